Source: an optimization exercise on an open RTL-to-GDS flow (aim: small area, a short achievable clock period and few clock cycles per item). Production flows keep margins and buffers that such runs may drop.
Where RTL was checked, it was by simulation tests only, not by an equivalence proof against the original.
Order is by start time. A run may have started before the one above it ended, and the first run may already hold edits.
Not every run is shown, and edits may drop behaviour that the tests do not exercise.
Only the layout flow was run in runs 1 to 5, 7, 11 to 14, 18 and 19; the RTL was not checked for function there.
Power is estimated from default activity; no workload was simulated.

$ cat flow/run.sh
#!/bin/bash
# synth_recipe.tcl (not shown) runs the flow's synth.tcl, then flattens the netlist and writes it again
# the make line also repeats each setting of config.mk as NAME=value (left out here)
make -C /OpenROAD-flow-scripts/flow DESIGN_CONFIG=/design/flow/config.mk WORK_HOME=/design/flow/orfs CLKGATE_MAP_FILE= SYNTH_SCRIPT=/design/flow/synth_recipe.tcl finish
$ cat flow/config.mk
export PLATFORM = sky130hd
export DESIGN_NAME = ipm_dmx
export DESIGN_NICKNAME = ipm_dmx
export VERILOG_FILES = /design/flow/design.v
export SDC_FILE = /design/flow/constraint.sdc
export NUM_CORES = 4
export LEC_CHECK = 0
export CAP_MARGIN = 20
export CORE_AREA = 5 5 435 145
export DIE_AREA = 0 0 440 150
export SLEW_MARGIN = 20
$ cat flow/constraint.sdc
create_clock -name core_clock -period 5.0 [get_ports {clk}]
set_input_delay 1.0000 -clock core_clock [delete_from_list [all_inputs] [get_ports {clk}]]
set_output_delay 1.0000 -clock core_clock [all_outputs]
set_load 0.01 [all_outputs]
$ cat flow/design.v
package dmx_pkg;
    localparam int NUM_PE = 16;
    localparam int LANE_W = 16;
    localparam int CNT_W  = 8;
    localparam int SEL_W  = $clog2(NUM_PE);
    typedef enum logic [2:0] {
        PROC_IDLE = 3'd0,
        PROC_MXV  = 3'd1,
        PROC_MTXV = 3'd2,
        PROC_VXV  = 3'd3
    } proc_e;
    typedef logic [NUM_PE-1:0][LANE_W-1:0] lane_vec_t;
    typedef struct packed {
        proc_e            proc;
        logic [CNT_W-1:0] cnt0;
        logic [CNT_W-1:0] cnt1;
        logic [CNT_W-1:0] cnt2;
    } dmx_cfg_t;
    typedef struct packed {
        logic valid;
        logic last;
        logic bcast;
    } beat_tag_t;
endpackage
module dmx_loop_cnt (
    input  logic     clk,
    input  logic     load_i,
    input  logic     accept_i,
    input  dmx_pkg::dmx_cfg_t lim_i,
    output logic     rep_last_o,
    output logic     beat_last_o
);
    logic [dmx_pkg::CNT_W-1:0] cnt0;
    logic [dmx_pkg::CNT_W-1:0] cnt1;
    logic [dmx_pkg::CNT_W-1:0] cnt2;
    logic [dmx_pkg::CNT_W-1:0] rld0;
    logic [dmx_pkg::CNT_W-1:0] rld1;
    logic z0, z1, z2;
    assign z0 = (cnt0 == '0);
    assign z1 = (cnt1 == '0);
    assign z2 = (cnt2 == '0);
    always_ff @(posedge clk) begin
        if (load_i) begin
            cnt0 <= lim_i.cnt0;
            cnt1 <= lim_i.cnt1;
            cnt2 <= lim_i.cnt2;
            rld0 <= lim_i.cnt0;
            rld1 <= lim_i.cnt1;
        end else if (accept_i) begin
            if (z0) begin
                cnt0 <= rld0;
                if (z1) begin
                    cnt1 <= rld1;
                    cnt2 <= cnt2 - 1'b1;
                end else begin
                    cnt1 <= cnt1 - 1'b1;
                end
            end else begin
                cnt0 <= cnt0 - 1'b1;
            end
        end
    end
    assign rep_last_o  = z0;
    assign beat_last_o = z0 && z1 && z2;
endmodule
module dmx_ctrl (
    input  logic      clk,
    input  logic      rstn,
    input  logic      cfg_valid_i,
    input  dmx_pkg::dmx_cfg_t  cfg_i,
    output logic      cfg_ready_o,
    input  logic      dram_empty_i,
    input  logic      smem_empty_i,
    input  logic      out_free_i,
    input  logic      rep_last_i,
    input  logic      beat_last_i,
    output logic      load_o,
    output logic      accept_o,
    output logic      dram_pop_o,
    output logic      smem_pop_o,
    output logic      bcast_o,
    output dmx_pkg::dmx_cfg_t  nxt_cfg_o
);
    logic     nxt_v;
    logic     nxt_bc;
    dmx_pkg::dmx_cfg_t nxt_cfg;
    logic     cur_v;
    logic     cur_bc;
    logic     cfg_take;
    logic     cur_free;
    assign cfg_ready_o = !nxt_v;
    assign cfg_take    = cfg_valid_i && !nxt_v;
    assign accept_o   = cur_v && !smem_empty_i && !dram_empty_i && out_free_i;
    assign smem_pop_o = accept_o;
    assign dram_pop_o = accept_o && rep_last_i;
    assign cur_free = !cur_v || (accept_o && beat_last_i);
    assign load_o   = nxt_v && cur_free;
    always_ff @(posedge clk) begin
        if (!rstn) begin
            nxt_v <= 1'b0;
        end else if (cfg_take) begin
            nxt_v <= (cfg_i.proc != dmx_pkg::PROC_IDLE);
        end else if (load_o) begin
            nxt_v <= 1'b0;
        end
    end
    always_ff @(posedge clk) begin
        if (cfg_take) begin
            nxt_cfg <= cfg_i;
            nxt_bc  <= (cfg_i.proc == dmx_pkg::PROC_MXV) || (cfg_i.proc == dmx_pkg::PROC_VXV);
        end
    end
    always_ff @(posedge clk) begin
        if (!rstn) begin
            cur_v <= 1'b0;
        end else if (cur_free) begin
            cur_v <= nxt_v;
        end
    end
    always_ff @(posedge clk) begin
        if (load_o) begin
            cur_bc <= nxt_bc;
        end
    end
    assign bcast_o   = cur_bc;
    assign nxt_cfg_o = nxt_cfg;
endmodule
module dmx_datapath (
    input  logic             clk,
    input  logic             rstn,
    input  logic             ready_i,
    input  logic             accept_i,
    input  logic             bcast_i,
    input  dmx_pkg::lane_vec_t        dram_data_i,
    input  dmx_pkg::lane_vec_t        smem_data_i,
    input  logic [dmx_pkg::SEL_W-1:0] smem_sel_i,
    output dmx_pkg::lane_vec_t        dout_weight_o,
    output dmx_pkg::lane_vec_t        dout_act_o,
    output logic             valid_o,
    output logic             out_free_o
);
    logic                       valid_q;
    dmx_pkg::lane_vec_t         w_q;
    dmx_pkg::lane_vec_t         a_q;
    logic [dmx_pkg::LANE_W-1:0] bc_lane;
    logic [dmx_pkg::NUM_PE*dmx_pkg::LANE_W-1:0] smem_flat;
    assign smem_flat  = smem_data_i;
    assign bc_lane    = smem_flat[smem_sel_i*dmx_pkg::LANE_W +: dmx_pkg::LANE_W];
    assign out_free_o = !valid_q || ready_i;
    always_ff @(posedge clk) begin
        if (!rstn) begin
            valid_q <= 1'b0;
        end else if (out_free_o) begin
            valid_q <= accept_i;
        end
    end
    always_ff @(posedge clk) begin
        if (out_free_o) begin
            w_q <= dram_data_i;
            if (bcast_i) begin
                a_q <= {dmx_pkg::NUM_PE{bc_lane}};
            end else begin
                a_q <= smem_data_i;
            end
        end
    end
    assign dout_weight_o = w_q;
    assign dout_act_o    = a_q;
    assign valid_o       = valid_q;
endmodule
module ipm_dmx (
    input  logic             clk,
    input  logic             rstn,
    input  logic             cfg_valid_i,
    input  dmx_pkg::dmx_cfg_t         cfg_i,
    output logic             cfg_ready_o,
    input  dmx_pkg::lane_vec_t        dram_data_i,
    input  logic             dram_empty_i,
    output logic             dram_pop_o,
    input  dmx_pkg::lane_vec_t        smem_data_i,
    input  logic [dmx_pkg::SEL_W-1:0] smem_sel_i,
    input  logic             smem_empty_i,
    output logic             smem_pop_o,
    output dmx_pkg::lane_vec_t        dout_weight_o,
    output dmx_pkg::lane_vec_t        dout_act_o,
    output logic             valid_o,
    input  logic             ready_i
);
    logic      accept;
    logic      load;
    logic      rep_last;
    logic      beat_last;
    logic      out_free;
    logic      bcast;
    dmx_pkg::dmx_cfg_t  nxt_cfg;
    dmx_ctrl u_ctrl (
        .clk          (clk),
        .rstn         (rstn),
        .cfg_valid_i  (cfg_valid_i),
        .cfg_i        (cfg_i),
        .cfg_ready_o  (cfg_ready_o),
        .dram_empty_i (dram_empty_i),
        .smem_empty_i (smem_empty_i),
        .out_free_i   (out_free),
        .rep_last_i   (rep_last),
        .beat_last_i  (beat_last),
        .load_o       (load),
        .accept_o     (accept),
        .dram_pop_o   (dram_pop_o),
        .smem_pop_o   (smem_pop_o),
        .bcast_o      (bcast),
        .nxt_cfg_o    (nxt_cfg)
    );
    dmx_loop_cnt u_loop_cnt (
        .clk         (clk),
        .load_i      (load),
        .accept_i    (accept),
        .lim_i       (nxt_cfg),
        .rep_last_o  (rep_last),
        .beat_last_o (beat_last)
    );
    dmx_datapath u_datapath (
        .clk           (clk),
        .rstn          (rstn),
        .ready_i       (ready_i),
        .accept_i      (accept),
        .bcast_i       (bcast),
        .dram_data_i   (dram_data_i),
        .smem_data_i   (smem_data_i),
        .smem_sel_i    (smem_sel_i),
        .dout_weight_o (dout_weight_o),
        .dout_act_o    (dout_act_o),
        .valid_o       (valid_o),
        .out_free_o    (out_free)
    );
endmodule
==> flow_metrics.env, run 1 <==
export IMPL_critPathTopFamily="buffers and inverters"
export IMPL_fillers=4692
export IMPL_yosysSeqAreaShare=0.748
export IMPL_pre_cts_ws_ns=1.03
export IMPL_synth_compound_area_frac=0.0913
export IMPL_syn_area_per_cell_um2=15.4
export IMPL_synth_fa_ha_area_frac=0.00322
export IMPL_clock_path_buffers=3
export IMPL_crit_chain="inv_1 > ha_1 > nor3b_2 > nand4_2 > inv_2 > clkdlybuf4s50_1"
export IMPL_max_vdd_ir_drop_v=0.000225
export IMPL_rows=51
export IMPL_ys_types=53
export IMPL_grtUsageTotal=0.391
export IMPL_synth_nets=2070
export IMPL_cts_max_level=2
export IMPL_yosys_register_bits=581
export IMPL_die_y_um=150
export IMPL_clk_pin_slew_ns=0.07
export IMPL_cp_required_ns=4.00
export IMPL_skew_ns=0.0321
export IMPL_io_pins=1065
export IMPL_grt_max_degree=179
export IMPL_viasPerCell=5.40
export IMPL_synth_common_cells="edfxtp_1, o21ai_0, inv_1, mux2i_1, clkbuf_1"
export IMPL_vias=18700
export IMPL_clock_latency_ns=0.63
export IMPL_leakagePower_uw=0.0142
export IMPL_cp_start_kind="flop"
export IMPL_synthMostInstantiatedCell="edfxtp_1"
export IMPL_die_w_um=440
export IMPL_synth_edf_count=578
export IMPL_run_status="finished clean"
export IMPL_gr_usage_met1=0.523
export IMPL_cts_setup_buffers=0
export IMPL_clock_fmax_ghz=0.270
export IMPL_drt_initial_drc_count=3236
export IMPL_synth_xor_area_frac=0.00376
export IMPL_core_um2=59600
export IMPL_synthSimpleGateAreaFrac=0.0206
export IMPL_slowest_delay_ns=0.61
export IMPL_grt_busiest_layer="met2"
export IMPL_drive_above_1_share=0.0675
export IMPL_yosysWarnings=3
export IMPL_synth_area_leaders="edfxtp_1, o21ai_0, inv_1, mux4_2, mux2i_1"
export IMPL_antenna_found_initial=89
export IMPL_cts_sinks=581
export IMPL_synthMuxAreaShare=0.0732
export IMPL_synth_async_reset_ratio=0
export IMPL_netlist_instances=1515
export IMPL_hold_violations=0
export IMPL_wirelength_mm=134
export IMPL_powerDensity_nw_per_um2=333
export IMPL_hpwlAfterDp_mm=112
export IMPL_critPathBufInv=3
export IMPL_ys_flop_type="edfxtp_1"
export IMPL_portBuffers=1064
export IMPL_crit_slowest_cell="clkdlybuf4s50_1"
export IMPL_maxSlewViolCount=0
export IMPL_yosysTopAreaCell="edfxtp_1"
export IMPL_cts_root_buf="clkbuf_16"
export IMPL_cts_tree="done"
export IMPL_synth_comb_area_leader="compound AO/OA/AOI/OAI gates"
export IMPL_cts_resized=0
export IMPL_grt_pass1_wl_mm=167
export IMPL_area_growth_syn_to_layout_pct=56.4
export IMPL_grt_use_met3=0.247
export IMPL_initial_utilization=0.391
export IMPL_grt_pass1_vias=16800
export IMPL_period_share=0.742
export IMPL_cap_viol_max_count=0
export IMPL_finalSetupViolations=0
export IMPL_dp_cells=3340
export IMPL_worst_slew_pin_slew_ns=1.01
export IMPL_place_congestion=1.13
export IMPL_ant_nets=0
export IMPL_crit_arrival_ns=2.71
export IMPL_final_nets=3124
export IMPL_firstDrtPassIters=6
export IMPL_grtUsageMet2=0.546
export IMPL_dieArea_um2=66000
export IMPL_numCtsBuffers=48
export IMPL_fin_crit_ns=3.71
export IMPL_synth_area_um2=23300
export IMPL_path_class="flop to output pin"
export IMPL_ctsHoldBuffers=0
export IMPL_final_cells=3466
export IMPL_drc_errors=0
export IMPL_rsz0062_at_grt="no"
export IMPL_path_max_fanout=5
export IMPL_worst_slack_ns=1.29
export IMPL_endpoint_kind="output pin"
export IMPL_routedWlPerCell_um=38.7
export IMPL_max_slew_margin=0.329
export IMPL_yosysTopAreaCellShare=0.745
export IMPL_hold_path_class="flop to flop"
export IMPL_grt_overflow=0
==> layout by cell type, fill, tap and decap left out, types with 17 or more instances in the layout <==
master,count
clkdlybuf4s50_1,1061
edfxtp_1,578
o21ai_0,270
inv_1,267
mux2i_1,66
clkbuf_16,49
diode_2,36
nand2_1,36
mux4_2,32
a21oi_1,23
mux2_4,23
nor2_1,22
clkinv_1,18
a22oi_1,17
==> cells by family after synthesis <==
| family | Yosys count |
|---|---|
| AND/OR/NAND/NOR | 93 |
| AO/OA/AOI/OAI | 358 |
| flip-flops | 581 |
| XOR/XNOR | 10 |
| buffers and inverters | 346 |
| adder cells (fa/ha/maj) | 6 |
| multiplexers | 121 |
==> where the power goes <==
| part | total, µW | internal, µW | switching [µW] |
|---|---|---|---|
| logic | 2210 | 1180 | 1030 |
| clock network | 3920 | 2000 | 1920 |
| registers | 5970 | 5810 | 159 |
| total | 12100 | 9000 | 3110 |
==> sequential cells by signal, summed over array words and instances, names as in the netlist, 8 cells and up <==
signal	flops
u_datapath.w_q	256
u_ctrl.nxt_cfg	24
u_datapath.a_q	256
u_loop_cnt.rld1	8
u_loop_cnt.cnt2	8
u_loop_cnt.cnt1	8
u_loop_cnt.rld0	8
u_loop_cnt.cnt0	8
==> layer usage <==
metal	up-vias	wire length, µm
li1	7639	-
met1	9451	51700
met2	1287	56500
met3	228	23400
met4	104	1760
met5	-	680
==> per-stage QoR <==
stage	hold slack [ns]	utilization	area (µm²)	power, µW	TNS [ns]
after CTS	0.423	0.609	36300	12100	0
final	0.423	0.611	36400	12100	0
after global routing	0.445	0.610	36300	12400	0
after detailed placement	0.407	0.584	34800	8260	0
after global placement	0.410	0.584	34800	8240	0
after floorplan	0.400	-	23300	6700	-2486.05
==> worst paths after layout <==
kind / start / endpoint / slack [ns] / cells past startpoint
max: u_loop_cnt.cnt0[0] / dram_pop_o / 1.29 / 6
min: u_ctrl.nxt_bc / u_ctrl.cur_bc / 0.42 / 0
max reg2reg: u_loop_cnt.cnt0[0] / u_loop_cnt.rld0[6] / 2.05 / 7
min reg2reg: u_ctrl.nxt_bc / u_ctrl.cur_bc / 0.42 / 0
==> final cells by class <==
class / instances / area [µm²] / area share
clock inverter: 36 / 270 / 0.00742
tap: 821 / 1030 / 0.0282
sequential: 581 / 17400 / 0.478
antenna: 36 / 90.1 / 0.00247
timing repair buffer: 1080 / 10800 / 0.297
inverter: 270 / 1020 / 0.0280
clock buffer: 54 / 1240 / 0.0342
multi-input combinational: 588 / 4520 / 0.124
==> inputs of run 2 (changes only) <==
--- a/flow/design.v
+++ b/flow/design.v
@@ -27,6 +27,7 @@
     input  logic     load_i,
     input  logic     accept_i,
     input  dmx_pkg::dmx_cfg_t lim_i,
+    input  logic [2:0] lim_z_i,
     output logic     rep_last_o,
     output logic     beat_last_o
 );
@@ -35,28 +36,36 @@
     logic [dmx_pkg::CNT_W-1:0] cnt2;
     logic [dmx_pkg::CNT_W-1:0] rld0;
     logic [dmx_pkg::CNT_W-1:0] rld1;
+    logic rld0_z, rld1_z;
     logic z0, z1, z2;
-    assign z0 = (cnt0 == '0);
-    assign z1 = (cnt1 == '0);
-    assign z2 = (cnt2 == '0);
     always_ff @(posedge clk) begin
         if (load_i) begin
-            cnt0 <= lim_i.cnt0;
-            cnt1 <= lim_i.cnt1;
-            cnt2 <= lim_i.cnt2;
-            rld0 <= lim_i.cnt0;
-            rld1 <= lim_i.cnt1;
+            cnt0   <= lim_i.cnt0;
+            cnt1   <= lim_i.cnt1;
+            cnt2   <= lim_i.cnt2;
+            rld0   <= lim_i.cnt0;
+            rld1   <= lim_i.cnt1;
+            rld0_z <= lim_z_i[0];
+            rld1_z <= lim_z_i[1];
+            z0     <= lim_z_i[0];
+            z1     <= lim_z_i[1];
+            z2     <= lim_z_i[2];
         end else if (accept_i) begin
             if (z0) begin
                 cnt0 <= rld0;
+                z0   <= rld0_z;
                 if (z1) begin
                     cnt1 <= rld1;
+                    z1   <= rld1_z;
                     cnt2 <= cnt2 - 1'b1;
+                    z2   <= (cnt2 == 8'd1);
                 end else begin
                     cnt1 <= cnt1 - 1'b1;
+                    z1   <= (cnt1 == 8'd1);
                 end
             end else begin
                 cnt0 <= cnt0 - 1'b1;
+                z0   <= (cnt0 == 8'd1);
             end
         end
     end
@@ -79,10 +88,12 @@
     output logic      dram_pop_o,
     output logic      smem_pop_o,
     output logic      bcast_o,
-    output dmx_pkg::dmx_cfg_t  nxt_cfg_o
+    output dmx_pkg::dmx_cfg_t  nxt_cfg_o,
+    output logic [2:0] nxt_z_o
 );
     logic     nxt_v;
     logic     nxt_bc;
+    logic [2:0] nxt_z;
     dmx_pkg::dmx_cfg_t nxt_cfg;
     logic     cur_v;
     logic     cur_bc;
@@ -108,6 +119,7 @@
         if (cfg_take) begin
             nxt_cfg <= cfg_i;
             nxt_bc  <= (cfg_i.proc == dmx_pkg::PROC_MXV) || (cfg_i.proc == dmx_pkg::PROC_VXV);
+            nxt_z   <= {cfg_i.cnt2 == '0, cfg_i.cnt1 == '0, cfg_i.cnt0 == '0};
         end
     end
     always_ff @(posedge clk) begin
@@ -124,6 +136,7 @@
     end
     assign bcast_o   = cur_bc;
     assign nxt_cfg_o = nxt_cfg;
+    assign nxt_z_o   = nxt_z;
 endmodule
 module dmx_datapath (
     input  logic             clk,
@@ -193,6 +206,7 @@
     logic      out_free;
     logic      bcast;
     dmx_pkg::dmx_cfg_t  nxt_cfg;
+    logic [2:0] nxt_z;
     dmx_ctrl u_ctrl (
         .clk          (clk),
         .rstn         (rstn),
@@ -209,13 +223,15 @@
         .dram_pop_o   (dram_pop_o),
         .smem_pop_o   (smem_pop_o),
         .bcast_o      (bcast),
-        .nxt_cfg_o    (nxt_cfg)
+        .nxt_cfg_o    (nxt_cfg),
+        .nxt_z_o      (nxt_z)
     );
     dmx_loop_cnt u_loop_cnt (
         .clk         (clk),
         .load_i      (load),
         .accept_i    (accept),
         .lim_i       (nxt_cfg),
+        .lim_z_i     (nxt_z),
         .rep_last_o  (rep_last),
         .beat_last_o (beat_last)
     );
==> flow/flow/run.sh (new file) <==
#!/bin/bash
# Standard layout (standard.sh, unchanged synthesis), with the port
# buffers made from the smallest buffer instead of the resizer's default pick.
set -o pipefail
bash standard.sh BUFFER_PORTS_ARGS="-buffer_cell sky130_fd_sc_hd__buf_1" finish > standard.log 2>&1
==> flow/standard.sh (new file) <==
#!/bin/bash
# synth_recipe.tcl (not shown) runs the flow's synth.tcl, then flattens the netlist and writes it again
# the make line also repeats each setting of config.mk as NAME=value (left out here)
make -C /OpenROAD-flow-scripts/flow DESIGN_CONFIG=/design/flow/config.mk WORK_HOME=/design/flow/orfs CLKGATE_MAP_FILE= SYNTH_SCRIPT=/design/flow/synth_recipe.tcl "${@:-finish}"
--- a/flow/config.mk
+++ b/flow/config.mk
@@ -5,7 +5,9 @@
 export SDC_FILE = /design/flow/constraint.sdc
 export NUM_CORES = 4
 export LEC_CHECK = 0
+export ABC_CLOCK_PERIOD_IN_PS = 2400
 export CAP_MARGIN = 20
-export CORE_AREA = 5 5 435 145
-export DIE_AREA = 0 0 440 150
+export CORE_AREA = 5 5 375 375
+export DIE_AREA = 0 0 380 380
+export SETUP_SLACK_MARGIN = 2.6
 export SLEW_MARGIN = 20
removed: flow/run.sh
==> run 2 against run 1 <==
  * Cell count increased by 32%
  * Via count increased by 3.4%
  * Largest power group unchanged
  * Sequential power increased by 3%
  * Still clean on timing, DRC and antenna
  * Synthesized cell count increased by 6.5%
  * Worst setup slack improved by 0.97 ns
  * Design area decreased by 5.3%
==> flow_metrics.env, run 2 <==
export IMPL_crit_start="ready_i"
export IMPL_grt_overflow=0
export IMPL_place_congestion=0.953
export IMPL_netlist_instances=1614
export IMPL_p_total_uw=13200
export IMPL_firstDrtPassIters=6
export IMPL_cp_start_kind="input pin"
export IMPL_initial_utilization=0.187
export IMPL_synth_area_um2=25400
export IMPL_path_class="input pin to output pin"
export IMPL_yosysTopAreaCellShare=0.694
export IMPL_ys_types=47
export IMPL_reg2reg_depth=5
export IMPL_worst_slew_pin_slew_ns=0.957
export IMPL_finalSetupViolations=0
export IMPL_numCtsBuffers=73
export IMPL_synth_nets=2169
export IMPL_grt_max_degree=147
export IMPL_reg_largest_list="u_datapath.a_q (256), u_datapath.w_q (256), u_ctrl.nxt_cfg (24)"
export IMPL_clk_pin_slew_ns=0.06
export IMPL_min_delay_start="u_ctrl.nxt_bc"
export IMPL_drive_above_1_share=0.170
export IMPL_syn_area_per_cell_um2=15.7
export IMPL_clock_path_buffers=3
export IMPL_max_slew_margin=0.362
export IMPL_powerDensity_nw_per_um2=381
export IMPL_final_util=0.254
export IMPL_yosys_register_bits=589
export IMPL_rows=135
export IMPL_antenna_found_initial=115
export IMPL_viasPerCell=4.22
export IMPL_period_share=0.547
export IMPL_critPathBufInv=4
export IMPL_reg2reg_slack_ns=2.69
export IMPL_ys_flop_type="edfxtp_1"
export IMPL_wirelength_mm=136
export IMPL_yosysWarnings=3
export IMPL_cts_tree="done"
export IMPL_synth_async_reset_ratio=0
export IMPL_drt_initial_drc_count=1653
export IMPL_maxSlewViolCount=0
export IMPL_die_y_um=380
export IMPL_slowest_delay_ns=0.18
export IMPL_synthMostInstantiatedCell="edfxtp_1"
export IMPL_area_growth_syn_to_layout_pct=36.0
export IMPL_hold_path_class="flop to flop"
export IMPL_skew_ns=0.0233
export IMPL_reg2reg_to="u_datapath.w_q[31]"
export IMPL_die_w_um=380
export IMPL_endpoint_kind="output pin"
export IMPL_ant_nets=0
export IMPL_r2r_start="u_datapath.valid_q"
export IMPL_core_um2=136000
export IMPL_yosysSeqAreaShare=0.696
export IMPL_clock_fmax_ghz=0.365
export IMPL_cp_required_ns=4.00
export IMPL_clock_latency_ns=0.65
export IMPL_critPathTopFamily="simple AND/OR/NAND/NOR gates"
export IMPL_hold_violations=0
export IMPL_final_common_cell="buf_1"
export IMPL_grt_pass1_wl_mm=177
export IMPL_io_pins=1065
export IMPL_cts_root_buf="clkbuf_16"
export IMPL_cts_max_level=3
export IMPL_fin_crit_ns=2.74
export IMPL_portBuffers=1064
export IMPL_final_nets=3269
export IMPL_path_depth=7
export IMPL_path_max_fanout=3
export IMPL_hpwlAfterDp_mm=110
export IMPL_cap_viol_max_count=0
export IMPL_leakagePower_uw=0.0129
export IMPL_yosysTopAreaCell="edfxtp_1"
export IMPL_crit_path_end="dram_pop_o"
export IMPL_vias=19300
export IMPL_drc_errors=0
export IMPL_grt_pass1_vias=19400
export IMPL_crit_slowest_cell="and2_4"
export IMPL_rsz0062_at_grt="yes"
export IMPL_ctsHoldBuffers=0
export IMPL_grtUsageTotal=0.180
export IMPL_run_status="finished clean"
export IMPL_routedWlPerCell_um=29.7
export IMPL_crit_chain="buf_8 > nor2b_4 > clkinvlp_4 > and2_4 > nand2_4 > inv_4 > buf_6"
export IMPL_synth_common_cells="edfxtp_1, nand2b_1, nand3_2, mux2i_1, nand3_1"
export IMPL_hold_depth=0
export IMPL_dieArea_um2=144000
export IMPL_synth_area_leaders="edfxtp_1, nand3_2, nand2b_1, mux2i_1, nand3_1"
export IMPL_cts_sinks=589
export IMPL_synth_edf_count=586
export IMPL_final_cell_mix="buf_1, edfxtp_1, nand2b_1"
export IMPL_max_vdd_ir_drop_v=0.000201
export IMPL_crit_arrival_ns=1.74
## run 2: how the worst min path moves through the flow
stage	endpoint	slack (ns)
global placement	u_ctrl.cur_bc	0.40
CTS	u_ctrl.cur_bc	0.41
global route	u_ctrl.cur_bc	0.42
finish	u_ctrl.cur_bc	0.42
floorplan	u_ctrl.cur_bc	0.40
detailed placement	u_ctrl.cur_bc	0.41
## run 2: power by group
| part | switching [µW] | leakage (µW) | internal, µW | total [µW] |
|---|---|---|---|---|
| clock | 2200 | 0.00109 | 2900 | 5100 |
| sequential | 202 | 0.00618 | 5960 | 6160 |
| combinational | 1260 | 0.00566 | 639 | 1900 |
## run 2: metal layers
layer	wire (µm)	global-route usage
met4	4960	0.0600
met2	66400	0.309
met5	141	0
met3	12800	0.0617
met1	51500	0.210
## run 2: through the flow
stage | TNS (ns) | worst slack (ns) | cell area [µm²] | cells | hold WS [ns]
after floorplan | -2313.91 | -5.26 | 25400 | 1614 | 0.400
after global placement | 0 | 1.37 | 31200 | 4378 | 0.402
after detailed placement | 0 | 1.30 | 31200 | 4378 | 0.407
after CTS | 0 | 2.29 | 34200 | 4544 | 0.414
after global routing | 0 | 2.24 | 34500 | 4565 | 0.425
final | 0 | 2.26 | 34500 | 4579 | 0.415
## run 2: kinds of logic (layout without fill, tap and decap cells)
family | Yosys count | in the layout | share of synthesized area
AO/OA/AOI/OAI | 105 | 105 | 0.0278
XOR/XNOR | 11 | 11 | 0.00380
adder cells (fa/ha/maj) | 6 | 6 | 0.00296
buffers and inverters | 116 | 1274 | 0.0313
flip-flops | 589 | 589 | 0.696
multiplexers | 143 | 143 | 0.0571
other | 0 | 26 | 0
AND/OR/NAND/NOR | 644 | 644 | 0.181
## run 2: cell type report
cell class | instances | area (µm²)
fillers | 14400 | 101000
flip-flops and latches | 589 | 17700
multi-input cells | 909 | 7180
repair buffers | 1127 | 5040
well taps | 1781 | 2230
clock buffers | 95 | 1930
clock inverters | 38 | 319
diodes | 26 | 65.1
inverters | 14 | 58.8
## run 2: worst reg2reg max path, stage by stage (launching register included)
cell and delay (ns):
dfxtp_2 0.32, nor2b_4 0.13, clkinvlp_4 0.07, buf_4 0.28, buf_12 0.30, buf_12 0.57
## run 2: timing repair
action                                  CTS  global route
pin swaps                                 7             7
endpoints found under the setup margin  516           197
setup buffers                            33             8
endpoints found under the hold margin     0             0
resized for setup                       130            20
gates cloned                              0             1
==> inputs of run 3 (changes only) <==
--- a/flow/design.v
+++ b/flow/design.v
@@ -81,6 +81,8 @@
     input  logic      dram_empty_i,
     input  logic      smem_empty_i,
     input  logic      out_free_i,
+    input  logic      ready_i,
+    input  logic      valid_i,
     input  logic      rep_last_i,
     input  logic      beat_last_i,
     output logic      load_o,
@@ -101,9 +103,23 @@
     logic     cur_free;
     assign cfg_ready_o = !nxt_v;
     assign cfg_take    = cfg_valid_i && !nxt_v;
-    assign accept_o   = cur_v && !smem_empty_i && !dram_empty_i && out_free_i;
-    assign smem_pop_o = accept_o;
-    assign dram_pop_o = accept_o && rep_last_i;
+    dmx_pop u_smem_pop (
+        .go_i      (cur_v),
+        .a_empty_i (smem_empty_i),
+        .b_empty_i (dram_empty_i),
+        .ready_i   (ready_i),
+        .valid_i   (valid_i),
+        .pop_o     (smem_pop_o)
+    );
+    dmx_pop u_dram_pop (
+        .go_i      (cur_v && rep_last_i),
+        .a_empty_i (smem_empty_i),
+        .b_empty_i (dram_empty_i),
+        .ready_i   (ready_i),
+        .valid_i   (valid_i),
+        .pop_o     (dram_pop_o)
+    );
+    assign accept_o = smem_pop_o;
     assign cur_free = !cur_v || (accept_o && beat_last_i);
     assign load_o   = nxt_v && cur_free;
     always_ff @(posedge clk) begin
@@ -137,6 +153,16 @@
     assign bcast_o   = cur_bc;
     assign nxt_cfg_o = nxt_cfg;
     assign nxt_z_o   = nxt_z;
+endmodule
+module dmx_pop (
+    input  logic go_i,
+    input  logic a_empty_i,
+    input  logic b_empty_i,
+    input  logic ready_i,
+    input  logic valid_i,
+    output logic pop_o
+);
+    assign pop_o = go_i && !a_empty_i && !b_empty_i && (ready_i || !valid_i);
 endmodule
 module dmx_datapath (
     input  logic             clk,
@@ -167,19 +193,63 @@
             valid_q <= accept_i;
         end
     end
-    always_ff @(posedge clk) begin
-        if (out_free_o) begin
-            w_q <= dram_data_i;
-            if (bcast_i) begin
-                a_q <= {dmx_pkg::NUM_PE{bc_lane}};
-            end else begin
-                a_q <= smem_data_i;
-            end
-        end
+    logic                       ld;
+    logic                       ld_uni;
+    logic                       hold;
+    logic [dmx_pkg::LANE_W-1:0] ld_bc_lane;
+    logic [dmx_pkg::NUM_PE*dmx_pkg::LANE_W-1:0] dram_flat;
+    logic [dmx_pkg::NUM_PE*dmx_pkg::LANE_W-1:0] w_flat;
+    logic [dmx_pkg::NUM_PE*dmx_pkg::LANE_W-1:0] a_flat;
+    assign dram_flat = dram_data_i;
+    assign w_q       = w_flat;
+    assign a_q       = a_flat;
+    assign ld         = out_free_o;
+    assign hold       = !out_free_o;
+    assign ld_uni     = out_free_o && !bcast_i;
+    assign ld_bc_lane = bc_lane & {dmx_pkg::LANE_W{out_free_o && bcast_i}};
+    for (genvar l = 0; l < dmx_pkg::NUM_PE; l++) begin : g_lane
+        dmx_lane_reg u_w (
+            .clk    (clk),
+            .d_i    (dram_flat[l*dmx_pkg::LANE_W +: dmx_pkg::LANE_W]),
+            .ld_i   (ld),
+            .hold_i (hold),
+            .q_o    (w_flat[l*dmx_pkg::LANE_W +: dmx_pkg::LANE_W])
+        );
+        dmx_act_reg u_a (
+            .clk    (clk),
+            .d_i    (smem_flat[l*dmx_pkg::LANE_W +: dmx_pkg::LANE_W]),
+            .bc_i   (ld_bc_lane),
+            .ld_i   (ld_uni),
+            .hold_i (hold),
+            .q_o    (a_flat[l*dmx_pkg::LANE_W +: dmx_pkg::LANE_W])
+        );
     end
     assign dout_weight_o = w_q;
     assign dout_act_o    = a_q;
     assign valid_o       = valid_q;
+endmodule
+module dmx_lane_reg (
+    input  logic                       clk,
+    input  logic [dmx_pkg::LANE_W-1:0] d_i,
+    input  logic                       ld_i,
+    input  logic                       hold_i,
+    output logic [dmx_pkg::LANE_W-1:0] q_o
+);
+    always_ff @(posedge clk) begin
+        q_o <= (d_i & {dmx_pkg::LANE_W{ld_i}}) | (q_o & {dmx_pkg::LANE_W{hold_i}});
+    end
+endmodule
+module dmx_act_reg (
+    input  logic                       clk,
+    input  logic [dmx_pkg::LANE_W-1:0] d_i,
+    input  logic [dmx_pkg::LANE_W-1:0] bc_i,
+    input  logic                       ld_i,
+    input  logic                       hold_i,
+    output logic [dmx_pkg::LANE_W-1:0] q_o
+);
+    always_ff @(posedge clk) begin
+        q_o <= (d_i & {dmx_pkg::LANE_W{ld_i}}) | (q_o & {dmx_pkg::LANE_W{hold_i}}) | bc_i;
+    end
 endmodule
 module ipm_dmx (
     input  logic             clk,
@@ -216,6 +286,8 @@
         .dram_empty_i (dram_empty_i),
         .smem_empty_i (smem_empty_i),
         .out_free_i   (out_free),
+        .ready_i      (ready_i),
+        .valid_i      (valid_o),
         .rep_last_i   (rep_last),
         .beat_last_i  (beat_last),
         .load_o       (load),
--- a/flow/config.mk
+++ b/flow/config.mk
@@ -7,7 +7,9 @@
 export LEC_CHECK = 0
 export ABC_CLOCK_PERIOD_IN_PS = 2400
 export CAP_MARGIN = 20
-export CORE_AREA = 5 5 375 375
-export DIE_AREA = 0 0 380 380
-export SETUP_SLACK_MARGIN = 2.6
+export CORE_AREA = 5 5 435 145
+export DIE_AREA = 0 0 440 150
+export SETUP_SLACK_MARGIN = 2.7
 export SLEW_MARGIN = 20
+export SYNTH_HIERARCHICAL = 1
+export SYNTH_MINIMUM_KEEP_SIZE = 0
==> run 3 against run 2 <==
  * Cell count down 24%
  * Synthesized area shrank 13%
  * Die area fell by 54%
  * Critical path type unchanged
  * Sequential cell count stayed put
  * Wire length shrank 13%
  * Non-clock buffer count grew 22
  * Register-to-register slack gained 0.19 ns
  * Design area shrank 15%
  * Largest power group unchanged
  * Sequential share of layout area down 8.5 points
  * First-iteration DRC count grew 54%
  * Still clean
  * Highest routed layer unchanged
  * Worst setup slack better by 0.16 ns
==> flow_metrics.env, run 3 <==
export IMPL_path_class="input pin to output pin"
export IMPL_leakagePower_uw=0.0106
export IMPL_crit_arrival_ns=1.58
export IMPL_cp_start_kind="input pin"
export IMPL_drt_initial_drc_count=2542
export IMPL_holdWs_ns=0.450
export IMPL_critPathBufInv=3
export IMPL_reg_largest_list="u_datapath.g_lane.u_a.q_o (256), u_datapath.g_lane.u_w.q_o (256), u_ctrl.nxt_cfg (24)"
export IMPL_synth_area_um2=22100
export IMPL_firstDrtPassIters=5
export IMPL_synth_nets=2098
export IMPL_skew_ns=0.0187
export IMPL_wirelength_mm=119
export IMPL_numCtsBuffers=49
export IMPL_worst_slew_pin_slew_ns=0.983
export IMPL_endpoint_kind="output pin"
export IMPL_hold_violations=0
export IMPL_clock_fmax_ghz=0.387
export IMPL_cts_tree="done"
export IMPL_core_um2=59600
export IMPL_fin_crit_ns=2.58
export IMPL_grtUsageTotal=0.335
export IMPL_finalSetupViolations=0
export IMPL_crit_slowest_cell="nor4b_4"
export IMPL_clock_latency_ns=0.61
export IMPL_drive_above_1_share=0.168
export IMPL_cts_sinks=589
export IMPL_clock_path_buffers=3
export IMPL_portBuffers=1064
export IMPL_final_common_cell="buf_1"
export IMPL_run_status="finished clean"
export IMPL_grt_pass1_wl_mm=155
export IMPL_max_slew_margin=0.345
export IMPL_dp_cells=3295
export IMPL_cts_root_buf="clkbuf_16"
export IMPL_maxSlewViolCount=0
export IMPL_slowest_delay_ns=0.19
export IMPL_cap_viol_max_count=0
export IMPL_crit_chain="buf_8 > buf_4 > nor2b_4 > nor4b_4 > buf_2"
export IMPL_antenna_found_initial=52
export IMPL_viasPerCell=5.88
export IMPL_grt_max_degree=206
export IMPL_die_w_um=440
export IMPL_drc_errors=0
export IMPL_final_cells=3486
export IMPL_ctsHoldBuffers=0
export IMPL_die_y_um=150
export IMPL_max_vdd_ir_drop_v=0.000256
export IMPL_ant_nets=0
export IMPL_vias=20500
export IMPL_reg2reg_slack_ns=2.88
export IMPL_cp_required_ns=4.00
export IMPL_setup_tns_ns=0
export IMPL_hpwlAfterDp_mm=90.0
export IMPL_rows=51
export IMPL_io_pins=1065
export IMPL_syn_area_per_cell_um2=14.4
export IMPL_grt_overflow=0
export IMPL_powerDensity_nw_per_um2=398
export IMPL_critPathTopFamily="buffers and inverters"
export IMPL_clk_pin_slew_ns=0.07
export IMPL_initial_utilization=0.372
export IMPL_netlist_instances=1543
export IMPL_routedWlPerCell_um=34.0
export IMPL_place_congestion=1.00
export IMPL_period_share=0.516
export IMPL_cts_max_level=2
export IMPL_final_cell_mix="buf_1, dfxtp_1, a22o_1"
export IMPL_path_max_fanout=2
export IMPL_yosysWarnings=11
export IMPL_final_nets=3149
export IMPL_grt_pass1_vias=18500
export IMPL_dieArea_um2=66000
export IMPL_area_growth_syn_to_layout_pct=32.7
export IMPL_hold_path_class="flop to flop"
export IMPL_rsz0062_at_grt="yes"
==> run 3: worst paths after layout <==
kind                                     from                  to  depth (start not counted)
worst max-delay path                  ready_i          dram_pop_o                          5
worst min-delay path            u_ctrl.nxt_bc       u_ctrl.cur_bc                          0
worst max register to register  u_loop_cnt.z1  u_loop_cnt.cnt0[5]                          7
worst min register to register  u_ctrl.nxt_bc       u_ctrl.cur_bc                          0
==> run 3: metal layers <==
layer | vias to the layer above | wire [µm] | global-route usage
met5 | - | 160 | 0
met4 | 24 | 4040 | 0.0998
met3 | 263 | 14100 | 0.111
met2 | 1413 | 53100 | 0.511
met1 | 10300 | 47400 | 0.453
li1 | 8509 | - | -
==> run 3: final cells by class <==
type                    instances  area (µm²)
multi-input cells             793        8700
fillers                      5562       30200
clock inverters                22         229
repair buffers               1149        5290
clock buffers                  70        1480
inverters                      12        56.3
diodes                         30        75.1
flip-flops and latches        589       12500
well taps                     821        1030
==> run 3: where the power goes <==
group / switching, µW / total [µW] / internal, µW
combinational: 1170 / 2030 / 855
clock: 1930 / 4210 / 2280
sequential: 258 / 5470 / 5220
total: 3360 / 11700 / 8350
==> run 3: repair_timing <==
action                                  CTS  global route
endpoints found under the setup margin  438           301
setup buffers                            32            16
resized for setup                       162            48
pin swaps                                20            19
gates cloned                             16             5
==> run 3: per-stage QoR <==
step	setup slack, ns	utilization	cell area, µm²	power, µW
after floorplan	1.93	-	22300	6430
after global placement	0.966	0.434	25900	7250
after detailed placement	0.955	0.434	25900	7270
after CTS	2.41	0.485	28900	11700
after global routing	2.40	0.492	29300	12100
final	2.42	0.493	29400	11700
==> inputs of run 4 (changes only) <==
--- a/flow/config.mk
+++ b/flow/config.mk
@@ -7,8 +7,8 @@
 export LEC_CHECK = 0
 export ABC_CLOCK_PERIOD_IN_PS = 2400
 export CAP_MARGIN = 20
-export CORE_AREA = 5 5 435 145
-export DIE_AREA = 0 0 440 150
+export CORE_AREA = 5 5 325 325
+export DIE_AREA = 0 0 330 330
 export SETUP_SLACK_MARGIN = 2.7
 export SLEW_MARGIN = 20
 export SYNTH_HIERARCHICAL = 1
==> run 4 against run 3 <==
  * Design area up 4.4%
  * Core utilization decreased by 19 points
  * Clock skew up 0.0063 ns
  * Worst hold slack worse by 0.010 ns
  * Critical path depth down 1
  * Die area increased by 65%
  * Power grew 9.4%
  * Via count shrank 3.2%
  * Cell count increased by 17%
  * Largest cell class unchanged
==> flow_metrics.env, run 4 <==
export IMPL_run_status="finished clean"
export IMPL_cellInternalPower_uw=9230
export IMPL_leakagePower_uw=0.0111
export IMPL_io_pins=1065
export IMPL_dpl_cell_area_um2=26800
export IMPL_clock_path_buffers=3
export IMPL_hold_violations=0
export IMPL_path_max_fanout=3
export IMPL_yosysWarnings=11
export IMPL_area_growth_syn_to_layout_pct=38.6
export IMPL_dieArea_um2=109000
export IMPL_worst_slack_ns=2.43
export IMPL_rows=117
export IMPL_cts_sinks=589
export IMPL_clk_pin_slew_ns=0.06
export IMPL_slowest_delay_ns=0.25
export IMPL_grtUsageTotal=0.211
export IMPL_r2r_start="u_datapath.valid_q"
export IMPL_hpwlAfterDp_mm=98.4
export IMPL_synth_area_um2=22100
export IMPL_die_w_um=330
export IMPL_hold_path_class="flop to flop"
export IMPL_pre_cts_ws_ns=0.940
export IMPL_numCtsBuffers=70
export IMPL_grt_pass1_vias=19000
export IMPL_min_to="u_ctrl.cur_bc"
export IMPL_cp_required_ns=4.00
export IMPL_crit_arrival_ns=1.57
export IMPL_clock_latency_ns=0.63
export IMPL_fin_crit_ns=2.57
export IMPL_grt_pass1_wl_mm=162
export IMPL_cts_tree="done"
export IMPL_crit_slowest_cell="nor4b_4"
export IMPL_ctsHoldBuffers=0
export IMPL_antenna_found_initial=73
export IMPL_powerDensity_nw_per_um2=417
export IMPL_clock_power_share=0.413
export IMPL_path_class="input pin to output pin"
export IMPL_core_um2=102000
export IMPL_cts_max_level=3
export IMPL_routedWlPerCell_um=30.3
export IMPL_firstDrtPassIters=9
export IMPL_fillers=10500
export IMPL_final_common_cell="buf_1"
export IMPL_holdWs_ns=0.439
export IMPL_cts_root_buf="clkbuf_16"
export IMPL_p_seq_frac=0.430
export IMPL_reg2reg_depth=5
export IMPL_final_util=0.302
export IMPL_reg2reg_slack_ns=2.74
export IMPL_p_sw_uw=3580
export IMPL_grt_max_degree=193
export IMPL_grt_overflow=0
export IMPL_cp_start_kind="input pin"
export IMPL_max_slew_margin=0.273
export IMPL_ant_nets=0
export IMPL_initial_utilization=0.218
export IMPL_reg_largest_list="u_datapath.g_lane.u_a.q_o (256), u_datapath.g_lane.u_w.q_o (256), u_ctrl.nxt_cfg (24)"
export IMPL_setup_tns_ns=0
export IMPL_maxSlewViolCount=0
export IMPL_reg2reg_to="u_datapath.g_lane[6].u_a.q_o[15]"
export IMPL_vias=19800
export IMPL_place_congestion=0.919
export IMPL_portBuffers=1064
export IMPL_drive_above_1_share=0.196
export IMPL_viasPerCell=4.86
export IMPL_power_frac_comb=0.157
export IMPL_clock_fmax_ghz=0.389
export IMPL_synth_nets=2098
export IMPL_fin_area_um2=30700
export IMPL_drt_initial_drc_count=1910
export IMPL_die_y_um=330
export IMPL_worst_slew_pin_slew_ns=1.09
export IMPL_netlist_instances=1543
export IMPL_syn_area_per_cell_um2=14.4
export IMPL_final_cell_mix="buf_1, dfxtp_1, a22o_1"
export IMPL_min_delay_start="u_ctrl.nxt_bc"
export IMPL_hold_depth=0
export IMPL_switching_share=0.280
export IMPL_finalSetupViolations=0
export IMPL_period_share=0.515
export IMPL_drc_errors=0
export IMPL_final_nets=3182
export IMPL_skew_ns=0.0251
export IMPL_wirelength_mm=124
export IMPL_max_vdd_ir_drop_v=0.000242
export IMPL_crit_chain="buf_8 > nor2b_4 > nor4b_4 > buf_2"
export IMPL_rsz0062_at_grt="yes"
export IMPL_endpoint_kind="output pin"
export IMPL_cap_viol_max_count=0
run 4: cell count changes in the layout (fill, tap and decap cells not counted), moves of 7 or more:
cell / change
buf_1: -53
mux2i_1: +7
buf_12: +9
clkbuf_16: +17
buf_2: +38
buf_4: +21
o22ai_4: -9
buf_6: +8
clkbuf_1: +7
run 4: power groups by stage:
stage | Clock [µW] | Sequential (µW) | Combinational [µW]
2_1_floorplan | 0 | 5700 | 728
3_3_place_gp | 0 | 5600 | 1790
3_5_place_dp | 0 | 5600 | 1800
4_1_cts | 5420 | 5500 | 2010
5_1_grt | 5580 | 5540 | 2140
6_report | 5290 | 5510 | 2010
run 4: worst max-delay path by stage:
stage / slack (ns) / end / startpoint
floorplan: 1.93 / u_datapath.g_lane[0].u_a.q_o[14] / ready_i
global placement: 0.97 / u_datapath.g_lane[9].u_a.q_o[1] / smem_sel_i[0]
detailed placement: 0.94 / u_datapath.g_lane[5].u_a.q_o[0] / smem_sel_i[0]
CTS: 2.40 / smem_pop_o / u_datapath.valid_q
global route: 2.39 / smem_pop_o / ready_i
finish: 2.43 / smem_pop_o / ready_i
run 4: cell type report:
cell class                 instances  area [µm²]  area share
sequential                       589       12600       0.409
multi-input combinational        787        8450       0.275
timing repair buffer            1167        5510       0.179
clock buffer                      94        1960      0.0640
tap                             1368        1710      0.0558
clock inverter                    28         372      0.0121
antenna                           31        77.6     0.00253
inverter                          12        56.3     0.00183
run 4: timing repair:
action / 4_1_cts / 5_1_grt
gates cloned: 6 / 2
setup buffers: 44 / 5
setup endpoints to repair: 452 / 301
hold endpoints to repair: 0 / 0
resized for setup: 227 / 25
pin swaps: 17 / 10
run 4: through the flow:
step / total power, µW / instances
2_1_floorplan: 6430 / 1543
3_3_place_gp: 7380 / 3866
3_5_place_dp: 7390 / 3866
4_1_cts: 12900 / 4038
5_1_grt: 13300 / 4068
6_report: 12800 / 4076
run 4: worst max-delay path, delay by kind of cell:
kind,cells,cell delay [ns]
and+or+nand+nor,2,0.29
buffers and inverters,2,0.28
run 4: layer usage:
metal  wire length, µm  GRT usage
met5                13          0
met4              5470     0.0860
met3             12600     0.0687
met2             61200      0.367
met1             44300      0.241
==> inputs of run 5 (changes only) <==
--- a/flow/config.mk
+++ b/flow/config.mk
@@ -9,7 +9,7 @@
 export CAP_MARGIN = 20
 export CORE_AREA = 5 5 325 325
 export DIE_AREA = 0 0 330 330
-export SETUP_SLACK_MARGIN = 2.7
+export SETUP_SLACK_MARGIN = 2.4
 export SLEW_MARGIN = 20
 export SYNTH_HIERARCHICAL = 1
 export SYNTH_MINIMUM_KEEP_SIZE = 0
==> run 5 against run 4 <==
  * Worst setup slack worse by 0.0025 ns
  * Sequential share of layout area rose by 1.9 points
  * Wire length fell by 9.0%
  * Sequential power barely moved
  * Design area is 4.5% lower
  * First-iteration DRC count rose by 5.0%
  * Still clean on timing, DRC and antenna
  * Worst hold slack worse by 0.018 ns
  * Largest cell class unchanged
==> flow_metrics.env, run 5 <==
export IMPL_crit_chain="buf_6 > nor4b_4 > buf_2"
export IMPL_fillers=10700
export IMPL_rows=117
export IMPL_endpoint_kind="output pin"
export IMPL_firstDrtPassIters=6
export IMPL_initial_utilization=0.218
export IMPL_yosysWarnings=11
export IMPL_crit_arrival_ns=1.58
export IMPL_hold_depth=0
export IMPL_antenna_found_initial=42
export IMPL_grt_pass1_wl_mm=148
export IMPL_drive_above_1_share=0.139
export IMPL_worst_slew_pin_slew_ns=1.03
export IMPL_dieArea_um2=109000
export IMPL_netlist_instances=1543
export IMPL_hold_violations=0
export IMPL_cts_root_buf="clkbuf_16"
export IMPL_vias=19300
export IMPL_drc_errors=0
export IMPL_maxSlewViolCount=0
export IMPL_core_um2=102000
export IMPL_max_slew_margin=0.316
export IMPL_clock_latency_ns=0.63
export IMPL_reg_largest_list="u_datapath.g_lane.u_a.q_o (256), u_datapath.g_lane.u_w.q_o (256), u_ctrl.nxt_cfg (24)"
export IMPL_critPathBufInv=2
export IMPL_place_congestion=0.949
export IMPL_grt_pass1_vias=18500
export IMPL_ctsHoldBuffers=0
export IMPL_skew_ns=0.0223
export IMPL_cp_start_kind="input pin"
export IMPL_hpwlAfterDp_mm=89.1
export IMPL_wirelength_mm=112
export IMPL_synth_area_um2=22100
export IMPL_fin_crit_ns=2.58
export IMPL_cp_required_ns=4.00
export IMPL_clk_pin_slew_ns=0.06
export IMPL_period_share=0.515
export IMPL_grt_overflow=0
export IMPL_area_growth_syn_to_layout_pct=32.3
export IMPL_io_pins=1065
export IMPL_viasPerCell=4.82
export IMPL_final_cells=4009
export IMPL_leakagePower_uw=0.0105
export IMPL_clock_fmax_ghz=0.388
export IMPL_routedWlPerCell_um=28.0
export IMPL_path_max_fanout=2
export IMPL_clock_path_buffers=3
export IMPL_r2r_start="u_ctrl.cur_bc"
export IMPL_slowest_delay_ns=0.28
export IMPL_synth_nets=2098
export IMPL_min_delay_start="u_ctrl.nxt_bc"
export IMPL_grt_max_degree=190
export IMPL_max_vdd_ir_drop_v=0.000213
export IMPL_regArea_um2=12500
export IMPL_die_y_um=330
export IMPL_final_cell_mix="buf_1, dfxtp_1, a22o_1"
export IMPL_syn_area_per_cell_um2=14.4
export IMPL_dp_cells=3853
export IMPL_finalSetupViolations=0
export IMPL_cts_tree="done"
export IMPL_reg2reg_to="u_datapath.g_lane[12].u_a.q_o[14]"
export IMPL_path_class="input pin to output pin"
export IMPL_min_to="u_ctrl.cur_bc"
export IMPL_rsz0062_at_grt="no"
export IMPL_run_status="finished clean"
export IMPL_numCtsBuffers=67
export IMPL_die_w_um=330
export IMPL_critPathTopFamily="buffers and inverters"
export IMPL_crit_slowest_cell="nor4b_4"
export IMPL_reg2reg_depth=5
export IMPL_hold_path_class="flop to flop"
export IMPL_cap_viol_max_count=0
export IMPL_powerDensity_nw_per_um2=424
export IMPL_multi_input_area_um2=8140
export IMPL_final_nets=3123
export IMPL_portBuffers=1064
export IMPL_cts_max_level=3
export IMPL_final_common_cell="buf_1"
export IMPL_drt_initial_drc_count=2006
export IMPL_grtUsageTotal=0.191
export IMPL_cts_sinks=589
export IMPL_ant_nets=0
export IMPL_reg2reg_slack_ns=2.64
export IMPL_setup_tns_ns=0
[run 5: what timing repair did]
item | in CTS | in global routing
gates cloned | 1 | 1
endpoints found under the setup margin | 370 | 317
pin swaps | 3 | 2
setup buffers | 12 | 0
gates resized for setup | 30 | 30
[run 5: cell type report]
| type | instances | share of cell area |
|---|---|---|
| antenna | 20 | 0.00171 |
| clock buffer | 95 | 0.0674 |
| clock inverter | 27 | 0.0101 |
| inverter | 12 | 0.00192 |
| multi-input combinational | 786 | 0.278 |
| sequential | 589 | 0.428 |
| tap | 1368 | 0.0584 |
| timing repair buffer | 1112 | 0.155 |
[run 5: worst max path at each step]
stage                              from                               end  slack (ns)  cells after the start
after detailed placement        ready_i  u_datapath.g_lane[4].u_a.q_o[12]        1.01                      6
after floorplan                 ready_i  u_datapath.g_lane[0].u_a.q_o[14]        1.93                      6
after global placement          ready_i  u_datapath.g_lane[1].u_a.q_o[12]        1.02                      6
after CTS                 smem_sel_i[2]   u_datapath.g_lane[3].u_a.q_o[3]        2.27                      5
after global routing       smem_empty_i                        dram_pop_o        2.38                      3
final                      dram_empty_i                        smem_pop_o        2.42                      3
[run 5: stage by stage]
stage / hold WS, ns / worst slack (ns) / total power [µW] / util / instance area, µm²
final: 0.421 / 2.42 / 12400 / 0.288 / 29300
after global routing: 0.441 / 2.38 / 12900 / 0.288 / 29300
after CTS: 0.425 / 2.27 / 12500 / 0.286 / 29100
after global placement: 0.403 / 1.02 / 7330 / 0.262 / 26600
after floorplan: 0.400 / 1.93 / 6420 / - / 22300
after detailed placement: 0.408 / 1.01 / 7340 / 0.262 / 26600
[run 5: routing by layer]
metal  GRT usage  share of wire  vias up
li1            -              -     8418
met1       0.252           0.41     9516
met2       0.274           0.43     1204
met3      0.0879           0.13      175
met4      0.0716          0.027       14
met5           0         0.0010        -
[run 5: report_power, final]
group / total, µW / internal, µW / leakage, µW / switching (µW)
logic: 1780 / 727 / 0.00434 / 1050
clock network: 5120 / 3030 / 0.00112 / 2090
registers: 5520 / 5220 / 0.00504 / 302
==> inputs of run 6 (changes only) <==
--- a/flow/design.v
+++ b/flow/design.v
@@ -119,7 +119,14 @@
         .valid_i   (valid_i),
         .pop_o     (dram_pop_o)
     );
-    assign accept_o = smem_pop_o;
+    dmx_accept u_accept (
+        .go_i      (cur_v),
+        .a_empty_i (smem_empty_i),
+        .b_empty_i (dram_empty_i),
+        .ready_i   (ready_i),
+        .valid_i   (valid_i),
+        .accept_o  (accept_o)
+    );
     assign cur_free = !cur_v || (accept_o && beat_last_i);
     assign load_o   = nxt_v && cur_free;
     always_ff @(posedge clk) begin
@@ -164,6 +171,16 @@
 );
     assign pop_o = go_i && !a_empty_i && !b_empty_i && (ready_i || !valid_i);
 endmodule
+module dmx_accept (
+    input  logic go_i,
+    input  logic a_empty_i,
+    input  logic b_empty_i,
+    input  logic ready_i,
+    input  logic valid_i,
+    output logic accept_o
+);
+    assign accept_o = go_i && !a_empty_i && !b_empty_i && (ready_i || !valid_i);
+endmodule
 module dmx_datapath (
     input  logic             clk,
     input  logic             rstn,
--- a/flow/config.mk
+++ b/flow/config.mk
@@ -9,7 +9,7 @@
 export CAP_MARGIN = 20
 export CORE_AREA = 5 5 325 325
 export DIE_AREA = 0 0 330 330
-export SETUP_SLACK_MARGIN = 2.4
+export SETUP_SLACK_MARGIN = 2.7
 export SLEW_MARGIN = 20
 export SYNTH_HIERARCHICAL = 1
 export SYNTH_MINIMUM_KEEP_SIZE = 0
==> run 6 against run 5 <==
  * Core utilization up 1.3 points
  * Cell count up 1.7%
  * Wire length up 12%
  * Sequential power down 0.7%
  * Clock-buffer cell count up 4
  * Power up 3.3%
  * Clock skew down 0.0061 ns
  * Critical endpoint is now dram_pop_o
==> flow_metrics.env, run 6 <==
export IMPL_powerDensity_nw_per_um2=419
export IMPL_reg_largest_list="u_datapath.g_lane.u_a.q_o (256), u_datapath.g_lane.u_w.q_o (256), u_ctrl.nxt_cfg (24)"
export IMPL_clock_path_buffers=3
export IMPL_vias=19800
export IMPL_p_sw_uw=3590
export IMPL_routedWlPerCell_um=30.9
export IMPL_holdWs_ns=0.441
export IMPL_portBuffers=1064
export IMPL_dieArea_um2=109000
export IMPL_path_class="input pin to output pin"
export IMPL_cts_sinks=589
export IMPL_grt_max_degree=191
export IMPL_cts_tree="done"
export IMPL_ant_nets=0
export IMPL_critPathTopFamily="buffers and inverters"
export IMPL_initial_utilization=0.218
export IMPL_grt_pass1_wl_mm=163
export IMPL_final_cell_mix="buf_1, dfxtp_1, a22o_1"
export IMPL_p_seq_frac=0.427
export IMPL_clock_latency_ns=0.62
export IMPL_rsz0062_at_grt="yes"
export IMPL_drive_above_1_share=0.198
export IMPL_crit_chain="buf_6 > nor4b_4 > buf_2"
export IMPL_place_congestion=0.905
export IMPL_cp_required_ns=4.00
export IMPL_clock_power_share=0.415
export IMPL_final_common_cell="buf_1"
export IMPL_reg2reg_slack_ns=2.78
export IMPL_core_um2=102000
export IMPL_grt_overflow=0
export IMPL_wirelength_mm=126
export IMPL_cts_max_level=3
export IMPL_rows=117
export IMPL_grt_pass1_vias=18900
export IMPL_numCtsBuffers=70
export IMPL_clk_pin_slew_ns=0.06
export IMPL_path_max_fanout=3
export IMPL_cap_viol_max_count=0
export IMPL_die_y_um=330
export IMPL_crit_slowest_cell="nor4b_4"
export IMPL_slowest_delay_ns=0.24
export IMPL_hold_path_class="flop to flop"
export IMPL_syn_area_per_cell_um2=14.4
export IMPL_io_pins=1065
export IMPL_netlist_instances=1544
export IMPL_max_vdd_ir_drop_v=0.000278
export IMPL_maxSlewViolCount=0
export IMPL_finalSetupViolations=0
export IMPL_drc_errors=0
export IMPL_firstDrtPassIters=5
export IMPL_grtUsageTotal=0.215
export IMPL_endpoint_kind="output pin"
export IMPL_cellInternalPower_uw=9240
export IMPL_cp_start_kind="input pin"
export IMPL_antenna_found_initial=88
export IMPL_skew_ns=0.0161
export IMPL_switching_share=0.280
export IMPL_worst_slack_ns=2.47
export IMPL_hold_violations=0
export IMPL_cts_root_buf="clkbuf_16"
export IMPL_final_nets=3173
export IMPL_max_slew_margin=0.316
export IMPL_run_status="finished clean"
export IMPL_worst_slew_pin_slew_ns=1.03
export IMPL_power_frac_comb=0.158
export IMPL_fillers=10600
export IMPL_ctsHoldBuffers=0
export IMPL_leakagePower_uw=0.0111
export IMPL_viasPerCell=4.86
export IMPL_synth_nets=2099
export IMPL_synth_area_um2=22200
export IMPL_clock_fmax_ghz=0.396
export IMPL_drt_initial_drc_count=2000
export IMPL_area_growth_syn_to_layout_pct=38.1
export IMPL_period_share=0.505
export IMPL_hpwlAfterDp_mm=98.0
export IMPL_crit_arrival_ns=1.53
export IMPL_die_w_um=330
export IMPL_yosysWarnings=11
export IMPL_setup_tns_ns=0
export IMPL_critPathBufInv=2
export IMPL_pre_cts_ws_ns=0.521
export IMPL_fin_crit_ns=2.53
## run 6: cell count changes in the layout (fill, tap and decap cells not counted), moves of 5 or more
cell       change
buf_1         -86
buf_12         +9
buf_2         +75
buf_6         +14
clkbuf_16      +7
clkbuf_2      +10
diode_2       +15
mux2i_1       -18
mux2i_4       +16
o21ai_0        -5
o21ai_1        +5
o22ai_4       +11
## run 6: final timing paths
| check | from | end | cells after the start |
|---|---|---|---|
| hold reg to reg | u_ctrl.nxt_cfg[23] | u_loop_cnt.rld0[7] | 0 |
| setup / recovery | smem_empty_i | dram_pop_o | 3 |
| setup reg to reg | u_datapath.valid_q | u_loop_cnt.cnt0[5] | 8 |
| hold / removal | u_ctrl.nxt_cfg[23] | u_loop_cnt.rld0[7] | 0 |
## run 6: repair_timing
item / CTS / global route
hold endpoints to repair: 0 / 0
setup buffers: 28 / 11
setup endpoints to repair: 635 / 274
gates cloned: 17 / 5
pin swaps: 14 / 12
resized for setup: 187 / 43
## run 6: metrics by stage
step                cells  cell area (µm²)  power, µW   util
floorplan            1544            22300       6430      -
global placement     3853            26700       7330  0.262
detailed placement   3853            26700       7350  0.262
CTS                  4026            30200      12900  0.297
global route         4068            30600      13300  0.301
finish               4077            30600      12800  0.301
## run 6: final cells by class
type	instances	area, µm²	share of cell area
tap	1368	1710	0.0559
antenna	35	87.6	0.00286
clock inverter	29	347	0.0113
multi-input combinational	795	8570	0.280
inverter	12	58.8	0.00192
clock buffer	99	2020	0.0661
timing repair buffer	1150	5290	0.173
sequential	589	12500	0.410
## run 6: routing by layer
layer	track usage	part of all wire	routed length (µm)
met5	0	0.00041	52
met3	0.0819	0.099	12400
met1	0.245	0.37	46600
met4	0.0818	0.041	5200
met2	0.365	0.49	61800
## run 6: power by group through the flow
stage | Clock [µW] | Sequential (µW) | Combinational, µW
floorplan | 0 | 5700 | 728
global placement | 0 | 5570 | 1760
detailed placement | 0 | 5570 | 1770
CTS | 5450 | 5470 | 1990
global route | 5620 | 5520 | 2150
finish | 5320 | 5480 | 2020
Testbench counts for the RTL of run 6, summed over its fixed seeds: cycles 7,825, items 7,792.
==> inputs of run 7 (changes only) <==
--- a/flow/design.v
+++ b/flow/design.v
@@ -198,10 +198,8 @@
     logic                       valid_q;
     dmx_pkg::lane_vec_t         w_q;
     dmx_pkg::lane_vec_t         a_q;
-    logic [dmx_pkg::LANE_W-1:0] bc_lane;
     logic [dmx_pkg::NUM_PE*dmx_pkg::LANE_W-1:0] smem_flat;
     assign smem_flat  = smem_data_i;
-    assign bc_lane    = smem_flat[smem_sel_i*dmx_pkg::LANE_W +: dmx_pkg::LANE_W];
     assign out_free_o = !valid_q || ready_i;
     always_ff @(posedge clk) begin
         if (!rstn) begin
@@ -223,7 +221,17 @@
     assign ld         = out_free_o;
     assign hold       = !out_free_o;
     assign ld_uni     = out_free_o && !bcast_i;
-    assign ld_bc_lane = bc_lane & {dmx_pkg::LANE_W{out_free_o && bcast_i}};
+    logic [dmx_pkg::NUM_PE-1:0] bc_oh;
+    dmx_bc_dec u_bc_dec (
+        .sel_i  (smem_sel_i),
+        .en_i   (out_free_o && bcast_i),
+        .oh_o   (bc_oh)
+    );
+    dmx_bc_sel u_bc_sel (
+        .data_i (smem_flat),
+        .oh_i   (bc_oh),
+        .lane_o (ld_bc_lane)
+    );
     for (genvar l = 0; l < dmx_pkg::NUM_PE; l++) begin : g_lane
         dmx_lane_reg u_w (
             .clk    (clk),
@@ -268,6 +276,28 @@
         q_o <= (d_i & {dmx_pkg::LANE_W{ld_i}}) | (q_o & {dmx_pkg::LANE_W{hold_i}}) | bc_i;
     end
 endmodule
+module dmx_bc_dec (
+    input  logic [dmx_pkg::SEL_W-1:0]  sel_i,
+    input  logic                       en_i,
+    output logic [dmx_pkg::NUM_PE-1:0] oh_o
+);
+    for (genvar k = 0; k < dmx_pkg::NUM_PE; k++) begin : g_oh
+        assign oh_o[k] = en_i && (sel_i == k);
+    end
+endmodule
+module dmx_bc_sel (
+    input  logic [dmx_pkg::NUM_PE*dmx_pkg::LANE_W-1:0] data_i,
+    input  logic [dmx_pkg::NUM_PE-1:0]                 oh_i,
+    output logic [dmx_pkg::LANE_W-1:0]                 lane_o
+);
+    always_comb begin
+        lane_o = '0;
+        for (int k = 0; k < dmx_pkg::NUM_PE; k++) begin
+            lane_o = lane_o | (data_i[k*dmx_pkg::LANE_W +: dmx_pkg::LANE_W]
+                               & {dmx_pkg::LANE_W{oh_i[k]}});
+        end
+    end
+endmodule
 module ipm_dmx (
     input  logic             clk,
     input  logic             rstn,
--- a/flow/config.mk
+++ b/flow/config.mk
@@ -9,7 +9,7 @@
 export CAP_MARGIN = 20
 export CORE_AREA = 5 5 325 325
 export DIE_AREA = 0 0 330 330
-export SETUP_SLACK_MARGIN = 2.7
+export SETUP_SLACK_MARGIN = 2.4
 export SLEW_MARGIN = 20
 export SYNTH_HIERARCHICAL = 1
 export SYNTH_MINIMUM_KEEP_SIZE = 0
==> run 7 against run 6 <==
  * Sequential share of layout area about the same
  * Power up 3.0%
  * Clock power up 7.3%
  * Die area unchanged
  * Maximum frequency down 11%
  * Register-to-register slack worse by 0.52 ns
  * Worst setup slack worse by 0.31 ns
  * Critical path depth up 10
  * Synthesized area down 2.1%
==> flow_metrics.env, run 7 <==
export IMPL_rsz0062_at_grt="yes"
export IMPL_final_util=0.301
export IMPL_powerDensity_nw_per_um2=432
export IMPL_die_w_um=330
export IMPL_numCtsBuffers=74
export IMPL_endpoint_kind="flop"
export IMPL_final_cell_mix="buf_1, dfxtp_1, a22o_1"
export IMPL_drive_above_1_share=0.160
export IMPL_leakagePower_uw=0.0110
export IMPL_clock_path_buffers=3
export IMPL_firstDrtPassIters=5
export IMPL_grt_pass1_vias=19900
export IMPL_dpl_cell_area_um2=26400
export IMPL_cap_viol_max_count=0
export IMPL_hpwlAfterDp_mm=111
export IMPL_hold_path_class="flop to flop"
export IMPL_reg_largest_list="u_datapath.g_lane.u_a.q_o (256), u_datapath.g_lane.u_w.q_o (256), u_ctrl.nxt_cfg (24)"
export IMPL_holdWs_ns=0.443
export IMPL_cts_tree="done"
export IMPL_io_pins=1065
export IMPL_rows=117
export IMPL_cp_start_kind="input pin"
export IMPL_final_cells=4171
export IMPL_viasPerCell=4.94
export IMPL_reg2reg_depth=11
export IMPL_wl_met3_mm=15.4
export IMPL_grt_max_degree=192
export IMPL_cts_root_buf="clkbuf_16"
export IMPL_period_share=0.567
export IMPL_routedWlPerCell_um=33.3
export IMPL_worst_slew_pin_slew_ns=0.898
export IMPL_die_y_um=330
export IMPL_antenna_found_initial=89
export IMPL_dieArea_um2=109000
export IMPL_drt_initial_drc_count=1849
export IMPL_wl_met1_mm=46.4
export IMPL_vias=20600
export IMPL_clk_pin_slew_ns=0.06
export IMPL_run_status="finished clean"
export IMPL_synth_nets=2165
export IMPL_cts_max_level=3
export IMPL_grt_pass1_wl_mm=176
export IMPL_hold_depth=0
export IMPL_dp_cells=3933
export IMPL_path_class="input pin to flop"
export IMPL_routed_top_layer="met5"
export IMPL_final_common_cell="buf_1"
export IMPL_yosysWarnings=12
export IMPL_finalSetupViolations=0
export IMPL_max_slew_margin=0.401
export IMPL_cp_required_ns=5.53
export IMPL_clock_latency_ns=0.63
export IMPL_clock_fmax_ghz=0.353
export IMPL_max_vdd_ir_drop_v=0.000206
export IMPL_core_um2=102000
export IMPL_netlist_instances=1610
export IMPL_p_total_uw=13200
export IMPL_hold_violations=0
export IMPL_fin_area_um2=30600
export IMPL_place_congestion=0.889
export IMPL_grtUsageTotal=0.236
export IMPL_drc_errors=0
export IMPL_synth_area_um2=21700
export IMPL_syn_area_per_cell_um2=13.5
export IMPL_wirelength_mm=139
export IMPL_fin_crit_ns=2.83
export IMPL_path_max_fanout=6
export IMPL_area_growth_syn_to_layout_pct=41.0
export IMPL_grt_overflow=0
export IMPL_maxSlewViolCount=0
export IMPL_ant_nets=0
export IMPL_skew_ns=0.0160
export IMPL_portBuffers=1064
export IMPL_crit_arrival_ns=3.36
export IMPL_final_nets=3266
export IMPL_cts_sinks=589
export IMPL_initial_utilization=0.213
export IMPL_wl_met2_mm=70.6
[run 7: cell types whose count changed in the layout (fill, tap and decap cells not counted), moves of 14 or more]
cell,delta
clkbuf_2,-14
buf_2,-77
buf_1,+97
a22o_1,+61
a221oi_4,+23
nand4_1,+16
a221oi_2,+27
buf_6,+16
mux4_2,-64
mux2i_4,-17
o22ai_4,-19
buf_4,+23
a221oi_1,+14
[run 7: worst paths after layout]
path                      start                          endpoint  slack, ns
min reg2reg  u_ctrl.nxt_cfg[14]                u_loop_cnt.rld1[6]       0.44
max reg2reg       u_ctrl.cur_bc  u_datapath.g_lane[14].u_a.q_o[7]       2.26
max                     ready_i  u_datapath.g_lane[14].u_a.q_o[7]       2.17
min          u_ctrl.nxt_cfg[14]                u_loop_cnt.rld1[6]       0.44
[run 7: power breakdown]
part	internal, µW	total [µW]	switching (µW)
Combinational	758	1950	1190
Clock	3390	5710	2320
Sequential	5260	5550	292
Total	9410	13200	3810
[run 7: metal layers]
metal	track usage	vias up
li1	-	8904
met1	0.240	10200
met2	0.427	1237
met3	0.0980	316
met4	0.101	2
met5	0	-
[run 7: critical path: stages]
cell	delay [ns]
buf_12	0.10
nor2b_4	0.16
nor2b_4	0.09
or3b_4	0.28
buf_4	0.12
nor2_4	0.04
buf_8	0.16
buf_12	0.14
a221oi_4	0.41
nand4_1	0.16
buf_6	0.17
bufbuf_16	0.25
a221o_1	0.25
[run 7: layout make-up]
cell class | count | area, µm²
Fill cell | 10600 | 71100
Sequential cell | 589 | 12500
Multi-Input combinational cell | 843 | 8190
Timing Repair Buffer | 1191 | 5450
Clock buffer | 93 | 2040
Tap cell | 1368 | 1710
Clock inverter | 44 | 532
Antenna cell | 31 | 77.6
Inverter | 12 | 60.1
[run 7: per-stage QoR]
stage               setup WS (ns)  TNS [ns]
floorplan                    1.30         0
global route                 2.15         0
global placement          -0.0277    -0.192
detailed placement         0.0924         0
CTS                          2.17         0
finish                       2.17         0
[run 7: what timing repair did]
action	in CTS	in global routing
cloned	4	2
endpoints found under the hold margin	0	0
setup buffers	45	19
endpoints found under the setup margin	522	407
hold buffers	0	0
pin swaps	24	19
gates resized for setup	99	43
==> inputs of run 8 (changes only) <==
--- a/flow/design.v
+++ b/flow/design.v
@@ -198,8 +198,10 @@
     logic                       valid_q;
     dmx_pkg::lane_vec_t         w_q;
     dmx_pkg::lane_vec_t         a_q;
+    logic [dmx_pkg::LANE_W-1:0] bc_lane;
     logic [dmx_pkg::NUM_PE*dmx_pkg::LANE_W-1:0] smem_flat;
     assign smem_flat  = smem_data_i;
+    assign bc_lane    = smem_flat[smem_sel_i*dmx_pkg::LANE_W +: dmx_pkg::LANE_W];
     assign out_free_o = !valid_q || ready_i;
     always_ff @(posedge clk) begin
         if (!rstn) begin
@@ -221,17 +223,7 @@
     assign ld         = out_free_o;
     assign hold       = !out_free_o;
     assign ld_uni     = out_free_o && !bcast_i;
-    logic [dmx_pkg::NUM_PE-1:0] bc_oh;
-    dmx_bc_dec u_bc_dec (
-        .sel_i  (smem_sel_i),
-        .en_i   (out_free_o && bcast_i),
-        .oh_o   (bc_oh)
-    );
-    dmx_bc_sel u_bc_sel (
-        .data_i (smem_flat),
-        .oh_i   (bc_oh),
-        .lane_o (ld_bc_lane)
-    );
+    assign ld_bc_lane = bc_lane & {dmx_pkg::LANE_W{out_free_o && bcast_i}};
     for (genvar l = 0; l < dmx_pkg::NUM_PE; l++) begin : g_lane
         dmx_lane_reg u_w (
             .clk    (clk),
@@ -276,28 +268,6 @@
         q_o <= (d_i & {dmx_pkg::LANE_W{ld_i}}) | (q_o & {dmx_pkg::LANE_W{hold_i}}) | bc_i;
     end
 endmodule
-module dmx_bc_dec (
-    input  logic [dmx_pkg::SEL_W-1:0]  sel_i,
-    input  logic                       en_i,
-    output logic [dmx_pkg::NUM_PE-1:0] oh_o
-);
-    for (genvar k = 0; k < dmx_pkg::NUM_PE; k++) begin : g_oh
-        assign oh_o[k] = en_i && (sel_i == k);
-    end
-endmodule
-module dmx_bc_sel (
-    input  logic [dmx_pkg::NUM_PE*dmx_pkg::LANE_W-1:0] data_i,
-    input  logic [dmx_pkg::NUM_PE-1:0]                 oh_i,
-    output logic [dmx_pkg::LANE_W-1:0]                 lane_o
-);
-    always_comb begin
-        lane_o = '0;
-        for (int k = 0; k < dmx_pkg::NUM_PE; k++) begin
-            lane_o = lane_o | (data_i[k*dmx_pkg::LANE_W +: dmx_pkg::LANE_W]
-                               & {dmx_pkg::LANE_W{oh_i[k]}});
-        end
-    end
-endmodule
 module ipm_dmx (
     input  logic             clk,
     input  logic             rstn,
==> run 8 against run 7 <==
  * Cell count fell by 3.4%
  * Still clean
  * Critical path depth down 7
  * Clock-buffer cell count rose by 5
==> flow_metrics.env, run 8 <==
export IMPL_run_status="finished clean"
export IMPL_rsz0062_at_grt="yes"
export IMPL_crit_arrival_ns=3.12
export IMPL_crit_chain="clkbuf_16 > mux4_2 > mux2i_1 > o22ai_2 > buf_6 > a221o_1"
export IMPL_grt_pass1_vias=18400
export IMPL_portBuffers=1064
export IMPL_drc_errors=0
export IMPL_cp_required_ns=5.52
export IMPL_holdWs_ns=0.440
export IMPL_hold_path_class="flop to flop"
export IMPL_switching_share=0.278
export IMPL_pre_cts_ws_ns=0.972
export IMPL_crit_slowest_cell="mux2i_1"
export IMPL_antenna_found_initial=55
export IMPL_finalSetupViolations=0
export IMPL_cts_root_buf="clkbuf_16"
export IMPL_cap_viol_max_count=0
export IMPL_grt_max_degree=192
export IMPL_r2r_start="u_datapath.valid_q"
export IMPL_setup_tns_ns=0
export IMPL_reg_largest_list="u_datapath.g_lane.u_a.q_o (256), u_datapath.g_lane.u_w.q_o (256), u_ctrl.nxt_cfg (24)"
export IMPL_cts_max_level=3
export IMPL_syn_area_per_cell_um2=14.4
export IMPL_grt_pass1_wl_mm=147
export IMPL_slowest_delay_ns=0.55
export IMPL_p_seq_frac=0.442
export IMPL_hold_violations=0
export IMPL_worst_slack_ns=2.40
export IMPL_grt_overflow=0
export IMPL_final_nets=3142
export IMPL_max_slew_margin=0.250
export IMPL_clock_fmax_ghz=0.384
export IMPL_clk_pin_slew_ns=0.06
export IMPL_grtUsageTotal=0.189
export IMPL_dieArea_um2=109000
export IMPL_initial_utilization=0.218
export IMPL_crit_start="smem_sel_i[0]"
export IMPL_netlist_instances=1544
export IMPL_wirelength_mm=113
export IMPL_cp_start_kind="input pin"
export IMPL_hpwlAfterDp_mm=88.7
export IMPL_synth_nets=2099
export IMPL_powerDensity_nw_per_um2=423
export IMPL_clock_latency_ns=0.63
export IMPL_drive_above_1_share=0.142
export IMPL_cts_tree="done"
export IMPL_core_um2=102000
export IMPL_final_cells=4031
export IMPL_final_cell_mix="buf_1, dfxtp_1, a22o_1"
export IMPL_reg2reg_slack_ns=2.47
export IMPL_fillers=10700
export IMPL_period_share=0.521
export IMPL_die_y_um=330
export IMPL_synth_area_um2=22200
export IMPL_path_depth=6
export IMPL_cellInternalPower_uw=9020
export IMPL_routedWlPerCell_um=27.9
export IMPL_leakagePower_uw=0.0106
export IMPL_die_w_um=330
export IMPL_rows=117
export IMPL_p_sw_uw=3470
export IMPL_dpl_cell_area_um2=26700
export IMPL_fin_crit_ns=2.60
export IMPL_critPathBufInv=2
export IMPL_reg2reg_to="u_datapath.g_lane[13].u_w.q_o[6]"
export IMPL_firstDrtPassIters=8
export IMPL_path_max_fanout=13
export IMPL_path_class="input pin to flop"
export IMPL_final_common_cell="buf_1"
export IMPL_vias=19500
export IMPL_skew_ns=0.0239
export IMPL_power_frac_comb=0.143
export IMPL_drt_initial_drc_count=2310
export IMPL_area_growth_syn_to_layout_pct=33.2
export IMPL_clock_power_share=0.415
export IMPL_maxSlewViolCount=0
export IMPL_fin_area_um2=29500
export IMPL_ant_nets=0
export IMPL_max_vdd_ir_drop_v=0.000301
export IMPL_worst_slew_pin_slew_ns=1.12
export IMPL_numCtsBuffers=69
export IMPL_crit_path_end="u_datapath.g_lane[9].u_a.q_o[8]"
export IMPL_io_pins=1065
export IMPL_yosysWarnings=11
export IMPL_critPathTopFamily="multiplexers"
export IMPL_viasPerCell=4.83
export IMPL_place_congestion=0.924
export IMPL_reg2reg_depth=5
export IMPL_clock_path_buffers=3
export IMPL_dp_cells=3861
export IMPL_cts_sinks=589
export IMPL_endpoint_kind="flop"
run 8: layout make-up:
cell class                 count  area [µm²]  area share
inverter                      12        56.3     0.00191
tap                         1368        1710      0.0580
clock inverter                22         299      0.0101
clock buffer                  98        2020      0.0684
sequential                   589       12500       0.425
timing repair buffer        1129        4710       0.160
multi-input combinational    786        8120       0.275
antenna                       27        67.6     0.00229
run 8: metal layers:
metal	vias to the layer above	track usage	share of wire
met3	166	0.0855	0.13
met4	18	0.0583	0.022
met1	9605	0.246	0.40
met5	-	0	0.0012
met2	1229	0.283	0.45
li1	8463	-	-
run 8: through the flow:
stage	util	total power (µW)
final	0.290	12500
after floorplan	-	6420
after CTS	0.288	12600
after global placement	0.263	7320
after detailed placement	0.263	7330
after global routing	0.290	12900
run 8: worst min path at each step:
stage / startpoint / cells after the start / to / slack [ns]
2_1_floorplan: u_ctrl.nxt_bc / 0 / u_ctrl.cur_bc / 0.40
3_3_place_gp: u_ctrl.nxt_bc / 0 / u_ctrl.cur_bc / 0.41
5_1_grt: u_ctrl.nxt_bc / 0 / u_ctrl.cur_bc / 0.45
6_report: u_ctrl.nxt_bc / 0 / u_ctrl.cur_bc / 0.44
3_5_place_dp: u_ctrl.nxt_bc / 0 / u_ctrl.cur_bc / 0.41
4_1_cts: u_ctrl.nxt_bc / 0 / u_ctrl.cur_bc / 0.43
run 8: repair_timing:
item | CTS | global route
cloned | 0 | 1
setup buffers | 9 | 13
gates resized for setup | 35 | 15
pin swaps | 2 | 3
endpoints found under the setup margin | 386 | 135
hold buffers | 0 | 0
run 8: worst reg2reg max path, stage by stage (launching register included):
cell      delay (ns)
dfxtp_4         0.35
buf_4           0.14
nand2b_4        0.12
buf_4           0.59
buf_12          0.63
a22o_1          0.64
run 8: power by group through the flow:
stage | combinational (µW) | clock, µW | sequential, µW
after floorplan | 723 | 0 | 5700
after global placement | 1720 | 0 | 5610
after detailed placement | 1730 | 0 | 5600
after CTS | 1780 | 5300 | 5500
after global routing | 1910 | 5460 | 5550
final | 1790 | 5180 | 5510
Testbench counts for the RTL of run 8, summed over its fixed seeds: cycles 7,825, items 7,792.
==> inputs of run 9 (changes only) <==
--- a/flow/config.mk
+++ b/flow/config.mk
@@ -8,6 +8,8 @@
 export ABC_CLOCK_PERIOD_IN_PS = 2400
 export CAP_MARGIN = 20
 export CORE_AREA = 5 5 325 325
+export CTS_CLUSTER_DIAMETER = 100
+export CTS_CLUSTER_SIZE = 24
 export DIE_AREA = 0 0 330 330
 export SETUP_SLACK_MARGIN = 2.4
 export SLEW_MARGIN = 20
==> run 9 against run 8 <==
  * Largest cell class unchanged
  * Clock-buffer cell count decreased by 59
  * Global-route usage decreased by 0.17 points
  * Design area decreased by 4.0%
==> flow_metrics.env, run 9 <==
export IMPL_fillers=10800
export IMPL_hpwlAfterDp_mm=88.7
export IMPL_place_congestion=0.924
export IMPL_skew_ns=0.0290
export IMPL_grt_pass1_vias=18100
export IMPL_netlist_instances=1544
export IMPL_cts_tree="done"
export IMPL_dieArea_um2=109000
export IMPL_crit_start="smem_sel_i[0]"
export IMPL_endpoint_kind="flop"
export IMPL_rsz0062_at_grt="yes"
export IMPL_cts_max_level=2
export IMPL_powerDensity_nw_per_um2=370
export IMPL_fin_crit_ns=2.61
export IMPL_wirelength_mm=112
export IMPL_crit_path_end="u_datapath.g_lane[9].u_a.q_o[12]"
export IMPL_synth_nets=2099
export IMPL_clock_latency_ns=0.60
export IMPL_cp_required_ns=5.49
export IMPL_firstDrtPassIters=7
export IMPL_clk_pin_slew_ns=0.10
export IMPL_r2r_start="u_datapath.valid_q"
export IMPL_ant_nets=0
export IMPL_viasPerCell=4.89
export IMPL_drc_errors=0
export IMPL_maxSlewViolCount=0
export IMPL_cp_start_kind="input pin"
export IMPL_antenna_found_initial=51
export IMPL_io_pins=1065
export IMPL_rows=117
export IMPL_max_slew_margin=0.275
export IMPL_drt_initial_drc_count=2252
export IMPL_ctsHoldBuffers=0
export IMPL_crit_chain="clkbuf_16 > buf_16 > buf_8 > mux4_2 > mux2i_4 > o22ai_1 > buf_4 > a221o_1"
export IMPL_reg2reg_depth=5
export IMPL_hold_depth=0
export IMPL_initial_utilization=0.218
export IMPL_die_w_um=330
export IMPL_dpl_cell_area_um2=26700
export IMPL_synth_area_um2=22200
export IMPL_path_max_fanout=16
export IMPL_path_class="input pin to flop"
export IMPL_period_share=0.522
export IMPL_routedWlPerCell_um=28.1
export IMPL_fin_area_um2=28300
export IMPL_setup_tns_ns=0
export IMPL_final_cell_mix="buf_1, dfxtp_1, a22o_1"
export IMPL_final_nets=3111
export IMPL_drive_above_1_share=0.125
export IMPL_reg2reg_to="u_datapath.g_lane[9].u_w.q_o[14]"
export IMPL_reg_largest_list="u_datapath.g_lane.u_a.q_o (256), u_datapath.g_lane.u_w.q_o (256), u_ctrl.nxt_cfg (24)"
export IMPL_grt_max_degree=192
export IMPL_worst_slack_ns=2.39
export IMPL_final_common_cell="buf_1"
export IMPL_grt_pass1_wl_mm=146
export IMPL_hold_violations=0
export IMPL_die_y_um=330
export IMPL_crit_arrival_ns=3.10
export IMPL_syn_area_per_cell_um2=14.4
export IMPL_run_status="finished clean"
export IMPL_critPathTopFamily="multiplexers"
export IMPL_grt_overflow=0
export IMPL_numCtsBuffers=34
export IMPL_grtUsageTotal=0.188
export IMPL_crit_slowest_cell="mux4_2"
export IMPL_critPathBufInv=4
export IMPL_path_depth=8
export IMPL_slowest_delay_ns=0.55
export IMPL_final_util=0.279
export IMPL_vias=19400
export IMPL_max_vdd_ir_drop_v=0.000229
export IMPL_cap_viol_max_count=0
export IMPL_worst_slew_pin_slew_ns=1.09
export IMPL_area_growth_syn_to_layout_pct=27.8
export IMPL_leakagePower_uw=0.0100
export IMPL_hold_path_class="flop to flop"
export IMPL_clock_fmax_ghz=0.383
export IMPL_cts_sinks=589
export IMPL_clock_path_buffers=3
export IMPL_cts_root_buf="clkbuf_16"
export IMPL_portBuffers=1064
export IMPL_reg2reg_slack_ns=2.48
export IMPL_yosysWarnings=11
export IMPL_pre_cts_ws_ns=0.972
export IMPL_core_um2=102000
export IMPL_finalSetupViolations=0
==> run 9: cell count changes in the layout (fill, tap and decap cells not counted), sizes merged <==
cell      change
clkbuf       -58
diode         -4
clkinvlp      -1
buf           +3
bufinv        -3
clkinv        -7
inv           +1
==> run 9: routing by layer <==
layer  vias to the layer above  GRT usage  routed length, µm
met5                         -          0                132
met4                        18     0.0470               2580
met3                       175     0.0830              14900
met2                      1232      0.284              49600
met1                      9573      0.247              44300
li1                       8360          -                  -
==> run 9: stage by stage <==
stage | hold WS (ns) | total power (µW) | instances
final | 0.441 | 10500 | 3962
after global routing | 0.456 | 10900 | 3944
after CTS | 0.441 | 10600 | 3922
after detailed placement | 0.407 | 7330 | 3861
after global placement | 0.409 | 7320 | 3861
after floorplan | 0.400 | 6420 | 1544
==> run 9: cell type report <==
cell class                      instances  area, µm²  area share
Antenna cell                           23       57.6     0.00203
Clock buffer                           39        933      0.0329
Clock inverter                         12        155     0.00547
Inverter                               12       56.3     0.00199
Multi-Input combinational cell        786       8140       0.287
Sequential cell                       589      12500       0.442
Tap cell                             1368       1710      0.0604
Timing Repair Buffer                 1133       4750       0.168
==> run 9: report_power, final <==
part	internal (µW)	switching (µW)
Clock	1420	1770
Sequential	5210	294
Combinational	746	1040
Total	7380	3110
==> run 9: worst reg2reg max path: stages, from the launching register on <==
cell	delay [ns]
dfxtp_4	0.37
buf_4	0.14
nand2b_4	0.12
buf_4	0.58
buf_12	0.63
a22o_1	0.65
==> run 9: worst min-delay path by stage <==
stage             startpoint             to  slack (ns)
6_report       u_ctrl.nxt_bc  u_ctrl.cur_bc        0.44
5_1_grt        u_ctrl.nxt_bc  u_ctrl.cur_bc        0.46
4_1_cts        u_ctrl.nxt_bc  u_ctrl.cur_bc        0.44
3_5_place_dp   u_ctrl.nxt_bc  u_ctrl.cur_bc        0.41
3_3_place_gp   u_ctrl.nxt_bc  u_ctrl.cur_bc        0.41
2_1_floorplan  u_ctrl.nxt_bc  u_ctrl.cur_bc        0.40
==> run 9: timing repair <==
item / in CTS / in global routing
pin swaps: 3 / 3
setup buffers: 9 / 17
endpoints found under the setup margin: 452 / 114
gates resized for setup: 33 / 21
gates cloned: 1 / 0
==> inputs of run 10 (changes only) <==
--- a/flow/config.mk
+++ b/flow/config.mk
@@ -11,7 +11,7 @@
 export CTS_CLUSTER_DIAMETER = 100
 export CTS_CLUSTER_SIZE = 24
 export DIE_AREA = 0 0 330 330
-export SETUP_SLACK_MARGIN = 2.4
+export SETUP_SLACK_MARGIN = 2.7
 export SLEW_MARGIN = 20
 export SYNTH_HIERARCHICAL = 1
 export SYNTH_MINIMUM_KEEP_SIZE = 0
==> run 10 against run 9 <==
  * Still clean on timing, DRC and antenna
  * Sequential cell count stayed put
  * Wire length grew 12%
  * Non-clock buffer count is 22 higher
  * Worst setup slack improved by 0.086 ns
  * Die area stayed put
  * Sequential share of layout area shrank 1.8 points
  * Clock skew is 0.0032 ns higher
  * First-iteration DRC count shrank 8.0%
==> flow_metrics.env, run 10 <==
export IMPL_grt_pass1_vias=18400
export IMPL_firstDrtPassIters=6
export IMPL_cts_tree="done"
export IMPL_reg2reg_to="u_datapath.g_lane[11].u_a.q_o[0]"
export IMPL_clock_latency_ns=0.60
export IMPL_ant_nets=0
export IMPL_final_cell_mix="buf_1, dfxtp_1, a22o_1"
export IMPL_netlist_instances=1544
export IMPL_yosysWarnings=11
export IMPL_io_pins=1065
export IMPL_cap_viol_max_count=0
export IMPL_grtUsageTotal=0.211
export IMPL_syn_area_per_cell_um2=14.4
export IMPL_initial_utilization=0.218
export IMPL_reg_largest_list="u_datapath.g_lane.u_a.q_o (256), u_datapath.g_lane.u_w.q_o (256), u_ctrl.nxt_cfg (24)"
export IMPL_hpwlAfterDp_mm=98.0
export IMPL_synth_area_um2=22200
export IMPL_clk_pin_slew_ns=0.10
export IMPL_hold_violations=0
export IMPL_multi_input_area_um2=8580
export IMPL_max_vdd_ir_drop_v=0.000227
export IMPL_drt_initial_drc_count=2072
export IMPL_fin_crit_ns=2.53
export IMPL_drc_errors=0
export IMPL_antenna_found_initial=94
export IMPL_die_w_um=330
export IMPL_setup_tns_ns=0
export IMPL_clock_fmax_ghz=0.396
export IMPL_p_total_uw=10900
export IMPL_regArea_um2=12500
export IMPL_rows=117
export IMPL_viasPerCell=4.88
export IMPL_reg2reg_depth=5
export IMPL_cts_root_buf="clkbuf_16"
export IMPL_cp_start_kind="input pin"
export IMPL_numCtsBuffers=36
export IMPL_final_nets=3144
export IMPL_crit_arrival_ns=1.53
export IMPL_cp_required_ns=4.00
export IMPL_maxSlewViolCount=0
export IMPL_path_class="input pin to output pin"
export IMPL_synth_nets=2099
export IMPL_area_growth_syn_to_layout_pct=33.1
export IMPL_hold_path_class="flop to flop"
export IMPL_die_y_um=330
export IMPL_powerDensity_nw_per_um2=368
export IMPL_core_um2=102000
export IMPL_grt_overflow=0
export IMPL_worst_slew_pin_slew_ns=1.07
export IMPL_finalSetupViolations=0
export IMPL_drive_above_1_share=0.180
export IMPL_cts_max_level=2
export IMPL_min_delay_start="u_ctrl.nxt_cfg[23]"
export IMPL_leakagePower_uw=0.0106
export IMPL_fillers=10600
export IMPL_portBuffers=1064
export IMPL_endpoint_kind="output pin"
export IMPL_min_to="u_loop_cnt.rld0[7]"
export IMPL_clock_path_buffers=3
export IMPL_r2r_start="u_ctrl.cur_bc"
export IMPL_reg2reg_slack_ns=2.75
export IMPL_wirelength_mm=125
export IMPL_final_common_cell="buf_1"
export IMPL_ctsHoldBuffers=0
export IMPL_grt_max_degree=191
export IMPL_dieArea_um2=109000
export IMPL_vias=19600
export IMPL_skew_ns=0.0322
export IMPL_rsz0062_at_grt="yes"
export IMPL_routedWlPerCell_um=31.2
export IMPL_path_max_fanout=3
export IMPL_hold_depth=0
export IMPL_max_slew_margin=0.284
export IMPL_cts_sinks=589
export IMPL_period_share=0.505
export IMPL_place_congestion=0.905
export IMPL_grt_pass1_wl_mm=161
export IMPL_run_status="finished clean"
## run 10: worst max path at each step
stage	from	endpoint	slack [ns]	depth (start not counted)
after floorplan	ready_i	u_datapath.g_lane[0].u_a.q_o[14]	1.93	6
after CTS	u_loop_cnt.z0	dram_pop_o	2.46	3
after global routing	u_loop_cnt.z0	dram_pop_o	2.41	3
final	smem_empty_i	dram_pop_o	2.47	3
after detailed placement	smem_sel_i[0]	u_datapath.g_lane[3].u_a.q_o[11]	0.52	6
after global placement	smem_sel_i[0]	u_datapath.g_lane[8].u_a.q_o[12]	0.54	6
## run 10: layout make-up
cell class | instances | share of cell area
Timing Repair Buffer | 1155 | 0.182
Inverter | 12 | 0.00191
Sequential cell | 589 | 0.425
Antenna cell | 39 | 0.00331
Clock buffer | 42 | 0.0323
Clock inverter | 12 | 0.00712
Multi-Input combinational cell | 795 | 0.291
Tap cell | 1368 | 0.0580
## run 10: metrics by stage
step	hold slack [ns]	util	area [µm²]	setup slack [ns]	cells
2_1_floorplan	0.400	-	22300	1.93	1544
3_3_place_gp	0.426	0.262	26700	0.537	3853
3_5_place_dp	0.431	0.262	26700	0.521	3853
4_1_cts	0.455	0.284	28800	2.46	3942
5_1_grt	0.466	0.290	29500	2.41	4001
6_report	0.451	0.290	29500	2.47	4012
## run 10: critical path, stage by stage
cell and delay (ns):
buf_6 0.11, nor4b_4 0.24, buf_2 0.17
## run 10: power breakdown
| group | switching, µW | leakage [µW] | internal (µW) |
|---|---|---|---|
| Clock | 1850 | 0.000565 | 1500 |
| Sequential | 259 | 0.00504 | 5220 |
| Combinational | 1160 | 0.00496 | 867 |
## run 10: repair_timing
item / CTS / global route
setup buffers: 22 / 22
setup endpoints to repair: 631 / 325
cloned: 13 / 9
gates resized for setup: 175 / 56
pin swaps: 13 / 18
hold endpoints to repair: 0 / 0
## run 10: per-layer routing
metal  GRT usage  vias up  wire, µm
met5           0        -        65
met4      0.0772       10      5130
met3      0.0771      246     12200
met2       0.359     1093     61400
met1       0.243     9758     46300
li1            -     8457         -
==> inputs of run 11 (changes only) <==
--- a/flow/design.v
+++ b/flow/design.v
@@ -210,41 +210,81 @@
             valid_q <= accept_i;
         end
     end
-    logic                       ld;
-    logic                       ld_uni;
-    logic                       hold;
     logic [dmx_pkg::LANE_W-1:0] ld_bc_lane;
     logic [dmx_pkg::NUM_PE*dmx_pkg::LANE_W-1:0] dram_flat;
     logic [dmx_pkg::NUM_PE*dmx_pkg::LANE_W-1:0] w_flat;
     logic [dmx_pkg::NUM_PE*dmx_pkg::LANE_W-1:0] a_flat;
-    assign dram_flat = dram_data_i;
-    assign w_q       = w_flat;
-    assign a_q       = a_flat;
-    assign ld         = out_free_o;
-    assign hold       = !out_free_o;
-    assign ld_uni     = out_free_o && !bcast_i;
+    assign dram_flat  = dram_data_i;
+    assign w_q        = w_flat;
+    assign a_q        = a_flat;
     assign ld_bc_lane = bc_lane & {dmx_pkg::LANE_W{out_free_o && bcast_i}};
     for (genvar l = 0; l < dmx_pkg::NUM_PE; l++) begin : g_lane
-        dmx_lane_reg u_w (
-            .clk    (clk),
-            .d_i    (dram_flat[l*dmx_pkg::LANE_W +: dmx_pkg::LANE_W]),
-            .ld_i   (ld),
-            .hold_i (hold),
-            .q_o    (w_flat[l*dmx_pkg::LANE_W +: dmx_pkg::LANE_W])
-        );
-        dmx_act_reg u_a (
-            .clk    (clk),
-            .d_i    (smem_flat[l*dmx_pkg::LANE_W +: dmx_pkg::LANE_W]),
-            .bc_i   (ld_bc_lane),
-            .ld_i   (ld_uni),
-            .hold_i (hold),
-            .q_o    (a_flat[l*dmx_pkg::LANE_W +: dmx_pkg::LANE_W])
+        dmx_out_lane u_lane (
+            .clk     (clk),
+            .ready_i (ready_i),
+            .valid_i (valid_q),
+            .bcast_i (bcast_i),
+            .w_i     (dram_flat[l*dmx_pkg::LANE_W +: dmx_pkg::LANE_W]),
+            .a_i     (smem_flat[l*dmx_pkg::LANE_W +: dmx_pkg::LANE_W]),
+            .bc_i    (ld_bc_lane),
+            .w_o     (w_flat[l*dmx_pkg::LANE_W +: dmx_pkg::LANE_W]),
+            .a_o     (a_flat[l*dmx_pkg::LANE_W +: dmx_pkg::LANE_W])
         );
     end
     assign dout_weight_o = w_q;
     assign dout_act_o    = a_q;
     assign valid_o       = valid_q;
 endmodule
+module dmx_out_lane (
+    input  logic                       clk,
+    input  logic                       ready_i,
+    input  logic                       valid_i,
+    input  logic                       bcast_i,
+    input  logic [dmx_pkg::LANE_W-1:0] w_i,
+    input  logic [dmx_pkg::LANE_W-1:0] a_i,
+    input  logic [dmx_pkg::LANE_W-1:0] bc_i,
+    output logic [dmx_pkg::LANE_W-1:0] w_o,
+    output logic [dmx_pkg::LANE_W-1:0] a_o
+);
+    logic ld;
+    logic ld_uni;
+    logic hold;
+    dmx_lane_ctl u_ctl (
+        .ready_i  (ready_i),
+        .valid_i  (valid_i),
+        .bcast_i  (bcast_i),
+        .ld_o     (ld),
+        .ld_uni_o (ld_uni),
+        .hold_o   (hold)
+    );
+    dmx_lane_reg u_w (
+        .clk    (clk),
+        .d_i    (w_i),
+        .ld_i   (ld),
+        .hold_i (hold),
+        .q_o    (w_o)
+    );
+    dmx_act_reg u_a (
+        .clk    (clk),
+        .d_i    (a_i),
+        .bc_i   (bc_i),
+        .ld_i   (ld_uni),
+        .hold_i (hold),
+        .q_o    (a_o)
+    );
+endmodule
+module dmx_lane_ctl (
+    input  logic ready_i,
+    input  logic valid_i,
+    input  logic bcast_i,
+    output logic ld_o,
+    output logic ld_uni_o,
+    output logic hold_o
+);
+    assign ld_o     = ready_i || !valid_i;
+    assign hold_o   = !ready_i && valid_i;
+    assign ld_uni_o = ld_o && !bcast_i;
+endmodule
 module dmx_lane_reg (
     input  logic                       clk,
     input  logic [dmx_pkg::LANE_W-1:0] d_i,
--- a/flow/config.mk
+++ b/flow/config.mk
@@ -11,7 +11,7 @@
 export CTS_CLUSTER_DIAMETER = 100
 export CTS_CLUSTER_SIZE = 24
 export DIE_AREA = 0 0 330 330
-export SETUP_SLACK_MARGIN = 2.7
+export SETUP_SLACK_MARGIN = 2.4
 export SLEW_MARGIN = 20
 export SYNTH_HIERARCHICAL = 1
 export SYNTH_MINIMUM_KEEP_SIZE = 0
==> run 11 against run 10 <==
  * Maximum frequency decreased by 3.7%
  * Critical path type unchanged
  * Clock power increased by 4%
  * Critical endpoint is now smem_pop_o
  * First-iteration DRC count rose by 1.3%
==> flow_metrics.env, run 11 <==
export IMPL_path_class="input pin to output pin"
export IMPL_grtUsageTotal=0.215
export IMPL_period_share=0.524
export IMPL_grt_pass1_vias=19300
export IMPL_maxSlewViolCount=0
export IMPL_p_seq_frac=0.507
export IMPL_rows=117
export IMPL_critPathBufInv=3
export IMPL_antenna_found_initial=59
export IMPL_critPathTopFamily="buffers and inverters"
export IMPL_grt_pass1_wl_mm=165
export IMPL_skew_ns=0.0347
export IMPL_hold_path_class="flop to flop"
export IMPL_final_cells=4039
export IMPL_syn_area_per_cell_um2=14.1
export IMPL_numCtsBuffers=37
export IMPL_io_pins=1065
export IMPL_drc_errors=0
export IMPL_max_vdd_ir_drop_v=0.000292
export IMPL_clock_fmax_ghz=0.381
export IMPL_dieArea_um2=109000
export IMPL_clk_pin_slew_ns=0.10
export IMPL_wirelength_mm=126
export IMPL_area_growth_syn_to_layout_pct=26.3
export IMPL_max_slew_margin=0.323
export IMPL_final_cell_mix="buf_1, dfxtp_1, a22o_1"
export IMPL_fin_area_um2=28700
export IMPL_dp_cells=3927
export IMPL_run_status="finished clean"
export IMPL_path_max_fanout=6
export IMPL_initial_utilization=0.223
export IMPL_yosysWarnings=11
export IMPL_power_frac_comb=0.173
export IMPL_reg2reg_depth=7
export IMPL_crit_slowest_cell="nor4b_2"
export IMPL_final_nets=3174
export IMPL_drive_above_1_share=0.131
export IMPL_leakagePower_uw=0.0103
export IMPL_grt_max_degree=38
export IMPL_switching_share=0.311
export IMPL_cts_sinks=589
export IMPL_fillers=10700
export IMPL_hpwlAfterDp_mm=99.3
export IMPL_cp_required_ns=4.00
export IMPL_hold_depth=0
export IMPL_clock_path_buffers=3
export IMPL_final_common_cell="buf_1"
export IMPL_grt_overflow=0
export IMPL_die_w_um=330
export IMPL_cellInternalPower_uw=7480
export IMPL_cts_max_level=2
export IMPL_finalSetupViolations=0
export IMPL_place_congestion=0.962
export IMPL_drt_initial_drc_count=2098
export IMPL_clock_latency_ns=0.63
export IMPL_netlist_instances=1614
export IMPL_holdWs_ns=0.453
export IMPL_crit_chain="buf_8 > buf_12 > nor2b_4 > nor4b_2 > buf_2"
export IMPL_portBuffers=1064
export IMPL_fin_crit_ns=2.62
export IMPL_core_um2=102000
export IMPL_cts_root_buf="clkbuf_16"
export IMPL_slowest_delay_ns=0.19
export IMPL_rsz0062_at_grt="yes"
export IMPL_hold_violations=0
export IMPL_endpoint_kind="output pin"
export IMPL_die_y_um=330
export IMPL_powerDensity_nw_per_um2=379
export IMPL_worst_slew_pin_slew_ns=1.01
export IMPL_ctsHoldBuffers=0
export IMPL_ant_nets=0
export IMPL_clock_power_share=0.320
export IMPL_p_sw_uw=3380
export IMPL_cp_start_kind="input pin"
export IMPL_crit_arrival_ns=1.62
export IMPL_viasPerCell=4.97
export IMPL_cts_tree="done"
export IMPL_worst_slack_ns=2.38
export IMPL_path_depth=5
export IMPL_pre_cts_ws_ns=1.06
export IMPL_synth_area_um2=22700
export IMPL_routedWlPerCell_um=31.3
export IMPL_dpl_cell_area_um2=26900
export IMPL_setup_tns_ns=0
export IMPL_synth_nets=2169
export IMPL_firstDrtPassIters=7
export IMPL_reg_largest_list="u_datapath.g_lane.u_lane.u_a.q_o (256), u_datapath.g_lane.u_lane.u_w.q_o (256), u_ctrl.nxt_cfg (24)"
export IMPL_vias=20100
export IMPL_cap_viol_max_count=0
run 11: what timing repair did:
item,CTS,global route
endpoints found under the setup margin,271,142
setup buffers,14,4
pin swaps,2,1
resized for setup,30,21
cloned,3,0
run 11: power by group through the flow:
| stage | clock network (µW) | registers (µW) | logic (µW) |
|---|---|---|---|
| after global placement | 0 | 5600 | 1810 |
| final | 3480 | 5510 | 1880 |
| after floorplan | 0 | 5720 | 733 |
| after global routing | 3710 | 5540 | 1990 |
| after CTS | 3570 | 5490 | 1860 |
| after detailed placement | 0 | 5600 | 1810 |
run 11: final timing paths:
| kind | slack (ns) | to | start |
|---|---|---|---|
| hold reg to reg | 0.45 | u_loop_cnt.rld1[1] | u_ctrl.nxt_cfg[9] |
| hold / removal | 0.45 | u_loop_cnt.rld1[1] | u_ctrl.nxt_cfg[9] |
| setup / recovery | 2.38 | smem_pop_o | ready_i |
| setup reg to reg | 2.54 | u_datapath.g_lane[15].u_lane.u_a.q_o[8] | u_ctrl.cur_bc |
run 11: layer usage:
| layer | track usage | share of wire | vias up |
|---|---|---|---|
| met2 | 0.348 | 0.46 | 1381 |
| met3 | 0.0967 | 0.13 | 233 |
| li1 | - | - | 8573 |
| met4 | 0.0693 | 0.032 | 20 |
| met5 | 0 | 0.00093 | - |
| met1 | 0.258 | 0.37 | 9867 |
run 11: per-stage QoR:
| step | util | power, µW |
|---|---|---|
| final | 0.282 | 10900 |
| after global routing | 0.281 | 11200 |
| after CTS | 0.280 | 10900 |
| after detailed placement | 0.264 | 7410 |
| after global placement | 0.264 | 7410 |
| after floorplan | - | 6450 |
run 11: final cells by class:
type | count | area [µm²] | area share
Timing Repair Buffer | 1121 | 4630 | 0.161
Clock buffer | 43 | 980 | 0.0342
Tap cell | 1368 | 1710 | 0.0597
Inverter | 62 | 268 | 0.00934
Clock inverter | 17 | 241 | 0.00843
Multi-Input combinational cell | 808 | 8220 | 0.287
Sequential cell | 589 | 12500 | 0.437
Antenna cell | 31 | 77.6 | 0.00271
==> inputs of run 12 (changes only) <==
--- a/flow/design.v
+++ b/flow/design.v
@@ -93,16 +93,30 @@
     output dmx_pkg::dmx_cfg_t  nxt_cfg_o,
     output logic [2:0] nxt_z_o
 );
-    logic     nxt_v;
-    logic     nxt_bc;
-    logic [2:0] nxt_z;
-    dmx_pkg::dmx_cfg_t nxt_cfg;
     logic     cur_v;
     logic     cur_bc;
     logic     cfg_take;
-    logic     cur_free;
-    assign cfg_ready_o = !nxt_v;
-    assign cfg_take    = cfg_valid_i && !nxt_v;
+    logic     last;
+    assign last = cur_v && beat_last_i;
+    dmx_cfg_rdy u_cfg_rdy (
+        .busy_i    (cur_v),
+        .last_i    (last),
+        .a_empty_i (smem_empty_i),
+        .b_empty_i (dram_empty_i),
+        .ready_i   (ready_i),
+        .valid_i   (valid_i),
+        .rdy_o     (cfg_ready_o)
+    );
+    dmx_cfg_take u_cfg_take (
+        .cfg_valid_i (cfg_valid_i),
+        .busy_i      (cur_v),
+        .last_i      (last),
+        .a_empty_i   (smem_empty_i),
+        .b_empty_i   (dram_empty_i),
+        .ready_i     (ready_i),
+        .valid_i     (valid_i),
+        .take_o      (cfg_take)
+    );
     dmx_pop u_smem_pop (
         .go_i      (cur_v),
         .a_empty_i (smem_empty_i),
@@ -127,39 +141,50 @@
         .valid_i   (valid_i),
         .accept_o  (accept_o)
     );
-    assign cur_free = !cur_v || (accept_o && beat_last_i);
-    assign load_o   = nxt_v && cur_free;
+    assign load_o = cfg_take && (cfg_i.proc != dmx_pkg::PROC_IDLE);
     always_ff @(posedge clk) begin
         if (!rstn) begin
-            nxt_v <= 1'b0;
+            cur_v <= 1'b0;
         end else if (cfg_take) begin
-            nxt_v <= (cfg_i.proc != dmx_pkg::PROC_IDLE);
-        end else if (load_o) begin
-            nxt_v <= 1'b0;
-        end
-    end
-    always_ff @(posedge clk) begin
-        if (cfg_take) begin
-            nxt_cfg <= cfg_i;
-            nxt_bc  <= (cfg_i.proc == dmx_pkg::PROC_MXV) || (cfg_i.proc == dmx_pkg::PROC_VXV);
-            nxt_z   <= {cfg_i.cnt2 == '0, cfg_i.cnt1 == '0, cfg_i.cnt0 == '0};
-        end
-    end
-    always_ff @(posedge clk) begin
-        if (!rstn) begin
+            cur_v <= (cfg_i.proc != dmx_pkg::PROC_IDLE);
+        end else if (accept_o && beat_last_i) begin
             cur_v <= 1'b0;
-        end else if (cur_free) begin
-            cur_v <= nxt_v;
         end
     end
     always_ff @(posedge clk) begin
-        if (load_o) begin
-            cur_bc <= nxt_bc;
+        if (cfg_take) begin
+            cur_bc <= (cfg_i.proc == dmx_pkg::PROC_MXV) || (cfg_i.proc == dmx_pkg::PROC_VXV);
         end
     end
     assign bcast_o   = cur_bc;
-    assign nxt_cfg_o = nxt_cfg;
-    assign nxt_z_o   = nxt_z;
+    assign nxt_cfg_o = cfg_i;
+    assign nxt_z_o   = {cfg_i.cnt2 == '0, cfg_i.cnt1 == '0, cfg_i.cnt0 == '0};
+endmodule
+module dmx_cfg_rdy (
+    input  logic busy_i,
+    input  logic last_i,
+    input  logic a_empty_i,
+    input  logic b_empty_i,
+    input  logic ready_i,
+    input  logic valid_i,
+    output logic rdy_o
+);
+    assign rdy_o = !busy_i
+                || (last_i && !a_empty_i && !b_empty_i && (ready_i || !valid_i));
+endmodule
+module dmx_cfg_take (
+    input  logic cfg_valid_i,
+    input  logic busy_i,
+    input  logic last_i,
+    input  logic a_empty_i,
+    input  logic b_empty_i,
+    input  logic ready_i,
+    input  logic valid_i,
+    output logic take_o
+);
+    assign take_o = cfg_valid_i
+                 && (!busy_i
+                     || (last_i && !a_empty_i && !b_empty_i && (ready_i || !valid_i)));
 endmodule
 module dmx_pop (
     input  logic go_i,
@@ -210,81 +235,41 @@
             valid_q <= accept_i;
         end
     end
+    logic                       ld;
+    logic                       ld_uni;
+    logic                       hold;
     logic [dmx_pkg::LANE_W-1:0] ld_bc_lane;
     logic [dmx_pkg::NUM_PE*dmx_pkg::LANE_W-1:0] dram_flat;
     logic [dmx_pkg::NUM_PE*dmx_pkg::LANE_W-1:0] w_flat;
     logic [dmx_pkg::NUM_PE*dmx_pkg::LANE_W-1:0] a_flat;
-    assign dram_flat  = dram_data_i;
-    assign w_q        = w_flat;
-    assign a_q        = a_flat;
+    assign dram_flat = dram_data_i;
+    assign w_q       = w_flat;
+    assign a_q       = a_flat;
+    assign ld         = out_free_o;
+    assign hold       = !out_free_o;
+    assign ld_uni     = out_free_o && !bcast_i;
     assign ld_bc_lane = bc_lane & {dmx_pkg::LANE_W{out_free_o && bcast_i}};
     for (genvar l = 0; l < dmx_pkg::NUM_PE; l++) begin : g_lane
-        dmx_out_lane u_lane (
-            .clk     (clk),
-            .ready_i (ready_i),
-            .valid_i (valid_q),
-            .bcast_i (bcast_i),
-            .w_i     (dram_flat[l*dmx_pkg::LANE_W +: dmx_pkg::LANE_W]),
-            .a_i     (smem_flat[l*dmx_pkg::LANE_W +: dmx_pkg::LANE_W]),
-            .bc_i    (ld_bc_lane),
-            .w_o     (w_flat[l*dmx_pkg::LANE_W +: dmx_pkg::LANE_W]),
-            .a_o     (a_flat[l*dmx_pkg::LANE_W +: dmx_pkg::LANE_W])
+        dmx_lane_reg u_w (
+            .clk    (clk),
+            .d_i    (dram_flat[l*dmx_pkg::LANE_W +: dmx_pkg::LANE_W]),
+            .ld_i   (ld),
+            .hold_i (hold),
+            .q_o    (w_flat[l*dmx_pkg::LANE_W +: dmx_pkg::LANE_W])
+        );
+        dmx_act_reg u_a (
+            .clk    (clk),
+            .d_i    (smem_flat[l*dmx_pkg::LANE_W +: dmx_pkg::LANE_W]),
+            .bc_i   (ld_bc_lane),
+            .ld_i   (ld_uni),
+            .hold_i (hold),
+            .q_o    (a_flat[l*dmx_pkg::LANE_W +: dmx_pkg::LANE_W])
         );
     end
     assign dout_weight_o = w_q;
     assign dout_act_o    = a_q;
     assign valid_o       = valid_q;
 endmodule
-module dmx_out_lane (
-    input  logic                       clk,
-    input  logic                       ready_i,
-    input  logic                       valid_i,
-    input  logic                       bcast_i,
-    input  logic [dmx_pkg::LANE_W-1:0] w_i,
-    input  logic [dmx_pkg::LANE_W-1:0] a_i,
-    input  logic [dmx_pkg::LANE_W-1:0] bc_i,
-    output logic [dmx_pkg::LANE_W-1:0] w_o,
-    output logic [dmx_pkg::LANE_W-1:0] a_o
-);
-    logic ld;
-    logic ld_uni;
-    logic hold;
-    dmx_lane_ctl u_ctl (
-        .ready_i  (ready_i),
-        .valid_i  (valid_i),
-        .bcast_i  (bcast_i),
-        .ld_o     (ld),
-        .ld_uni_o (ld_uni),
-        .hold_o   (hold)
-    );
-    dmx_lane_reg u_w (
-        .clk    (clk),
-        .d_i    (w_i),
-        .ld_i   (ld),
-        .hold_i (hold),
-        .q_o    (w_o)
-    );
-    dmx_act_reg u_a (
-        .clk    (clk),
-        .d_i    (a_i),
-        .bc_i   (bc_i),
-        .ld_i   (ld_uni),
-        .hold_i (hold),
-        .q_o    (a_o)
-    );
-endmodule
-module dmx_lane_ctl (
-    input  logic ready_i,
-    input  logic valid_i,
-    input  logic bcast_i,
-    output logic ld_o,
-    output logic ld_uni_o,
-    output logic hold_o
-);
-    assign ld_o     = ready_i || !valid_i;
-    assign hold_o   = !ready_i && valid_i;
-    assign ld_uni_o = ld_o && !bcast_i;
-endmodule
 module dmx_lane_reg (
     input  logic                       clk,
     input  logic [dmx_pkg::LANE_W-1:0] d_i,
--- a/flow/config.mk
+++ b/flow/config.mk
@@ -11,7 +11,7 @@
 export CTS_CLUSTER_DIAMETER = 100
 export CTS_CLUSTER_SIZE = 24
 export DIE_AREA = 0 0 330 330
-export SETUP_SLACK_MARGIN = 2.4
+export SETUP_SLACK_MARGIN = 2.7
 export SLEW_MARGIN = 20
 export SYNTH_HIERARCHICAL = 1
 export SYNTH_MINIMUM_KEEP_SIZE = 0
==> run 12 against run 11 <==
  * Power is 0.17% lower
  * Critical path depth stayed put
  * Die area stayed put
  * Clock skew is 0.0082 ns lower
  * Core utilization is 0.57 points higher
  * Via count is 1.5% lower
  * Sequential power is 4.0% lower
  * Non-clock buffer count is 64 higher
  * Design area is 2.0% higher
  * Clock-buffer cell count is 1 lower
  * Cell count is 0.64% lower
  * Register-to-register slack worse by 0.29 ns
==> flow_metrics.env, run 12 <==
export IMPL_cap_viol_max_count=0
export IMPL_run_status="finished clean"
export IMPL_leakagePower_uw=0.0106
export IMPL_dieArea_um2=109000
export IMPL_cp_required_ns=4.00
export IMPL_maxSlewViolCount=0
export IMPL_grt_overflow=0
export IMPL_grt_pass1_wl_mm=164
export IMPL_cts_root_buf="clkbuf_16"
export IMPL_hold_path_class="flop to flop"
export IMPL_netlist_instances=1545
export IMPL_fin_crit_ns=2.89
export IMPL_firstDrtPassIters=7
export IMPL_synth_area_um2=21500
export IMPL_grt_pass1_vias=18700
export IMPL_rsz0062_at_grt="yes"
export IMPL_setup_tns_ns=0
export IMPL_initial_utilization=0.212
export IMPL_worst_slew_pin_slew_ns=0.786
export IMPL_final_common_cell="buf_1"
export IMPL_area_growth_syn_to_layout_pct=35.8
export IMPL_crit_arrival_ns=1.89
export IMPL_rows=117
export IMPL_ant_nets=0
export IMPL_yosysWarnings=11
export IMPL_max_vdd_ir_drop_v=0.000208
export IMPL_final_util=0.287
export IMPL_die_y_um=330
export IMPL_hold_violations=0
export IMPL_syn_area_per_cell_um2=13.9
export IMPL_drt_initial_drc_count=1953
export IMPL_synth_nets=2100
export IMPL_pre_cts_ws_ns=0.927
export IMPL_vias=19800
export IMPL_max_slew_margin=0.476
export IMPL_finalSetupViolations=0
export IMPL_routedWlPerCell_um=31.5
export IMPL_grt_max_degree=142
export IMPL_drc_errors=0
export IMPL_clock_path_buffers=3
export IMPL_place_congestion=0.896
export IMPL_core_um2=102000
export IMPL_cts_tree="done"
export IMPL_final_cell_mix="buf_1, dfxtp_1, a22o_1"
export IMPL_io_pins=1065
export IMPL_path_max_fanout=2
export IMPL_drive_above_1_share=0.196
export IMPL_endpoint_kind="output pin"
export IMPL_viasPerCell=4.93
export IMPL_powerDensity_nw_per_um2=371
export IMPL_worst_slack_ns=2.11
export IMPL_clock_latency_ns=0.61
export IMPL_reg_largest_list="u_datapath.g_lane.u_a.q_o (256), u_datapath.g_lane.u_w.q_o (256)"
export IMPL_clock_fmax_ghz=0.346
export IMPL_ctsHoldBuffers=0
export IMPL_skew_ns=0.0265
export IMPL_cts_max_level=2
export IMPL_antenna_found_initial=72
export IMPL_grtUsageTotal=0.215
export IMPL_wirelength_mm=127
export IMPL_period_share=0.577
export IMPL_clk_pin_slew_ns=0.10
export IMPL_cp_start_kind="flop"
export IMPL_die_w_um=330
export IMPL_path_class="flop to output pin"
export IMPL_portBuffers=1064
export IMPL_numCtsBuffers=35
export IMPL_hpwlAfterDp_mm=96.9
export IMPL_final_nets=3147
export IMPL_cts_sinks=560
-- run 12: cell count changes in the layout (fill, tap and decap cells not counted), moves of 17 or more --
cell	previous run	this run
buf_1	1058	954
buf_2	3	90
buf_6	2	38
edfxtp_1	74	46
inv_1	45	10
mux2i_4	0	23
nor2_2	17	0
o22ai_4	0	18
-- run 12: metrics by stage --
step           hold WS [ns]  instances  total power (µW)  instance area [µm²]
3_3_place_gp          0.453       3830              7370                25900
3_5_place_dp          0.452       3830              7380                25900
2_1_floorplan         0.511       1545              6380                21700
6_report              0.479       4013             10800                29200
5_1_grt               0.485       3999             11300                29200
4_1_cts               0.476       3959             10900                28800
-- run 12: worst paths after layout --
path	from	end	slack, ns	cells after the start
max	u_loop_cnt.z1	cfg_ready_o	2.11	5
max reg2reg	u_loop_cnt.z1	u_loop_cnt.cnt0[5]	2.25	11
min	u_datapath.g_lane[3].u_w.q_o[13]	u_datapath.g_lane[3].u_w.q_o[13]	0.48	1
min reg2reg	u_datapath.g_lane[3].u_w.q_o[13]	u_datapath.g_lane[3].u_w.q_o[13]	0.48	1
-- run 12: layout make-up --
cell class	count	area, µm²
diodes	35	87.6
clock buffers	42	923
clock inverters	13	199
fillers	10700	72500
inverters	14	63.8
multi-input cells	796	8630
flip-flops and latches	560	11700
well taps	1368	1710
repair buffers	1185	5940
-- run 12: power breakdown --
group,switching (µW),internal (µW)
sequential,298,5000
combinational,1340,1000
clock,1800,1400
-- run 12: worst max-delay path: stages (launching register included) --
cell	delay [ns]
edfxtp_1	0.41
and3_4	0.21
and2_4	0.14
inv_2	0.04
o41ai_4	0.28
buf_2	0.21
-- run 12: what timing repair did --
action,CTS,global route
setup buffers,53,19
gates cloned,21,0
pin swaps,20,18
endpoints found under the setup margin,635,535
resized for setup,251,50
-- run 12: routing by layer --
metal / part of all wire / wire length, µm / GRT usage
met1: 0.35 / 44400 / 0.241
met2: 0.50 / 62700 / 0.371
met3: 0.11 / 13300 / 0.0754
met4: 0.049 / 6160 / 0.0943
met5: 0.00031 / 39 / 0
==> inputs of run 13 (changes only) <==
--- a/flow/config.mk
+++ b/flow/config.mk
@@ -11,7 +11,7 @@
 export CTS_CLUSTER_DIAMETER = 100
 export CTS_CLUSTER_SIZE = 24
 export DIE_AREA = 0 0 330 330
-export SETUP_SLACK_MARGIN = 2.7
+export SETUP_SLACK_MARGIN = 2.4
 export SLEW_MARGIN = 20
 export SYNTH_HIERARCHICAL = 1
 export SYNTH_MINIMUM_KEEP_SIZE = 0
==> run 13 against run 12 <==
  * Sequential cell count unchanged
  * Synthesized area unchanged
  * Maximum frequency up 1.2%
  * Combinational power down 14%
  * Design area down 5.9%
  * Synthesized cell count unchanged
  * Cell count down 2.2%
  * Critical endpoint unchanged
  * Largest power group unchanged
  * Highest routed layer unchanged
==> flow_metrics.env, run 13 <==
export IMPL_run_status="finished clean"
export IMPL_netlist_instances=1545
export IMPL_cts_root_buf="clkbuf_16"
export IMPL_cts_tree="done"
export IMPL_skew_ns=0.0220
export IMPL_max_vdd_ir_drop_v=0.000272
export IMPL_setup_tns_ns=0
export IMPL_ctsHoldBuffers=0
export IMPL_reg_largest_list="u_datapath.g_lane.u_a.q_o (256), u_datapath.g_lane.u_w.q_o (256)"
export IMPL_synth_area_um2=21500
export IMPL_slowest_delay_ns=0.37
export IMPL_worst_slew_pin_slew_ns=1.11
export IMPL_grtUsageTotal=0.174
export IMPL_endpoint_kind="output pin"
export IMPL_period_share=0.571
export IMPL_place_congestion=0.923
export IMPL_cp_required_ns=4.00
export IMPL_finalSetupViolations=0
export IMPL_hold_violations=0
export IMPL_grt_pass1_vias=17600
export IMPL_numCtsBuffers=31
export IMPL_clock_path_buffers=3
export IMPL_final_cells=3925
export IMPL_drt_initial_drc_count=1871
export IMPL_area_growth_syn_to_layout_pct=27.7
export IMPL_cap_viol_max_count=0
export IMPL_viasPerCell=4.72
export IMPL_ant_nets=0
export IMPL_clock_latency_ns=0.65
export IMPL_clk_pin_slew_ns=0.09
export IMPL_path_class="flop to output pin"
export IMPL_rows=117
export IMPL_rsz0062_at_grt="yes"
export IMPL_drive_above_1_share=0.127
export IMPL_syn_area_per_cell_um2=13.9
export IMPL_fillers=10700
export IMPL_fin_crit_ns=2.85
export IMPL_crit_slowest_cell="edfxtp_1"
export IMPL_drc_errors=0
export IMPL_initial_utilization=0.212
export IMPL_max_slew_margin=0.262
export IMPL_final_nets=3082
export IMPL_firstDrtPassIters=5
export IMPL_wirelength_mm=105
export IMPL_holdWs_ns=0.473
export IMPL_cp_start_kind="flop"
export IMPL_regArea_um2=11700
export IMPL_final_common_cell="buf_1"
export IMPL_hpwlAfterDp_mm=83.0
export IMPL_synth_nets=2100
export IMPL_vias=18500
export IMPL_final_util=0.270
export IMPL_clock_fmax_ghz=0.350
export IMPL_routedWlPerCell_um=26.7
export IMPL_die_w_um=330
export IMPL_grt_overflow=0
export IMPL_path_max_fanout=2
export IMPL_crit_chain="buf_8 > and3_4 > and2_4 > inv_2 > o41ai_2 > buf_2"
export IMPL_core_um2=102000
export IMPL_cts_max_level=1
export IMPL_crit_arrival_ns=1.85
export IMPL_multi_input_area_um2=8330
export IMPL_grt_max_degree=179
export IMPL_hold_path_class="flop to flop"
export IMPL_io_pins=1065
export IMPL_cts_sinks=560
export IMPL_dieArea_um2=109000
export IMPL_maxSlewViolCount=0
export IMPL_yosysWarnings=11
export IMPL_portBuffers=1064
export IMPL_antenna_found_initial=45
export IMPL_powerDensity_nw_per_um2=371
export IMPL_die_y_um=330
export IMPL_dp_cells=3831
export IMPL_leakagePower_uw=0.00970
export IMPL_grt_pass1_wl_mm=138
export IMPL_final_cell_mix="buf_1, dfxtp_1, a22o_1"
[run 13: path summary, 6_finish.rpt]
check	cells after the start	slack (ns)	to	startpoint
worst min register to register	1	0.47	u_datapath.g_lane[2].u_w.q_o[0]	u_datapath.g_lane[2].u_w.q_o[0]
worst max register to register	12	2.41	u_loop_cnt.cnt0[5]	u_loop_cnt.z0
worst min-delay path	1	0.47	u_datapath.g_lane[2].u_w.q_o[0]	u_datapath.g_lane[2].u_w.q_o[0]
worst max-delay path	6	2.15	cfg_ready_o	u_loop_cnt.z0
[run 13: layout make-up]
type,instances,share of cell area
antenna,18,0.00164
clock buffer,33,0.0285
clock inverter,12,0.00569
inverter,14,0.00232
multi-input combinational,795,0.303
sequential,560,0.424
tap,1368,0.0622
timing repair buffer,1125,0.172
[run 13: layer usage]
| metal | GRT usage | share of wire | vias up |
|---|---|---|---|
| met5 | 0 | 0.00078 | - |
| met4 | 0.0605 | 0.031 | 14 |
| met3 | 0.0750 | 0.13 | 166 |
| met2 | 0.266 | 0.45 | 1035 |
| met1 | 0.220 | 0.39 | 9064 |
| li1 | - | - | 8253 |
[run 13: through the flow]
stage	cell area, µm²	total power (µW)	worst slack (ns)
6_report	27500	10200	2.15
5_1_grt	27500	10600	2.05
4_1_cts	27200	10200	2.06
3_5_place_dp	25900	7300	0.842
3_3_place_gp	25900	7290	0.854
2_1_floorplan	21700	6380	1.93
[run 13: power by group]
group | internal [µW] | switching (µW)
Clock | 1220 | 1660
Sequential | 4990 | 319
Combinational | 845 | 1160
Total | 7060 | 3140
[run 13: worst max-delay path: cells and delay by family (launching register included)]
kind | cells | cell delay [ns]
flops | 1 | 0.37
buf+inv | 3 | 0.33
simple gates | 2 | 0.32
compound gates | 1 | 0.19
[run 13: repair_timing]
item / in CTS / in global routing
setup buffers: 17 / 8
gates cloned: 1 / 5
pin swaps: 3 / 6
resized for setup: 41 / 27
setup endpoints to repair: 408 / 145
==> inputs of run 14 (changes only) <==
--- a/flow/design.v
+++ b/flow/design.v
@@ -29,48 +29,75 @@
     input  dmx_pkg::dmx_cfg_t lim_i,
     input  logic [2:0] lim_z_i,
     output logic     rep_last_o,
-    output logic     beat_last_o
+    output logic     beat_last_o,
+    output logic [2:0] z_next_o
 );
-    logic [dmx_pkg::CNT_W-1:0] cnt0;
-    logic [dmx_pkg::CNT_W-1:0] cnt1;
-    logic [dmx_pkg::CNT_W-1:0] cnt2;
-    logic [dmx_pkg::CNT_W-1:0] rld0;
-    logic [dmx_pkg::CNT_W-1:0] rld1;
-    logic rld0_z, rld1_z;
-    logic z0, z1, z2;
-    always_ff @(posedge clk) begin
+    logic [dmx_pkg::CNT_W-1:0] cnt0, cnt0_n;
+    logic [dmx_pkg::CNT_W-1:0] cnt1, cnt1_n;
+    logic [dmx_pkg::CNT_W-1:0] cnt2, cnt2_n;
+    logic [dmx_pkg::CNT_W-1:0] rld0, rld0_n;
+    logic [dmx_pkg::CNT_W-1:0] rld1, rld1_n;
+    logic rld0_z, rld0_z_n;
+    logic rld1_z, rld1_z_n;
+    logic z0, z0_n;
+    logic z1, z1_n;
+    logic z2, z2_n;
+    always_comb begin
+        cnt0_n   = cnt0;
+        cnt1_n   = cnt1;
+        cnt2_n   = cnt2;
+        rld0_n   = rld0;
+        rld1_n   = rld1;
+        rld0_z_n = rld0_z;
+        rld1_z_n = rld1_z;
+        z0_n     = z0;
+        z1_n     = z1;
+        z2_n     = z2;
         if (load_i) begin
-            cnt0   <= lim_i.cnt0;
-            cnt1   <= lim_i.cnt1;
-            cnt2   <= lim_i.cnt2;
-            rld0   <= lim_i.cnt0;
-            rld1   <= lim_i.cnt1;
-            rld0_z <= lim_z_i[0];
-            rld1_z <= lim_z_i[1];
-            z0     <= lim_z_i[0];
-            z1     <= lim_z_i[1];
-            z2     <= lim_z_i[2];
+            cnt0_n   = lim_i.cnt0;
+            cnt1_n   = lim_i.cnt1;
+            cnt2_n   = lim_i.cnt2;
+            rld0_n   = lim_i.cnt0;
+            rld1_n   = lim_i.cnt1;
+            rld0_z_n = lim_z_i[0];
+            rld1_z_n = lim_z_i[1];
+            z0_n     = lim_z_i[0];
+            z1_n     = lim_z_i[1];
+            z2_n     = lim_z_i[2];
         end else if (accept_i) begin
             if (z0) begin
-                cnt0 <= rld0;
-                z0   <= rld0_z;
+                cnt0_n = rld0;
+                z0_n   = rld0_z;
                 if (z1) begin
-                    cnt1 <= rld1;
-                    z1   <= rld1_z;
-                    cnt2 <= cnt2 - 1'b1;
-                    z2   <= (cnt2 == 8'd1);
+                    cnt1_n = rld1;
+                    z1_n   = rld1_z;
+                    cnt2_n = cnt2 - 1'b1;
+                    z2_n   = (cnt2 == 8'd1);
                 end else begin
-                    cnt1 <= cnt1 - 1'b1;
-                    z1   <= (cnt1 == 8'd1);
+                    cnt1_n = cnt1 - 1'b1;
+                    z1_n   = (cnt1 == 8'd1);
                 end
             end else begin
-                cnt0 <= cnt0 - 1'b1;
-                z0   <= (cnt0 == 8'd1);
+                cnt0_n = cnt0 - 1'b1;
+                z0_n   = (cnt0 == 8'd1);
             end
         end
     end
+    always_ff @(posedge clk) begin
+        cnt0   <= cnt0_n;
+        cnt1   <= cnt1_n;
+        cnt2   <= cnt2_n;
+        rld0   <= rld0_n;
+        rld1   <= rld1_n;
+        rld0_z <= rld0_z_n;
+        rld1_z <= rld1_z_n;
+        z0     <= z0_n;
+        z1     <= z1_n;
+        z2     <= z2_n;
+    end
     assign rep_last_o  = z0;
     assign beat_last_o = z0 && z1 && z2;
+    assign z_next_o    = {z2_n, z1_n, z0_n};
 endmodule
 module dmx_ctrl (
     input  logic      clk,
@@ -85,6 +112,7 @@
     input  logic      valid_i,
     input  logic      rep_last_i,
     input  logic      beat_last_i,
+    input  logic [2:0] z_next_i,
     output logic      load_o,
     output logic      accept_o,
     output logic      dram_pop_o,
@@ -96,8 +124,9 @@
     logic     cur_v;
     logic     cur_bc;
     logic     cfg_take;
+    logic     cur_v_n;
+    logic     dgo;
     logic     last;
-    assign last = cur_v && beat_last_i;
     dmx_cfg_rdy u_cfg_rdy (
         .busy_i    (cur_v),
         .last_i    (last),
@@ -126,7 +155,7 @@
         .pop_o     (smem_pop_o)
     );
     dmx_pop u_dram_pop (
-        .go_i      (cur_v && rep_last_i),
+        .go_i      (dgo),
         .a_empty_i (smem_empty_i),
         .b_empty_i (dram_empty_i),
         .ready_i   (ready_i),
@@ -142,13 +171,23 @@
         .accept_o  (accept_o)
     );
     assign load_o = cfg_take && (cfg_i.proc != dmx_pkg::PROC_IDLE);
+    always_comb begin
+        cur_v_n = cur_v;
+        if (cfg_take) begin
+            cur_v_n = (cfg_i.proc != dmx_pkg::PROC_IDLE);
+        end else if (accept_o && last) begin
+            cur_v_n = 1'b0;
+        end
+    end
     always_ff @(posedge clk) begin
         if (!rstn) begin
             cur_v <= 1'b0;
-        end else if (cfg_take) begin
-            cur_v <= (cfg_i.proc != dmx_pkg::PROC_IDLE);
-        end else if (accept_o && beat_last_i) begin
-            cur_v <= 1'b0;
+            dgo   <= 1'b0;
+            last  <= 1'b0;
+        end else begin
+            cur_v <= cur_v_n;
+            dgo   <= cur_v_n && z_next_i[0];
+            last  <= cur_v_n && (&z_next_i);
         end
     end
     always_ff @(posedge clk) begin
@@ -235,41 +274,81 @@
             valid_q <= accept_i;
         end
     end
-    logic                       ld;
-    logic                       ld_uni;
-    logic                       hold;
     logic [dmx_pkg::LANE_W-1:0] ld_bc_lane;
     logic [dmx_pkg::NUM_PE*dmx_pkg::LANE_W-1:0] dram_flat;
     logic [dmx_pkg::NUM_PE*dmx_pkg::LANE_W-1:0] w_flat;
     logic [dmx_pkg::NUM_PE*dmx_pkg::LANE_W-1:0] a_flat;
-    assign dram_flat = dram_data_i;
-    assign w_q       = w_flat;
-    assign a_q       = a_flat;
-    assign ld         = out_free_o;
-    assign hold       = !out_free_o;
-    assign ld_uni     = out_free_o && !bcast_i;
+    assign dram_flat  = dram_data_i;
+    assign w_q        = w_flat;
+    assign a_q        = a_flat;
     assign ld_bc_lane = bc_lane & {dmx_pkg::LANE_W{out_free_o && bcast_i}};
     for (genvar l = 0; l < dmx_pkg::NUM_PE; l++) begin : g_lane
-        dmx_lane_reg u_w (
-            .clk    (clk),
-            .d_i    (dram_flat[l*dmx_pkg::LANE_W +: dmx_pkg::LANE_W]),
-            .ld_i   (ld),
-            .hold_i (hold),
-            .q_o    (w_flat[l*dmx_pkg::LANE_W +: dmx_pkg::LANE_W])
-        );
-        dmx_act_reg u_a (
-            .clk    (clk),
-            .d_i    (smem_flat[l*dmx_pkg::LANE_W +: dmx_pkg::LANE_W]),
-            .bc_i   (ld_bc_lane),
-            .ld_i   (ld_uni),
-            .hold_i (hold),
-            .q_o    (a_flat[l*dmx_pkg::LANE_W +: dmx_pkg::LANE_W])
+        dmx_out_lane u_lane (
+            .clk     (clk),
+            .ready_i (ready_i),
+            .valid_i (valid_q),
+            .bcast_i (bcast_i),
+            .w_i     (dram_flat[l*dmx_pkg::LANE_W +: dmx_pkg::LANE_W]),
+            .a_i     (smem_flat[l*dmx_pkg::LANE_W +: dmx_pkg::LANE_W]),
+            .bc_i    (ld_bc_lane),
+            .w_o     (w_flat[l*dmx_pkg::LANE_W +: dmx_pkg::LANE_W]),
+            .a_o     (a_flat[l*dmx_pkg::LANE_W +: dmx_pkg::LANE_W])
         );
     end
     assign dout_weight_o = w_q;
     assign dout_act_o    = a_q;
     assign valid_o       = valid_q;
 endmodule
+module dmx_out_lane (
+    input  logic                       clk,
+    input  logic                       ready_i,
+    input  logic                       valid_i,
+    input  logic                       bcast_i,
+    input  logic [dmx_pkg::LANE_W-1:0] w_i,
+    input  logic [dmx_pkg::LANE_W-1:0] a_i,
+    input  logic [dmx_pkg::LANE_W-1:0] bc_i,
+    output logic [dmx_pkg::LANE_W-1:0] w_o,
+    output logic [dmx_pkg::LANE_W-1:0] a_o
+);
+    logic ld;
+    logic ld_uni;
+    logic hold;
+    dmx_lane_ctl u_ctl (
+        .ready_i  (ready_i),
+        .valid_i  (valid_i),
+        .bcast_i  (bcast_i),
+        .ld_o     (ld),
+        .ld_uni_o (ld_uni),
+        .hold_o   (hold)
+    );
+    dmx_lane_reg u_w (
+        .clk    (clk),
+        .d_i    (w_i),
+        .ld_i   (ld),
+        .hold_i (hold),
+        .q_o    (w_o)
+    );
+    dmx_act_reg u_a (
+        .clk    (clk),
+        .d_i    (a_i),
+        .bc_i   (bc_i),
+        .ld_i   (ld_uni),
+        .hold_i (hold),
+        .q_o    (a_o)
+    );
+endmodule
+module dmx_lane_ctl (
+    input  logic ready_i,
+    input  logic valid_i,
+    input  logic bcast_i,
+    output logic ld_o,
+    output logic ld_uni_o,
+    output logic hold_o
+);
+    assign ld_o     = ready_i || !valid_i;
+    assign hold_o   = !ready_i && valid_i;
+    assign ld_uni_o = ld_o && !bcast_i;
+endmodule
 module dmx_lane_reg (
     input  logic                       clk,
     input  logic [dmx_pkg::LANE_W-1:0] d_i,
@@ -315,6 +394,7 @@
     logic      load;
     logic      rep_last;
     logic      beat_last;
+    logic [2:0] z_next;
     logic      out_free;
     logic      bcast;
     dmx_pkg::dmx_cfg_t  nxt_cfg;
@@ -332,6 +412,7 @@
         .valid_i      (valid_o),
         .rep_last_i   (rep_last),
         .beat_last_i  (beat_last),
+        .z_next_i     (z_next),
         .load_o       (load),
         .accept_o     (accept),
         .dram_pop_o   (dram_pop_o),
@@ -347,7 +428,8 @@
         .lim_i       (nxt_cfg),
         .lim_z_i     (nxt_z),
         .rep_last_o  (rep_last),
-        .beat_last_o (beat_last)
+        .beat_last_o (beat_last),
+        .z_next_o    (z_next)
     );
     dmx_datapath u_datapath (
         .clk           (clk),
==> run 14 against run 13 <==
  * Via count up 8.6%
  * Worst hold slack worse by 0.0043 ns
  * Critical endpoint unchanged
  * Global-route usage up 4.1 points
  * Highest routed layer unchanged
  * Core utilization up 0.49 points
  * Largest power group unchanged
  * Still clean on timing, DRC and antenna
==> flow_metrics.env, run 14 <==
export IMPL_run_status="finished clean"
export IMPL_netlist_instances=1621
export IMPL_maxSlewViolCount=0
export IMPL_reg_largest_list="u_datapath.g_lane.u_lane.u_a.q_o (256), u_datapath.g_lane.u_lane.u_w.q_o (256)"
export IMPL_hpwlAfterDp_mm=99.4
export IMPL_clock_fmax_ghz=0.373
export IMPL_powerDensity_nw_per_um2=390
export IMPL_cap_viol_max_count=0
export IMPL_fin_crit_ns=2.68
export IMPL_drt_initial_drc_count=2320
export IMPL_fin_area_um2=28000
export IMPL_crit_chain="clkbuf_16 > buf_12 > nor2b_4 > o41ai_2 > buf_2"
export IMPL_cp_required_ns=4.00
export IMPL_core_um2=102000
export IMPL_die_w_um=330
export IMPL_hold_violations=0
export IMPL_period_share=0.537
export IMPL_clock_latency_ns=0.62
export IMPL_antenna_found_initial=84
export IMPL_final_util=0.275
export IMPL_dpl_cell_area_um2=26100
export IMPL_grtUsageTotal=0.215
export IMPL_portBuffers=1064
export IMPL_fillers=10900
export IMPL_cts_tree="done"
export IMPL_crit_arrival_ns=1.68
export IMPL_drive_above_1_share=0.134
export IMPL_clock_path_buffers=3
export IMPL_hold_path_class="flop to flop"
export IMPL_cts_max_level=2
export IMPL_viasPerCell=5.01
export IMPL_max_vdd_ir_drop_v=0.000254
export IMPL_final_nets=3156
export IMPL_final_cell_mix="buf_1, dfxtp_1, a22o_1"
export IMPL_vias=20100
export IMPL_final_common_cell="buf_1"
export IMPL_wirelength_mm=128
export IMPL_io_pins=1065
export IMPL_grt_overflow=0
export IMPL_grt_pass1_vias=18800
export IMPL_die_y_um=330
export IMPL_dieArea_um2=109000
export IMPL_grt_pass1_wl_mm=164
export IMPL_critPathTopFamily="buffers and inverters"
export IMPL_cts_root_buf="clkbuf_16"
export IMPL_crit_slowest_cell="o41ai_2"
export IMPL_initial_utilization=0.217
export IMPL_path_max_fanout=5
export IMPL_grt_max_degree=37
export IMPL_numCtsBuffers=37
export IMPL_setup_tns_ns=0
export IMPL_p_total_uw=10900
export IMPL_regArea_um2=11700
export IMPL_clk_pin_slew_ns=0.07
export IMPL_max_slew_margin=0.378
export IMPL_cp_start_kind="input pin"
export IMPL_routedWlPerCell_um=31.8
export IMPL_endpoint_kind="output pin"
export IMPL_path_class="input pin to output pin"
export IMPL_cts_sinks=562
export IMPL_finalSetupViolations=0
export IMPL_drc_errors=0
export IMPL_critPathBufInv=3
export IMPL_slowest_delay_ns=0.22
export IMPL_synth_nets=2176
export IMPL_worst_slack_ns=2.32
export IMPL_worst_slew_pin_slew_ns=0.933
export IMPL_synth_area_um2=22100
export IMPL_pre_cts_ws_ns=1.01
export IMPL_rsz0062_at_grt="yes"
export IMPL_multi_input_area_um2=8380
export IMPL_rows=117
export IMPL_leakagePower_uw=0.0101
export IMPL_ant_nets=0
export IMPL_syn_area_per_cell_um2=13.6
export IMPL_yosysWarnings=11
export IMPL_place_congestion=0.965
export IMPL_skew_ns=0.0242
export IMPL_firstDrtPassIters=7
export IMPL_area_growth_syn_to_layout_pct=26.6
[run 14: path summary, 6_finish.rpt]
kind	from	to	slack (ns)	cells past startpoint
worst max-delay path	ready_i	cfg_ready_o	2.32	5
worst min-delay path	u_datapath.g_lane[4].u_lane.u_w.q_o[15]	u_datapath.g_lane[4].u_lane.u_w.q_o[15]	0.47	1
worst max register to register	u_datapath.valid_q	u_datapath.g_lane[0].u_lane.u_a.q_o[0]	2.43	8
worst min register to register	u_datapath.g_lane[4].u_lane.u_w.q_o[15]	u_datapath.g_lane[4].u_lane.u_w.q_o[15]	0.47	1
[run 14: power by group]
| part | internal [µW] | switching [µW] | total [µW] | leakage (µW) |
|---|---|---|---|---|
| Clock | 1610 | 1890 | 3500 | 0.000622 |
| Combinational | 832 | 1240 | 2070 | 0.00474 |
| Sequential | 5020 | 333 | 5350 | 0.00479 |
[run 14: metrics by stage]
step,hold WS [ns],instances
after floorplan,0.474,1621
after global placement,0.451,3906
after detailed placement,0.451,3906
after CTS,0.475,3984
after global routing,0.478,4006
final,0.468,4016
[run 14: final cells by class]
cell class / count / area share
Timing Repair Buffer: 1119 / 0.164
Clock inverter: 14 / 0.00970
Antenna cell: 27 / 0.00241
Tap cell: 1368 / 0.0611
Clock buffer: 45 / 0.0364
Inverter: 63 / 0.00974
Sequential cell: 562 / 0.417
Multi-Input combinational cell: 818 / 0.299
[run 14: what timing repair did]
item / 4_1_cts / 5_1_grt
endpoints found under the setup margin: 273 / 172
pin swaps: 3 / 1
hold buffers: 0 / 0
setup buffers: 16 / 2
cloned: 3 / 3
resized for setup: 49 / 9
[run 14: per-layer routing]
| layer | vias up | wire (µm) | part of all wire | GRT usage |
|---|---|---|---|---|
| li1 | 8485 | - | - | - |
| met1 | 9965 | 49000 | 0.38 | 0.264 |
| met2 | 1414 | 59700 | 0.47 | 0.349 |
| met3 | 254 | 15000 | 0.12 | 0.0807 |
| met4 | 16 | 3720 | 0.029 | 0.0693 |
| met5 | - | 302 | 0.0024 | 0.0146 |
==> inputs of run 15 (changes only) <==
--- a/flow/design.v
+++ b/flow/design.v
@@ -274,81 +274,41 @@
             valid_q <= accept_i;
         end
     end
+    logic                       ld;
+    logic                       ld_uni;
+    logic                       hold;
     logic [dmx_pkg::LANE_W-1:0] ld_bc_lane;
     logic [dmx_pkg::NUM_PE*dmx_pkg::LANE_W-1:0] dram_flat;
     logic [dmx_pkg::NUM_PE*dmx_pkg::LANE_W-1:0] w_flat;
     logic [dmx_pkg::NUM_PE*dmx_pkg::LANE_W-1:0] a_flat;
-    assign dram_flat  = dram_data_i;
-    assign w_q        = w_flat;
-    assign a_q        = a_flat;
+    assign dram_flat = dram_data_i;
+    assign w_q       = w_flat;
+    assign a_q       = a_flat;
+    assign ld         = out_free_o;
+    assign hold       = !out_free_o;
+    assign ld_uni     = out_free_o && !bcast_i;
     assign ld_bc_lane = bc_lane & {dmx_pkg::LANE_W{out_free_o && bcast_i}};
     for (genvar l = 0; l < dmx_pkg::NUM_PE; l++) begin : g_lane
-        dmx_out_lane u_lane (
-            .clk     (clk),
-            .ready_i (ready_i),
-            .valid_i (valid_q),
-            .bcast_i (bcast_i),
-            .w_i     (dram_flat[l*dmx_pkg::LANE_W +: dmx_pkg::LANE_W]),
-            .a_i     (smem_flat[l*dmx_pkg::LANE_W +: dmx_pkg::LANE_W]),
-            .bc_i    (ld_bc_lane),
-            .w_o     (w_flat[l*dmx_pkg::LANE_W +: dmx_pkg::LANE_W]),
-            .a_o     (a_flat[l*dmx_pkg::LANE_W +: dmx_pkg::LANE_W])
+        dmx_lane_reg u_w (
+            .clk    (clk),
+            .d_i    (dram_flat[l*dmx_pkg::LANE_W +: dmx_pkg::LANE_W]),
+            .ld_i   (ld),
+            .hold_i (hold),
+            .q_o    (w_flat[l*dmx_pkg::LANE_W +: dmx_pkg::LANE_W])
+        );
+        dmx_act_reg u_a (
+            .clk    (clk),
+            .d_i    (smem_flat[l*dmx_pkg::LANE_W +: dmx_pkg::LANE_W]),
+            .bc_i   (ld_bc_lane),
+            .ld_i   (ld_uni),
+            .hold_i (hold),
+            .q_o    (a_flat[l*dmx_pkg::LANE_W +: dmx_pkg::LANE_W])
         );
     end
     assign dout_weight_o = w_q;
     assign dout_act_o    = a_q;
     assign valid_o       = valid_q;
 endmodule
-module dmx_out_lane (
-    input  logic                       clk,
-    input  logic                       ready_i,
-    input  logic                       valid_i,
-    input  logic                       bcast_i,
-    input  logic [dmx_pkg::LANE_W-1:0] w_i,
-    input  logic [dmx_pkg::LANE_W-1:0] a_i,
-    input  logic [dmx_pkg::LANE_W-1:0] bc_i,
-    output logic [dmx_pkg::LANE_W-1:0] w_o,
-    output logic [dmx_pkg::LANE_W-1:0] a_o
-);
-    logic ld;
-    logic ld_uni;
-    logic hold;
-    dmx_lane_ctl u_ctl (
-        .ready_i  (ready_i),
-        .valid_i  (valid_i),
-        .bcast_i  (bcast_i),
-        .ld_o     (ld),
-        .ld_uni_o (ld_uni),
-        .hold_o   (hold)
-    );
-    dmx_lane_reg u_w (
-        .clk    (clk),
-        .d_i    (w_i),
-        .ld_i   (ld),
-        .hold_i (hold),
-        .q_o    (w_o)
-    );
-    dmx_act_reg u_a (
-        .clk    (clk),
-        .d_i    (a_i),
-        .bc_i   (bc_i),
-        .ld_i   (ld_uni),
-        .hold_i (hold),
-        .q_o    (a_o)
-    );
-endmodule
-module dmx_lane_ctl (
-    input  logic ready_i,
-    input  logic valid_i,
-    input  logic bcast_i,
-    output logic ld_o,
-    output logic ld_uni_o,
-    output logic hold_o
-);
-    assign ld_o     = ready_i || !valid_i;
-    assign hold_o   = !ready_i && valid_i;
-    assign ld_uni_o = ld_o && !bcast_i;
-endmodule
 module dmx_lane_reg (
     input  logic                       clk,
     input  logic [dmx_pkg::LANE_W-1:0] d_i,
==> run 15 against run 14 <==
  * Still clean
  * Sequential power about the same
  * Non-clock buffer count increased by 5
  * Global-route usage decreased by 3.4 points
  * Via count decreased by 5.9%
  * Worst hold slack improved by 0.0054 ns
  * Synthesized area decreased by 2.4%
==> flow_metrics.env, run 15 <==
export IMPL_drc_errors=0
export IMPL_setup_tns_ns=0
export IMPL_cp_start_kind="input pin"
export IMPL_fin_crit_ns=2.63
export IMPL_firstDrtPassIters=5
export IMPL_period_share=0.526
export IMPL_clk_pin_slew_ns=0.09
export IMPL_grt_overflow=0
export IMPL_path_max_fanout=5
export IMPL_reg2reg_slack_ns=2.59
export IMPL_min_delay_start="u_datapath.g_lane[5].u_w.q_o[3]"
export IMPL_reg_largest_list="u_datapath.g_lane.u_a.q_o (256), u_datapath.g_lane.u_w.q_o (256)"
export IMPL_die_y_um=330
export IMPL_cts_root_buf="clkbuf_16"
export IMPL_syn_area_per_cell_um2=13.9
export IMPL_netlist_instances=1551
export IMPL_run_status="finished clean"
export IMPL_final_cell_mix="buf_1, dfxtp_1, a22o_1"
export IMPL_numCtsBuffers=34
export IMPL_hpwlAfterDp_mm=87.0
export IMPL_max_slew_margin=0.345
export IMPL_reg2reg_to="u_datapath.g_lane[0].u_a.q_o[2]"
export IMPL_final_common_cell="buf_1"
export IMPL_reg2reg_depth=5
export IMPL_cts_max_level=2
export IMPL_drt_initial_drc_count=1786
export IMPL_final_nets=3086
export IMPL_hold_violations=0
export IMPL_area_growth_syn_to_layout_pct=27.6
export IMPL_clock_path_buffers=3
export IMPL_routedWlPerCell_um=27.6
export IMPL_clock_fmax_ghz=0.380
export IMPL_dp_cells=3847
export IMPL_cap_viol_max_count=0
export IMPL_ctsHoldBuffers=0
export IMPL_r2r_start="u_datapath.valid_q"
export IMPL_grt_max_degree=190
export IMPL_io_pins=1065
export IMPL_powerDensity_nw_per_um2=380
export IMPL_grt_pass1_wl_mm=142
export IMPL_synth_nets=2106
export IMPL_place_congestion=0.946
export IMPL_crit_arrival_ns=1.63
export IMPL_final_cells=3925
export IMPL_grt_pass1_vias=17900
export IMPL_cts_sinks=562
export IMPL_rows=117
export IMPL_leakagePower_uw=0.00977
export IMPL_core_um2=102000
export IMPL_grtUsageTotal=0.182
export IMPL_hold_depth=1
export IMPL_viasPerCell=4.83
export IMPL_path_class="input pin to output pin"
export IMPL_rsz0062_at_grt="yes"
export IMPL_yosysWarnings=11
export IMPL_wirelength_mm=108
export IMPL_vias=19000
export IMPL_ant_nets=0
export IMPL_dieArea_um2=109000
export IMPL_clock_latency_ns=0.61
export IMPL_synth_area_um2=21600
export IMPL_hold_path_class="flop to flop"
export IMPL_antenna_found_initial=32
export IMPL_drive_above_1_share=0.126
export IMPL_worst_slew_pin_slew_ns=0.983
export IMPL_maxSlewViolCount=0
export IMPL_portBuffers=1064
export IMPL_endpoint_kind="output pin"
export IMPL_min_to="u_datapath.g_lane[5].u_w.q_o[3]"
export IMPL_finalSetupViolations=0
export IMPL_max_vdd_ir_drop_v=0.000242
export IMPL_cts_tree="done"
export IMPL_skew_ns=0.0307
export IMPL_die_w_um=330
export IMPL_initial_utilization=0.212
export IMPL_cp_required_ns=4.00
==> run 15: cell count changes in the layout (fill, tap and decap cells not counted), moves of 11 or more <==
cell      previous run  this run
mux2i_1              2        27
nor2_2              14         1
o22ai_1             15         3
inv_1               46        11
nand2b_4            16         1
inv_4               12         1
diode_2             27        12
==> run 15: repair_timing <==
action                                  4_1_cts  5_1_grt
setup buffers                                 5        7
gates resized for setup                      37       25
pin swaps                                     3        1
endpoints found under the setup margin      437      340
gates cloned                                  1        3
endpoints found under the hold margin         0        0
==> run 15: worst max-delay path by stage <==
stage	from	to	slack, ns
3_3_place_gp	smem_sel_i[0]	u_datapath.g_lane[0].u_a.q_o[12]	1.05
3_5_place_dp	smem_sel_i[0]	u_datapath.g_lane[1].u_a.q_o[12]	1.05
6_report	smem_empty_i	cfg_ready_o	2.37
5_1_grt	smem_empty_i	cfg_ready_o	2.34
4_1_cts	smem_empty_i	cfg_ready_o	2.37
2_1_floorplan	ready_i	u_datapath.g_lane[0].u_a.q_o[14]	1.93
==> run 15: critical path: stages <==
cell and delay, ns:
buf_8 0.11, o41ai_4 0.32, buf_2 0.19
==> run 15: final cells by class <==
class                   count  area, µm²
inverters                  13       55.1
repair buffers           1124       4750
well taps                1368       1710
clock buffers              37        883
multi-input cells         796       8250
diodes                     12       30.0
clock inverters            13        160
flip-flops and latches    562      11700
fillers                 10800      74200
==> run 15: report_power, final <==
group | leakage (µW) | switching [µW] | internal [µW]
clock | 0.000515 | 1750 | 1350
combinational | 0.00447 | 1170 | 844
sequential | 0.00479 | 330 | 5010
==> run 15: stage by stage <==
stage                     instance area (µm²)   util  setup WS [ns]  hold WS (ns)  power [µW]
after floorplan                         21700      -           1.93         0.460        6430
after global placement                  26000  0.256           1.05         0.452        7370
after detailed placement                26000  0.256           1.05         0.451        7380
after CTS                               27300  0.268           2.37         0.478       10500
after global routing                    27500  0.270           2.34         0.487       10900
final                                   27500  0.271           2.37         0.474       10400
==> run 15: layer usage <==
| layer | vias up | global-route usage | part of all wire |
|---|---|---|---|
| li1 | 8259 | - | - |
| met1 | 9459 | 0.239 | 0.41 |
| met2 | 1099 | 0.280 | 0.45 |
| met3 | 133 | 0.0679 | 0.12 |
| met4 | 4 | 0.0525 | 0.022 |
| met5 | - | 0 | 0.00023 |
Testbench counts for the RTL of run 15, summed over its fixed seeds: cycles 7,808, items 7,792.
==> inputs of run 16 (changes only) <==
--- a/flow/config.mk
+++ b/flow/config.mk
@@ -11,7 +11,7 @@
 export CTS_CLUSTER_DIAMETER = 100
 export CTS_CLUSTER_SIZE = 24
 export DIE_AREA = 0 0 330 330
-export SETUP_SLACK_MARGIN = 2.4
+export SETUP_SLACK_MARGIN = 2.6
 export SLEW_MARGIN = 20
 export SYNTH_HIERARCHICAL = 1
 export SYNTH_MINIMUM_KEEP_SIZE = 0
==> run 16 against run 15 <==
  * Now fails the layout checks on slew limit
  * Critical path depth stayed put
  * Sequential cell count stayed put
  * Clock skew is 0.0025 ns higher
  * Largest power group unchanged
  * Highest routed layer unchanged
  * Synthesized area stayed put
  * Critical endpoint unchanged
  * Non-clock buffer count is 11 higher
  * Register-to-register slack worse by 0.07 ns
  * Clock-buffer cell count is 3 higher
==> flow_metrics.env, run 16 <==
export IMPL_worst_slack_ns=2.40
export IMPL_grt_pass1_vias=18100
export IMPL_holdWs_ns=0.479
export IMPL_io_pins=1065
export IMPL_final_common_cell="buf_1"
export IMPL_firstDrtPassIters=6
export IMPL_clock_fmax_ghz=0.385
export IMPL_hpwlAfterDp_mm=90.3
export IMPL_finalSetupViolations=0
export IMPL_clock_path_buffers=3
export IMPL_cp_start_kind="input pin"
export IMPL_crit_arrival_ns=1.60
export IMPL_crit_start="smem_empty_i"
export IMPL_max_slew_margin=-0.0833
export IMPL_max_vdd_ir_drop_v=0.000233
export IMPL_path_depth=3
export IMPL_area_growth_syn_to_layout_pct=29.9
export IMPL_slowest_delay_ns=0.29
export IMPL_crit_chain="buf_12 > o41ai_4 > buf_2"
export IMPL_initial_utilization=0.212
export IMPL_portBuffers=1064
export IMPL_drc_errors=0
export IMPL_fin_crit_ns=2.60
export IMPL_path_max_fanout=5
export IMPL_path_class="input pin to output pin"
export IMPL_cts_max_level=2
export IMPL_dieArea_um2=109000
export IMPL_viasPerCell=4.82
export IMPL_grt_overflow=0
export IMPL_antenna_found_initial=60
export IMPL_ant_nets=0
export IMPL_run_status="finished with violations"
export IMPL_reg_largest_list="u_datapath.g_lane.u_a.q_o (256), u_datapath.g_lane.u_w.q_o (256)"
export IMPL_grt_pass1_wl_mm=150
export IMPL_reg2reg_slack_ns=2.52
export IMPL_critPathTopFamily="buffers and inverters"
export IMPL_r2r_start="u_datapath.valid_q"
export IMPL_drive_above_1_share=0.144
export IMPL_worst_slew_pin_slew_ns=1.62
export IMPL_cap_viol_max_count=0
export IMPL_synth_area_um2=21600
export IMPL_cts_root_buf="clkbuf_16"
export IMPL_wirelength_mm=114
export IMPL_reg2reg_to="u_datapath.g_lane[15].u_a.q_o[15]"
export IMPL_crit_slowest_cell="o41ai_4"
export IMPL_die_y_um=330
export IMPL_synth_nets=2106
export IMPL_hold_violations=0
export IMPL_rows=117
export IMPL_setup_tns_ns=0
export IMPL_cts_tree="done"
export IMPL_drt_initial_drc_count=1922
export IMPL_skew_ns=0.0332
export IMPL_cts_sinks=562
export IMPL_crit_path_end="cfg_ready_o"
export IMPL_hold_path_class="flop to flop"
export IMPL_cp_required_ns=4.00
export IMPL_leakagePower_uw=0.00997
export IMPL_clk_pin_slew_ns=0.10
export IMPL_netlist_instances=1551
export IMPL_core_um2=102000
export IMPL_routedWlPerCell_um=28.9
export IMPL_vias=19100
export IMPL_clock_latency_ns=0.62
export IMPL_final_util=0.276
export IMPL_place_congestion=0.924
export IMPL_violatedChecks="slew limit"
export IMPL_endpoint_kind="output pin"
export IMPL_powerDensity_nw_per_um2=381
export IMPL_final_cell_mix="buf_1, dfxtp_1, a22o_1"
export IMPL_grt_max_degree=223
export IMPL_syn_area_per_cell_um2=13.9
export IMPL_fillers=10800
export IMPL_critPathBufInv=2
export IMPL_rsz0062_at_grt="yes"
export IMPL_yosysWarnings=11
export IMPL_grtUsageTotal=0.194
export IMPL_numCtsBuffers=35
export IMPL_maxSlewViolCount=99
export IMPL_final_nets=3098
export IMPL_pre_cts_ws_ns=0.709
export IMPL_period_share=0.520
export IMPL_die_w_um=330
export IMPL_reg2reg_depth=5
-- run 16: routing by layer --
layer  wire length, µm  GRT usage  vias up
li1                  -          -     8317
met1             43600      0.233     9486
met2             54200      0.309     1067
met3             11000     0.0661      193
met4              5500     0.0980        4
met5                24          0        -
-- run 16: cell type report --
type / instances / area [µm²] / area share
Inverter: 13 / 55.1 / 0.00196
Antenna cell: 33 / 82.6 / 0.00294
Multi-Input combinational cell: 796 / 8410 / 0.300
Tap cell: 1368 / 1710 / 0.0610
Timing Repair Buffer: 1135 / 4970 / 0.177
Sequential cell: 562 / 11700 / 0.417
Clock inverter: 11 / 204 / 0.00727
Clock buffer: 40 / 926 / 0.0330
-- run 16: power by group --
group,internal (µW),switching (µW)
Combinational,891,1230
Sequential,5010,311
Clock,1420,1810
-- run 16: worst min path at each step --
stage | start | end | slack (ns) | cells after the start
after floorplan | u_loop_cnt.z2 | u_loop_cnt.z2 | 0.46 | 2
after global placement | u_datapath.g_lane[5].u_w.q_o[8] | u_datapath.g_lane[5].u_w.q_o[8] | 0.45 | 1
after detailed placement | u_datapath.g_lane[1].u_w.q_o[6] | u_datapath.g_lane[1].u_w.q_o[6] | 0.45 | 1
after CTS | u_datapath.g_lane[8].u_w.q_o[11] | u_datapath.g_lane[8].u_w.q_o[11] | 0.48 | 1
after global routing | u_datapath.g_lane[1].u_w.q_o[6] | u_datapath.g_lane[1].u_w.q_o[6] | 0.49 | 1
final | u_datapath.g_lane[10].u_w.q_o[8] | u_datapath.g_lane[10].u_w.q_o[8] | 0.48 | 1
-- run 16: timing repair --
item,4_1_cts,5_1_grt
setup buffers,16,4
cloned,7,2
endpoints found under the setup margin,477,175
resized for setup,84,36
hold buffers,0,0
pin swaps,6,3
endpoints found under the hold margin,0,0
-- run 16: through the flow --
step / std cells / instance area, µm² / power, µW
final: 3958 / 28000 / 10700
after global routing: 3947 / 28000 / 11100
after CTS: 3919 / 27800 / 10800
after detailed placement: 3845 / 26000 / 7410
after global placement: 3844 / 26000 / 7400
after floorplan: 1551 / 21700 / 6430
==> inputs of run 17 (changes only) <==
--- a/flow/config.mk
+++ b/flow/config.mk
@@ -7,11 +7,11 @@
 export LEC_CHECK = 0
 export ABC_CLOCK_PERIOD_IN_PS = 2400
 export CAP_MARGIN = 20
-export CORE_AREA = 5 5 325 325
+export CORE_AREA = 5 5 435 145
 export CTS_CLUSTER_DIAMETER = 100
 export CTS_CLUSTER_SIZE = 24
-export DIE_AREA = 0 0 330 330
-export SETUP_SLACK_MARGIN = 2.6
+export DIE_AREA = 0 0 440 150
+export SETUP_SLACK_MARGIN = 2.4
 export SLEW_MARGIN = 20
 export SYNTH_HIERARCHICAL = 1
 export SYNTH_MINIMUM_KEEP_SIZE = 0
==> run 17 against run 16 <==
  * Now clean on timing, DRC and antenna
  * Non-clock buffer count decreased by 32
  * Core utilization increased by 17 points
  * Sequential share of layout area increased by 2.8 points
  * Global-route usage increased by 14 points
  * Cell count decreased by 15%
  * Clock power decreased by 22%
  * Via count increased by 3.9%
  * Register-to-register slack got worse by 0.10 ns
  * Synthesized cell count unchanged
  * First-iteration DRC count increased by 27%
  * Sequential cell count unchanged
  * Combinational power decreased by 6%
  * Largest power group unchanged
==> flow_metrics.env, run 17 <==
export IMPL_place_congestion=1.17
export IMPL_cts_max_level=1
export IMPL_cts_root_buf="clkbuf_16"
export IMPL_ant_nets=0
export IMPL_clock_path_buffers=3
export IMPL_maxSlewViolCount=0
export IMPL_hold_path_class="flop to flop"
export IMPL_max_slew_margin=0.238
export IMPL_final_nets=3057
export IMPL_reg_largest_list="u_datapath.g_lane.u_a.q_o (256), u_datapath.g_lane.u_w.q_o (256)"
export IMPL_period_share=0.539
export IMPL_path_max_fanout=5
export IMPL_critPathBufInv=2
export IMPL_grtUsageTotal=0.338
export IMPL_drive_above_1_share=0.106
export IMPL_io_pins=1065
export IMPL_cts_sinks=562
export IMPL_powerDensity_nw_per_um2=374
export IMPL_setup_tns_ns=0
export IMPL_grt_pass1_vias=17700
export IMPL_clock_latency_ns=0.64
export IMPL_numCtsBuffers=27
export IMPL_hpwlAfterDp_mm=97.1
export IMPL_cp_start_kind="input pin"
export IMPL_slowest_delay_ns=0.37
export IMPL_netlist_instances=1551
export IMPL_firstDrtPassIters=6
export IMPL_skew_ns=0.0414
export IMPL_rsz0062_at_grt="yes"
export IMPL_max_vdd_ir_drop_v=0.000234
export IMPL_cap_viol_max_count=0
export IMPL_drt_initial_drc_count=2449
export IMPL_critPathTopFamily="simple AND/OR/NAND/NOR gates"
export IMPL_cts_tree="done"
export IMPL_wirelength_mm=120
export IMPL_run_status="finished clean"
export IMPL_grt_overflow=0
export IMPL_initial_utilization=0.362
export IMPL_path_class="input pin to output pin"
export IMPL_pre_cts_ws_ns=0.873
export IMPL_endpoint_kind="output pin"
export IMPL_yosysWarnings=11
export IMPL_routedWlPerCell_um=35.6
export IMPL_vias=19800
export IMPL_final_common_cell="buf_1"
export IMPL_die_y_um=150
export IMPL_die_w_um=440
export IMPL_final_cell_mix="buf_1, dfxtp_1, a22o_1"
export IMPL_rows=51
export IMPL_crit_arrival_ns=1.70
export IMPL_crit_slowest_cell="nor4b_4"
export IMPL_hold_violations=0
export IMPL_worst_slack_ns=2.30
export IMPL_drc_errors=0
export IMPL_p_total_uw=9830
export IMPL_worst_slew_pin_slew_ns=1.14
export IMPL_cp_required_ns=4.00
export IMPL_syn_area_per_cell_um2=13.9
export IMPL_fin_crit_ns=2.70
export IMPL_synth_nets=2106
export IMPL_grt_pass1_wl_mm=154
export IMPL_dieArea_um2=66000
export IMPL_leakagePower_uw=0.00945
export IMPL_finalSetupViolations=0
export IMPL_clock_fmax_ghz=0.371
export IMPL_portBuffers=1064
export IMPL_crit_chain="buf_12 > nor4b_4 > buf_2"
export IMPL_synth_area_um2=21600
export IMPL_viasPerCell=5.89
export IMPL_core_um2=59600
export IMPL_area_growth_syn_to_layout_pct=21.8
export IMPL_grt_max_degree=213
export IMPL_clk_pin_slew_ns=0.09
export IMPL_antenna_found_initial=97
==> run 17: cell types whose count changed in the layout (fill, tap and decap cells not counted), moves of 9 or more <==
cell       delta
buf_2        -14
clkbuf_2     -17
buf_1        +30
clkbuf_16    -10
o22ai_1      +10
buf_6        -10
buf_4        -11
mux2i_1       +9
==> run 17: worst reg2reg max path, stage by stage (launching register included) <==
cell	delay (ns)
dfxtp_4	0.38
buf_4	0.13
nand2b_4	0.08
clkinvlp_4	0.11
buf_8	0.55
buf_16	0.61
a22o_1	0.62
==> run 17: what timing repair did <==
action,4_1_cts,5_1_grt
resized for setup,40,16
cloned,2,2
hold buffers,0,0
setup endpoints to repair,544,449
pin swaps,2,2
setup buffers,4,4
==> run 17: final cells by class <==
cell class	instances	area, µm²
Fill cell	5776	33300
Sequential cell	562	11700
Multi-Input combinational cell	795	8190
Timing Repair Buffer	1103	4520
Tap cell	821	1030
Clock buffer	30	687
Antenna cell	39	97.6
Inverter	13	55.1
Clock inverter	1	16.3
==> run 17: path summary, 6_finish.rpt <==
path	slack, ns	start	to	cells after the start
max	2.30	smem_empty_i	smem_pop_o	3
min	0.48	u_datapath.g_lane[9].u_w.q_o[15]	u_datapath.g_lane[9].u_w.q_o[15]	1
max reg2reg	2.42	u_datapath.valid_q	u_datapath.g_lane[4].u_w.q_o[2]	6
min reg2reg	0.48	u_datapath.g_lane[9].u_w.q_o[15]	u_datapath.g_lane[9].u_w.q_o[15]	1
==> run 17: report_power, final <==
part	internal [µW]	switching, µW	total (µW)
logic	816	1180	2000
clock network	986	1530	2520
registers	5010	305	5320
==> run 17: metrics by stage <==
step / utilization / instance area [µm²] / std cells / hold WS, ns
after CTS: 0.437 / 26000 / 3319 / 0.479
after global routing: 0.440 / 26200 / 3338 / 0.488
after global placement: 0.421 / 25100 / 3282 / 0.451
final: 0.441 / 26300 / 3364 / 0.476
after detailed placement: 0.421 / 25100 / 3282 / 0.451
after floorplan: - / 21700 / 1551 / 0.460
==> run 17: per-layer routing <==
| metal | vias up | track usage | routed length, µm |
|---|---|---|---|
| met5 | - | 0.0374 | 840 |
| met3 | 302 | 0.227 | 19000 |
| met4 | 94 | 0.0818 | 3720 |
| met2 | 1181 | 0.465 | 48400 |
| li1 | 8245 | - | - |
| met1 | 9985 | 0.429 | 47800 |
==> inputs of run 18 (changes only) <==
--- a/flow/design.v
+++ b/flow/design.v
@@ -125,49 +125,53 @@
     logic     cur_bc;
     logic     cfg_take;
     logic     cur_v_n;
-    logic     dgo;
+    logic     valid_n;
+    logic     g0, g1;
+    logic     d0, d1;
+    logic     l0, l1;
     logic     last;
+    assign last = l0 || l1;
     dmx_cfg_rdy u_cfg_rdy (
         .busy_i    (cur_v),
-        .last_i    (last),
+        .go0_i     (l0),
+        .go1_i     (l1),
         .a_empty_i (smem_empty_i),
         .b_empty_i (dram_empty_i),
         .ready_i   (ready_i),
-        .valid_i   (valid_i),
         .rdy_o     (cfg_ready_o)
     );
     dmx_cfg_take u_cfg_take (
         .cfg_valid_i (cfg_valid_i),
         .busy_i      (cur_v),
-        .last_i      (last),
+        .go0_i       (l0),
+        .go1_i       (l1),
         .a_empty_i   (smem_empty_i),
         .b_empty_i   (dram_empty_i),
         .ready_i     (ready_i),
-        .valid_i     (valid_i),
         .take_o      (cfg_take)
     );
     dmx_pop u_smem_pop (
-        .go_i      (cur_v),
+        .go0_i     (g0),
+        .go1_i     (g1),
         .a_empty_i (smem_empty_i),
         .b_empty_i (dram_empty_i),
         .ready_i   (ready_i),
-        .valid_i   (valid_i),
         .pop_o     (smem_pop_o)
     );
     dmx_pop u_dram_pop (
-        .go_i      (dgo),
+        .go0_i     (d0),
+        .go1_i     (d1),
         .a_empty_i (smem_empty_i),
         .b_empty_i (dram_empty_i),
         .ready_i   (ready_i),
-        .valid_i   (valid_i),
         .pop_o     (dram_pop_o)
     );
     dmx_accept u_accept (
-        .go_i      (cur_v),
+        .go0_i     (g0),
+        .go1_i     (g1),
         .a_empty_i (smem_empty_i),
         .b_empty_i (dram_empty_i),
         .ready_i   (ready_i),
-        .valid_i   (valid_i),
         .accept_o  (accept_o)
     );
     assign load_o = cfg_take && (cfg_i.proc != dmx_pkg::PROC_IDLE);
@@ -179,15 +183,24 @@
             cur_v_n = 1'b0;
         end
     end
+    assign valid_n = (ready_i || !valid_i) ? accept_o : valid_i;
     always_ff @(posedge clk) begin
         if (!rstn) begin
             cur_v <= 1'b0;
-            dgo   <= 1'b0;
-            last  <= 1'b0;
+            g0    <= 1'b0;
+            g1    <= 1'b0;
+            d0    <= 1'b0;
+            d1    <= 1'b0;
+            l0    <= 1'b0;
+            l1    <= 1'b0;
         end else begin
             cur_v <= cur_v_n;
-            dgo   <= cur_v_n && z_next_i[0];
-            last  <= cur_v_n && (&z_next_i);
+            g0    <= cur_v_n && !valid_n;
+            g1    <= cur_v_n && valid_n;
+            d0    <= cur_v_n && z_next_i[0] && !valid_n;
+            d1    <= cur_v_n && z_next_i[0] && valid_n;
+            l0    <= cur_v_n && (&z_next_i) && !valid_n;
+            l1    <= cur_v_n && (&z_next_i) && valid_n;
         end
     end
     always_ff @(posedge clk) begin
@@ -201,49 +214,49 @@
 endmodule
 module dmx_cfg_rdy (
     input  logic busy_i,
-    input  logic last_i,
+    input  logic go0_i,
+    input  logic go1_i,
     input  logic a_empty_i,
     input  logic b_empty_i,
     input  logic ready_i,
-    input  logic valid_i,
     output logic rdy_o
 );
     assign rdy_o = !busy_i
-                || (last_i && !a_empty_i && !b_empty_i && (ready_i || !valid_i));
+                || (!a_empty_i && !b_empty_i && (go0_i || (go1_i && ready_i)));
 endmodule
 module dmx_cfg_take (
     input  logic cfg_valid_i,
     input  logic busy_i,
-    input  logic last_i,
+    input  logic go0_i,
+    input  logic go1_i,
     input  logic a_empty_i,
     input  logic b_empty_i,
     input  logic ready_i,
-    input  logic valid_i,
     output logic take_o
 );
     assign take_o = cfg_valid_i
                  && (!busy_i
-                     || (last_i && !a_empty_i && !b_empty_i && (ready_i || !valid_i)));
+                     || (!a_empty_i && !b_empty_i && (go0_i || (go1_i && ready_i))));
 endmodule
 module dmx_pop (
-    input  logic go_i,
+    input  logic go0_i,
+    input  logic go1_i,
     input  logic a_empty_i,
     input  logic b_empty_i,
     input  logic ready_i,
-    input  logic valid_i,
     output logic pop_o
 );
-    assign pop_o = go_i && !a_empty_i && !b_empty_i && (ready_i || !valid_i);
+    assign pop_o = !a_empty_i && !b_empty_i && (go0_i || (go1_i && ready_i));
 endmodule
 module dmx_accept (
-    input  logic go_i,
+    input  logic go0_i,
+    input  logic go1_i,
     input  logic a_empty_i,
     input  logic b_empty_i,
     input  logic ready_i,
-    input  logic valid_i,
     output logic accept_o
 );
-    assign accept_o = go_i && !a_empty_i && !b_empty_i && (ready_i || !valid_i);
+    assign accept_o = !a_empty_i && !b_empty_i && (go0_i || (go1_i && ready_i));
 endmodule
 module dmx_datapath (
     input  logic             clk,
--- a/flow/config.mk
+++ b/flow/config.mk
@@ -7,10 +7,10 @@
 export LEC_CHECK = 0
 export ABC_CLOCK_PERIOD_IN_PS = 2400
 export CAP_MARGIN = 20
-export CORE_AREA = 5 5 435 145
+export CORE_AREA = 5 5 325 325
 export CTS_CLUSTER_DIAMETER = 100
 export CTS_CLUSTER_SIZE = 24
-export DIE_AREA = 0 0 440 150
+export DIE_AREA = 0 0 330 330
 export SETUP_SLACK_MARGIN = 2.4
 export SLEW_MARGIN = 20
 export SYNTH_HIERARCHICAL = 1
==> run 18 against run 17 <==
  * Wire length fell by 4.6%
  * Still clean on timing, DRC and antenna
  * Sequential power about the same
  * Via count is 2.2% lower
  * Clock skew shrank 0.0072 ns
  * Clock power grew 32%
==> flow_metrics.env, run 18 <==
export IMPL_cts_sinks=566
export IMPL_hold_violations=0
export IMPL_leakagePower_uw=0.00981
export IMPL_fillers=10800
export IMPL_routedWlPerCell_um=28.9
export IMPL_max_slew_margin=0.262
export IMPL_yosysWarnings=11
export IMPL_antenna_found_initial=83
export IMPL_maxSlewViolCount=0
export IMPL_firstDrtPassIters=6
export IMPL_core_um2=102000
export IMPL_grtUsageTotal=0.192
export IMPL_area_growth_syn_to_layout_pct=28.4
export IMPL_rsz0062_at_grt="yes"
export IMPL_clock_latency_ns=0.62
export IMPL_wirelength_mm=114
export IMPL_drive_above_1_share=0.126
export IMPL_cp_start_kind="input pin"
export IMPL_powerDensity_nw_per_um2=384
export IMPL_regArea_um2=11800
export IMPL_ant_nets=0
export IMPL_cts_max_level=2
export IMPL_grt_pass1_wl_mm=148
export IMPL_synth_area_um2=21700
export IMPL_critPathBufInv=2
export IMPL_gr_usage_met1=0.249
export IMPL_vias=19400
export IMPL_grtUsageMet2=0.271
export IMPL_die_y_um=330
export IMPL_cp_required_ns=5.48
export IMPL_finalSetupViolations=0
export IMPL_slowest_delay_ns=0.55
export IMPL_grt_pass1_vias=17700
export IMPL_reg2reg_to="u_datapath.g_lane[3].u_w.q_o[5]"
export IMPL_clk_pin_slew_ns=0.09
export IMPL_drt_initial_drc_count=2135
export IMPL_grt_overflow=0
export IMPL_die_w_um=330
export IMPL_grt_max_degree=183
export IMPL_reg2reg_depth=4
export IMPL_place_congestion=0.909
export IMPL_fin_crit_ns=2.65
export IMPL_setup_tns_ns=0
export IMPL_r2r_start="u_datapath.valid_q"
export IMPL_synth_nets=2119
export IMPL_min_to="u_datapath.g_lane[1].u_w.q_o[1]"
export IMPL_run_status="finished clean"
export IMPL_reg_largest_list="u_datapath.g_lane.u_a.q_o (256), u_datapath.g_lane.u_w.q_o (256)"
export IMPL_syn_area_per_cell_um2=13.9
export IMPL_path_class="input pin to flop"
export IMPL_grt_busiest_layer="met2"
export IMPL_skew_ns=0.0342
export IMPL_io_pins=1065
export IMPL_pre_cts_ws_ns=0.824
export IMPL_path_max_fanout=16
export IMPL_fin_area_um2=27800
export IMPL_final_common_cell="buf_1"
export IMPL_rows=117
export IMPL_worst_slack_ns=2.35
export IMPL_cts_tree="done"
export IMPL_crit_arrival_ns=3.13
export IMPL_period_share=0.530
export IMPL_clock_fmax_ghz=0.377
export IMPL_hpwlAfterDp_mm=90.8
export IMPL_final_util=0.274
export IMPL_dieArea_um2=109000
export IMPL_initial_utilization=0.213
export IMPL_numCtsBuffers=35
export IMPL_dpl_cell_area_um2=25900
export IMPL_portBuffers=1064
export IMPL_reg2reg_slack_ns=2.58
export IMPL_viasPerCell=4.90
export IMPL_ctsHoldBuffers=0
export IMPL_clock_path_buffers=3
export IMPL_cap_viol_max_count=0
export IMPL_final_nets=3097
export IMPL_endpoint_kind="flop"
export IMPL_max_vdd_ir_drop_v=0.000201
export IMPL_drc_errors=0
export IMPL_grt_use_met3=0.117
export IMPL_final_cell_mix="buf_1, dfxtp_1, a22o_1"
export IMPL_netlist_instances=1564
export IMPL_hold_path_class="flop to flop"
export IMPL_crit_chain="clkbuf_16 > mux4_2 > mux2i_1 > o22ai_2 > buf_4 > a221o_2"
export IMPL_multi_input_area_um2=8360
export IMPL_crit_slowest_cell="mux4_2"
export IMPL_cts_root_buf="clkbuf_16"
export IMPL_critPathTopFamily="multiplexers"
export IMPL_worst_slew_pin_slew_ns=1.11
export IMPL_hold_depth=1
export IMPL_min_delay_start="u_datapath.g_lane[1].u_w.q_o[1]"
run 18: final cells by class:
cell class                 instances  share of cell area
clock buffer                      40              0.0333
tap                             1368              0.0615
sequential                       566               0.422
timing repair buffer            1120               0.169
inverter                          13             0.00198
multi-input combinational        806               0.300
antenna                           27             0.00243
clock inverter                    16             0.00953
run 18: how the worst max path moves through the flow:
stage,slack [ns],start,depth (start not counted),end
3_3_place_gp,0.81,smem_sel_i[0],7,u_datapath.g_lane[1].u_a.q_o[4]
3_5_place_dp,0.82,smem_sel_i[0],7,u_datapath.g_lane[2].u_a.q_o[4]
5_1_grt,2.39,smem_empty_i,3,cfg_ready_o
4_1_cts,2.36,smem_sel_i[0],7,u_datapath.g_lane[10].u_a.q_o[4]
6_report,2.35,smem_sel_i[0],6,u_datapath.g_lane[13].u_a.q_o[1]
2_1_floorplan,1.93,ready_i,6,u_datapath.g_lane[0].u_a.q_o[14]
run 18: layer usage:
layer	wire (µm)	vias to the layer above
li1	-	8348
met1	45700	9450
met2	47000	1287
met3	18700	229
met4	2680	54
met5	333	-
run 18: worst register-to-register path, cell delays in order (launching register included):
cell      delay [ns]
dfxtp_1         0.37
nand2b_4        0.12
buf_4           0.69
buf_12          0.47
a22o_1          0.72
run 18: repair_timing:
item                                    in CTS  in global routing
setup buffers                                2                 19
resized for setup                           41                 18
endpoints found under the setup margin     422                181
cloned                                       2                  4
pin swaps                                    3                  4
run 18: through the flow:
step | hold slack, ns | power, µW | cells
floorplan | 0.475 | 6390 | 1564
global placement | 0.451 | 7320 | 3845
detailed placement | 0.451 | 7330 | 3846
CTS | 0.478 | 10700 | 3906
global route | 0.489 | 11100 | 3937
finish | 0.476 | 10700 | 3956
run 18: where the power goes:
part | switching (µW) | total, µW | internal [µW]
clock | 1820 | 3330 | 1510
sequential | 304 | 5330 | 5030
combinational | 1210 | 2040 | 830
==> inputs of run 19 (changes only) <==
--- a/flow/config.mk
+++ b/flow/config.mk
@@ -7,10 +7,10 @@
 export LEC_CHECK = 0
 export ABC_CLOCK_PERIOD_IN_PS = 2400
 export CAP_MARGIN = 20
-export CORE_AREA = 5 5 325 325
+export CORE_AREA = 5 5 435 145
 export CTS_CLUSTER_DIAMETER = 100
 export CTS_CLUSTER_SIZE = 24
-export DIE_AREA = 0 0 330 330
+export DIE_AREA = 0 0 440 150
 export SETUP_SLACK_MARGIN = 2.4
 export SLEW_MARGIN = 20
 export SYNTH_HIERARCHICAL = 1
==> run 19 against run 18 <==
  * Sequential cell count unchanged
  * Non-clock buffer count fell by 20
  * First-iteration DRC count rose by 26%
  * Worst setup slack got worse by 0.016 ns
  * Maximum frequency fell by 0.61%
==> flow_metrics.env, run 19 <==
export IMPL_reg2reg_depth=5
export IMPL_p_seq_frac=0.542
export IMPL_fillers=5809
export IMPL_run_status="finished clean"
export IMPL_slowest_delay_ns=0.51
export IMPL_die_w_um=440
export IMPL_portBuffers=1064
export IMPL_grt_max_degree=192
export IMPL_area_growth_syn_to_layout_pct=21.8
export IMPL_die_y_um=150
export IMPL_cap_viol_max_count=0
export IMPL_critPathTopFamily="buffers and inverters"
export IMPL_yosysWarnings=11
export IMPL_grt_pass1_vias=17500
export IMPL_drive_above_1_share=0.108
export IMPL_path_max_fanout=31
export IMPL_crit_chain="clkbuf_2 > buf_6 > mux4_2 > mux2i_1 > o22ai_1 > buf_4 > a221o_1"
export IMPL_cp_start_kind="input pin"
export IMPL_rsz0062_at_grt="no"
export IMPL_routedWlPerCell_um=36.6
export IMPL_final_cell_mix="buf_1, dfxtp_1, a22o_1"
export IMPL_final_util=0.443
export IMPL_crit_arrival_ns=3.16
export IMPL_switching_share=0.307
export IMPL_critPathBufInv=3
export IMPL_wirelength_mm=124
export IMPL_powerDensity_nw_per_um2=372
export IMPL_clock_fmax_ghz=0.375
export IMPL_holdWs_ns=0.475
export IMPL_cts_sinks=566
export IMPL_skew_ns=0.0208
export IMPL_hold_violations=0
export IMPL_synth_area_um2=21700
export IMPL_viasPerCell=5.84
export IMPL_ant_nets=0
export IMPL_io_pins=1065
export IMPL_ctsHoldBuffers=0
export IMPL_endpoint_kind="flop"
export IMPL_initial_utilization=0.364
export IMPL_cp_required_ns=5.50
export IMPL_synth_nets=2119
export IMPL_cellInternalPower_uw=6810
export IMPL_reg2reg_to="u_datapath.g_lane[2].u_a.q_o[8]"
export IMPL_antenna_found_initial=95
export IMPL_maxSlewViolCount=0
export IMPL_vias=19700
export IMPL_hpwlAfterDp_mm=100
export IMPL_setup_tns_ns=0
export IMPL_numCtsBuffers=27
export IMPL_reg2reg_slack_ns=2.61
export IMPL_drt_initial_drc_count=2689
export IMPL_final_common_cell="buf_1"
export IMPL_netlist_instances=1564
export IMPL_min_to="u_datapath.g_lane[12].u_w.q_o[0]"
export IMPL_core_um2=59600
export IMPL_clock_latency_ns=0.62
export IMPL_place_congestion=1.22
export IMPL_period_share=0.533
export IMPL_grt_overflow=0
export IMPL_fin_crit_ns=2.67
export IMPL_max_vdd_ir_drop_v=0.000304
export IMPL_crit_slowest_cell="buf_6"
export IMPL_final_nets=3067
export IMPL_finalSetupViolations=0
export IMPL_cts_tree="done"
export IMPL_syn_area_per_cell_um2=13.9
export IMPL_clock_power_share=0.258
export IMPL_clk_pin_slew_ns=0.10
export IMPL_reg_largest_list="u_datapath.g_lane.u_a.q_o (256), u_datapath.g_lane.u_w.q_o (256)"
export IMPL_hold_path_class="flop to flop"
export IMPL_worst_slew_pin_slew_ns=0.914
export IMPL_drc_errors=0
export IMPL_leakagePower_uw=0.00945
export IMPL_grt_pass1_wl_mm=158
export IMPL_power_frac_comb=0.200
export IMPL_firstDrtPassIters=6
export IMPL_rows=51
export IMPL_p_sw_uw=3020
export IMPL_path_class="input pin to flop"
export IMPL_dieArea_um2=66000
export IMPL_clock_path_buffers=3
export IMPL_min_delay_start="u_datapath.g_lane[12].u_w.q_o[0]"
export IMPL_grtUsageTotal=0.351
export IMPL_hold_depth=1
export IMPL_cts_max_level=1
export IMPL_r2r_start="u_datapath.valid_q"
export IMPL_cts_root_buf="clkbuf_16"
export IMPL_max_slew_margin=0.390
[run 19: changes by cell type in the layout (fill, tap and decap cells not counted), moves of 2 or more]
cell and change:
inv_6 -4, o22ai_1 +2, o22ai_4 -4, buf_12 -9, buf_16 +5, clkinv_16 -2, buf_4 -13, diode_2 +17
mux2i_4 -2, mux2i_1 +2, clkbuf_16 -11, bufinv_16 -2, inv_16 -2, clkinv_8 -3
[run 19: cell type report]
class                           count  area [µm²]  area share
Antenna cell                       44         110     0.00417
Timing Repair Buffer             1100        4490       0.170
Clock inverter                      1        11.3    0.000426
Multi-Input combinational cell    804        8280       0.313
Inverter                           13        55.1     0.00208
Clock buffer                       30         687      0.0260
Tap cell                          821        1030      0.0389
Sequential cell                   566       11800       0.445
[run 19: worst max path at each step]
stage / from / endpoint / slack, ns / cells after the start
2_1_floorplan: ready_i / u_datapath.g_lane[0].u_a.q_o[14] / 1.93 / 6
5_1_grt: smem_sel_i[0] / u_datapath.g_lane[11].u_a.q_o[6] / 2.40 / 7
3_3_place_gp: smem_sel_i[0] / u_datapath.g_lane[11].u_a.q_o[11] / 0.89 / 7
4_1_cts: smem_sel_i[0] / u_datapath.g_lane[5].u_a.q_o[10] / 2.38 / 7
3_5_place_dp: smem_sel_i[0] / u_datapath.g_lane[10].u_a.q_o[10] / 1.10 / 7
6_report: smem_sel_i[2] / u_datapath.g_lane[4].u_a.q_o[14] / 2.33 / 7
[run 19: repair_timing]
| item | in CTS | in global routing |
|---|---|---|
| pin swaps | 1 | 1 |
| hold endpoints to repair | 0 | 0 |
| resized for setup | 45 | 12 |
| gates cloned | 4 | 1 |
| setup buffers | 3 | 5 |
| endpoints found under the setup margin | 499 | 237 |
[run 19: power groups by stage]
stage          Sequential [µW]  Clock [µW]  Combinational [µW]
2_1_floorplan             5540           0                 844
3_3_place_gp              5410           0                1840
3_5_place_dp              5410           0                1870
4_1_cts                   5310        2560                1930
5_1_grt                   5370        2730                2050
6_report                  5330        2540                1970
[run 19: layer usage]
metal  up-vias  GRT usage  routed length [µm]
li1       8292          -                   -
met4        84     0.0619                2620
met2      1138      0.491               51300
met3       254      0.189               18500
met5         -     0.0271                 541
met1      9961      0.478               50900
[run 19: per-stage QoR]
step | cell area, µm² | std cells | power (µW) | setup slack (ns)
CTS | 26200 | 3329 | 9800 | 2.38
floorplan | 21800 | 1564 | 6390 | 1.93
global placement | 25100 | 3290 | 7250 | 0.893
global route | 26300 | 3348 | 10100 | 2.40
finish | 26400 | 3379 | 9830 | 2.33
detailed placement | 25200 | 3291 | 7280 | 1.10

-- static timing again, ports no longer ideal --
How much do the figures lean on ideal ports? The routed layouts below were timed once more, with nothing changed but the port constraints.
Step 1 sets driving cells, clkbuf_16 on the clock port and buf_2 on the other inputs (assumed; they add their load-dependent delay and slew).
Step 2 also shifts input and output timing later by t, the mid clock arrival at the registers, as if the neighbouring blocks saw the same clock.
Slacks: no drivers / after step 1 / after step 2; pairs: no drivers / after step 1.
| run | t, ns | setup WS [ns] | worst register clock-pin slew, ns |
|---|---|---|---|
| run 1 | 0.692 | 1.292 / 1.216 / 0.863 | 0.08 / 0.08 |
| run 2 | 0.697 | 2.264 / 2.192 / 1.961 | 0.06 / 0.06 |
| run 3 | 0.655 | 2.419 / 2.346 / 1.856 | 0.08 / 0.08 |
| run 4 | 0.677 | 2.427 / 2.376 / 1.891 | 0.07 / 0.07 |
| run 5 | 0.682 | 2.425 / 2.370 / 1.749 | 0.07 / 0.07 |
| run 6 | 0.675 | 2.473 / 2.364 / 1.689 | 0.07 / 0.07 |
| run 7 | 0.695 | 2.167 / 2.172 / 1.477 | 0.07 / 0.07 |
| run 8 | 0.689 | 2.397 / 2.261 / 1.572 | 0.06 / 0.06 |
| run 9 | 0.651 | 2.388 / 2.259 / 1.608 | 0.10 / 0.10 |
| run 10 | 0.653 | 2.474 / 2.327 / 1.674 | 0.10 / 0.10 |
| run 11 | 0.674 | 2.378 / 2.277 / 1.603 | 0.11 / 0.11 |
| run 12 | 0.653 | 2.113 / 2.055 / 1.769 | 0.11 / 0.11 |
| run 13 | 0.707 | 2.147 / 2.079 / 1.704 | 0.10 / 0.10 |
| run 14 | 0.687 | 2.316 / 2.221 / 1.652 | 0.10 / 0.10 |
| run 15 | 0.663 | 2.369 / 2.315 / 1.733 | 0.11 / 0.11 |
| run 16 | 0.665 | 2.400 / 2.351 / 1.761 | 0.10 / 0.10 |
| run 17 | 0.692 | 2.303 / 2.223 / 1.537 | 0.12 / 0.12 |
| run 18 | 0.657 | 2.350 / 2.347 / 1.690 | 0.11 / 0.11 |
| run 19 | 0.691 | 2.334 / 2.333 / 1.657 | 0.12 / 0.12 |
The setup slack of run 8, which loses most, moves by -0.136 ns with the drivers and by -0.825 ns with both steps.
